This design comes from an exercise in tuning for small area on the open sky130 flow, not from production work. RTL that was checked went through simulation tests only; none was proved equivalent to the original. Order is by start time. A run may have started before the one above it ended, and the first run may already hold edits. The series may have gaps, and a smaller design here may also do less where the tests do not look. The RTL of run 3 was laid out without a check of its function. The clock port is modelled as an ideal driver; clocking choices that lean on that would not hold on a real chip.

--- flow/design.v ---
`default_nettype none
package battle_pkg;
	typedef logic [7:0] coord_t;  
	typedef logic [2:0] colour_t;  
	typedef logic [4:0] fuel_t;
	typedef logic [3:0] jump_t;
	typedef enum logic [2:0] {
		CLEAR,
		PAINT_MAP,
		DRAW_TANKS,
		WAIT_FRAME,
		ERASE,
		STEP,
		DRAW
	} painter_state_t;
endpackage
`default_nettype wire
`timescale 1ns/10ps
`default_nettype none
module frame_tick #(
	parameter int FRAME_PERIOD = 1000
) (
	input logic clock,
	input logic rst,
	output logic frame
);
	localparam int CW = $clog2(FRAME_PERIOD + 1);
	logic [CW-1:0] count;
	always_ff @(posedge clock) begin
		if (rst) begin
			count <= CW'(FRAME_PERIOD - 1);
			frame <= 1'b0;
		end else if (count == '0) begin
			count <= CW'(FRAME_PERIOD - 1);  
			frame <= 1'b1;
		end else begin
			count <= count - 1'b1;
			frame <= 1'b0;
		end
	end
endmodule
`default_nettype wire
`timescale 1ns/10ps
`default_nettype none
module terrain_map
(
	input logic clock,
	input logic rst,
	output logic map_ready,
	input battle_pkg::coord_t paint_x,
	output battle_pkg::coord_t paint_height,
	input battle_pkg::coord_t probe_x,
	output battle_pkg::coord_t probe_height
);
	battle_pkg::coord_t build_x;
	battle_pkg::coord_t paint_h, probe_h;
	assign paint_h = (((paint_x >= 8'd20) && (paint_x < 8'd40)) ||
		((paint_x >= 8'd60) && (paint_x < 8'd80)) ||
		((paint_x >= 8'd100) && (paint_x < 8'd120))) ? 8'd102 : 8'd117;
	assign probe_h = (((probe_x >= 8'd20) && (probe_x < 8'd40)) ||
		((probe_x >= 8'd60) && (probe_x < 8'd80)) ||
		((probe_x >= 8'd100) && (probe_x < 8'd120))) ? 8'd102 : 8'd117;
	always_ff @(posedge clock) begin
		if (rst) begin
			build_x <= '0;
			map_ready <= 1'b0;
		end else if (!map_ready) begin
			if (build_x == 8'd160 - 8'd1) begin
				map_ready <= 1'b1;
			end else begin
				build_x <= build_x + 8'd1;
			end
		end
	end
	always_ff @(posedge clock) begin
		paint_height <= paint_h;
		probe_height <= probe_h;
	end
endmodule
`default_nettype wire
`timescale 1ns/10ps
`default_nettype none
module tank_motion
(
	input logic clock,
	input logic rst,
	input logic [3:0] key,
	input logic step,
	output logic step_done,
	output battle_pkg::coord_t probe_x,
	input battle_pkg::coord_t probe_height,
	output battle_pkg::coord_t tank1_x,
	output battle_pkg::coord_t tank1_y,
	output battle_pkg::coord_t tank2_x,
	output battle_pkg::coord_t tank2_y,
	output battle_pkg::fuel_t fuel,
	output logic turn
);
	logic [2:0] phase;  
	battle_pkg::jump_t jump_cap;
	battle_pkg::coord_t cur_x, cur_y;
	battle_pkg::coord_t h_here, h_right;
	battle_pkg::coord_t nx, ny;
	battle_pkg::jump_t njump;
	battle_pkg::fuel_t nfuel;
	logic moved_up;
	logic fire_key, right_key, left_key, jump_key;
	assign fire_key = ~key[0];  
	assign right_key = ~key[1];
	assign left_key = ~key[2];
	assign jump_key = ~key[3];
	assign cur_x = turn ? tank2_x : tank1_x;
	assign cur_y = turn ? tank2_y : tank1_y;
	assign step_done = (phase == 3'd4);
	always_comb begin
		case (phase)
			3'd2: probe_x = cur_x + 8'd1;
			3'd3: probe_x = (cur_x == 8'd0) ? cur_x : cur_x - 8'd1;
			default: probe_x = cur_x;
		endcase
	end
	always_comb begin
		ny = cur_y;
		njump = jump_cap;
		moved_up = 1'b0;
		if (!jump_key && cur_y == h_here) begin
			njump = 4'd10;  
		end else if ((!jump_key || jump_cap == 4'd0) && cur_y < h_here) begin
			ny = cur_y + 8'd1;  
			njump = 4'd0;
		end else if (jump_key && jump_cap != 4'd0) begin
			ny = cur_y - 8'd1;
			njump = jump_cap - 4'd1;
			moved_up = 1'b1;
		end
		nx = cur_x;
		if (right_key && cur_x < 8'd144 && h_right >= cur_y) begin
			nx = cur_x + 8'd1;
		end else if (left_key && cur_x > 8'd0 && probe_height >= cur_y) begin
			nx = cur_x - 8'd1;
		end
		nfuel = (nx != cur_x || moved_up) ? fuel - 5'd1 : fuel;  
	end
	always_ff @(posedge clock) begin
		if (rst) begin
			phase <= 3'd0;
		end else if (phase == 3'd0) begin
			phase <= step ? 3'd1 : 3'd0;
		end else begin
			phase <= (phase == 3'd4) ? 3'd0 : phase + 3'd1;
		end
	end
	always_ff @(posedge clock) begin
		if (phase == 3'd2) h_here <= probe_height;
		if (phase == 3'd3) h_right <= probe_height;
	end
	always_ff @(posedge clock) begin
		if (rst) begin
			turn <= 1'b0;
			fuel <= 5'd30;
			jump_cap <= 4'd10;
			tank1_x <= 8'd5;
			tank1_y <= 8'd110;
			tank2_x <= 8'd76;
			tank2_y <= 8'd110;
		end else if (phase == 3'd4) begin
			if (fire_key) begin
				turn <= ~turn;  
				fuel <= 5'd30;
				jump_cap <= 4'd10;
			end else if (fuel != 5'd0) begin
				jump_cap <= njump;
				fuel <= nfuel;
				if (turn) begin
					tank2_x <= nx;
					tank2_y <= ny;
				end else begin
					tank1_x <= nx;
					tank1_y <= ny;
				end
			end
		end
	end
endmodule
`default_nettype wire
`timescale 1ns/10ps
`default_nettype none
module screen_painter
(
	input logic clock,
	input logic rst,
	input logic frame,
	input logic map_ready,
	output battle_pkg::coord_t paint_x,
	input battle_pkg::coord_t paint_height,
	input battle_pkg::coord_t tank1_x,
	input battle_pkg::coord_t tank1_y,
	input battle_pkg::coord_t tank2_x,
	input battle_pkg::coord_t tank2_y,
	output logic step,
	input logic step_done,
	output battle_pkg::coord_t pix_x,
	output battle_pkg::coord_t pix_y,
	output battle_pkg::colour_t pix_colour,
	output logic plot
);
	battle_pkg::painter_state_t state;
	battle_pkg::coord_t cx, cy;  
	logic tsel;  
	battle_pkg::coord_t nxt_cx, nxt_cy;
	logic full_screen, row_end, screen_last, tank_last;
	battle_pkg::coord_t tx, ty;
	battle_pkg::coord_t sel_x, sel_y;
	battle_pkg::colour_t sel_colour;
	logic painting;
	battle_pkg::colour_t colour_q;
	logic map_q;  
	assign paint_x = cx;
	assign tx = tsel ? tank2_x : tank1_x;
	assign ty = tsel ? tank2_y : tank1_y;
	always_comb begin
		full_screen = (state == battle_pkg::CLEAR) || (state == battle_pkg::PAINT_MAP);
		row_end = full_screen ? (cx == 8'd160 - 8'd1) : (cx == 8'd16 - 8'd1);
		nxt_cx = row_end ? 8'd0 : cx + 8'd1;
		nxt_cy = row_end ? cy + 8'd1 : cy;
		screen_last = (cx == 8'd160 - 8'd1) && (cy == 8'd120 - 8'd1);
		tank_last = (cx == 8'd16 - 8'd1) && (cy == 8'd2 - 8'd1);
	end
	always_comb begin
		sel_x = cx;
		sel_y = cy;
		sel_colour = 3'b000;
		painting = 1'b0;
		case (state)
			battle_pkg::CLEAR: painting = 1'b1;
			battle_pkg::PAINT_MAP: painting = map_ready;
			battle_pkg::DRAW_TANKS, battle_pkg::DRAW, battle_pkg::ERASE: begin
				sel_x = tx + cx;
				sel_y = ty - 8'd1 + cy;  
				painting = 1'b1;
				if (state != battle_pkg::ERASE) sel_colour = tsel ? 3'b001 : 3'b010;
			end
			default: painting = 1'b0;
		endcase
	end
	always_ff @(posedge clock) begin
		if (rst) begin
			state <= battle_pkg::CLEAR;
			cx <= 8'd0;
			cy <= 8'd0;
			tsel <= 1'b0;
			step <= 1'b0;
		end else begin
			step <= 1'b0;
			case (state)
				battle_pkg::CLEAR, battle_pkg::PAINT_MAP: begin
					if (state == battle_pkg::CLEAR || map_ready) begin
						if (screen_last) begin
							state <= (state == battle_pkg::CLEAR) ? battle_pkg::PAINT_MAP : battle_pkg::DRAW_TANKS;
							cx <= 8'd0;
							cy <= 8'd0;
						end else begin
							cx <= nxt_cx;
							cy <= nxt_cy;
						end
					end
				end
				battle_pkg::DRAW_TANKS, battle_pkg::ERASE, battle_pkg::DRAW: begin
					if (tank_last) begin
						cx <= 8'd0;
						cy <= 8'd0;
						tsel <= ~tsel;
						if (tsel) begin  
							state <= (state == battle_pkg::ERASE) ? battle_pkg::STEP : battle_pkg::WAIT_FRAME;
							step <= (state == battle_pkg::ERASE);
						end
					end else begin
						cx <= nxt_cx;
						cy <= nxt_cy;
					end
				end
				battle_pkg::WAIT_FRAME: if (frame) state <= battle_pkg::ERASE;
				battle_pkg::STEP: if (step_done) state <= battle_pkg::DRAW;
				default: state <= battle_pkg::CLEAR;
			endcase
		end
	end
	always_ff @(posedge clock) begin
		if (rst) begin
			plot <= 1'b0;
			map_q <= 1'b0;
		end else begin
			plot <= painting;
			map_q <= (state == battle_pkg::PAINT_MAP);
		end
	end
	always_ff @(posedge clock) begin
		pix_x <= sel_x;
		pix_y <= sel_y;
		colour_q <= sel_colour;
	end
	assign pix_colour = map_q ? ((pix_y > paint_height) ? 3'b111 : 3'b000) : colour_q;
endmodule
`default_nettype wire
`timescale 1ns/10ps
`default_nettype none
module battle_top
#(
	parameter int FRAME_PERIOD = 1000
) (
	input logic clock,
	input logic rst,
	input logic [3:0] key,
	output battle_pkg::coord_t pix_x,
	output battle_pkg::coord_t pix_y,
	output battle_pkg::colour_t pix_colour,
	output logic plot,
	output battle_pkg::fuel_t fuel,
	output logic turn
);
	logic frame, map_ready, step, step_done;
	battle_pkg::coord_t paint_x, paint_height, probe_x, probe_height;
	battle_pkg::coord_t tank1_x, tank1_y, tank2_x, tank2_y;
	frame_tick #(.FRAME_PERIOD(FRAME_PERIOD)) u_frame_tick (
		.clock(clock), .rst(rst), .frame(frame)
	);
	terrain_map u_terrain_map (
		.clock(clock), .rst(rst), .map_ready(map_ready),
		.paint_x(paint_x), .paint_height(paint_height),
		.probe_x(probe_x), .probe_height(probe_height)
	);
	tank_motion u_tank_motion (
		.clock(clock), .rst(rst), .key(key), .step(step), .step_done(step_done),
		.probe_x(probe_x), .probe_height(probe_height),
		.tank1_x(tank1_x), .tank1_y(tank1_y), .tank2_x(tank2_x), .tank2_y(tank2_y),
		.fuel(fuel), .turn(turn)
	);
	screen_painter u_screen_painter (
		.clock(clock), .rst(rst), .frame(frame), .map_ready(map_ready),
		.paint_x(paint_x), .paint_height(paint_height),
		.tank1_x(tank1_x), .tank1_y(tank1_y), .tank2_x(tank2_x), .tank2_y(tank2_y),
		.step(step), .step_done(step_done),
		.pix_x(pix_x), .pix_y(pix_y), .pix_colour(pix_colour), .plot(plot)
	);
endmodule
`default_nettype wire
--- flow/run.sh ---
#!/bin/bash
# synth_recipe.tcl (not shown) runs the flow's synth.tcl, then flattens the netlist and writes it again
# the make line also repeats each setting of config.mk as NAME=value (left out here)
make -C /OpenROAD-flow-scripts/flow DESIGN_CONFIG=/design/flow/config.mk WORK_HOME=/design/flow/orfs CLKGATE_MAP_FILE= SYNTH_SCRIPT=/design/flow/synth_recipe.tcl finish
--- flow/config.mk ---
export PLATFORM = sky130hd
export DESIGN_NAME = battle_top
export DESIGN_NICKNAME = battle_top
export VERILOG_FILES = /design/flow/design.v
export SDC_FILE = /design/flow/constraint.sdc
export NUM_CORES = 4
export LEC_CHECK = 0
export CAP_MARGIN = 20
export CORE_MARGIN = 2
export CORE_UTILIZATION = 40
export SLEW_MARGIN = 20
--- flow/constraint.sdc ---
create_clock -name core_clock -period 10.0 [get_ports {clock}]
set_input_delay 2.0000 -clock core_clock [delete_from_list [all_inputs] [get_ports {clock}]]
set_output_delay 2.0000 -clock core_clock [all_outputs]
set_load 0.01 [all_outputs]
==> out/metrics.csv, run 1 <==
metric;value;unit
H-Tree Depth;4;
Synth area leader;dfxtp_1;
total CTS buffers;17;
clock latency (worst-skew pair);0.42;ns
Slew Viols, Final;0;
cts hold-fix bufs;0;
CTS tree;built;
Clk pin slew, worst setup/hold paths;0.06;ns
setup violators final;0;
top_reg_cell synth;dfxtp_1;
Area Overhead vs Synth;15.4;%
Port Buf Inserts;31;
commonest cells after routing, fill and taps aside;109 x dfxtp_1, 76 x nor2_1, 62 x inv_1;
highest routed layer;met4;
clk_skew;0.0126;ns
Largest register FFs;10;
flops & latches, synth;114;
largest net degree at the start of global routing;60;
Mapped Cells;833;
crit path to;pix_colour[1];
die area;0.0188;mm2
WL met3;407;um
post-route insts no fill;1089;
Root Driver;clkbuf_16;
num ports;32;
arrival time worst endpoint;2.51;ns
Syn Area/Cell;8.52;um2
routed wire length per instance;15.1;um
Worst Path Max Fanout;3;
Post-CTS Resized;0;
worst hold path type;register to register;
ranking of synthesized cells by area;dfxtp_1 31%, ha_1 9.2%, nor2_1 4.0%;
fmax;222;MHz
met2 WL;7910;um
post-route ant nets;0;
Ys Warns;4;
Initial Util;41.0;%
Critical path origin;u_terrain_map.paint_height[1];
Post-Route WL;16400;um
via count;5928;
clk buf depth;2;
initial antenna violation count;0;
unrepaired setup endpoints after global routing;false;
DIE HEIGHT;137;um
CP Data Required Time;8.00;ns
Final min period;4.51;ns
die width;137;um
Final #Nets;912;
row count;48;
fin crit share;45.1;%
diode count;0;
worst flop-to-flop path startpoint;u_tank_motion.turn;
Initial DRC Count;280;
R2R setup slack;6.02;ns
clock sinks;114;
Core Region;0.0173;mm2
Worst Hold Launch;u_frame_tick.count[0];
M1 WL;7880;um
Post-CTS Setup Bufs;0;
Biggest register;u_frame_tick.count;
R2R depth;11;
total gr overflow;0;
commonest non-fill, non-tap cell in the layout;dfxtp_1;
dpl hpwl;11900;um
GR Util All Layers;18.4;%
Inst Count DP;1058;
Crit. End Element;output pin;
slew at the pin closest to its max-slew limit;1.04;ns
syn nets;893;
CP Class;register to output pin;
Hold Fails Final Rpt;0;
area share of the largest cell type after synthesis;31.0;%
Syn Std Cell Area;0.00710;mm2
setup TNS;0;ns
Rel. slew slack;29.9;%
ys async rst share;0;%
post-synthesis sequential area ratio;32.7;%
Residual DRC;0;
Via density;5.44;
GP Congestion;0.823;
terminus of the critical flop-to-flop path;u_tank_motion.tank1_x[5];
crit start category;register;
Distinct cells, synth;77;
share of cells above drive strength 1;8.91;%
status;timing/DRC/antenna clean;
vias in the first global route;5477;
number of flops mapped to enable cells by yosys;4;
number of max-cap violations;0;
DRT Pass-1 Iters;5;
first-pass GRT wire length;27300;um
## critical path, stage by stage, from the launching register on
cell,delay (ns)
dfxtp_1,0.30
inv_1,0.04
ha_1,0.27
nor2b_1,0.13
o21ai_0,0.15
nand2b_1,0.08
a21oi_1,0.12
nor2_1,0.09
o21ai_0,0.28
o21ai_0,0.14
clkdlybuf4s50_1,0.50
## per-stage QoR
step | hold WS (ns) | utilization [%] | setup WS (ns) | cell area [um2]
after floorplan | 0.371 | - | 6.38 | 7100
after global placement | 0.386 | 43.7 | 5.55 | 7550
after detailed placement | 0.392 | 43.7 | 5.49 | 7550
after CTS | 0.405 | 47.4 | 5.42 | 8190
after global routing | 0.415 | 47.4 | 5.18 | 8190
final | 0.399 | 47.4 | 5.49 | 8190
## worst min path at each step
stage | depth (start not counted) | slack, ns | to
2_1_floorplan | 1 | 0.37 | u_frame_tick.count[0]
4_1_cts | 1 | 0.41 | u_frame_tick.count[0]
6_report | 1 | 0.40 | u_frame_tick.count[0]
3_5_place_dp | 1 | 0.39 | u_frame_tick.count[0]
5_1_grt | 1 | 0.41 | u_frame_tick.count[0]
3_3_place_gp | 1 | 0.39 | u_frame_tick.count[0]
## synth_stat cells, types with 6 or more instances
cell,n
o31ai_1,6
xor2_1,19
a31oi_1,7
a211o_1,6
inv_1,62
a211oi_1,12
dfxtp_1,110
or4_1,7
nor3_1,28
nor2b_1,7
o21ai_0,43
ha_1,52
nor4_1,7
mux2_2,13
a221o_1,7
nand4_1,10
nand2_1,59
and3_1,13
a21oi_1,43
nand3_1,25
o211ai_1,6
mux2i_1,27
a21o_1,8
clkbuf_1,27
xnor2_1,31
or3_1,9
nor2_1,76
and2_1,7
a31o_2,8
## cells by family after synthesis
family	count (synthesis)	synth area share, %
and+or+nand+nor	279	20.7
AOI/OAI and AO/OA	194	18.6
muxes	42	6.22
DFF	114	32.7
xor gates and xnor gates	50	6.17
adders and majority gates	56	10.0
buffers and inverters	98	5.57
## final cells by class
| cell class | instances | area, um2 |
|---|---|---|
| Fill cell | 1679 | 9100 |
| Multi-Input combinational cell | 621 | 4380 |
| Sequential cell | 114 | 2320 |
| Clock buffer | 22 | 485 |
| Timing Repair Buffer | 35 | 335 |
| Tap cell | 225 | 282 |
| Inverter | 63 | 236 |
| Clock inverter | 9 | 151 |
## per-layer routing
metal / vias up / GRT usage [%]
li1: 3029 / -
met1: 2808 / 24.0
met2: 74 / 30.5
met3: 17 / 3.75
met4: 0 / 5.56
met5: - / 0
Power of run 1 is not shown: the default activity estimate is doubtful for this run.
==> run 2, diff against run 1 <==
==> flow/design.v (replaced) <==
`default_nettype none
package battle_pkg;
	typedef logic [7:0] coord_t;  
	typedef logic [2:0] colour_t;  
	typedef logic [4:0] fuel_t;
	typedef logic [3:0] jump_t;
	typedef enum logic [2:0] {
		CLEAR,
		PAINT_MAP,
		DRAW_TANKS,
		WAIT_FRAME,
		ERASE,
		STEP,
		DRAW
	} painter_state_t;
endpackage
`default_nettype wire
`timescale 1ns/10ps
`default_nettype none
module battle_top
#(
	parameter int FRAME_PERIOD = 1000
) (
	input logic clock,
	input logic rst,
	input logic [3:0] key,
	output battle_pkg::coord_t pix_x,
	output battle_pkg::coord_t pix_y,
	output battle_pkg::colour_t pix_colour,
	output logic plot,
	output battle_pkg::fuel_t fuel,
	output logic turn
);
	localparam logic [1:0] M_CLEAR = 2'd0, M_MAP = 2'd1, M_TANKS = 2'd2, M_RUN = 2'd3;
	logic [1:0] mode;
	logic [7:0] px;  
	logic [6:0] py;  
	logic [9:0] c;  
	assign c = {py[1:0], px};
	battle_pkg::coord_t tank1_x, tank1_y, tank2_x, tank2_y;
	battle_pkg::jump_t jump_cap;
	logic screen_mode, row_end, col_end;
	logic erase_win, draw_win, upd;
	logic [5:0] wi;  
	logic tsel;
	battle_pkg::coord_t tx, ty;
	logic hill_px, ground;
	assign screen_mode = ~mode[1];
	assign row_end = (px == 8'd160 - 8'd1);
	assign col_end = (py == 7'd119);
	assign erase_win = (c[9:6] == 4'd0);
	assign draw_win = (c >= 10'd69) && (c <= 10'd132);
	assign upd = (mode == M_RUN) && (c == 10'd67);
	assign wi = erase_win ? c[5:0] : c[5:0] - 6'd5;
	assign tsel = upd ? turn : wi[5];
	assign tx = tsel ? tank2_x : tank1_x;
	assign ty = tsel ? tank2_y : tank1_y;
	assign hill_px = ((px >= 8'd20) && (px < 8'd40)) ||
		((px >= 8'd60) && (px < 8'd80)) ||
		((px >= 8'd100) && (px < 8'd120));
	assign ground = hill_px ? (py > 7'd102) : (py > 7'd117);
	always_comb begin
		if (screen_mode) begin
			pix_x = px;
			pix_y = {1'b0, py};
			plot = (mode == M_MAP) || !(px[7] && px[6]);
			pix_colour = (mode == M_MAP && ground) ? 3'b111 : 3'b000;
		end else begin
			pix_x = tx + {4'd0, wi[3:0]};
			pix_y = wi[4] ? ty : ty - 8'd1;
			plot = erase_win || draw_win;
			pix_colour = erase_win ? 3'b000 : (tsel ? 3'b001 : 3'b010);
		end
	end
	always_ff @(posedge clock) begin
		if (rst) begin
			mode <= M_CLEAR;
			px <= 8'd255;
			py <= 7'd0;
		end else if (screen_mode) begin
			if (row_end) begin
				px <= 8'd0;
				if (col_end) begin
					py <= 7'd0;
					if (mode == M_MAP) begin
						mode <= M_TANKS;
						px <= 8'd69;
					end else begin
						mode <= M_MAP;
					end
				end else begin
					py <= py + 7'd1;
				end
			end else begin
				px <= px + 8'd1;
			end
		end else begin
			if (mode == M_TANKS && c == 10'd132) begin
				mode <= M_RUN;
				{py[1:0], px} <= 10'd463;
			end else if (c == 10'(FRAME_PERIOD - 1)) begin
				{py[1:0], px} <= 10'd0;
			end else begin
				{py[1:0], px} <= c + 10'd1;
			end
		end
	end
	battle_pkg::coord_t cur_x, cur_y, nx, ny;
	battle_pkg::jump_t njump;
	logic moved_up, moved_side, stand, fall, rise, go_right, go_left;
	logic hill_here, hill_right, hill_left;
	logic fire_key, right_key, left_key, jump_key;
	assign fire_key = ~key[0];
	assign right_key = ~key[1];
	assign left_key = ~key[2];
	assign jump_key = ~key[3];
	assign cur_x = tx;
	assign cur_y = ty;
	assign hill_here = ((cur_x >= 8'd20) && (cur_x < 8'd40)) ||
		((cur_x >= 8'd60) && (cur_x < 8'd80)) ||
		((cur_x >= 8'd100) && (cur_x < 8'd120));
	assign hill_right = ((cur_x >= 8'd19) && (cur_x < 8'd39)) ||
		((cur_x >= 8'd59) && (cur_x < 8'd79)) ||
		((cur_x >= 8'd99) && (cur_x < 8'd119));
	assign hill_left = ((cur_x >= 8'd21) && (cur_x < 8'd41)) ||
		((cur_x >= 8'd61) && (cur_x < 8'd81)) ||
		((cur_x >= 8'd101) && (cur_x < 8'd121));
	logic y_le_hill, y_le_flat, y_eq_hill, y_eq_flat;
	assign y_le_hill = (cur_y <= 8'd102);
	assign y_le_flat = (cur_y <= 8'd117);
	assign y_eq_hill = (cur_y == 8'd102);
	assign y_eq_flat = (cur_y == 8'd117);
	logic on_ground, above_ground;
	assign on_ground = hill_here ? y_eq_hill : y_eq_flat;
	assign above_ground = (hill_here ? y_le_hill : y_le_flat) && !on_ground;
	always_comb begin
		stand = !jump_key && on_ground;
		fall = !stand && (!jump_key || jump_cap == 4'd0) && above_ground;
		rise = !stand && !fall && jump_key && jump_cap != 4'd0;
		ny = cur_y;
		njump = jump_cap;
		if (stand) begin
			njump = 4'd10;
		end else if (fall) begin
			ny = cur_y + 8'd1;
			njump = 4'd0;
		end else if (rise) begin
			ny = cur_y - 8'd1;
			njump = jump_cap - 4'd1;
		end
		moved_up = rise;
		go_right = right_key && (cur_x < 8'd144) && (hill_right ? y_le_hill : y_le_flat);
		go_left = !go_right && left_key && (cur_x != 8'd0) && (hill_left ? y_le_hill : y_le_flat);
		nx = cur_x;
		if (go_right) nx = cur_x + 8'd1;
		else if (go_left) nx = cur_x - 8'd1;
		moved_side = go_right || go_left;
	end
	always_ff @(posedge clock) begin
		if (rst) begin
			turn <= 1'b0;
			fuel <= 5'd30;
			jump_cap <= 4'd10;
			tank1_x <= 8'd5;
			tank1_y <= 8'd110;
			tank2_x <= 8'd76;
			tank2_y <= 8'd110;
		end else if (upd) begin
			if (fire_key) begin
				turn <= ~turn;
				fuel <= 5'd30;
				jump_cap <= 4'd10;
			end else if (fuel != 5'd0) begin
				jump_cap <= njump;
				if (moved_side || moved_up) fuel <= fuel - 5'd1;
				if (turn) begin
					tank2_x <= nx;
					tank2_y <= ny;
				end else begin
					tank1_x <= nx;
					tank1_y <= ny;
				end
			end
		end
	end
endmodule
`default_nettype wire
==> out/metrics.csv, run 2 <==
metric;value;unit;change
num ports;32;;unchanged
slew at the pin closest to its max-slew limit;1.05;ns;+0.00709 ns
crit start category;register;;
ys async rst share;0;%;unchanged
Crit. End Element;output pin;;
Hold Fails Final Rpt;0;;unchanged
Slew Viols, Final;0;;unchanged
Root Driver;clkbuf_16;;
clk buf depth;2;;unchanged
Post-CTS Setup Bufs;0;;unchanged
CP Class;register to output pin;;
Worst Path Max Fanout;25;;+22
Initial Util;40.8;%;-0.25 points
Post-Route WL;17000;um;+3.6%
diode count;0;;unchanged
complex-gate fraction of the synthesized area;25.1;%;+6.6 points
via count;5563;;-6.2%
Core Region;0.0132;mm2;-24%
terminus of the critical flop-to-flop path;tank1_x[5];;
Syn Std Cell Area;0.00538;mm2;-24%
number of flops mapped to enable cells by yosys;0;;-4
status;timing/DRC/antenna clean;;
Simple-Gate Fraction of Synth Area;28.2;%;+7.4 points
fmax;145;MHz;-34%
post-synthesis sequential area ratio;22.0;%;-11 points
die width;120;um;-13%
post-synthesis adder-cell area fraction;5.07;%;-5.0 points
XOR/XNOR share of the synthesized area;6.68;%;+0.51 points
fin util;46.0;%;-1.4 points
H-Tree Depth;3;;-1
Clk pin slew, worst setup/hold paths;0.05;ns;about the same
die area;0.0144;mm2;-24%
post-synthesis mux area share;7.42;%;+1.2 points
Initial DRC Count;461;;+65%
clk_skew;0.00534;ns;-0.00723 ns
post-route insts no fill;911;;-16%
arrival time worst endpoint;4.89;ns;+2.38 ns
CP Data Required Time;8.00;ns;about the same
top cells by count, synth;71 x nand2_1, 68 x nor2_1, 59 x dfxtp_1;;
worst flop-to-flop path startpoint;px[0];;
R2R setup slack;4.02;ns;-2.00 ns
most frequent cell after synthesis;nand2_1;;
ranking of synthesized cells by area;dfxtp_1 22%, nand2_1 5.0%, ha_1 4.9%;;
routed wire length per instance;18.7;um;+24%
worst hold path type;register to register;;
setup violators final;0;;unchanged
cts hold-fix bufs;0;;unchanged
flops & latches, synth;59;;-48%
Syn Area/Cell;7.35;um2;-14%
largest family of logic cells by synthesized area;simple AND/OR/NAND/NOR gates;;
commonest cells after routing, fill and taps aside;71 x nand2_1, 68 x nor2_1, 59 x dfxtp_1;;
row count;42;;-13%
fin crit share;68.9;%;+24 points
Residual DRC;0;;unchanged
Mapped Cells;732;;-12%
Filler cells;1311;;-22%
top_reg_cell synth;dfxtp_1;;
area share of the largest cell type after synthesis;22.0;%;-9.1 points
GP Congestion;0.967;;+18%
Final min period;6.89;ns;+2.38 ns
setup TNS;0;ns;unchanged
syn nets;759;;-15%
Distinct cells, synth;77;;unchanged
Ys Warns;1;;-3
share of cells above drive strength 1;6.67;%;-2.2 points
total gr overflow;0;;unchanged
largest net degree at the start of global routing;40;;-33%
vias in the first global route;5227;;-4.6%
WHS Endpoint;jump_cap[0];;
initial antenna violation count;0;;unchanged
Inst Count DP;895;;-15%
Port Buf Inserts;31;;unchanged
commonest non-fill, non-tap cell in the layout;nand2_1;;
WHS Path Cells;2;;+1
Final #Nets;757;;-17%
clock sinks;59;;-48%
unrepaired setup endpoints after global routing;false;;
DIE HEIGHT;120;um;-13%
Post-CTS Resized;0;;unchanged
Area Overhead vs Synth;12.7;%;
post-route ant nets;0;;unchanged
GR Util All Layers;24.1;%;+5.7 points
total CTS buffers;9;;-8
number of max-cap violations;0;;unchanged
Rel. slew slack;29.5;%;-0.36 points
Via density;6.11;;+12%
Worst Hold Launch;jump_cap[0];;
DRT Pass-1 Iters;5;;unchanged
dpl hpwl;12000;um;+1.5%
Synth area leader;dfxtp_1;;
Critical path origin;px[0];;
CTS tree;built;;
first-pass GRT wire length;27700;um;+1.4%
clock latency (worst-skew pair);0.34;ns;-0.08 ns
R2R depth;15;;+4
-- run 2: changes by cell type after synthesis, sizes merged, moves of 6 or more --
cell / delta
inv: -37
nand2: +12
dfxtp: -51
nor2: -7
nor3: +8
ha: -31
a21oi: +8
nand2b: +7
a221o: -6
clkbuf: +13
-- run 2: worst max-delay path, cell delays in order (launching register included) --
cell and delay, ns:
dfxtp_1 0.45, ha_1 0.35, nand4bb_1 0.13, or3_1 0.56, o2bb2ai_4 0.71, mux2i_1 0.71, ha_1 0.40, and3_1 0.23
nand2_1 0.08, xor2_1 0.17, mux2_2 0.29, clkdlybuf4s50_1 0.47
-- run 2: layout make-up --
type,count,area [um2],area share (%)
Multi-Input combinational cell,598,3900,64.4
Timing Repair Buffer,36,348,5.74
Tap cell,176,220,3.63
Clock buffer,12,267,4.40
Sequential cell,59,1180,19.5
Inverter,26,97.6,1.61
Clock inverter,4,47.5,0.784
-- run 2: logic make-up after synthesis --
group | Yosys count
AOI/OAI and AO/OA | 196
DFF | 59
buffers and inverters | 75
and+or+nand+nor | 301
adders and majority gates | 22
xor gates and xnor gates | 41
muxes | 38
-- run 2: routing by layer --
| layer | part of all wire (%) | track usage [%] | vias to the layer above |
|---|---|---|---|
| met4 | 2.6 | 11.3 | 0 |
| met3 | 6.9 | 2.99 | 31 |
| li1 | - | - | 2680 |
| met5 | 0 | 0 | - |
| met2 | 47 | 38.4 | 221 |
| met1 | 44 | 32.4 | 2631 |
-- run 2: metrics by stage --
step / worst slack [ns] / cell area, um2 / hold WS [ns]
global route: 2.87 / 6060 / 0.515
floorplan: 3.99 / 5380 / 0.458
CTS: 3.17 / 6060 / 0.497
global placement: 3.71 / 5750 / 0.479
finish: 3.11 / 6060 / 0.503
detailed placement: 3.55 / 5750 / 0.489
-- run 2: how the worst max path moves through the flow --
stage                    end  slack, ns  cells past startpoint
detailed placement  pix_y[4]       3.55                     11
CTS                 pix_y[4]       3.17                     11
floorplan           pix_x[7]       3.99                     16
finish              pix_y[4]       3.11                     11
global route        pix_y[4]       2.87                     11
global placement    pix_y[4]       3.71                     11
Power of run 2 is not shown: the default activity estimate is doubtful for this run.
==> run 3, diff against run 2 <==
==> flow/design.v (replaced) <==
`default_nettype none
package battle_pkg;
	typedef logic [7:0] coord_t;  
	typedef logic [2:0] colour_t;  
	typedef logic [4:0] fuel_t;
	typedef logic [3:0] jump_t;
	typedef enum logic [2:0] {
		CLEAR,
		PAINT_MAP,
		DRAW_TANKS,
		WAIT_FRAME,
		ERASE,
		STEP,
		DRAW
	} painter_state_t;
endpackage
`default_nettype wire
`timescale 1ns/10ps
`default_nettype none
module battle_top
#(
	parameter int FRAME_PERIOD = 1000
) (
	input logic clock,
	input logic rst,
	input logic [3:0] key,
	output battle_pkg::coord_t pix_x,
	output battle_pkg::coord_t pix_y,
	output battle_pkg::colour_t pix_colour,
	output logic plot,
	output battle_pkg::fuel_t fuel,
	output logic turn
);
	logic [1:0] mode;  
	logic [14:0] q;
	logic [7:0] px;
	logic [6:0] py;
	logic [9:0] c;
	assign px = q[7:0];
	assign py = q[14:8];
	assign c = q[9:0];
	logic [15:0] q_inc;
	logic row_wrap, screen_wrap, map_end, frame_wrap, first_jump;
	logic screen_mode;
	assign screen_mode = ~mode[1];
	assign q_inc = {1'b0, q} + 16'd1;
	assign row_wrap = (px == 8'd255);
	assign screen_wrap = q_inc[15];
	assign map_end = screen_wrap && (mode == 2'd1);
	assign frame_wrap = mode[1] && (c == 10'd1023);
	assign first_jump = (mode == 2'd2) && (c[8:0] == 9'd511);
	always_ff @(posedge clock) begin
		if (rst) begin
			mode <= 2'd0;
			q <= {7'd7, 8'd255};  
		end else begin
			q <= q_inc[14:0] |
				{3'd0, screen_wrap, 3'd0, 8'd0} |  
				{7'd0, 1'b0, {2{screen_mode && row_wrap && !map_end}}, 5'd0} |  
				(map_end ? 15'd133 : 15'd0) |
				(frame_wrap ? 15'd24 : 15'd0) |
				(first_jump ? 15'd330 : 15'd0);
			if (screen_mode) mode <= mode + {1'b0, screen_wrap};
			else if (first_jump) mode <= 2'd3;
		end
	end
	battle_pkg::coord_t a_x, a_y, b_x, b_y;
	battle_pkg::jump_t jump_cap;
	logic erase_win, draw_win, upd, rot;
	logic [5:0] wi;  
	logic hill_px, ground;
	assign erase_win = (c[9:6] == 4'd1);
	assign draw_win = (c >= 10'd133) && (c <= 10'd196);
	assign upd = mode[1] && (c == 10'd131);
	assign wi = erase_win ? c[5:0] : c[5:0] - 6'd5;
	assign hill_px = ((px >= 8'd116) && (px < 8'd136)) ||
		((px >= 8'd156) && (px < 8'd176)) ||
		((px >= 8'd196) && (px < 8'd216));
	assign ground = hill_px ? (py > 7'd110) : (py > 7'd125);
	battle_pkg::coord_t sum_y;
	logic [7:0] dy;
	always_comb begin
		if (screen_mode) begin
			pix_x = {px[7:5] - 3'd3, px[4:0]};
			pix_y = {1'b0, py[6:3] - 4'd1, py[2:0]};
			plot = mode[0] || (py[6:3] != 4'd0);
			pix_colour = (mode[0] && ground) ? 3'b111 : 3'b000;
		end else begin
			pix_x = a_x + {4'd0, wi[3:0]};
			pix_y = sum_y;
			plot = erase_win || draw_win;
			pix_colour = erase_win ? 3'b000 : (wi[5] ? 3'b001 : 3'b010);
		end
	end
	battle_pkg::coord_t nx;
	battle_pkg::jump_t njump;
	logic stand, fall, rise, go_right, go_left, move_ok;
	logic hill_here, hill_right, hill_left;
	logic fire_key, right_key, left_key, jump_key;
	assign fire_key = ~key[0];
	assign right_key = ~key[1];
	assign left_key = ~key[2];
	assign jump_key = ~key[3];
	assign move_ok = upd && !fire_key && (fuel != 5'd0);
	assign hill_here = ((a_x >= 8'd20) && (a_x < 8'd40)) ||
		((a_x >= 8'd60) && (a_x < 8'd80)) ||
		((a_x >= 8'd100) && (a_x < 8'd120));
	assign hill_right = ((a_x >= 8'd19) && (a_x < 8'd39)) ||
		((a_x >= 8'd59) && (a_x < 8'd79)) ||
		((a_x >= 8'd99) && (a_x < 8'd119));
	assign hill_left = ((a_x >= 8'd21) && (a_x < 8'd41)) ||
		((a_x >= 8'd61) && (a_x < 8'd81)) ||
		((a_x >= 8'd101) && (a_x < 8'd121));
	logic y_le_hill, y_le_flat, y_eq_hill, y_eq_flat, on_ground, above_ground;
	assign y_le_hill = (a_y <= 8'd102);
	assign y_le_flat = (a_y <= 8'd117);
	assign y_eq_hill = (a_y == 8'd102);
	assign y_eq_flat = (a_y == 8'd117);
	assign on_ground = hill_here ? y_eq_hill : y_eq_flat;
	assign above_ground = (hill_here ? y_le_hill : y_le_flat) && !on_ground;
	always_comb begin
		stand = !jump_key && on_ground;
		fall = (!jump_key || jump_cap == 4'd0) && above_ground;
		rise = jump_key && (jump_cap != 4'd0);
		njump = jump_cap;
		if (stand) njump = 4'd10;
		else if (fall) njump = 4'd0;
		else if (rise) njump = jump_cap - 4'd1;
		go_right = right_key && (a_x < 8'd144) && (hill_right ? y_le_hill : y_le_flat);
		go_left = !go_right && left_key && (a_x != 8'd0) && (hill_left ? y_le_hill : y_le_flat);
	end
	logic dx_on, dx_neg;
	assign dx_on = move_ok && (go_right || go_left);
	assign dx_neg = move_ok && go_left;
	assign nx = a_x + {{7{dx_neg}}, dx_on};
	always_comb begin
		if (erase_win || draw_win) dy = wi[4] ? 8'd0 : 8'hff;
		else if (move_ok && rise) dy = 8'hff;
		else if (move_ok && fall) dy = 8'd1;
		else dy = 8'd0;
	end
	assign sum_y = a_y + dy;
	assign rot = ((erase_win || draw_win) && wi[4:0] == 5'd31) ||
		(mode[1] && c == 10'd130 && turn) ||
		(upd && !fire_key) ||
		(mode[1] && c == 10'd132 && !turn);
	always_ff @(posedge clock) begin
		if (rst) begin
			a_x <= 8'd5;
			a_y <= 8'd110;
			b_x <= 8'd76;
			b_y <= 8'd110;
		end else if (rot) begin
			a_x <= b_x;
			a_y <= b_y;
			b_x <= nx;
			b_y <= sum_y;
		end
	end
	always_ff @(posedge clock) begin
		if (rst) begin
			turn <= 1'b0;
			fuel <= 5'd30;
			jump_cap <= 4'd10;
		end else if (upd) begin
			if (fire_key) begin
				turn <= ~turn;
				fuel <= 5'd30;
				jump_cap <= 4'd10;
			end else if (fuel != 5'd0) begin
				jump_cap <= njump;
				if (go_right || go_left || rise) fuel <= fuel - 5'd1;
			end
		end
	end
endmodule
`default_nettype wire
--- a/flow/config.mk
+++ b/flow/config.mk
@@ -8,4 +8,7 @@
 export CAP_MARGIN = 20
 export CORE_MARGIN = 2
 export CORE_UTILIZATION = 40
+export CTS_BUF_LIST = sky130_fd_sc_hd__clkbuf_8
+export CTS_CLUSTER_DIAMETER = 100
+export CTS_CLUSTER_SIZE = 30
 export SLEW_MARGIN = 20
==> out/metrics.csv, run 3 <==
metric;value;unit;change
status;timing/DRC/antenna clean;;
routed wire length per instance;15.1;um;-19%
Via density;5.47;;-10%
post-route insts no fill;700;;-23%
ranking of synthesized cells by area;dfxtp_1 26%, ha_1 9.2%, mux2i_1 5.8%;;
die width;110;um;-8.2%
top_reg_cell synth;dfxtp_1;;
fin crit share;77.9;%;+9.0 points
diode count;0;;unchanged
Syn Area/Cell;8.26;um2;+12%
slew at the pin closest to its max-slew limit;0.851;ns;-0.199 ns
vias in the first global route;3672;;-30%
syn nets;587;;-23%
CP top delay family;compound AO/OA/AOI/OAI gates;;
number of max-cap violations;0;;unchanged
GP Congestion;0.841;;-13%
initial antenna violation count;0;;unchanged
flops & latches, synth;59;;unchanged
area of the multi-input gates;0.00305;mm2;-22%
Largest register FFs;15;;
via count;3832;;-31%
clk buf depth;2;;unchanged
Synth area leader;dfxtp_1;;
Reg area;0.00118;mm2;unchanged
Slew Viols, Final;0;;unchanged
setup TNS;0;ns;unchanged
Inst Count DP;684;;-24%
largest net degree at the start of global routing;42;;+5.0%
Post-Route WL;10600;um;-38%
unrepaired setup endpoints after global routing;false;;
CP Buf/Inv Count;2;;+1
Initial DRC Count;214;;-54%
fmax;128;MHz;-12%
CTS tree;built;;
Crit path top cell by count;a21oi_1;;
DRT Pass-1 Iters;5;;unchanged
total CTS buffers;9;;unchanged
arrival time worst endpoint;5.79;ns;+0.90 ns
clk_skew;0.00795;ns;+0.00261 ns
Initial Util;41.3;%;+0.58 points
row count;38;;-9.5%
commonest non-fill, non-tap cell in the layout;dfxtp_1;;
Ys Warns;1;;unchanged
commonest cells after routing, fill and taps aside;59 x dfxtp_1, 51 x nor2_1, 50 x nand2_1;;
H-Tree Depth;3;;unchanged
CP cell instances;clkdlybuf4s50_1 > a21oi_1 > nand3_1 > a21oi_2 > ha_1 > a21o_1 > a21oi_1 > nor2_1 > a211o_1 > a21o_1 > a21oi_1 > xnor2_1 > and2_1 > clkdlybuf4s50_1;;
Distinct cells, synth;75;;-2.6%
crit path max-delay cell type;clkdlybuf4s50_1;;
Post-CTS Resized;0;;unchanged
ys async rst share;0;%;unchanged
num ports;32;;unchanged
number of flops mapped to enable cells by yosys;0;;unchanged
Mapped Cells;545;;-26%
Port Buf Inserts;31;;unchanged
Worst Path Max Fanout;8;;-68%
Crit. End Element;output pin;;
clock latency (worst-skew pair);0.34;ns;about the same
Filler cells;1078;;-18%
top cells by count, synth;59 x dfxtp_1, 51 x nor2_1, 50 x nand2_1;;
dpl hpwl;7460;um;-38%
Post-CTS Setup Bufs;0;;unchanged
Syn Std Cell Area;0.00450;mm2;-16%
Rel. slew slack;43.2;%;+14 points
die area;0.0121;mm2;-16%
Core Region;0.0109;mm2;-17%
CP Class;input port to output pin;;
area share of the largest cell type after synthesis;26.2;%;+4.3 points
Final #Nets;597;;-21%
Clk pin slew, worst setup/hold paths;0.06;ns;about the same
crit-path max cell delay;0.53;ns;-0.18 ns
worst hold path type;register to register;;
GR Util All Layers;18.8;%;-5.3 points
post-route ant nets;0;;unchanged
Hold Fails Final Rpt;0;;unchanged
post-synthesis sequential area ratio;26.2;%;+4.3 points
total gr overflow;0;;unchanged
crit start category;input port;;
Biggest register;q;;
Residual DRC;0;;unchanged
first-pass GRT wire length;17800;um;-36%
most frequent cell after synthesis;dfxtp_1;;
Final min period;7.79;ns;+0.901 ns
Root Driver;clkbuf_8;;
share of cells above drive strength 1;7.32;%;+0.65 points
setup violators final;0;;unchanged
CP Data Required Time;8.00;ns;about the same
DIE HEIGHT;110;um;-8.2%
clock sinks;59;;unchanged
Area Overhead vs Synth;11.4;%;
cts hold-fix bufs;0;;unchanged
## run 3: changes by cell type in the layout (fill, tap and decap cells not counted), sizes merged, moves of 8 or more
cell,delta
a21oi,-19
mux2,-8
ha,+12
nand4,-8
nand2,-21
nor3,-27
a211oi,-9
o21ai,-27
nor2,-18
## run 3: metrics by stage
| stage | utilization (%) | instance area, um2 | setup WS (ns) | hold slack, ns |
|---|---|---|---|---|
| 2_1_floorplan | - | 4500 | 3.52 | 0.431 |
| 3_3_place_gp | 44.3 | 4830 | 2.29 | 0.439 |
| 5_1_grt | 46.0 | 5010 | 1.95 | 0.492 |
| 3_5_place_dp | 44.3 | 4830 | 2.20 | 0.444 |
| 4_1_cts | 46.0 | 5010 | 2.18 | 0.452 |
| 6_report | 46.0 | 5010 | 2.21 | 0.451 |
## run 3: area by class of cell
class	count	share of cell area (%)
multi-input cells	427	60.8
flip-flops and latches	59	23.6
repair buffers	34	6.64
well taps	140	3.49
clock buffers	9	2.47
inverters	24	1.80
clock inverters	7	1.22
## run 3: path summary, 6_finish.rpt
kind / from / slack, ns / to / cells after the start
min reg2reg: b_x[1] / 0.45 / b_x[1] / 2
max reg2reg: q[7] / 5.86 / b_y[7] / 14
max: key[3] / 2.21 / pix_y[7] / 14
min: b_x[1] / 0.45 / b_x[1] / 2
## run 3: cells by family (layout without fill, tap and decap cells)
kind of cell / count (synthesis) / in the layout / share of synthesized area, %
DFF: 59 / 59 / 26.2
AOI/OAI and AO/OA: 118 / 118 / 18.2
muxes: 32 / 32 / 7.48
xor gates and xnor gates: 38 / 38 / 7.39
buffers and inverters: 59 / 74 / 6.03
and+or+nand+nor: 203 / 203 / 24.2
adders and majority gates: 36 / 36 / 10.5
## run 3: worst min-delay path, cell delays in order (launching register included)
cell	delay [ns]
dfxtp_1	0.31
nand2_1	0.05
a21oi_1	0.05
## run 3: per-layer routing
metal	share of wire, %	vias up	GRT usage [%]
met5	0	-	0
met4	1.0	0	5.70
met3	4.4	7	3.88
met2	46	79	30.1
met1	49	1792	25.4
li1	-	1954	-
Power of run 3 is not shown: the default activity estimate is doubtful for this run.
==> run 4, diff against run 3 <==
--- a/flow/design.v
+++ b/flow/design.v
@@ -35,44 +35,44 @@
 	logic [14:0] q;
 	logic [7:0] px;
 	logic [6:0] py;
-	logic [9:0] c;
+	logic [10:0] c;
 	assign px = q[7:0];
 	assign py = q[14:8];
-	assign c = q[9:0];
+	assign c = q[10:0];
 	logic [15:0] q_inc;
-	logic row_wrap, screen_wrap, map_end, frame_wrap, first_jump;
-	logic screen_mode;
+	logic screen_mode, row_wrap, screen_wrap, map_end, frame_wrap, first_jump;
+	logic walk, erase_end;
 	assign screen_mode = ~mode[1];
 	assign q_inc = {1'b0, q} + 16'd1;
 	assign row_wrap = (px == 8'd255);
 	assign screen_wrap = q_inc[15];
 	assign map_end = screen_wrap && (mode == 2'd1);
-	assign frame_wrap = mode[1] && (c == 10'd1023);
-	assign first_jump = (mode == 2'd2) && (c[8:0] == 9'd511);
+	assign frame_wrap = mode[1] && (c == 11'd2047);
+	assign first_jump = (mode == 2'd2) && row_wrap && q[8];
+	assign walk = mode[1] && c[10] && (c[9:8] == 2'd0) && !c[6];
+	assign erase_end = walk && !c[7] && (c[5:0] == 6'd63);
 	always_ff @(posedge clock) begin
 		if (rst) begin
 			mode <= 2'd0;
 			q <= {7'd7, 8'd255};  
 		end else begin
 			q <= q_inc[14:0] |
-				{3'd0, screen_wrap, 3'd0, 8'd0} |  
-				{7'd0, 1'b0, {2{screen_mode && row_wrap && !map_end}}, 5'd0} |  
-				(map_end ? 15'd133 : 15'd0) |
-				(frame_wrap ? 15'd24 : 15'd0) |
+				(screen_wrap ? 15'd8 << 8 : 15'd0) |  
+				((screen_mode && row_wrap && !map_end) ? 15'd96 : 15'd0) |  
+				(map_end ? 15'd1152 : 15'd0) |
+				(erase_end ? 15'd59 : 15'd0) |
+				(frame_wrap ? 15'd989 : 15'd0) |
 				(first_jump ? 15'd330 : 15'd0);
 			if (screen_mode) mode <= mode + {1'b0, screen_wrap};
 			else if (first_jump) mode <= 2'd3;
 		end
 	end
 	battle_pkg::coord_t a_x, a_y, b_x, b_y;
-	battle_pkg::jump_t jump_cap;
-	logic erase_win, draw_win, upd, rot;
-	logic [5:0] wi;  
-	logic hill_px, ground;
-	assign erase_win = (c[9:6] == 4'd1);
-	assign draw_win = (c >= 10'd133) && (c <= 10'd196);
-	assign upd = mode[1] && (c == 10'd131);
-	assign wi = erase_win ? c[5:0] : c[5:0] - 6'd5;
+	logic [3:0] jump_st;  
+	logic upd, rot, hill_px, ground;
+	localparam logic [3:0] JUMP_ZERO = 4'b0001;
+	localparam logic [3:0] JUMP_TEN = 4'b0110;  
+	assign upd = mode[1] && (c == 11'd1150);
 	assign hill_px = ((px >= 8'd116) && (px < 8'd136)) ||
 		((px >= 8'd156) && (px < 8'd176)) ||
 		((px >= 8'd196) && (px < 8'd216));
@@ -86,14 +86,14 @@
 			plot = mode[0] || (py[6:3] != 4'd0);
 			pix_colour = (mode[0] && ground) ? 3'b111 : 3'b000;
 		end else begin
-			pix_x = a_x + {4'd0, wi[3:0]};
+			pix_x = a_x + {4'd0, c[3:0]};
 			pix_y = sum_y;
-			plot = erase_win || draw_win;
-			pix_colour = erase_win ? 3'b000 : (wi[5] ? 3'b001 : 3'b010);
+			plot = walk;
+			pix_colour = !c[7] ? 3'b000 : (c[5] ? 3'b001 : 3'b010);
 		end
 	end
 	battle_pkg::coord_t nx;
-	battle_pkg::jump_t njump;
+	logic [3:0] njump;
 	logic stand, fall, rise, go_right, go_left, move_ok;
 	logic hill_here, hill_right, hill_left;
 	logic fire_key, right_key, left_key, jump_key;
@@ -120,12 +120,12 @@
 	assign above_ground = (hill_here ? y_le_hill : y_le_flat) && !on_ground;
 	always_comb begin
 		stand = !jump_key && on_ground;
-		fall = (!jump_key || jump_cap == 4'd0) && above_ground;
-		rise = jump_key && (jump_cap != 4'd0);
-		njump = jump_cap;
-		if (stand) njump = 4'd10;
-		else if (fall) njump = 4'd0;
-		else if (rise) njump = jump_cap - 4'd1;
+		fall = (!jump_key || jump_st == JUMP_ZERO) && above_ground;
+		rise = jump_key && (jump_st != JUMP_ZERO);
+		njump = jump_st;
+		if (stand) njump = JUMP_TEN;
+		else if (fall) njump = JUMP_ZERO;
+		else if (rise) njump = {jump_st[2:0], jump_st[3] ^ jump_st[2]};
 		go_right = right_key && (a_x < 8'd144) && (hill_right ? y_le_hill : y_le_flat);
 		go_left = !go_right && left_key && (a_x != 8'd0) && (hill_left ? y_le_hill : y_le_flat);
 	end
@@ -134,41 +134,42 @@
 	assign dx_neg = move_ok && go_left;
 	assign nx = a_x + {{7{dx_neg}}, dx_on};
 	always_comb begin
-		if (erase_win || draw_win) dy = wi[4] ? 8'd0 : 8'hff;
+		if (walk) dy = c[4] ? 8'd0 : 8'hff;
 		else if (move_ok && rise) dy = 8'hff;
 		else if (move_ok && fall) dy = 8'd1;
 		else dy = 8'd0;
 	end
 	assign sum_y = a_y + dy;
-	assign rot = ((erase_win || draw_win) && wi[4:0] == 5'd31) ||
-		(mode[1] && c == 10'd130 && turn) ||
+	assign rot = screen_mode ||
+		(walk && c[4:0] == 5'd31) ||
+		(mode[1] && c == 11'd1149 && turn) ||
 		(upd && !fire_key) ||
-		(mode[1] && c == 10'd132 && !turn);
+		(mode[1] && c == 11'd1151 && !turn);
 	always_ff @(posedge clock) begin
-		if (rst) begin
-			a_x <= 8'd5;
-			a_y <= 8'd110;
-			b_x <= 8'd76;
-			b_y <= 8'd110;
-		end else if (rot) begin
+		if (rot) begin
 			a_x <= b_x;
 			a_y <= b_y;
-			b_x <= nx;
-			b_y <= sum_y;
+			if (screen_mode) begin
+				b_x <= px[0] ? 8'd76 : 8'd5;
+				b_y <= 8'd110;
+			end else begin
+				b_x <= nx;
+				b_y <= sum_y;
+			end
 		end
 	end
 	always_ff @(posedge clock) begin
 		if (rst) begin
 			turn <= 1'b0;
 			fuel <= 5'd30;
-			jump_cap <= 4'd10;
+			jump_st <= JUMP_TEN;
 		end else if (upd) begin
 			if (fire_key) begin
 				turn <= ~turn;
 				fuel <= 5'd30;
-				jump_cap <= 4'd10;
+				jump_st <= JUMP_TEN;
 			end else if (fuel != 5'd0) begin
-				jump_cap <= njump;
+				jump_st <= njump;
 				if (go_right || go_left || rise) fuel <= fuel - 5'd1;
 			end
 		end
==> out/metrics.csv, run 4 <==
metric;value;unit;change
status;timing/DRC/antenna clean;;
WHS Endpoint;a_x[3];;
R2R depth;14;;unchanged
post-route ant nets;0;;unchanged
Ys Warns;1;;unchanged
top cells by count, synth;37 x nor2_1, 33 x nand2_1, 32 x edfxtp_1;;
num ports;32;;unchanged
number of flops mapped to enable cells by yosys;32;;+32
Post-CTS Setup Bufs;0;;unchanged
Crit. End Element;output pin;;
die area;0.0110;mm2;-9.3%
Post-Route WL;9640;um;-8.9%
number of max-cap violations;0;;unchanged
Initial Util;41.4;%;+0.078 points
CTS tree;built;;
R2R setup slack;5.67;ns;-0.19 ns
Worst Hold Launch;b_x[3];;
Biggest register;q;;
Syn Area/Cell;9.37;um2;+13%
row count;36;;-5.3%
slew at the pin closest to its max-slew limit;0.732;ns;-0.120 ns
CP Class;input port to output pin;;
Area Overhead vs Synth;14.2;%;
Filler cells;985;;-8.6%
via count;3291;;-14%
WHS Path Cells;0;;-2
Final #Nets;502;;-16%
top_reg_cell synth;edfxtp_1;;
most frequent cell after synthesis;nor2_1;;
crit start category;input port;;
Syn Std Cell Area;0.00407;mm2;-9.6%
clock sinks;59;;unchanged
routed wire length per instance;16.1;um;+6.5%
GP Congestion;0.816;;-3.0%
largest net degree at the start of global routing;51;;+21%
DRT Pass-1 Iters;4;;-1
flops & latches, synth;59;;unchanged
Place WS;2.25;ns;+0.0503 ns
Largest register FFs;15;;unchanged
first-pass GRT wire length;15900;um;-11%
total gr overflow;0;;unchanged
Mapped Cells;434;;-20%
post-synthesis sequential area ratio;36.9;%;+11 points
Inst Count DP;584;;-15%
vias in the first global route;3210;;-13%
Clk pin slew, worst setup/hold paths;0.06;ns;about the same
clock latency (worst-skew pair);0.35;ns;about the same
crit path max-delay cell type;clkdlybuf4s50_1;;
cts hold-fix bufs;0;;unchanged
Core Region;0.00982;mm2;-9.8%
area share of the largest cell type after synthesis;23.6;%;-2.6 points
Port Buf Inserts;31;;unchanged
diode count;0;;unchanged
setup violators final;0;;unchanged
share of cells above drive strength 1;7.30;%;-0.025 points
Distinct cells, synth;69;;-8.0%
Via density;5.49;;+0.36%
clk buf depth;2;;unchanged
initial antenna violation count;0;;unchanged
ys async rst share;0;%;unchanged
worst flop-to-flop path startpoint;a_y[7];;
ranking of synthesized cells by area;edfxtp_1 24%, dfxtp_1 13%, ha_1 9.5%;;
dpl hpwl;7000;um;-6.2%
CP Data Required Time;8.00;ns;about the same
Final min period;7.73;ns;-0.0586 ns
Worst Path Max Fanout;11;;+3
terminus of the critical flop-to-flop path;b_x[7];;
fmax;129;MHz;+0.76%
Hold Fails Final Rpt;0;;unchanged
die width;105;um;-4.8%
worst hold path type;register to register;;
post-route insts no fill;599;;-14%
commonest non-fill, non-tap cell in the layout;nor2_1;;
H-Tree Depth;3;;unchanged
unrepaired setup endpoints after global routing;false;;
Synth area leader;edfxtp_1;;
Rel. slew slack;51.1;%;+7.9 points
total CTS buffers;9;;unchanged
fin crit share;77.3;%;-0.59 points
Root Driver;clkbuf_8;;
CP cell instances;clkdlybuf4s50_1 > a21oi_1 > and2_1 > o2bb2ai_1 > ha_1 > a21o_1 > a21oi_1 > o21bai_1 > a21oi_1 > o21ai_0 > xnor2_1 > and2_1 > clkdlybuf4s50_1;;
GR Util All Layers;18.4;%;-0.44 points
Final WS setup;2.27;ns;+0.0586 ns
Initial DRC Count;210;;-1.9%
Residual DRC;0;;unchanged
arrival time worst endpoint;5.73;ns;-0.06 ns
Post-CTS Resized;0;;unchanged
DIE HEIGHT;105;um;-4.8%
clk_skew;0.00913;ns;+0.00118 ns
Crit path top cell by count;a21oi_1;;
crit-path max cell delay;0.59;ns;+0.06 ns
syn nets;474;;-19%
setup TNS;0;ns;unchanged
commonest cells after routing, fill and taps aside;37 x nor2_1, 33 x nand2_1, 32 x edfxtp_1;;
Slew Viols, Final;0;;unchanged
==> run 4: kinds of logic after synthesis <==
logic type	synth area share, %
simple gates	18.7
buf+inv	4.64
xor+xnor	7.11
fa+ha+maj	11.0
flops	36.9
compound gates	17.9
mux	3.69
==> run 4: worst max-delay path by stage <==
stage                     startpoint        to  slack, ns  cells past startpoint
after global placement        key[0]  pix_y[7]       2.37                     13
after floorplan               key[0]    a_x[0]       3.69                      5
after detailed placement      key[0]  pix_y[7]       2.25                     13
final                         key[0]  pix_y[7]       2.27                     13
after global routing          key[0]  pix_y[7]       2.01                     13
after CTS                     key[0]  pix_y[7]       2.25                     13
==> run 4: critical path: cells and delay by family <==
family	cells	cell delay, ns
AO/OA/AOI/OAI	7	1.67
XOR/XNOR	1	0.21
adder cells (fa/ha/maj)	1	0.36
buffers and inverters	2	1.12
AND/OR/NAND/NOR	2	0.39
==> run 4: metrics by stage <==
stage | hold WS, ns | utilization [%] | cell area (um2)
finish | 0.420 | 47.3 | 4650
global route | 0.427 | 47.3 | 4650
CTS | 0.423 | 47.3 | 4650
detailed placement | 0.405 | 45.7 | 4490
global placement | 0.401 | 45.7 | 4490
floorplan | 0.400 | - | 4070
==> run 4: layout make-up <==
type / instances / area, um2 / share of cell area (%)
Tap cell: 133 / 166 / 3.58
Multi-Input combinational cell: 330 / 2380 / 51.3
Sequential cell: 59 / 1500 / 32.3
Inverter: 29 / 109 / 2.34
Clock buffer: 10 / 138 / 2.96
Clock inverter: 5 / 22.5 / 0.485
Timing Repair Buffer: 33 / 325 / 7.00
==> run 4: metal layers <==
metal	wire, um	share of wire, %	vias up	GRT usage (%)
met1	4610	48	1576	23.6
met4	171	1.8	0	8.67
met2	4500	47	72	29.0
met3	364	3.8	12	4.30
met5	0	0	-	0
li1	-	-	1631	-
Power of run 4 is not shown: the default activity estimate is doubtful for this run.
==> run 5, diff against run 4 <==
--- a/flow/config.mk
+++ b/flow/config.mk
@@ -8,7 +8,7 @@
 export CAP_MARGIN = 20
 export CORE_MARGIN = 2
 export CORE_UTILIZATION = 40
-export CTS_BUF_LIST = sky130_fd_sc_hd__clkbuf_8
-export CTS_CLUSTER_DIAMETER = 100
-export CTS_CLUSTER_SIZE = 30
+export CTS_BUF_LIST = sky130_fd_sc_hd__clkbuf_4
+export CTS_CLUSTER_DIAMETER = 300
+export CTS_CLUSTER_SIZE = 60
 export SLEW_MARGIN = 20
==> out/metrics.csv, run 5 <==
metric;value;unit;change
post-synthesis mux area share;3.69;%;unchanged
commonest cells after routing, fill and taps aside;37 x nor2_1, 33 x nand2_1, 32 x edfxtp_1;;
CP Class;input port to output pin;;
crit path max-delay cell type;clkdlybuf4s50_1;;
CTS tree;built;;
dpl hpwl;7000;um;unchanged
worst hold path type;register to register;;
Synth area leader;edfxtp_1;;
clk buf depth;2;;unchanged
Post-CTS Setup Bufs;0;;unchanged
status;timing/DRC/antenna clean;;
Post-CTS Resized;0;;unchanged
Port Buf Inserts;31;;unchanged
Mapped Cells;434;;unchanged
ys async rst share;0;%;unchanged
Filler cells;989;;+0.41%
Syn Area/Cell;9.37;um2;unchanged
H-Tree Depth;3;;unchanged
setup violators final;0;;unchanged
area share of the largest cell type after synthesis;23.6;%;unchanged
CP Data Required Time;8.00;ns;about the same
share of cells above drive strength 1;7.73;%;+0.43 points
commonest non-fill, non-tap cell in the layout;nor2_1;;
post-route ant nets;0;;unchanged
Initial DRC Count;201;;-4.3%
initial antenna violation count;0;;unchanged
ranking of synthesized cells by area;edfxtp_1 24%, dfxtp_1 13%, ha_1 9.5%;;
GP Congestion;0.816;;unchanged
Hold Fails Final Rpt;0;;unchanged
total CTS buffers;9;;unchanged
Largest register FFs;15;;unchanged
CP top delay family;compound AO/OA/AOI/OAI gates;;
Area Overhead vs Synth;12.8;%;
Root Driver;clkbuf_4;;
Final min period;7.75;ns;+0.0237 ns
Biggest register;q;;
CP Buf/Inv Count;2;;unchanged
crit start category;input port;;
XOR/XNOR share of the synthesized area;7.11;%;unchanged
most frequent cell after synthesis;nor2_1;;
top_reg_cell synth;edfxtp_1;;
GR Util All Layers;18.5;%;+0.16 points
Reg area;0.00150;mm2;unchanged
largest family of logic cells by synthesized area;simple AND/OR/NAND/NOR gates;;
post-synthesis sequential area ratio;36.9;%;unchanged
post-synthesis adder-cell area fraction;11.0;%;unchanged
largest net degree at the start of global routing;51;;unchanged
Distinct cells, synth;69;;unchanged
final instance area;0.00459;mm2;-1.3%
area of the multi-input gates;0.00238;mm2;unchanged
unrepaired setup endpoints after global routing;false;;
Crit. End Element;output pin;;
top cells by count, synth;37 x nor2_1, 33 x nand2_1, 32 x edfxtp_1;;
CP cell instances;clkdlybuf4s50_1 > a21oi_1 > and2_1 > o2bb2ai_1 > ha_1 > a21o_1 > a21oi_1 > o21bai_1 > a21oi_1 > o21ai_0 > xnor2_1 > and2_1 > clkdlybuf4s50_1;;
Initial Util;41.4;%;unchanged
total gr overflow;0;;unchanged
die area;0.0110;mm2;unchanged
DRT Pass-1 Iters;4;;unchanged
complex-gate fraction of the synthesized area;17.9;%;unchanged
clock sinks;59;;unchanged
Rel. slew slack;51.1;%;+0.057 points
vias in the first global route;3221;;+0.34%
die width;105;um;unchanged
setup TNS;0;ns;unchanged
Residual DRC;0;;unchanged
fin crit share;77.5;%;+0.24 points
clock latency (worst-skew pair);0.43;ns;+0.08 ns
first-pass GRT wire length;16000;um;+0.74%
Slew Viols, Final;0;;unchanged
crit-path max cell delay;0.60;ns;about the same
Ys Warns;1;;unchanged
number of flops mapped to enable cells by yosys;32;;unchanged
Worst Path Max Fanout;11;;unchanged
placed inst area;0.00449;mm2;unchanged
arrival time worst endpoint;5.75;ns;+0.02 ns
Post-Route WL;9700;um;+0.62%
Crit path top cell by count;a21oi_1;;
routed wire length per instance;16.2;um;+0.62%
flops & latches, synth;59;;unchanged
DIE HEIGHT;105;um;unchanged
Final #Nets;502;;unchanged
number of max-cap violations;0;;unchanged
Syn Std Cell Area;0.00407;mm2;unchanged
num ports;32;;unchanged
Via density;5.54;;+0.91%
Simple-Gate Fraction of Synth Area;18.7;%;unchanged
syn nets;474;;unchanged
fmax;129;MHz;-0.30%
R2R setup slack;5.67;ns;about the same
Core Region;0.00982;mm2;unchanged
clk_skew;0.0154;ns;+0.00623 ns
via count;3321;;+0.91%
slew at the pin closest to its max-slew limit;0.731;ns;-0.000859 ns
row count;36;;unchanged
cts hold-fix bufs;0;;unchanged
Clk pin slew, worst setup/hold paths;0.08;ns;+0.02 ns
diode count;0;;unchanged
-- run 5: cell counts after synthesis --
No cell type changed its count.
-- run 5: cell type report --
cell class,instances,share of cell area (%)
Clock buffer,11,1.80
Inverter,29,2.37
Tap cell,133,3.63
Multi-Input combinational cell,330,52.0
Sequential cell,59,32.7
Clock inverter,4,0.409
Timing Repair Buffer,33,7.09
-- run 5: routing by layer --
| layer | routed length [um] | part of all wire [%] | global-route usage, % | up-vias |
|---|---|---|---|---|
| met2 | 4540 | 47 | 29.3 | 92 |
| met5 | 0 | 0 | 0 | - |
| met4 | 223 | 2.3 | 7.14 | 0 |
| met3 | 439 | 4.5 | 5.43 | 19 |
| li1 | - | - | - | 1634 |
| met1 | 4500 | 46 | 23.8 | 1576 |
-- run 5: worst paths after layout --
| check | from | end | cells past startpoint |
|---|---|---|---|
| worst max-delay path | key[0] | pix_y[7] | 13 |
| worst min-delay path | b_x[3] | a_x[3] | 0 |
| worst max register to register | a_y[6] | b_x[7] | 15 |
| worst min register to register | b_x[3] | a_x[3] | 0 |
-- run 5: cell families (layout without fill, tap and decap cells) --
logic type               Yosys count  count (layout)
AND/OR/NAND/NOR                  145             145
flip-flops                        59              59
adder cells (fa/ha/maj)           34              34
AO/OA/AOI/OAI                    104             104
XOR/XNOR                          33              33
buffers and inverters             45              77
multiplexers                      14              14
-- run 5: per-stage QoR --
step	worst slack, ns	util, %	hold slack (ns)	std cells
6_report	2.25	46.7	0.427	599
5_1_grt	2.00	46.7	0.436	599
4_1_cts	2.25	46.7	0.430	599
3_5_place_dp	2.25	45.7	0.405	584
3_3_place_gp	2.37	45.7	0.401	584
2_1_floorplan	3.69	-	0.400	434
Power of run 5 is not shown: the default activity estimate is doubtful for this run.
==> run 6, diff against run 5 <==
--- a/flow/design.v
+++ b/flow/design.v
@@ -36,10 +36,16 @@
 	logic [7:0] px;
 	logic [6:0] py;
 	logic [10:0] c;
+	logic [3:0] jump_st;
 	assign px = q[7:0];
 	assign py = q[14:8];
 	assign c = q[10:0];
+	assign jump_st = q[14:11];
+	localparam logic [3:0] JUMP_TEN = 4'b0001;
+	localparam logic [3:0] JUMP_ZERO = 4'b0111;  
 	logic [15:0] q_inc;
+	logic [14:0] q_nxt;
+	logic [3:0] njump;
 	logic screen_mode, row_wrap, screen_wrap, map_end, frame_wrap, first_jump;
 	logic walk, erase_end;
 	assign screen_mode = ~mode[1];
@@ -51,38 +57,47 @@
 	assign first_jump = (mode == 2'd2) && row_wrap && q[8];
 	assign walk = mode[1] && c[10] && (c[9:8] == 2'd0) && !c[6];
 	assign erase_end = walk && !c[7] && (c[5:0] == 6'd63);
+	assign q_nxt = q_inc[14:0] |
+		(screen_wrap ? 15'd8 << 8 : 15'd0) |  
+		((screen_mode && row_wrap && !map_end) ? 15'd96 : 15'd0) |  
+		(map_end ? 15'd1152 : 15'd0) |
+		(erase_end ? 15'd59 : 15'd0) |
+		(frame_wrap ? 15'd989 : 15'd0) |
+		(first_jump ? 15'd330 : 15'd0);
 	always_ff @(posedge clock) begin
 		if (rst) begin
 			mode <= 2'd0;
 			q <= {7'd7, 8'd255};  
 		end else begin
-			q <= q_inc[14:0] |
-				(screen_wrap ? 15'd8 << 8 : 15'd0) |  
-				((screen_mode && row_wrap && !map_end) ? 15'd96 : 15'd0) |  
-				(map_end ? 15'd1152 : 15'd0) |
-				(erase_end ? 15'd59 : 15'd0) |
-				(frame_wrap ? 15'd989 : 15'd0) |
-				(first_jump ? 15'd330 : 15'd0);
+			q[14:11] <= screen_mode ? q_nxt[14:11] : njump;
+			q[10:0] <= q_nxt[10:0];
 			if (screen_mode) mode <= mode + {1'b0, screen_wrap};
 			else if (first_jump) mode <= 2'd3;
 		end
 	end
 	battle_pkg::coord_t a_x, a_y, b_x, b_y;
-	logic [3:0] jump_st;  
 	logic upd, rot, hill_px, ground;
-	localparam logic [3:0] JUMP_ZERO = 4'b0001;
-	localparam logic [3:0] JUMP_TEN = 4'b0110;  
 	assign upd = mode[1] && (c == 11'd1150);
-	assign hill_px = ((px >= 8'd116) && (px < 8'd136)) ||
-		((px >= 8'd156) && (px < 8'd176)) ||
-		((px >= 8'd196) && (px < 8'd216));
-	assign ground = hill_px ? (py > 7'd110) : (py > 7'd125);
+	logic [4:0] sk;  
+	logic [2:0] sx_hi;  
+	logic [3:0] sy_hi;  
+	assign sx_hi = {px[7] && px[6] && px[5], px[6] ^ px[5], !px[5]};
+	assign sy_hi = py[6:3] - 4'd1;
+	assign sk = {sx_hi[1:0], px[4:2]};
+	assign hill_px = !sx_hi[2] && (
+		sk == 5'd5 || sk == 5'd6 || sk == 5'd7 || sk == 5'd8 || sk == 5'd9 ||
+		sk == 5'd15 || sk == 5'd16 || sk == 5'd17 || sk == 5'd18 || sk == 5'd19 ||
+		sk == 5'd25 || sk == 5'd26 || sk == 5'd27 || sk == 5'd28 || sk == 5'd29);
+	logic sy_gt_hill, sy_gt_flat;
+	assign sy_gt_hill = (sy_hi > 4'd12) || (sy_hi == 4'd12 && py[2:0] > 3'd6);
+	assign sy_gt_flat = (sy_hi == 4'd14) && py[2:1] == 2'b11;
+	assign ground = hill_px ? sy_gt_hill : sy_gt_flat;
 	battle_pkg::coord_t sum_y;
 	logic [7:0] dy;
 	always_comb begin
 		if (screen_mode) begin
-			pix_x = {px[7:5] - 3'd3, px[4:0]};
-			pix_y = {1'b0, py[6:3] - 4'd1, py[2:0]};
+			pix_x = {sx_hi, px[4:0]};
+			pix_y = {1'b0, sy_hi, py[2:0]};
 			plot = mode[0] || (py[6:3] != 4'd0);
 			pix_colour = (mode[0] && ground) ? 3'b111 : 3'b000;
 		end else begin
@@ -93,8 +108,7 @@
 		end
 	end
 	battle_pkg::coord_t nx;
-	logic [3:0] njump;
-	logic stand, fall, rise, go_right, go_left, move_ok;
+	logic jump_step_ok, stand, fall, rise, go_right, go_left, move_ok;
 	logic hill_here, hill_right, hill_left;
 	logic fire_key, right_key, left_key, jump_key;
 	assign fire_key = ~key[0];
@@ -102,18 +116,32 @@
 	assign left_key = ~key[2];
 	assign jump_key = ~key[3];
 	assign move_ok = upd && !fire_key && (fuel != 5'd0);
-	assign hill_here = ((a_x >= 8'd20) && (a_x < 8'd40)) ||
-		((a_x >= 8'd60) && (a_x < 8'd80)) ||
-		((a_x >= 8'd100) && (a_x < 8'd120));
-	assign hill_right = ((a_x >= 8'd19) && (a_x < 8'd39)) ||
-		((a_x >= 8'd59) && (a_x < 8'd79)) ||
-		((a_x >= 8'd99) && (a_x < 8'd119));
-	assign hill_left = ((a_x >= 8'd21) && (a_x < 8'd41)) ||
-		((a_x >= 8'd61) && (a_x < 8'd81)) ||
-		((a_x >= 8'd101) && (a_x < 8'd121));
+	logic [4:0] ak;
+	logic hk_here, hk_next, hk_prev;
+	assign ak = a_x[6:2];
+	assign hk_here =
+		ak == 5'd5 || ak == 5'd6 || ak == 5'd7 || ak == 5'd8 || ak == 5'd9 ||
+		ak == 5'd15 || ak == 5'd16 || ak == 5'd17 || ak == 5'd18 || ak == 5'd19 ||
+		ak == 5'd25 || ak == 5'd26 || ak == 5'd27 || ak == 5'd28 || ak == 5'd29;
+	assign hk_next =
+		ak == 5'd4 || ak == 5'd5 || ak == 5'd6 || ak == 5'd7 || ak == 5'd8 ||
+		ak == 5'd14 || ak == 5'd15 || ak == 5'd16 || ak == 5'd17 || ak == 5'd18 ||
+		ak == 5'd24 || ak == 5'd25 || ak == 5'd26 || ak == 5'd27 || ak == 5'd28;
+	assign hk_prev =
+		ak == 5'd6 || ak == 5'd7 || ak == 5'd8 || ak == 5'd9 || ak == 5'd10 ||
+		ak == 5'd16 || ak == 5'd17 || ak == 5'd18 || ak == 5'd19 || ak == 5'd20 ||
+		ak == 5'd26 || ak == 5'd27 || ak == 5'd28 || ak == 5'd29 || ak == 5'd30;
+	assign hill_here = !a_x[7] && hk_here;
+	assign hill_right = !a_x[7] && ((a_x[1:0] == 2'd3) ? hk_next : hk_here);
+	assign hill_left = !a_x[7] && ((a_x[1:0] == 2'd0) ? hk_prev : hk_here);
+	function automatic logic le_const(input logic [7:0] v, input logic [7:0] k);
+		le_const = 1'b1;
+		for (int i = 0; i < 8; i++)
+			le_const = k[i] ? (!v[i] || le_const) : (!v[i] && le_const);
+	endfunction
 	logic y_le_hill, y_le_flat, y_eq_hill, y_eq_flat, on_ground, above_ground;
-	assign y_le_hill = (a_y <= 8'd102);
-	assign y_le_flat = (a_y <= 8'd117);
+	assign y_le_hill = le_const(a_y, 8'd102);
+	assign y_le_flat = le_const(a_y, 8'd117);
 	assign y_eq_hill = (a_y == 8'd102);
 	assign y_eq_flat = (a_y == 8'd117);
 	assign on_ground = hill_here ? y_eq_hill : y_eq_flat;
@@ -123,10 +151,15 @@
 		fall = (!jump_key || jump_st == JUMP_ZERO) && above_ground;
 		rise = jump_key && (jump_st != JUMP_ZERO);
 		njump = jump_st;
-		if (stand) njump = JUMP_TEN;
-		else if (fall) njump = JUMP_ZERO;
-		else if (rise) njump = {jump_st[2:0], jump_st[3] ^ jump_st[2]};
-		go_right = right_key && (a_x < 8'd144) && (hill_right ? y_le_hill : y_le_flat);
+		if (upd) begin
+			if (fire_key) njump = JUMP_TEN;
+			else if (fuel != 5'd0) begin
+				if (stand) njump = JUMP_TEN;
+				else if (fall) njump = JUMP_ZERO;
+				else if (rise) njump = {jump_st[2:0], jump_st[3] ^ jump_st[2]};
+			end
+		end
+		go_right = right_key && !(a_x[7] && a_x[4]) && (hill_right ? y_le_hill : y_le_flat);
 		go_left = !go_right && left_key && (a_x != 8'd0) && (hill_left ? y_le_hill : y_le_flat);
 	end
 	logic dx_on, dx_neg;
@@ -162,14 +195,11 @@
 		if (rst) begin
 			turn <= 1'b0;
 			fuel <= 5'd30;
-			jump_st <= JUMP_TEN;
 		end else if (upd) begin
 			if (fire_key) begin
 				turn <= ~turn;
 				fuel <= 5'd30;
-				jump_st <= JUMP_TEN;
 			end else if (fuel != 5'd0) begin
-				jump_st <= njump;
 				if (go_right || go_left || rise) fuel <= fuel - 5'd1;
 			end
 		end
==> flow/flow/run.sh (new file) <==
#!/bin/bash
# The standard layout (standard.sh, the standard flow's own ORFS run with the standard
# synthesis), with two changes:
#  - the port buffers are the smallest buffer, sky130_fd_sc_hd__buf_1; each
#    port drives or is driven by one cell, so a larger one is not needed;
#  - clock tree synthesis inserts no dummy loads.
# Each step's full output stays in orfs/logs; make's own output goes to
# make.log in this folder.
set -euo pipefail
export BUFFER_PORTS_ARGS="-buffer_cell sky130_fd_sc_hd__buf_1"
export CTS_ARGS="-sink_clustering_enable -repair_clock_nets -buf_list sky130_fd_sc_hd__clkbuf_8 -sink_clustering_size 60 -sink_clustering_max_diameter 300 -dont_use_dummy_load"
bash standard.sh > make.log 2>&1
==> flow/standard.sh (new file) <==
#!/bin/bash
# synth_recipe.tcl (not shown) runs the flow's synth.tcl, then flattens the netlist and writes it again
# the make line also repeats each setting of config.mk as NAME=value (left out here)
make -C /OpenROAD-flow-scripts/flow DESIGN_CONFIG=/design/flow/config.mk WORK_HOME=/design/flow/orfs CLKGATE_MAP_FILE= SYNTH_SCRIPT=/design/flow/synth_recipe.tcl "${@:-finish}"
--- a/flow/config.mk
+++ b/flow/config.mk
@@ -8,7 +8,4 @@
 export CAP_MARGIN = 20
 export CORE_MARGIN = 2
 export CORE_UTILIZATION = 40
-export CTS_BUF_LIST = sky130_fd_sc_hd__clkbuf_4
-export CTS_CLUSTER_DIAMETER = 300
-export CTS_CLUSTER_SIZE = 60
 export SLEW_MARGIN = 20
removed: flow/run.sh
==> out/metrics.csv, run 6 <==
metric;value;unit;change
first-pass GRT wire length;15500;um;-3.0%
vias in the first global route;3028;;-6.0%
clk buf depth;2;;unchanged
routed wire length per instance;15.9;um;-2.0%
Via density;5.41;;-2.4%
GR Util All Layers;17.6;%;-0.87 points
DRT Pass-1 Iters;4;;unchanged
top cells by count, synth;43 x nand2_1, 39 x nor2_1, 33 x ha_1;;
num ports;32;;unchanged
Residual DRC;0;;unchanged
syn nets;481;;+1.5%
Worst Hold Launch;b_x[5];;
Slew Viols, Final;0;;unchanged
total gr overflow;0;;unchanged
area of the multi-input gates;0.00240;mm2;+0.68%
fin crit share;65.1;%;-12 points
Post-CTS Setup Bufs;0;;unchanged
ys async rst share;0;%;unchanged
row count;36;;unchanged
CP Data Required Time;8.00;ns;about the same
initial antenna violation count;0;;unchanged
number of flops mapped to enable cells by yosys;32;;unchanged
Final min period;6.51;ns;-1.24 ns
worst flop-to-flop path startpoint;q[1];;
flops & latches, synth;55;;-6.8%
Initial DRC Count;144;;-28%
Critical path origin;key[0];;
clock latency (worst-skew pair);0.33;ns;-0.10 ns
die area;0.0108;mm2;-2.1%
most frequent cell after synthesis;nand2_1;;
Synth area leader;edfxtp_1;;
cts hold-fix bufs;0;;unchanged
Final #Nets;500;;-0.40%
die width;104;um;-1.1%
area share of the largest cell type after synthesis;24.2;%;+0.54 points
Area Overhead vs Synth;7.11;%;
Clk pin slew, worst setup/hold paths;0.09;ns;about the same
unrepaired setup endpoints after global routing;false;;
post-route ant nets;0;;unchanged
slew at the pin closest to its max-slew limit;0.764;ns;+0.0329 ns
GP Congestion;0.910;;+12%
Root Driver;clkbuf_8;;
top_reg_cell synth;edfxtp_1;;
Post-Route WL;9350;um;-3.7%
Post-CTS Resized;0;;unchanged
via count;3188;;-4.0%
share of cells above drive strength 1;4.61;%;-3.1 points
arrival time worst endpoint;4.51;ns;-1.24 ns
CP Class;input port to output pin;;
dpl hpwl;7000;um;about the same
Ys Warns;1;;unchanged
setup violators final;0;;unchanged
DIE HEIGHT;104;um;-1.1%
Largest register FFs;15;;unchanged
worst hold path type;register to register;;
terminus of the critical flop-to-flop path;b_x[7];;
Rel. slew slack;49.0;%;-2.1 points
Syn Area/Cell;9.06;um2;-3.3%
Initial Util;40.9;%;-0.54 points
ranking of synthesized cells by area;edfxtp_1 24%, dfxtp_1 12%, ha_1 10%;;
Core Region;0.00973;mm2;-0.92%
clk_skew;0.0282;ns;+0.0128 ns
crit start category;input port;;
total CTS buffers;5;;-4
number of max-cap violations;0;;unchanged
commonest non-fill, non-tap cell in the layout;nand2_1;;
Biggest register;q;;
Mapped Cells;439;;+1.2%
Filler cells;1005;;+1.6%
Hold Fails Final Rpt;0;;unchanged
Worst Path Max Fanout;7;;-4
Crit. End Element;output pin;;
Distinct cells, synth;64;;-7.2%
clock sinks;55;;-6.8%
status;timing/DRC/antenna clean;;
CTS tree;built;;
post-synthesis sequential area ratio;35.7;%;-1.2 points
setup TNS;0;ns;unchanged
WHS Path Cells;0;;unchanged
R2R depth;15;;unchanged
diode count;0;;unchanged
largest net degree at the start of global routing;39;;-24%
Reg area;0.00142;mm2;-5.3%
commonest cells after routing, fill and taps aside;43 x nand2_1, 39 x nor2_1, 33 x ha_1;;
WHS Endpoint;a_x[5];;
H-Tree Depth;2;;-1
Syn Std Cell Area;0.00398;mm2;-2.2%
R2R setup slack;5.54;ns;-0.13 ns
fmax;154;MHz;+19%
Port Buf Inserts;31;;unchanged
-- run 6: layout make-up --
class,count,area share (%)
Timing Repair Buffer,33,3.08
Tap cell,133,3.91
Inverter,19,1.67
Multi-Input combinational cell,344,56.4
Clock buffer,5,1.62
Sequential cell,55,33.4
-- run 6: metal layers --
metal | vias up | track usage [%] | part of all wire (%)
met5 | - | 0 | 0
met1 | 1496 | 25.0 | 48
met2 | 72 | 28.6 | 47
met3 | 7 | 2.83 | 4.4
met4 | 0 | 3.76 | 0.72
li1 | 1613 | - | -
-- run 6: how the worst max path moves through the flow --
stage | end | slack (ns) | cells past startpoint
3_5_place_dp | pix_y[7] | 3.50 | 13
3_3_place_gp | pix_y[7] | 3.63 | 13
2_1_floorplan | pix_y[6] | 3.98 | 13
6_report | pix_y[7] | 3.49 | 13
5_1_grt | pix_y[7] | 3.25 | 13
4_1_cts | pix_y[7] | 3.49 | 13
-- run 6: logic make-up after synthesis --
| group | synth area share [%] |
|---|---|
| DFF | 35.7 |
| xor gates and xnor gates | 6.17 |
| adders and majority gates | 11.9 |
| buffers and inverters | 3.90 |
| and+or+nand+nor | 21.1 |
| muxes | 3.43 |
| AOI/OAI and AO/OA | 17.8 |
-- run 6: through the flow --
step / utilization, % / hold slack [ns] / area [um2] / setup slack, ns / cells
after floorplan: - / 0.400 / 3980 / 3.98 / 439
after global placement: 43.1 / 0.400 / 4190 / 3.63 / 584
after detailed placement: 43.1 / 0.405 / 4190 / 3.50 / 584
after CTS: 43.8 / 0.429 / 4260 / 3.49 / 589
after global routing: 43.8 / 0.439 / 4260 / 3.25 / 589
final: 43.8 / 0.427 / 4260 / 3.49 / 589
-- run 6: critical path, cell delays in order --
cell and delay, ns:
buf_1 0.19, nand2_1 0.20, o22a_1 0.30, inv_1 0.23, ha_1 0.28, a21o_1 0.17
a21oi_1 0.23, o21bai_1 0.09, a21oi_1 0.21, o21ai_0 0.15, xnor2_1 0.24, nor2_1 0.06
buf_1 0.16
Power of run 6 is not shown: the default activity estimate is doubtful for this run.
==> run 7, diff against run 6 <==
==> flow/flow/run.sh (replaced) <==
#!/bin/bash
# Own layout flow:
#  1. the standard synthesis (standard.sh synth), unchanged;
#  2. the logic between its registers remapped by Yosys/ABC for area
#     (remap.ys, remap.abc); every register keeps its cell and its name;
#  3. the standard layout (standard.sh) of that netlist, given to ORFS
#     as SYNTH_NETLIST_FILES, with two changes:
#     - the port buffers are sky130_fd_sc_hd__buf_1: each port drives or is
#       driven by one cell, so a larger buffer is not needed;
#     - clock tree synthesis inserts no dummy loads.
# Logs: make_synth.log and synth_orfs/ (step 1), yosys_remap.log (step 2),
# make.log and orfs/logs (step 3), all in this folder.
set -euo pipefail
work=$(pwd)
plat=$FLOW_PLATFORM
lib=$FLOW_HOME/platforms/$plat/lib/sky130_fd_sc_hd__tt_025C_1v80.lib
dontuse=""
for c in probe_p_8 probec_p_8 lpflow_bleeder_1 lpflow_clkbufkapwr_1 lpflow_clkbufkapwr_16 \
	lpflow_clkbufkapwr_2 lpflow_clkbufkapwr_4 lpflow_clkbufkapwr_8 lpflow_clkinvkapwr_1 \
	lpflow_clkinvkapwr_16 lpflow_clkinvkapwr_2 lpflow_clkinvkapwr_4 lpflow_clkinvkapwr_8 \
	lpflow_decapkapwr_12 lpflow_decapkapwr_3 lpflow_decapkapwr_4 lpflow_decapkapwr_6 \
	lpflow_decapkapwr_8 lpflow_inputiso0n_1 lpflow_inputiso0p_1 lpflow_inputiso1n_1 \
	lpflow_inputiso1p_1 lpflow_inputisolatch_1 lpflow_isobufsrc_1 lpflow_isobufsrc_16 \
	lpflow_isobufsrc_2 lpflow_isobufsrc_4 lpflow_isobufsrc_8 lpflow_isobufsrckapwr_16 \
	lpflow_lsbuf_lh_hl_isowell_tap_1 lpflow_lsbuf_lh_hl_isowell_tap_2 \
	lpflow_lsbuf_lh_hl_isowell_tap_4 lpflow_lsbuf_lh_isowell_4 lpflow_lsbuf_lh_isowell_tap_1 \
	lpflow_lsbuf_lh_isowell_tap_2 lpflow_lsbuf_lh_isowell_tap_4; do
	dontuse="$dontuse -dont_use sky130_fd_sc_hd__$c"
done

# 1. standard synthesis
bash standard.sh synth > make_synth.log 2>&1
cp orfs/results/$plat/battle_top/base/1_2_yosys.v std_synth.v
mv orfs synth_orfs

# 2. remap the logic
sed -e "s|@LIB@|$lib|g" -e "s|@TOP@|$FLOW_TOP|g" -e "s|@WORK@|$work|g" \
	-e "s|@DONTUSE@|$dontuse|g" flow/remap.ys > remap_run.ys
yosys -l yosys_remap.log remap_run.ys > /dev/null 2>&1

# 3. layout
export SYNTH_NETLIST_FILES=$work/remap.v
export BUFFER_PORTS_ARGS="-buffer_cell sky130_fd_sc_hd__buf_1"
export CTS_ARGS="-sink_clustering_enable -repair_clock_nets -buf_list sky130_fd_sc_hd__clkbuf_8 -sink_clustering_size 60 -sink_clustering_max_diameter 300 -dont_use_dummy_load"
bash standard.sh > make.log 2>&1
==> flow/flow/remap.abc (new file) <==
strash
balance
rewrite
refactor
balance
rewrite
rewrite -z
balance
refactor -z
rewrite -z
balance
dch -f
amap
strash
dch -f
amap
strash
dch -f
amap
topo
stime -c
==> flow/flow/remap.ys (new file) <==
# Remaps the logic between the registers of the standard synthesis for
# area. The registers stay as they are: same cells, same instance names.
read_liberty -ignore_miss_func @LIB@
read_verilog @WORK@/std_synth.v
hierarchy -top @TOP@
setattr -mod -set keep_hierarchy 1 sky130_fd_sc_hd__df* sky130_fd_sc_hd__edf* sky130_fd_sc_hd__sdf* sky130_fd_sc_hd__sedf* sky130_fd_sc_hd__dl*
flatten
opt_clean -purge
blackbox sky130_fd_sc_hd__*
read_liberty -lib -nooverwrite -ignore_miss_func @LIB@
abc -script @WORK@/flow/remap.abc -liberty @LIB@ @DONTUSE@ @TOP@
opt_clean -purge
splitnets
setundef -zero
hilomap -singleton -hicell sky130_fd_sc_hd__conb_1 HI -locell sky130_fd_sc_hd__conb_1 LO
insbuf -buf sky130_fd_sc_hd__buf_4 A X
opt_clean -purge
hierarchy -top @TOP@
check -assert -mapped
stat -liberty @LIB@
write_verilog -noattr -nohex -nodec @WORK@/remap.v
==> out/metrics.csv, run 7 <==
metric;value;unit;change
Slew Viols, Final;0;;unchanged
Final min period;8.06;ns;+1.54 ns
routed wire length per instance;15.3;um;-3.3%
setup violators final;0;;unchanged
fin crit share;80.6;%;+15 points
clock sinks;55;;unchanged
die width;98.3;um;-5.3%
fmax;124;MHz;-19%
clk buf depth;2;;unchanged
slew at the pin closest to its max-slew limit;0.981;ns;+0.217 ns
Root Driver;clkbuf_8;;
syn nets;471;;-2.1%
crit-path max cell delay;0.66;ns;+0.36 ns
arrival time worst endpoint;6.06;ns;+1.55 ns
unrepaired setup endpoints after global routing;false;;
Initial DRC Count;189;;+31%
commonest cells after routing, fill and taps aside;91 x nor2_1, 65 x clkinv_1, 33 x o21ai_0;;
Worst Path Max Fanout;11;;+4
CTS tree;built;;
GP Congestion;0.850;;-6.6%
CP Class;input port to output pin;;
CP cell instances;buf_1 > clkinv_1 > or3_1 > o22ai_1 > clkinv_1 > o21ai_0 > nand2_1 > o22ai_1 > nor2_1 > nor2_1 > nand2_1 > o21ai_0 > nand2_1 > o21ai_0 > and2_0 > a21oi_1 > o22ai_1 > nor2_1 > a211oi_1 > buf_1;;
die area;0.00965;mm2;-10%
initial antenna violation count;0;;unchanged
GR Util All Layers;18.8;%;+1.1 points
share of cells above drive strength 1;1.88;%;-2.7 points
H-Tree Depth;2;;unchanged
Clk pin slew, worst setup/hold paths;0.08;ns;about the same
row count;34;;-5.6%
DIE HEIGHT;98.3;um;-5.3%
Rel. slew slack;34.5;%;-14 points
Post-Route WL;9000;um;-3.7%
clk_skew;0.0270;ns;-0.00118 ns
diode count;0;;unchanged
vias in the first global route;2948;;-2.6%
first-pass GRT wire length;14700;um;-5.2%
Final #Nets;487;;-2.6%
worst hold path type;register to register;;
cts hold-fix bufs;0;;unchanged
Hold Fails Final Rpt;0;;unchanged
DRT Pass-1 Iters;5;;+1
largest net degree at the start of global routing;33;;-15%
crit path max-delay cell type;o22ai_1;;
Syn Area/Cell;7.64;um2;-16%
Syn Std Cell Area;0.00355;mm2;-11%
via count;3303;;+3.6%
Residual DRC;0;;unchanged
Initial Util;40.9;%;+0.064 points
Via density;5.63;;+4.0%
Area Overhead vs Synth;5.53;%;
CP top delay family;compound AO/OA/AOI/OAI gates;;
Post-CTS Setup Bufs;0;;unchanged
crit start category;input port;;
Filler cells;905;;-10%
status;timing/DRC/antenna clean;;
number of max-cap violations;0;;unchanged
Biggest register;q;;
Ys Warns;0;;-1
CP Buf/Inv Count;4;;+1
total CTS buffers;5;;unchanged
Largest register FFs;15;;unchanged
Core Region;0.00868;mm2;-11%
CP Data Required Time;8.00;ns;about the same
Post-CTS Resized;0;;unchanged
setup TNS;0;ns;unchanged
total gr overflow;0;;unchanged
clock latency (worst-skew pair);0.32;ns;about the same
num ports;32;;unchanged
dpl hpwl;6740;um;-3.7%
commonest non-fill, non-tap cell in the layout;nor2_1;;
Mapped Cells;465;;+5.9%
Crit. End Element;output pin;;
post-route ant nets;0;;unchanged
Port Buf Inserts;31;;unchanged
run 7: metrics by stage:
stage	setup WS [ns]	hold slack, ns	cell area [um2]	std cells	util [%]
2_1_floorplan	2.82	0.400	3550	465	-
3_3_place_gp	2.20	0.400	3650	581	42.1
3_5_place_dp	2.02	0.405	3650	581	42.1
4_1_cts	2.01	0.425	3720	586	42.9
5_1_grt	1.38	0.428	3750	587	43.2
6_report	1.94	0.424	3750	587	43.2
run 7: worst paths after layout:
path	from	end	slack (ns)	cells after the start
setup / recovery	key[0]	pix_y[7]	1.94	20
hold / removal	b_x[2]	a_x[2]	0.42	0
setup reg to reg	q[4]	b_y[7]	4.64	22
hold reg to reg	b_x[2]	a_x[2]	0.42	0
run 7: per-layer routing:
layer | GRT usage (%) | wire (um) | share of wire (%)
met1 | 26.5 | 4530 | 50
met2 | 30.0 | 4000 | 44
met3 | 3.15 | 387 | 4.3
met5 | 0 | 0 | 0
met4 | 4.95 | 94 | 1.0
run 7: final cells by class:
class                           count  area, um2  area share [%]
Timing Repair Buffer               34        159            4.24
Clock buffer                        5       68.8            1.84
Sequential cell                    55       1420            37.9
Tap cell                          108        135            3.60
Multi-Input combinational cell    320       1720            45.9
Inverter                           65        244            6.51
run 7: worst register-to-register path, stage by stage, from the launching register on:
cell and delay (ns):
dfxtp_1 0.44, clkinv_1 0.19, nor3_1 0.47, clkinv_1 0.17, nor3_1 0.17, nand4_1 0.14
or3_1 0.52, o22ai_1 0.66, clkinv_1 0.47, o21ai_0 0.23, nand2_1 0.14, o22ai_1 0.22
nor2_1 0.06, nor2_1 0.12, nand2_1 0.09, o21ai_0 0.13, nand2_1 0.08, o21ai_0 0.10
and2_0 0.18, a21oi_1 0.07, o22ai_1 0.21, nor2_1 0.08, a211oi_1 0.25
Power of run 7 is not shown: the default activity estimate is doubtful for this run.
==> run 8, diff against run 7 <==
--- a/flow/flow/run.sh
+++ b/flow/flow/run.sh
@@ -2,13 +2,16 @@
 # Own layout flow:
 #  1. the standard synthesis (standard.sh synth), unchanged;
 #  2. the logic between its registers remapped by Yosys/ABC for area
-#     (remap.ys, remap.abc); every register keeps its cell and its name;
+#     (remap.ys with each of remap_*.abc; the smallest result is kept);
+#     every register keeps its cell and its name;
 #  3. the standard layout (standard.sh) of that netlist, given to ORFS
 #     as SYNTH_NETLIST_FILES, with two changes:
 #     - the port buffers are sky130_fd_sc_hd__buf_1: each port drives or is
 #       driven by one cell, so a larger buffer is not needed;
-#     - clock tree synthesis inserts no dummy loads.
-# Logs: make_synth.log and synth_orfs/ (step 1), yosys_remap.log (step 2),
+#     - clock tree synthesis inserts no dummy loads, and a clock buffer
+#       whose flip-flop clock pins see a slew over 100 ps is upsized
+#       (post_cts.tcl, run as ORFS's POST_CTS_TCL hook).
+# Logs: make_synth.log and synth_orfs/ (step 1), yosys_remap_*.log (step 2),
 # make.log and orfs/logs (step 3), all in this folder.
 set -euo pipefail
 work=$(pwd)
@@ -34,12 +37,29 @@
 mv orfs synth_orfs
 
 # 2. remap the logic
-sed -e "s|@LIB@|$lib|g" -e "s|@TOP@|$FLOW_TOP|g" -e "s|@WORK@|$work|g" \
-	-e "s|@DONTUSE@|$dontuse|g" flow/remap.ys > remap_run.ys
-yosys -l yosys_remap.log remap_run.ys > /dev/null 2>&1
+best=""
+best_area=""
+for script in flow/remap_*.abc; do
+	name=$(basename $script .abc)
+	sed -e "s|@LIB@|$lib|g" -e "s|@TOP@|$FLOW_TOP|g" -e "s|@WORK@|$work|g" \
+		-e "s|@DONTUSE@|$dontuse|g" -e "s|@ABC@|$work/$script|g" \
+		-e "s|@OUT@|$work/$name.v|g" flow/remap.ys > ${name}_run.ys
+	if yosys -l yosys_$name.log ${name}_run.ys > /dev/null 2>&1; then
+		area=$(grep 'Chip area' yosys_$name.log | tail -1 | awk '{print $NF}')
+		echo "$name: $area" >> remap_areas.txt
+		if [[ -z "$best" ]] || awk "BEGIN { exit !($area < $best_area) }"; then
+			best=$name
+			best_area=$area
+		fi
+	fi
+done
+[[ -n "$best" ]]
+echo "kept: $best" >> remap_areas.txt
+cp $best.v remap.v
 
 # 3. layout
 export SYNTH_NETLIST_FILES=$work/remap.v
 export BUFFER_PORTS_ARGS="-buffer_cell sky130_fd_sc_hd__buf_1"
 export CTS_ARGS="-sink_clustering_enable -repair_clock_nets -buf_list sky130_fd_sc_hd__clkbuf_8 -sink_clustering_size 60 -sink_clustering_max_diameter 300 -dont_use_dummy_load"
+export POST_CTS_TCL=$work/flow/post_cts.tcl
 bash standard.sh > make.log 2>&1
==> flow/flow/post_cts.tcl (new file) <==
# Upsizes each clock tree buffer whose flip-flop clock pins see a slew over
# 100 ps (placement estimate) to sky130_fd_sc_hd__clkbuf_16, then legalizes.
estimate_parasitics -placement
set changed 0
foreach inst [get_cells *] {
  set m [get_property $inst ref_name]
  if {![string match "sky130_fd_sc_hd__clkbuf_*" $m] || $m eq "sky130_fd_sc_hd__clkbuf_16"} { continue }
  set out [get_pins -of_objects $inst -filter "direction == output"]
  set net [get_nets -of_objects $out]
  set worst 0
  foreach p [get_pins -of_objects $net -filter "direction == input"] {
    if {[string match "*/CLK" [get_full_name $p]]} {
      set s [get_property $p slew_max]
      if {$s > $worst} { set worst $s }
    }
  }
  if {$worst > 0.100} {
    puts "post_cts: [get_full_name $inst] $m clock pin slew $worst ns, now sky130_fd_sc_hd__clkbuf_16"
    replace_cell $inst sky130_fd_sc_hd__clkbuf_16
    incr changed
  }
}
if {$changed > 0} {
  detailed_placement
  estimate_parasitics -placement
}
--- a/flow/flow/remap.ys
+++ b/flow/flow/remap.ys
@@ -8,7 +8,7 @@
 opt_clean -purge
 blackbox sky130_fd_sc_hd__*
 read_liberty -lib -nooverwrite -ignore_miss_func @LIB@
-abc -script @WORK@/flow/remap.abc -liberty @LIB@ @DONTUSE@ @TOP@
+abc -script @ABC@ -liberty @LIB@ @DONTUSE@ @TOP@
 opt_clean -purge
 splitnets
 setundef -zero
@@ -18,4 +18,4 @@
 hierarchy -top @TOP@
 check -assert -mapped
 stat -liberty @LIB@
-write_verilog -noattr -nohex -nodec @WORK@/remap.v
+write_verilog -noattr -nohex -nodec @OUT@
==> flow/flow/remap_a.abc (new file) <==
strash
balance
rewrite
refactor
balance
rewrite
rewrite -z
balance
refactor -z
rewrite -z
balance
dch -f
amap
strash
dch -f
amap
strash
dch -f
amap
topo
stime -c
==> flow/flow/remap_b.abc (new file) <==
strash
balance
rewrite
refactor
balance
rewrite
rewrite -z
balance
refactor -z
rewrite -z
balance
dch -f
amap
strash
dch -f
map -a
strash
dch -f
amap
topo
stime -c
==> flow/flow/remap_c.abc (new file) <==
strash
ifraig
balance
rewrite
refactor
balance
rewrite
rewrite -z
balance
refactor -z
rewrite -z
balance
dch -f
amap
strash
dch -f
amap
strash
dch -f
amap
topo
stime -c
removed: flow/flow/remap.abc
==> out/metrics.csv, run 8 <==
metric;value;unit;change
status;timing/DRC/antenna clean;;
via count;3224;;-2.4%
die width;97.3;um;-0.98%
initial antenna violation count;0;;unchanged
DRT Pass-1 Iters;5;;unchanged
GR Util All Layers;18.2;%;-0.60 points
Ys Warns;0;;unchanged
Largest register FFs;15;;unchanged
Hold Fails Final Rpt;0;;unchanged
setup TNS;0;ns;unchanged
num ports;32;;unchanged
CP Class;register to output pin;;
Initial Util;40.5;%;-0.44 points
total gr overflow;0;;unchanged
WHS Path Cells;0;;unchanged
Port Buf Inserts;31;;unchanged
R2R depth;24;;+9.1%
first-pass GRT wire length;14200;um;-3.1%
Rel. slew slack;34.5;%;-0.086 points
Worst Path Max Fanout;10;;-1
Biggest register;q;;
Area Overhead vs Synth;5.07;%;
DIE HEIGHT;97.3;um;-0.98%
Mapped Cells;453;;-2.6%
Crit. End Element;output pin;;
clock sinks;55;;unchanged
CP Data Required Time;8.00;ns;about the same
CTS tree;built;;
commonest cells after routing, fill and taps aside;88 x nor2_1, 66 x clkinv_1, 41 x nand2_1;;
Initial DRC Count;163;;-14%
diode count;0;;unchanged
setup violators final;0;;unchanged
vias in the first global route;2916;;-1.1%
GP Congestion;0.887;;+4.3%
arrival time worst endpoint;5.75;ns;-0.31 ns
number of max-cap violations;0;;unchanged
Final #Nets;475;;-2.5%
Via density;5.61;;-0.35%
commonest non-fill, non-tap cell in the layout;nor2_1;;
Syn Std Cell Area;0.00348;mm2;-2.0%
routed wire length per instance;15.1;um;-1.8%
largest net degree at the start of global routing;35;;+6.1%
Clk pin slew, worst setup/hold paths;0.08;ns;about the same
clock latency (worst-skew pair);0.31;ns;about the same
Residual DRC;0;;unchanged
fin crit share;77.5;%;-3.1 points
slew at the pin closest to its max-slew limit;0.983;ns;+0.00263 ns
dpl hpwl;6610;um;-1.8%
terminus of the critical flop-to-flop path;b_y[7];;
Slew Viols, Final;0;;unchanged
row count;34;;unchanged
Post-Route WL;8660;um;-3.8%
clk_skew;0.0106;ns;-0.0163 ns
share of cells above drive strength 1;1.93;%;+0.048 points
syn nets;459;;-2.5%
fmax;129;MHz;+4.0%
worst hold path type;register to register;;
WHS Endpoint;a_x[5];;
worst flop-to-flop path startpoint;a_x[6];;
Syn Area/Cell;7.68;um2;+0.55%
die area;0.00946;mm2;-2.0%
crit start category;register;;
Final min period;7.75;ns;-0.309 ns
unrepaired setup endpoints after global routing;false;;
post-route ant nets;0;;unchanged
Core Region;0.00859;mm2;-0.98%
Filler cells;902;;-0.33%
R2R setup slack;4.55;ns;-0.09 ns
Worst Hold Launch;b_x[5];;
-- run 8: changes by cell type in the layout (fill, tap and decap cells not counted), moves of 3 or more --
cell,delta
a21oi_1,-13
nand2_1,+13
nor3_1,-7
o32ai_1,+7
a31oi_1,+6
a22oi_1,+4
nor2b_1,-4
a211oi_1,-3
nor2_1,-3
o21bai_1,-3
-- run 8: layout make-up --
cell class	instances	area [um2]	share of cell area (%)
clock buffer	5	80.1	2.19
multi-input combinational	307	1630	44.7
timing repair buffer	34	139	3.80
inverter	66	248	6.77
tap	108	135	3.69
sequential	55	1420	38.9
-- run 8: worst max path at each step --
stage	startpoint	end	slack [ns]	cells past startpoint
2_1_floorplan	key[3]	pix_y[7]	3.25	20
3_3_place_gp	key[3]	pix_y[7]	2.61	18
3_5_place_dp	key[3]	pix_y[7]	2.49	18
5_1_grt	a_x[5]	pix_y[7]	1.82	25
6_report	a_x[6]	pix_y[7]	2.25	25
-- run 8: worst max-delay path, stage by stage, from the launching register on --
cell and delay, ns:
edfxtp_1 0.48, clkinv_1 0.31, nor2_1 0.31, nor3_1 0.08
a2111oi_0 0.63, nand2_1 0.19, a31oi_1 0.18, nor4_1 0.10
a2111oi_0 0.68, clkinv_1 0.21, o21ai_0 0.26, nand2_1 0.15
o22ai_1 0.18, nand2_1 0.11, o21ai_0 0.12, nand2_1 0.13
o21ai_0 0.15, nand2_1 0.08, o21ai_0 0.11, nand2_1 0.10
o21ai_0 0.14, nor2_1 0.08, nor2_1 0.13, nor2_1 0.06
a211oi_1 0.27, buf_1 0.19
-- run 8: routing by layer --
layer / GRT usage [%] / part of all wire (%) / up-vias
met4: 3.63 / 0.60 / 0
li1: - / - / 1648
met2: 29.1 / 45 / 76
met3: 3.24 / 4.8 / 4
met1: 26.0 / 49 / 1496
met5: 0 / 0 / -
-- run 8: metrics by stage --
stage          setup WS (ns)  hold WS (ns)  util (%)  instances  area [um2]
2_1_floorplan           3.25         0.400         -        453        3480
3_3_place_gp            2.61         0.400      41.6        570        3570
3_5_place_dp            2.49         0.405      41.6        570        3570
5_1_grt                 1.82         0.429      42.6        575        3660
6_report                2.25         0.422      42.6        575        3660
Power of run 8 is not shown: the default activity estimate is doubtful for this run.
==> run 9, diff against run 8 <==
--- a/flow/config.mk
+++ b/flow/config.mk
@@ -5,7 +5,7 @@
 export SDC_FILE = /design/flow/constraint.sdc
 export NUM_CORES = 4
 export LEC_CHECK = 0
-export CAP_MARGIN = 20
+export CAP_MARGIN = 0
 export CORE_MARGIN = 2
 export CORE_UTILIZATION = 40
-export SLEW_MARGIN = 20
+export SLEW_MARGIN = 0
==> out/metrics.csv, run 9 <==
metric;value;unit;change
Syn Area/Cell;7.68;um2;unchanged
Core Region;0.00859;mm2;unchanged
worst hold path type;register to register;;
clk_skew;0.00992;ns;-0.000722 ns
Rel. slew slack;31.4;%;-3.1 points
vias in the first global route;2916;;unchanged
Clk pin slew, worst setup/hold paths;0.08;ns;about the same
Worst Path Max Fanout;10;;unchanged
GR Util All Layers;18.2;%;unchanged
GP Congestion;0.887;;unchanged
row count;34;;unchanged
Slew Viols, Final;0;;unchanged
Final #Nets;475;;unchanged
first-pass GRT wire length;14200;um;unchanged
Biggest register;q;;
Area Overhead vs Synth;5.00;%;about the same
routed wire length per instance;15.1;um;about the same
syn nets;459;;unchanged
final hold slack;0.422;ns;+0.000106 ns
slew at the pin closest to its max-slew limit;1.00;ns;+0.0199 ns
worst flop-to-flop path startpoint;a_x[6];;
area of the multi-input gates;0.00163;mm2;-0.15%
CP Data Required Time;8.00;ns;about the same
share of cells above drive strength 1;1.93;%;unchanged
initial antenna violation count;0;;unchanged
Syn Std Cell Area;0.00348;mm2;unchanged
unrepaired setup endpoints after global routing;false;;
CP Class;register to output pin;;
crit start category;register;;
diode count;0;;unchanged
Largest register FFs;15;;unchanged
Post-Route WL;8670;um;about the same
die area;0.00946;mm2;unchanged
total gr overflow;0;;unchanged
setup violators final;0;;unchanged
Reg area;0.00142;mm2;unchanged
clock latency (worst-skew pair);0.31;ns;about the same
Hold Fails Final Rpt;0;;unchanged
DIE HEIGHT;97.3;um;unchanged
Crit. End Element;output pin;;
clock sinks;55;;unchanged
setup TNS;0;ns;unchanged
arrival time worst endpoint;5.73;ns;-0.02 ns
commonest cells after routing, fill and taps aside;88 x nor2_1, 66 x clkinv_1, 41 x nand2_1;;
fin crit share;77.3;%;-0.18 points
dpl hpwl;6610;um;unchanged
largest net degree at the start of global routing;35;;unchanged
Initial DRC Count;147;;-9.8%
Worst Hold Launch;b_x[5];;
CTS tree;built;;
fmax;129;MHz;+0.23%
number of max-cap violations;0;;unchanged
Port Buf Inserts;31;;unchanged
Initial Util;40.5;%;unchanged
post-route ant nets;0;;unchanged
status;timing/DRC/antenna clean;;
Ys Warns;0;;unchanged
Filler cells;902;;unchanged
num ports;32;;unchanged
Residual DRC;0;;unchanged
via count;3227;;+0.093%
DRT Pass-1 Iters;5;;unchanged
Final min period;7.73;ns;-0.0178 ns
die width;97.3;um;unchanged
Via density;5.61;;about the same
commonest non-fill, non-tap cell in the layout;nor2_1;;
Mapped Cells;453;;unchanged
Critical path origin;a_x[6];;
==> run 9: cell count changes in the layout (fill, tap and decap cells not counted) <==
| cell | change |
|---|---|
| a2111oi_0 | +2 |
| a2111oi_1 | -2 |
==> run 9: path summary, 6_finish.rpt <==
check | slack, ns | depth (start not counted) | to
worst min-delay path | 0.42 | 0 | a_x[5]
worst max register to register | 4.52 | 18 | b_x[6]
worst max-delay path | 2.27 | 25 | pix_y[7]
worst min register to register | 0.42 | 0 | a_x[5]
==> run 9: critical path, cell delays in order (launching register included) <==
cell and delay, ns:
edfxtp_1 0.48, clkinv_1 0.31, nor2_1 0.32, nor3_1 0.08
a2111oi_0 0.61, nand2_1 0.19, a31oi_1 0.18, nor4_1 0.10
a2111oi_0 0.68, clkinv_1 0.21, o21ai_0 0.26, nand2_1 0.14
o22ai_1 0.18, nand2_1 0.11, o21ai_0 0.12, nand2_1 0.13
o21ai_0 0.15, nand2_1 0.08, o21ai_0 0.11, nand2_1 0.10
o21ai_0 0.14, nor2_1 0.08, nor2_1 0.13, nor2_1 0.06
a211oi_1 0.27, buf_1 0.19
==> run 9: routing by layer <==
| layer | global-route usage [%] | part of all wire, % | up-vias |
|---|---|---|---|
| li1 | - | - | 1645 |
| met1 | 26.0 | 49 | 1491 |
| met2 | 29.1 | 45 | 87 |
| met3 | 3.24 | 5.2 | 4 |
| met4 | 3.63 | 0.60 | 0 |
| met5 | 0 | 0 | - |
==> run 9: final cells by class <==
cell class	count	area share [%]
Multi-Input combinational cell	307	44.6
Sequential cell	55	38.9
Inverter	66	6.78
Timing Repair Buffer	34	3.80
Tap cell	108	3.70
Clock buffer	5	2.19
==> run 9: per-stage QoR <==
step / setup WS, ns / std cells / instance area, um2 / utilization [%]
after detailed placement: 2.49 / 570 / 3570 / 41.6
after global placement: 2.61 / 570 / 3570 / 41.6
after global routing: 1.82 / 575 / 3650 / 42.5
after floorplan: 3.25 / 453 / 3480 / -
final: 2.27 / 575 / 3650 / 42.5
Power of run 9 is not shown: the default activity estimate is doubtful for this run.
==> run 10, diff against run 9 <==
--- a/flow/design.v
+++ b/flow/design.v
@@ -92,6 +92,9 @@
 	assign sy_gt_hill = (sy_hi > 4'd12) || (sy_hi == 4'd12 && py[2:0] > 3'd6);
 	assign sy_gt_flat = (sy_hi == 4'd14) && py[2:1] == 2'b11;
 	assign ground = hill_px ? sy_gt_hill : sy_gt_flat;
+	battle_pkg::coord_t sum_x;
+	logic [7:0] op_x;
+	logic cin_x;
 	battle_pkg::coord_t sum_y;
 	logic [7:0] dy;
 	always_comb begin
@@ -101,7 +104,7 @@
 			plot = mode[0] || (py[6:3] != 4'd0);
 			pix_colour = (mode[0] && ground) ? 3'b111 : 3'b000;
 		end else begin
-			pix_x = a_x + {4'd0, c[3:0]};
+			pix_x = sum_x;
 			pix_y = sum_y;
 			plot = walk;
 			pix_colour = !c[7] ? 3'b000 : (c[5] ? 3'b001 : 3'b010);
@@ -116,24 +119,20 @@
 	assign left_key = ~key[2];
 	assign jump_key = ~key[3];
 	assign move_ok = upd && !fire_key && (fuel != 5'd0);
-	logic [4:0] ak;
-	logic hk_here, hk_next, hk_prev;
-	assign ak = a_x[6:2];
-	assign hk_here =
-		ak == 5'd5 || ak == 5'd6 || ak == 5'd7 || ak == 5'd8 || ak == 5'd9 ||
-		ak == 5'd15 || ak == 5'd16 || ak == 5'd17 || ak == 5'd18 || ak == 5'd19 ||
-		ak == 5'd25 || ak == 5'd26 || ak == 5'd27 || ak == 5'd28 || ak == 5'd29;
+	logic [5:0] ak;
+	logic hk_this, hk_next;
+	assign ak = a_x[7:2];
+	assign hk_this =
+		ak == 6'd9 || ak == 6'd10 || ak == 6'd11 || ak == 6'd12 || ak == 6'd13 ||
+		ak == 6'd19 || ak == 6'd20 || ak == 6'd21 || ak == 6'd22 || ak == 6'd23 ||
+		ak == 6'd29 || ak == 6'd30 || ak == 6'd31 || ak == 6'd32 || ak == 6'd33;
 	assign hk_next =
-		ak == 5'd4 || ak == 5'd5 || ak == 5'd6 || ak == 5'd7 || ak == 5'd8 ||
-		ak == 5'd14 || ak == 5'd15 || ak == 5'd16 || ak == 5'd17 || ak == 5'd18 ||
-		ak == 5'd24 || ak == 5'd25 || ak == 5'd26 || ak == 5'd27 || ak == 5'd28;
-	assign hk_prev =
-		ak == 5'd6 || ak == 5'd7 || ak == 5'd8 || ak == 5'd9 || ak == 5'd10 ||
-		ak == 5'd16 || ak == 5'd17 || ak == 5'd18 || ak == 5'd19 || ak == 5'd20 ||
-		ak == 5'd26 || ak == 5'd27 || ak == 5'd28 || ak == 5'd29 || ak == 5'd30;
-	assign hill_here = !a_x[7] && hk_here;
-	assign hill_right = !a_x[7] && ((a_x[1:0] == 2'd3) ? hk_next : hk_here);
-	assign hill_left = !a_x[7] && ((a_x[1:0] == 2'd0) ? hk_prev : hk_here);
+		ak == 6'd8 || ak == 6'd9 || ak == 6'd10 || ak == 6'd11 || ak == 6'd12 ||
+		ak == 6'd18 || ak == 6'd19 || ak == 6'd20 || ak == 6'd21 || ak == 6'd22 ||
+		ak == 6'd28 || ak == 6'd29 || ak == 6'd30 || ak == 6'd31 || ak == 6'd32;
+	assign hill_left = hk_this;
+	assign hill_here = (a_x[1:0] == 2'd3) ? hk_next : hk_this;
+	assign hill_right = a_x[1] ? hk_next : hk_this;
 	function automatic logic le_const(input logic [7:0] v, input logic [7:0] k);
 		le_const = 1'b1;
 		for (int i = 0; i < 8; i++)
@@ -159,13 +158,23 @@
 				else if (rise) njump = {jump_st[2:0], jump_st[3] ^ jump_st[2]};
 			end
 		end
-		go_right = right_key && !(a_x[7] && a_x[4]) && (hill_right ? y_le_hill : y_le_flat);
-		go_left = !go_right && left_key && (a_x != 8'd0) && (hill_left ? y_le_hill : y_le_flat);
+		go_right = right_key && (a_x != 8'd159) && (hill_right ? y_le_hill : y_le_flat);
+		go_left = !go_right && left_key && (a_x != 8'd15) && (hill_left ? y_le_hill : y_le_flat);
 	end
 	logic dx_on, dx_neg;
 	assign dx_on = move_ok && (go_right || go_left);
 	assign dx_neg = move_ok && go_left;
-	assign nx = a_x + {{7{dx_neg}}, dx_on};
+	always_comb begin
+		if (walk) begin
+			op_x = {4'hf, c[3:0]};
+			cin_x = 1'b1;
+		end else begin
+			op_x = {8{dx_neg}};
+			cin_x = dx_on && !dx_neg;
+		end
+	end
+	assign sum_x = a_x + op_x + {7'd0, cin_x};
+	assign nx = sum_x;
 	always_comb begin
 		if (walk) dy = c[4] ? 8'd0 : 8'hff;
 		else if (move_ok && rise) dy = 8'hff;
@@ -183,7 +192,7 @@
 			a_x <= b_x;
 			a_y <= b_y;
 			if (screen_mode) begin
-				b_x <= px[0] ? 8'd76 : 8'd5;
+				b_x <= px[0] ? 8'd76 + 8'd15 : 8'd5 + 8'd15;
 				b_y <= 8'd110;
 			end else begin
 				b_x <= nx;
==> flow/flow/remap_e4.abc (new file) <==
strash
ifraig
balance
rewrite
refactor
balance
rewrite
rewrite -z
balance
refactor -z
rewrite -z
balance
dch -f
amap
strash
dch -f
amap
strash
dch -f
amap
topo
stime -c
==> flow/flow/remap_f1.abc (new file) <==
strash
ifraig
balance -l
resub -K 6 -l
rewrite -l
resub -K 6 -N 2 -l
refactor -l
resub -K 8 -l
balance -l
resub -K 8 -N 2 -l
rewrite -l
resub -K 10 -l
rewrite -z -l
resub -K 10 -N 2 -l
balance -l
resub -K 12 -l
refactor -z -l
resub -K 12 -N 2 -l
rewrite -z -l
balance -l
dch -f
amap
strash
dch -f
amap
strash
dch -f
amap
topo
stime -c
==> flow/flow/remap_f3.abc (new file) <==
strash
ifraig
balance
rewrite
refactor
balance
rewrite
rewrite -z
balance
refactor -z
rewrite -z
balance
balance -l
resub -K 6 -l
rewrite -l
resub -K 6 -N 2 -l
refactor -l
resub -K 8 -l
balance -l
resub -K 8 -N 2 -l
rewrite -l
resub -K 10 -l
rewrite -z -l
resub -K 10 -N 2 -l
balance -l
resub -K 12 -l
refactor -z -l
resub -K 12 -N 2 -l
rewrite -z -l
balance -l
dch -f
amap
strash
dch -f
amap
strash
dch -f
amap
topo
stime -c
==> flow/flow/remap_f4.abc (new file) <==
strash
ifraig
balance -l
resub -K 6 -l
rewrite -l
resub -K 6 -N 2 -l
refactor -l
resub -K 8 -l
balance -l
resub -K 8 -N 2 -l
rewrite -l
resub -K 10 -l
rewrite -z -l
resub -K 10 -N 2 -l
balance -l
resub -K 12 -l
refactor -z -l
resub -K 12 -N 2 -l
rewrite -z -l
balance -l
dch -f
amap
strash
balance -l
resub -K 6 -l
rewrite -l
resub -K 6 -N 2 -l
refactor -l
resub -K 8 -l
balance -l
resub -K 8 -N 2 -l
rewrite -l
resub -K 10 -l
rewrite -z -l
resub -K 10 -N 2 -l
balance -l
resub -K 12 -l
refactor -z -l
resub -K 12 -N 2 -l
rewrite -z -l
balance -l
dch -f
amap
topo
stime -c
==> flow/flow/remap_f6.abc (new file) <==
strash
ifraig
balance -l
resub -K 6 -l
rewrite -l
resub -K 6 -N 2 -l
refactor -l
resub -K 8 -l
balance -l
resub -K 8 -N 2 -l
rewrite -l
resub -K 10 -l
rewrite -z -l
resub -K 10 -N 2 -l
balance -l
resub -K 12 -l
refactor -z -l
resub -K 12 -N 2 -l
rewrite -z -l
balance -l
dch -f
amap
strash
dch -f
amap
strash
dch -f
amap
strash
dch -f
amap
strash
dch -f
amap
topo
stime -c
--- a/flow/config.mk
+++ b/flow/config.mk
@@ -5,7 +5,7 @@
 export SDC_FILE = /design/flow/constraint.sdc
 export NUM_CORES = 4
 export LEC_CHECK = 0
-export CAP_MARGIN = 0
+export CAP_MARGIN = 20
 export CORE_MARGIN = 2
 export CORE_UTILIZATION = 40
-export SLEW_MARGIN = 0
+export SLEW_MARGIN = 20
removed: flow/flow/remap_a.abc
removed: flow/flow/remap_b.abc
removed: flow/flow/remap_c.abc
==> out/metrics.csv, run 10 <==
metric;value;unit;change
status;timing/DRC/antenna clean;;
total gr overflow;0;;unchanged
Final #Nets;439;;-7.6%
clock latency (worst-skew pair);0.31;ns;about the same
vias in the first global route;2717;;-6.8%
Crit path top cell by count;nand2_1;;
Area Overhead vs Synth;5.00;%;about the same
terminus of the critical flop-to-flop path;b_y[7];;
Initial Util;40.9;%;+0.43 points
crit path max-delay cell type;o22ai_1;;
Post-Route WL;8150;um;-5.9%
die area;0.00907;mm2;-4.2%
arrival time worst endpoint;6.24;ns;+0.51 ns
row count;33;;-2.9%
Residual DRC;0;;unchanged
GR Util All Layers;19.0;%;+0.84 points
CP cell instances;buf_1 > nand2_1 > nor3_1 > clkinv_1 > o22ai_1 > clkinv_1 > o21ai_0 > nand2_1 > clkinv_1 > nor2_1 > a21oi_1 > nand2_1 > o21ai_0 > nand2_1 > o21ai_0 > nand2_1 > o21ai_0 > nand2_1 > o21ai_0 > nand2_1 > o21ai_0 > nor2_1 > a211oi_1 > buf_1;;
WHS Endpoint;a_y[5];;
CP Class;input port to output pin;;
Via density;5.51;;-1.7%
commonest non-fill, non-tap cell in the layout;nor2_1;;
worst hold path type;register to register;;
fin crit share;82.4;%;+5.1 points
unrepaired setup endpoints after global routing;false;;
largest net degree at the start of global routing;37;;+5.7%
worst flop-to-flop path startpoint;q[5];;
diode count;0;;unchanged
Largest register FFs;15;;unchanged
Filler cells;826;;-8.4%
via count;2956;;-8.4%
Mapped Cells;418;;-7.7%
Hold Fails Final Rpt;0;;unchanged
CTS tree;built;;
slew at the pin closest to its max-slew limit;0.863;ns;-0.140 ns
post-route ant nets;0;;unchanged
Final min period;8.24;ns;+0.510 ns
Core Region;0.00813;mm2;-5.3%
commonest cells after routing, fill and taps aside;65 x nor2_1, 58 x clkinv_1, 43 x o21ai_0;;
fmax;121;MHz;-6.2%
GP Congestion;0.900;;+1.5%
routed wire length per instance;15.2;um;+0.91%
initial antenna violation count;0;;unchanged
clk_skew;0.0114;ns;+0.00153 ns
Critical path origin;key[0];;
Syn Std Cell Area;0.00333;mm2;-4.3%
die width;95.2;um;-2.1%
clock sinks;55;;unchanged
Port Buf Inserts;31;;unchanged
WHS Path Cells;0;;unchanged
Initial DRC Count;185;;+26%
final hold slack;0.414;ns;-0.00790 ns
Syn Area/Cell;7.97;um2;+3.7%
DIE HEIGHT;95.2;um;-2.1%
R2R setup slack;4.22;ns;-0.30 ns
num ports;32;;unchanged
Rel. slew slack;42.2;%;+11 points
number of max-cap violations;0;;unchanged
area of the multi-input gates;0.00151;mm2;-7.2%
Worst Hold Launch;b_y[5];;
setup TNS;0;ns;unchanged
Slew Viols, Final;0;;unchanged
Biggest register;q;;
Ys Warns;0;;unchanged
crit-path max cell delay;0.59;ns;-0.09 ns
CP Data Required Time;8.00;ns;about the same
Crit. End Element;output pin;;
DRT Pass-1 Iters;5;;unchanged
Worst Path Max Fanout;13;;+3
syn nets;424;;-7.6%
first-pass GRT wire length;13400;um;-6.1%
setup violators final;0;;unchanged
Reg area;0.00142;mm2;unchanged
share of cells above drive strength 1;1.86;%;-0.071 points
dpl hpwl;6080;um;-8.0%
R2R depth;27;;+9
crit start category;input port;;
Clk pin slew, worst setup/hold paths;0.09;ns;about the same
==> run 10: changes by cell type in the layout (fill, tap and decap cells not counted), sizes merged, moves of 4 or more <==
cell / previous run / this run
a2111oi: 4 / 0
a21oi: 17 / 24
a31oi: 13 / 4
clkinv: 66 / 58
nand2: 41 / 34
nor2: 88 / 65
o211ai: 2 / 6
o21ai: 35 / 43
o22ai: 13 / 9
o32ai: 14 / 2
==> run 10: worst max path at each step <==
stage,cells past startpoint,end
detailed placement,24,pix_y[7]
global route,28,pix_y[7]
floorplan,24,pix_y[7]
finish,24,pix_y[7]
global placement,24,pix_y[7]
==> run 10: critical path: cells and delay by family <==
family	cells	cell delay (ns)
compound gates	9	1.84
buf+inv	5	1.12
simple gates	10	1.31
==> run 10: per-layer routing <==
layer	GRT usage (%)	wire length [um]
met5	0	0
met4	4.95	94
met3	3.48	417
met2	30.6	3770
met1	26.3	3870
==> run 10: per-stage QoR <==
| stage | area, um2 | utilization, % | std cells | setup WS (ns) |
|---|---|---|---|---|
| global route | 3500 | 43.0 | 536 | 1.06 |
| detailed placement | 3420 | 42.0 | 531 | 1.77 |
| global placement | 3420 | 42.0 | 531 | 1.86 |
| floorplan | 3330 | - | 418 | 2.71 |
| finish | 3500 | 43.0 | 536 | 1.76 |
==> run 10: cell type report <==
| cell class | instances | share of cell area (%) |
|---|---|---|
| tap | 105 | 3.76 |
| multi-input combinational | 280 | 43.3 |
| timing repair buffer | 33 | 3.76 |
| inverter | 58 | 6.23 |
| sequential | 55 | 40.7 |
| clock buffer | 5 | 2.29 |
Power of run 10 is not shown: the default activity estimate is doubtful for this run.
==> run 11, diff against run 10 <==
==> flow/flow/remap_g3.abc (new file) <==
strash
ifraig
balance -l
resub -K 6 -l
rewrite -l
resub -K 6 -N 2 -l
refactor -l
resub -K 8 -l
balance -l
resub -K 8 -N 2 -l
rewrite -l
resub -K 10 -l
rewrite -z -l
resub -K 10 -N 2 -l
balance -l
resub -K 12 -l
refactor -z -l
resub -K 12 -N 2 -l
rewrite -z -l
balance -l
dch -f
amap
strash
dch -f
map -a
strash
dch -f
amap
topo
stime -c
==> flow/flow/remap_g5.abc (new file) <==
strash
ifraig
balance -l
resub -K 6 -l
rewrite -l
resub -K 6 -N 2 -l
refactor -l
resub -K 8 -l
balance -l
resub -K 8 -N 2 -l
rewrite -l
resub -K 10 -l
rewrite -z -l
resub -K 10 -N 2 -l
balance -l
resub -K 12 -l
refactor -z -l
resub -K 12 -N 2 -l
rewrite -z -l
balance -l
dch -f
amap -F 3
strash
dch -f
amap -F 3
topo
stime -c
==> flow/flow/remap_h3.abc (new file) <==
strash
ifraig
balance -l
resub -K 6 -l
rewrite -l
resub -K 6 -N 2 -l
refactor -l
resub -K 8 -l
balance -l
resub -K 8 -N 2 -l
rewrite -l
resub -K 10 -l
rewrite -z -l
resub -K 10 -N 2 -l
balance -l
resub -K 12 -l
refactor -z -l
resub -K 12 -N 2 -l
rewrite -z -l
balance -l
dch -f
amap -F 3 -m
strash
dch -f
amap -F 3 -m
topo
stime -c
==> flow/flow/remap_h6.abc (new file) <==
strash
ifraig
balance -l
resub -K 6 -l
rewrite -l
resub -K 6 -N 2 -l
refactor -l
resub -K 8 -l
balance -l
resub -K 8 -N 2 -l
rewrite -l
resub -K 10 -l
rewrite -z -l
resub -K 10 -N 2 -l
balance -l
resub -K 12 -l
refactor -z -l
resub -K 12 -N 2 -l
rewrite -z -l
balance -l
dch -f
amap -F 3
strash
dch -f
amap -F 3
strash
dch -f
amap -F 3
topo
stime -c
removed: flow/flow/remap_e4.abc
removed: flow/flow/remap_f1.abc
removed: flow/flow/remap_f4.abc
removed: flow/flow/remap_f6.abc
==> out/metrics.csv, run 11 <==
metric;value;unit;change
clock latency (worst-skew pair);0.31;ns;about the same
R2R setup slack;4.31;ns;+0.09 ns
clock sinks;55;;unchanged
syn nets;417;;-1.7%
Residual DRC;0;;unchanged
Initial DRC Count;169;;-8.6%
R2R depth;23;;-15%
Critical path origin;q[5];;
CTS tree;built;;
status;timing/DRC/antenna clean;;
Via density;5.62;;+1.9%
post-route ant nets;0;;unchanged
total gr overflow;0;;unchanged
Crit. End Element;output pin;;
GP Congestion;0.942;;+4.7%
initial antenna violation count;0;;unchanged
Worst Hold Launch;b_x[6];;
Area Overhead vs Synth;5.64;%;
Core Region;0.00809;mm2;-0.51%
worst flop-to-flop path startpoint;q[5];;
first-pass GRT wire length;13600;um;+1.4%
crit start category;register;;
WHS Path Cells;0;;unchanged
DRT Pass-1 Iters;5;;unchanged
slew at the pin closest to its max-slew limit;0.728;ns;-0.136 ns
arrival time worst endpoint;6.02;ns;-0.22 ns
number of max-cap violations;0;;unchanged
Clk pin slew, worst setup/hold paths;0.09;ns;about the same
clk_skew;0.0131;ns;+0.00164 ns
Ys Warns;0;;unchanged
via count;2972;;+0.54%
Syn Area/Cell;7.99;um2;+0.33%
WHS Endpoint;a_x[6];;
Critical Path Stages;24;;unchanged
share of cells above drive strength 1;1.89;%;+0.031 points
crit-path max cell delay;0.57;ns;-0.02 ns
die area;0.00895;mm2;-1.3%
fin crit share;80.2;%;-2.2 points
CP cell instances;clkinv_1 > o22ai_1 > nand2_1 > o21ai_0 > o22ai_1 > or4_1 > or3_1 > nor3_1 > a31oi_1 > nor2_1 > nor2_1 > a21oi_1 > a22oi_1 > o22ai_1 > nand2_1 > o21ai_0 > nand2_1 > o21ai_0 > o21ai_0 > o21ai_0 > nor2_1 > a211oi_1 > o21bai_1 > buf_1;;
commonest cells after routing, fill and taps aside;63 x nor2_1, 55 x clkinv_1, 40 x a21oi_1;;
Syn Std Cell Area;0.00328;mm2;-1.4%
Port Buf Inserts;31;;unchanged
CP Class;register to output pin;;
CP top delay family;compound AO/OA/AOI/OAI gates;;
unrepaired setup endpoints after global routing;false;;
CP Buf/Inv Count;2;;-3
Largest register FFs;15;;unchanged
crit path max-delay cell type;nor3_1;;
row count;33;;unchanged
vias in the first global route;2736;;+0.70%
Worst Path Max Fanout;9;;-4
Rel. slew slack;51.2;%;+9.1 points
dpl hpwl;6230;um;+2.5%
GR Util All Layers;19.3;%;+0.33 points
Final min period;8.02;ns;-0.218 ns
Final #Nets;432;;-1.6%
setup TNS;0;ns;unchanged
terminus of the critical flop-to-flop path;b_y[7];;
Hold Fails Final Rpt;0;;unchanged
largest net degree at the start of global routing;33;;-11%
routed wire length per instance;15.5;um;+1.6%
Post-Route WL;8180;um;+0.28%
commonest non-fill, non-tap cell in the layout;nor2_1;;
worst hold path type;register to register;;
fmax;125;MHz;+2.7%
setup violators final;0;;unchanged
num ports;32;;unchanged
Mapped Cells;411;;-1.7%
die width;94.6;um;-0.65%
Initial Util;40.6;%;-0.35 points
DIE HEIGHT;94.6;um;-0.65%
Biggest register;q;;
Crit path top cell by count;o21ai_0;;
CP Data Required Time;8.00;ns;about the same
diode count;0;;unchanged
Slew Viols, Final;0;;unchanged
## run 11: cell types whose count changed in the layout (fill, tap and decap cells not counted), moves of 4 or more
| cell | change |
|---|---|
| o22ai_1 | +6 |
| a21oi_1 | +16 |
| o21ai_0 | -4 |
| a22oi_1 | -8 |
| a31oi_1 | +4 |
| nand2_1 | -11 |
## run 11: worst max-delay path by stage
| stage | end | slack (ns) |
|---|---|---|
| floorplan | pix_y[7] | 3.02 |
| global placement | pix_y[6] | 2.51 |
| detailed placement | pix_y[6] | 2.35 |
| global route | pix_y[6] | 1.36 |
| finish | pix_x[6] | 1.98 |
## run 11: per-stage QoR
stage | area [um2] | utilization (%) | hold slack (ns) | setup WS [ns] | cells
final | 3470 | 42.9 | 0.423 | 1.98 | 529
after global routing | 3470 | 42.9 | 0.427 | 1.36 | 529
after detailed placement | 3370 | 41.7 | 0.405 | 2.35 | 523
after global placement | 3370 | 41.7 | 0.401 | 2.51 | 523
after floorplan | 3280 | - | 0.400 | 3.02 | 411
## run 11: cell type report
cell class | instances | area (um2)
Inverter | 55 | 206
Tap cell | 105 | 131
Fill cell | 878 | 4620
Timing Repair Buffer | 33 | 151
Clock buffer | 5 | 68.8
Sequential cell | 55 | 1420
Multi-Input combinational cell | 276 | 1490
## run 11: layer usage
metal | track usage, % | vias to the layer above | share of wire [%]
met5 | 0 | - | 0
met4 | 5.43 | 0 | 1.6
met3 | 2.63 | 10 | 3.1
met2 | 31.7 | 60 | 49
met1 | 26.8 | 1383 | 46
li1 | - | 1519 | -
Power of run 11 is not shown: the default activity estimate is doubtful for this run.
==> run 12, diff against run 11 <==
--- a/flow/flow/run.sh
+++ b/flow/flow/run.sh
@@ -37,14 +37,22 @@
 mv orfs synth_orfs
 
 # 2. remap the logic
-best=""
-best_area=""
+# each script in its own Yosys run, four at a time; &deepsyn runs stop
+# after a set time
 for script in flow/remap_*.abc; do
 	name=$(basename $script .abc)
 	sed -e "s|@LIB@|$lib|g" -e "s|@TOP@|$FLOW_TOP|g" -e "s|@WORK@|$work|g" \
 		-e "s|@DONTUSE@|$dontuse|g" -e "s|@ABC@|$work/$script|g" \
 		-e "s|@OUT@|$work/$name.v|g" flow/remap.ys > ${name}_run.ys
-	if yosys -l yosys_$name.log ${name}_run.ys > /dev/null 2>&1; then
+	( yosys -l yosys_$name.log ${name}_run.ys > /dev/null 2>&1 && touch $name.ok ) &
+	while (( $(jobs -rp | wc -l) >= 4 )); do sleep 1; done
+done
+wait
+best=""
+best_area=""
+for script in flow/remap_*.abc; do
+	name=$(basename $script .abc)
+	if [[ -f $name.ok ]]; then
 		area=$(grep 'Chip area' yosys_$name.log | tail -1 | awk '{print $NF}')
 		echo "$name: $area" >> remap_areas.txt
 		if [[ -z "$best" ]] || awk "BEGIN { exit !($area < $best_area) }"; then
==> flow/flow/remap_ds0.abc (new file) <==
strash
ifraig
&get -n
&deepsyn -T 40 -S 0
&put
dch -f
amap -F 3
strash
dch -f
amap -F 3
topo
stime -c
==> flow/flow/remap_ds11.abc (new file) <==
strash
ifraig
&get -n
&deepsyn -T 40 -S 11
&put
dch -f
amap -F 3
strash
dch -f
amap -F 3
topo
stime -c
==> flow/flow/remap_ds3.abc (new file) <==
strash
ifraig
&get -n
&deepsyn -T 40 -S 3
&put
dch -f
amap -F 3
strash
dch -f
amap -F 3
topo
stime -c
==> flow/flow/remap_ds42.abc (new file) <==
strash
ifraig
&get -n
&deepsyn -T 40 -S 42
&put
dch -f
amap -F 3
strash
dch -f
amap -F 3
topo
stime -c
removed: flow/flow/remap_f3.abc
removed: flow/flow/remap_g3.abc
removed: flow/flow/remap_h6.abc
==> out/metrics.csv, run 12 <==
metric;value;unit;change
status;timing/DRC/antenna clean;;
Mapped Cells;391;;-4.9%
DRT Pass-1 Iters;4;;-1
first-pass GRT wire length;12900;um;-4.7%
crit-path max cell delay;0.26;ns;-0.31 ns
routed wire length per instance;15.1;um;-2.1%
number of max-cap violations;0;;unchanged
clock latency (worst-skew pair);0.31;ns;about the same
commonest cells after routing, fill and taps aside;60 x nor2_1, 54 x clkinv_1, 36 x nand2_1, 36 x o21ai_0, 32 x edfxtp_1;;
GR Util All Layers;18.8;%;-0.56 points
Via density;5.45;;-3.0%
syn nets;397;;-4.8%
slew at the pin closest to its max-slew limit;0.969;ns;+0.241 ns
Biggest register;q;;
Hold Fails Final Rpt;0;;unchanged
crit start category;input port;;
CP Buf/Inv Count;6;;+4
setup TNS;0;ns;unchanged
via count;2763;;-7.0%
share of cells above drive strength 1;2.22;%;+0.34 points
diode count;0;;unchanged
fin crit share;82.6;%;+2.4 points
row count;32;;-3.0%
Worst Path Max Fanout;4;;-5
Core Region;0.00769;mm2;-5.0%
vias in the first global route;2629;;-3.9%
Post-Route WL;7670;um;-6.2%
post-route ant nets;0;;unchanged
CP Class;input port to output pin;;
clock sinks;55;;unchanged
Syn Std Cell Area;0.00316;mm2;-3.7%
Initial Util;41.1;%;+0.56 points
Slew Viols, Final;0;;unchanged
arrival time worst endpoint;6.26;ns;+0.24 ns
crit path max-delay cell type;a31oi_1;;
Residual DRC;0;;unchanged
CTS tree;built;;
total gr overflow;0;;unchanged
Crit path top cell by count;nor2_1;;
CP Data Required Time;8.00;ns;about the same
Final #Nets;413;;-4.4%
Crit. End Element;output pin;;
clk_skew;0.0244;ns;+0.0113 ns
commonest non-fill, non-tap cell in the layout;nor2_1;;
Port Buf Inserts;31;;unchanged
die width;92.9;um;-1.8%
Rel. slew slack;33.7;%;-18 points
setup violators final;0;;unchanged
Final min period;8.26;ns;+0.242 ns
Clk pin slew, worst setup/hold paths;0.10;ns;about the same
num ports;32;;unchanged
initial antenna violation count;0;;unchanged
Syn Area/Cell;8.09;um2;+1.2%
CP top delay family;compound AO/OA/AOI/OAI gates;;
die area;0.00864;mm2;-3.5%
largest net degree at the start of global routing;33;;unchanged
Ys Warns;0;;unchanged
dpl hpwl;5820;um;-6.7%
Initial DRC Count;205;;+21%
Largest register FFs;15;;unchanged
fmax;121;MHz;-2.9%
GP Congestion;0.886;;-6.0%
Area Overhead vs Synth;6.33;%;
unrepaired setup endpoints after global routing;false;;
DIE HEIGHT;92.9;um;-1.8%
worst hold path type;register to register;;
run 12: cell types whose count changed in the layout (fill, tap and decap cells not counted), moves of 3 or more:
cell / delta
a21oi_1: -21
nand2_1: +13
nand3_1: +8
o22ai_1: -8
a22oi_1: -4
or2_0: -4
a222oi_1: -3
a31oi_1: +3
nor2_1: -3
o21ai_0: -3
o221ai_1: +3
run 12: cell type report:
| type | instances | area [um2] |
|---|---|---|
| clock buffers | 5 | 80.1 |
| fillers | 802 | 4320 |
| inverters | 54 | 203 |
| multi-input cells | 257 | 1370 |
| flip-flops and latches | 55 | 1420 |
| well taps | 102 | 128 |
| repair buffers | 34 | 159 |
run 12: final timing paths:
| path | start | end | depth (start not counted) | slack, ns |
|---|---|---|---|---|
| max | key[0] | pix_x[7] | 30 | 1.74 |
| min | b_y[0] | a_y[0] | 0 | 0.40 |
| min reg2reg | b_y[0] | a_y[0] | 0 | 0.40 |
| max reg2reg | mode[1] | b_x[6] | 31 | 4.66 |
run 12: metrics by stage:
stage	std cells	instance area, um2	hold WS (ns)	setup slack, ns	utilization [%]
2_1_floorplan	391	3160	0.388	2.63	-
3_3_place_gp	501	3260	0.400	2.08	42.4
3_5_place_dp	501	3260	0.405	1.80	42.4
5_1_grt	507	3360	0.411	1.01	43.8
6_report	507	3360	0.398	1.74	43.8
run 12: per-layer routing:
layer	share of wire, %	track usage (%)	up-vias	routed length [um]
met4	1.0	4.17	0	80
met5	0	0	-	0
li1	-	-	1411	-
met2	46	30.6	64	3570
met3	4.3	3.09	8	327
met1	48	26.3	1280	3690
Power of run 12 is not shown: the default activity estimate is doubtful for this run.
==> run 13, diff against run 12 <==
--- a/flow/design.v
+++ b/flow/design.v
@@ -31,7 +31,8 @@
 	output battle_pkg::fuel_t fuel,
 	output logic turn
 );
-	logic [1:0] mode;  
+	logic [1:0] mode;
+	logic first_frame;  
 	logic [14:0] q;
 	logic [7:0] px;
 	logic [6:0] py;
@@ -41,6 +42,13 @@
 	assign py = q[14:8];
 	assign c = q[10:0];
 	assign jump_st = q[14:11];
+	logic fire_key, right_key, left_key, jump_key;
+	logic upd;  
+	assign fire_key = ~key[0];
+	assign right_key = ~key[1];
+	assign left_key = ~key[2];
+	assign jump_key = ~key[3];
+	assign upd = mode[1] && (c == 11'd1150);
 	localparam logic [3:0] JUMP_TEN = 4'b0001;
 	localparam logic [3:0] JUMP_ZERO = 4'b0111;  
 	logic [15:0] q_inc;
@@ -54,11 +62,12 @@
 	assign screen_wrap = q_inc[15];
 	assign map_end = screen_wrap && (mode == 2'd1);
 	assign frame_wrap = mode[1] && (c == 11'd2047);
-	assign first_jump = (mode == 2'd2) && row_wrap && q[8];
+	assign first_frame = mode[1] && (jump_st == 4'b0000);
+	assign first_jump = first_frame && row_wrap && q[8];
 	assign walk = mode[1] && c[10] && (c[9:8] == 2'd0) && !c[6];
 	assign erase_end = walk && !c[7] && (c[5:0] == 6'd63);
 	assign q_nxt = q_inc[14:0] |
-		(screen_wrap ? 15'd8 << 8 : 15'd0) |  
+		((screen_wrap && !map_end) ? 15'd8 << 8 : 15'd0) |  
 		((screen_mode && row_wrap && !map_end) ? 15'd96 : 15'd0) |  
 		(map_end ? 15'd1152 : 15'd0) |
 		(erase_end ? 15'd59 : 15'd0) |
@@ -72,12 +81,11 @@
 			q[14:11] <= screen_mode ? q_nxt[14:11] : njump;
 			q[10:0] <= q_nxt[10:0];
 			if (screen_mode) mode <= mode + {1'b0, screen_wrap};
-			else if (first_jump) mode <= 2'd3;
+			else if (upd && fire_key) mode[0] <= ~mode[0];  
 		end
 	end
 	battle_pkg::coord_t a_x, a_y, b_x, b_y;
-	logic upd, rot, hill_px, ground;
-	assign upd = mode[1] && (c == 11'd1150);
+	logic rot, hill_px, ground;
 	logic [4:0] sk;  
 	logic [2:0] sx_hi;  
 	logic [3:0] sy_hi;  
@@ -113,11 +121,6 @@
 	battle_pkg::coord_t nx;
 	logic jump_step_ok, stand, fall, rise, go_right, go_left, move_ok;
 	logic hill_here, hill_right, hill_left;
-	logic fire_key, right_key, left_key, jump_key;
-	assign fire_key = ~key[0];
-	assign right_key = ~key[1];
-	assign left_key = ~key[2];
-	assign jump_key = ~key[3];
 	assign move_ok = upd && !fire_key && (fuel != 5'd0);
 	logic [5:0] ak;
 	logic hk_this, hk_next;
@@ -150,6 +153,7 @@
 		fall = (!jump_key || jump_st == JUMP_ZERO) && above_ground;
 		rise = jump_key && (jump_st != JUMP_ZERO);
 		njump = jump_st;
+		if (first_jump) njump = JUMP_TEN;
 		if (upd) begin
 			if (fire_key) njump = JUMP_TEN;
 			else if (fuel != 5'd0) begin
@@ -200,13 +204,12 @@
 			end
 		end
 	end
+	assign turn = mode[1] && mode[0];
 	always_ff @(posedge clock) begin
 		if (rst) begin
-			turn <= 1'b0;
 			fuel <= 5'd30;
 		end else if (upd) begin
 			if (fire_key) begin
-				turn <= ~turn;
 				fuel <= 5'd30;
 			end else if (fuel != 5'd0) begin
 				if (go_right || go_left || rise) fuel <= fuel - 5'd1;
==> out/metrics.csv, run 13 <==
metric;value;unit;change
CP Buf/Inv Count;4;;-2
arrival time worst endpoint;6.55;ns;+0.29 ns
die area;0.00853;mm2;-1.2%
GR Util All Layers;18.7;%;-0.12 points
routed wire length per instance;15.0;um;-0.68%
DIE HEIGHT;92.4;um;-0.61%
commonest cells after routing, fill and taps aside;75 x nor2_1, 47 x clkinv_1, 35 x o21ai_0;;
row count;32;;unchanged
Crit path top cell by count;o21ai_0;;
R2R depth;29;;-6.5%
Crit. End Element;output pin;;
crit-path max cell delay;0.57;ns;+0.31 ns
Syn Std Cell Area;0.00312;mm2;-1.3%
total gr overflow;0;;unchanged
worst hold path type;register to register;;
Initial DRC Count;121;;-41%
dpl hpwl;5670;um;-2.6%
DRT Pass-1 Iters;5;;+1
CP Class;input port to output pin;;
Rel. slew slack;37.2;%;+3.4 points
status;timing/DRC/antenna clean;;
Post-Route WL;7620;um;-0.68%
clk_skew;0.0171;ns;-0.00729 ns
CP top delay family;compound AO/OA/AOI/OAI gates;;
via count;2737;;-0.94%
CTS tree;built;;
post-route insts no fill;507;;unchanged
Area Overhead vs Synth;5.21;%;
Residual DRC;0;;unchanged
diode count;0;;unchanged
Port Buf Inserts;31;;unchanged
clock latency (worst-skew pair);0.32;ns;about the same
Final #Nets;413;;unchanged
die width;92.4;um;-0.61%
vias in the first global route;2503;;-4.8%
share of cells above drive strength 1;1.98;%;-0.25 points
Initial Util;40.8;%;-0.31 points
Final min period;8.55;ns;+0.288 ns
CP Data Required Time;8.00;ns;about the same
number of max-cap violations;0;;unchanged
largest net degree at the start of global routing;33;;unchanged
Critical Path Stages;25;;-17%
Worst Path Max Fanout;4;;unchanged
Biggest register;q;;
slew at the pin closest to its max-slew limit;0.934;ns;-0.0347 ns
initial antenna violation count;0;;unchanged
worst flop-to-flop path startpoint;q[4];;
clock sinks;54;;-1.8%
Slew Viols, Final;0;;unchanged
Core Region;0.00765;mm2;-0.52%
Hold Fails Final Rpt;0;;unchanged
first-pass GRT wire length;12600;um;-2.8%
setup TNS;0;ns;unchanged
unrepaired setup endpoints after global routing;false;;
Via density;5.40;;-0.94%
Ys Warns;0;;unchanged
Filler cells;762;;-5.0%
Mapped Cells;391;;unchanged
crit start category;input port;;
Inst Count DP;502;;+0.20%
Clk pin slew, worst setup/hold paths;0.09;ns;about the same
Syn Area/Cell;7.99;um2;-1.3%
post-route ant nets;0;;unchanged
commonest non-fill, non-tap cell in the layout;nor2_1;;
fin crit share;85.5;%;+2.9 points
R2R setup slack;4.14;ns;-0.52 ns
syn nets;397;;unchanged
Largest register FFs;15;;unchanged
num ports;32;;unchanged
setup violators final;0;;unchanged
crit path max-delay cell type;a2111oi_0;;
terminus of the critical flop-to-flop path;b_x[6];;
crit path to;pix_x[7];;
fmax;117;MHz;-3.4%
GP Congestion;0.927;;+4.7%
Critical path origin;key[2];;
-- run 13: cell types whose count changed in the layout (fill, tap and decap cells not counted), sizes merged, moves of 3 or more --
cell	change
a211oi	+4
clkinv	-7
a21oi	+6
nor3	+8
nand2	-7
nor2	+15
nand3	-9
a31oi	-4
o31ai	+3
-- run 13: worst min-delay path by stage --
stage          startpoint      to  slack, ns  cells past startpoint
2_1_floorplan      b_x[0]  a_x[0]       0.40                      0
3_3_place_gp       b_y[5]  a_y[5]       0.40                      0
3_5_place_dp       b_x[7]  a_x[7]       0.40                      0
5_1_grt            b_y[4]  a_y[4]       0.43                      0
6_report           b_x[3]  a_x[3]       0.42                      0
-- run 13: worst register-to-register path, delay by kind of cell, from the launching register on --
kind / cells / cell delay (ns)
and+or+nand+nor: 13 / 2.24
AOI/OAI and AO/OA: 13 / 2.52
DFF: 1 / 0.51
buffers and inverters: 3 / 0.36
-- run 13: stage by stage --
step	utilization [%]	area [um2]	hold slack [ns]	setup WS, ns
after detailed placement	41.9	3210	0.405	1.59
after global placement	41.9	3210	0.401	1.90
after global routing	43.0	3290	0.430	0.895
after floorplan	-	3120	0.400	2.37
final	43.0	3290	0.416	1.45
-- run 13: layout make-up --
| class | instances | area (um2) | share of cell area, % |
|---|---|---|---|
| Inverter | 47 | 176 | 5.37 |
| Sequential cell | 54 | 1400 | 42.7 |
| Multi-Input combinational cell | 265 | 1360 | 41.4 |
| Tap cell | 102 | 128 | 3.88 |
| Timing Repair Buffer | 34 | 139 | 4.23 |
| Clock buffer | 5 | 80.1 | 2.44 |
-- run 13: layer usage --
metal / share of wire [%] / GRT usage [%]
met5: 0 / 0
met3: 5.6 / 4.15
met4: 2.2 / 6.72
met2: 44 / 28.6
met1: 48 / 26.0
Power of run 13 is not shown: the default activity estimate is doubtful for this run.
==> run 14, diff against run 13 <==
--- a/flow/config.mk
+++ b/flow/config.mk
@@ -7,5 +7,5 @@
 export LEC_CHECK = 0
 export CAP_MARGIN = 20
 export CORE_MARGIN = 2
-export CORE_UTILIZATION = 40
+export CORE_UTILIZATION = 70
 export SLEW_MARGIN = 20
==> out/metrics.csv, run 14 <==
metric;value;unit;change
GP Congestion;1.03;;+11%
DRT Pass-1 Iters;6;;+1
Slew Viols, Final;0;;unchanged
Clk pin slew, worst setup/hold paths;0.07;ns;-0.02 ns
crit path max-delay cell type;a21oi_1;;
Syn Std Cell Area;0.00313;mm2;+0.24%
Final min period;7.70;ns;-0.855 ns
Residual DRC;0;;unchanged
DIE HEIGHT;70.9;um;-23%
CP cell instances;buf_1 > nand2b_1 > a21oi_1 > clkinv_1 > nor2_1 > clkinv_1 > o21ai_0 > clkinv_1 > o21ai_0 > clkinv_1 > nor2_1 > clkinv_1 > nor2_1 > nand2_1 > nor2_1 > nand2_1 > nand2_1 > nand2_1 > nor3_1 > nand2_1 > o21ai_0 > o21a_1 > buf_1;;
Ys Warns;0;;unchanged
Via density;6.38;;+18%
clock sinks;54;;unchanged
Worst Path Max Fanout;4;;unchanged
total gr overflow;0;;unchanged
number of max-cap violations;0;;unchanged
die width;70.9;um;-23%
Rel. slew slack;28.6;%;-8.5 points
final hold slack;0.422;ns;+0.00545 ns
commonest cells after routing, fill and taps aside;70 x nor2_1, 58 x clkinv_1, 34 x o21ai_0;;
die area;0.00502;mm2;-41%
worst hold path type;register to register;;
Initial DRC Count;342;;+180%
worst flop-to-flop path startpoint;q[5];;
routed wire length per instance;16.3;um;+8.8%
post-route insts no fill;453;;-11%
setup violators final;0;;unchanged
Core Region;0.00432;mm2;-43%
fin crit share;77.0;%;-8.6 points
clock latency (worst-skew pair);0.31;ns;about the same
WHS Endpoint;a_x[3];;
Inst Count DP;448;;-11%
R2R depth;25;;-14%
terminus of the critical flop-to-flop path;b_y[7];;
slew at the pin closest to its max-slew limit;1.07;ns;+0.136 ns
Hold Fails Final Rpt;0;;unchanged
clk_skew;0.0243;ns;+0.00721 ns
Port Buf Inserts;31;;unchanged
R2R setup slack;4.80;ns;+0.66 ns
num ports;32;;unchanged
Area Overhead vs Synth;2.92;%;
fmax;130;MHz;+11%
largest net degree at the start of global routing;33;;unchanged
CP Buf/Inv Count;7;;+3
diode count;0;;unchanged
first-pass GRT wire length;12200;um;-3.1%
syn nets;395;;-0.50%
setup TNS;0;ns;unchanged
unrepaired setup endpoints after global routing;false;;
Worst Hold Launch;b_x[3];;
via count;2891;;+5.6%
status;timing/DRC/antenna clean;;
dpl hpwl;5610;um;-0.98%
crit-path max cell delay;0.34;ns;-0.23 ns
share of cells above drive strength 1;1.75;%;-0.23 points
Final WS setup;2.30;ns;+0.855 ns
CP top delay family;simple AND/OR/NAND/NOR gates;;
Syn Area/Cell;8.05;um2;+0.76%
Largest register FFs;15;;unchanged
Final #Nets;409;;-0.97%
Place WS;2.43;ns;+0.841 ns
commonest non-fill, non-tap cell in the layout;nor2_1;;
CP Data Required Time;8.00;ns;about the same
arrival time worst endpoint;5.70;ns;-0.85 ns
Biggest register;q;;
WHS Path Cells;0;;unchanged
CTS tree;built;;
crit start category;input port;;
initial antenna violation count;0;;unchanged
Crit. End Element;output pin;;
row count;24;;-25%
GR Util All Layers;30.6;%;+12 points
Initial Util;72.4;%;+32 points
post-route ant nets;0;;unchanged
CP Class;input port to output pin;;
Mapped Cells;389;;-0.51%
vias in the first global route;2639;;+5.4%
Post-Route WL;7400;um;-2.8%
## run 14: cell types whose count changed in the layout (fill, tap and decap cells not counted), moves of 5 or more
cell,change
a21oi_1,-7
clkinv_1,+11
nand3_1,+5
nor2_1,-5
nor3_1,-7
o21a_1,-5
o22ai_1,+6
## run 14: cell type report
cell class	instances	area, um2
Clock buffer	5	68.8
Fill cell	314	1100
Inverter	58	218
Multi-Input combinational cell	252	1350
Sequential cell	54	1400
Tap cell	52	65.1
Timing Repair Buffer	32	124
## run 14: stage by stage
stage | instance area, um2 | util, %
2_1_floorplan | 3130 | -
3_3_place_gp | 3150 | 72.9
3_5_place_dp | 3150 | 72.9
5_1_grt | 3220 | 74.5
6_report | 3220 | 74.5
## run 14: metal layers
layer	wire length, um	global-route usage (%)	part of all wire [%]
met1	3090	41.9	42
met2	3470	48.7	47
met3	622	4.99	8.4
met4	225	12.8	3.0
met5	0	0	0
## run 14: worst max path at each step
stage	depth (start not counted)	to	from
after floorplan	18	pix_x[7]	key[1]
after global placement	23	pix_y[6]	key[0]
after detailed placement	23	pix_y[6]	key[0]
after global routing	26	pix_y[6]	q[5]
final	23	pix_y[6]	key[0]
Power of run 14 is not shown: the default activity estimate is doubtful for this run.
==> run 15, diff against run 14 <==
==> flow/config.mk (replaced) <==
export PLATFORM = sky130hd
export DESIGN_NAME = battle_top
export DESIGN_NICKNAME = battle_top
export VERILOG_FILES = /design/flow/design.v
export SDC_FILE = /design/flow/constraint.sdc
export NUM_CORES = 4
export LEC_CHECK = 0
export CAP_MARGIN = 0
export CORE_MARGIN = 2
export CORE_UTILIZATION = 60
export SLEW_MARGIN = 0
==> out/metrics.csv, run 15 <==
metric;value;unit;change
Initial DRC Count;251;;-27%
WL met3;456;um;-27%
Initial Util;61.7;%;-11 points
Rel. slew slack;30.4;%;+1.8 points
Biggest register;q;;
Crit. End Element;output pin;;
unrepaired setup endpoints after global routing;false;;
Largest register FFs;15;;unchanged
routed wire length per instance;15.7;um;-3.9%
crit path max-delay cell type;a21oi_1;;
fmax;131;MHz;+0.84%
num ports;32;;unchanged
Post-Route WL;7400;um;about the same
clock sinks;54;;unchanged
slew at the pin closest to its max-slew limit;1.04;ns;-0.0266 ns
setup violators final;0;;unchanged
Clk pin slew, worst setup/hold paths;0.07;ns;about the same
Inst Count DP;466;;+4.0%
die area;0.00581;mm2;+16%
Filler cells;467;;+49%
highest routed layer;met4;;
syn nets;395;;unchanged
DRT Pass-1 Iters;5;;-1
vias in the first global route;2503;;-5.2%
crit-path max cell delay;0.35;ns;about the same
Ys Warns;0;;unchanged
Syn Std Cell Area;0.00313;mm2;unchanged
clk_skew;0.0246;ns;+0.000290 ns
arrival time worst endpoint;5.63;ns;-0.07 ns
Final min period;7.63;ns;-0.0642 ns
post-route insts no fill;471;;+4.0%
placed inst area;0.00318;mm2;+0.71%
commonest cells after routing, fill and taps aside;70 x nor2_1, 58 x clkinv_1, 34 x o21ai_0;;
Area Overhead vs Synth;4.00;%;
row count;26;;+8.3%
CP Data Required Time;8.00;ns;about the same
status;timing/DRC/antenna clean;;
diode count;0;;unchanged
fin crit share;76.3;%;-0.64 points
Final #Nets;409;;unchanged
via count;2803;;-3.0%
Worst Path Max Fanout;4;;unchanged
Via density;5.95;;-6.7%
Hold Fails Final Rpt;0;;unchanged
initial antenna violation count;0;;unchanged
first-pass GRT wire length;12400;um;+1.7%
Port Buf Inserts;31;;unchanged
Mapped Cells;389;;unchanged
GP Congestion;1.00;;-3.0%
M1 WL;3580;um;+16%
GR Util All Layers;26.6;%;-4.0 points
largest net degree at the start of global routing;33;;unchanged
post-route ant nets;0;;unchanged
die width;76.2;um;+7.6%
commonest non-fill, non-tap cell in the layout;nor2_1;;
crit start category;input port;;
worst hold path type;register to register;;
Syn Area/Cell;8.05;um2;unchanged
CP Class;input port to output pin;;
CTS tree;built;;
CP top delay family;simple AND/OR/NAND/NOR gates;;
CP Buf/Inv Count;7;;unchanged
setup TNS;0;ns;unchanged
Core Region;0.00507;mm2;+17%
total gr overflow;0;;unchanged
DIE HEIGHT;76.2;um;+7.6%
Residual DRC;0;;unchanged
share of cells above drive strength 1;1.75;%;unchanged
clock latency (worst-skew pair);0.32;ns;about the same
number of max-cap violations;0;;unchanged
Slew Viols, Final;0;;unchanged
final instance area;0.00326;mm2;+1.0%
CP cell instances;buf_1 > nand2b_1 > a21oi_1 > clkinv_1 > nor2_1 > clkinv_1 > o21ai_0 > clkinv_1 > o21ai_0 > clkinv_1 > nor2_1 > clkinv_1 > nor2_1 > nand2_1 > nor2_1 > nand2_1 > nand2_1 > nand2_1 > nor3_1 > nand2_1 > o21ai_0 > o21a_1 > buf_1;;
dpl hpwl;5530;um;-1.5%
met2 WL;3250;um;-6.4%
## run 15: changes by cell type in the layout (fill, tap and decap cells not counted)
cell / before / now
clkbuf_16: 0 / 1
clkbuf_8: 5 / 4
## run 15: final cells by class
class,instances,area [um2],area share (%)
well taps,70,87.6,2.69
flip-flops and latches,54,1400,43.0
multi-input cells,252,1350,41.3
repair buffers,32,124,3.80
inverters,58,218,6.69
clock buffers,5,80.1,2.46
## run 15: final timing paths
check / cells after the start / endpoint / startpoint / slack [ns]
setup / recovery: 23 / pix_y[6] / key[0] / 2.37
hold / removal: 0 / a_y[4] / b_y[4] / 0.42
setup reg to reg: 25 / b_y[7] / q[5] / 4.87
hold reg to reg: 0 / a_y[4] / b_y[4] / 0.42
## run 15: metrics by stage
stage | setup WS [ns] | util (%) | hold WS (ns)
floorplan | 3.31 | - | 0.400
finish | 2.37 | 64.2 | 0.423
detailed placement | 2.43 | 62.6 | 0.405
global route | 1.71 | 64.2 | 0.434
global placement | 2.49 | 62.6 | 0.401
## run 15: routing by layer
| metal | track usage (%) | vias to the layer above |
|---|---|---|
| met5 | 0 | - |
| met3 | 3.67 | 14 |
| met1 | 38.8 | 1292 |
| met4 | 8.36 | 0 |
| li1 | - | 1384 |
| met2 | 41.2 | 113 |
Power of run 15 is not shown: the default activity estimate is doubtful for this run.
==> run 16, diff against run 15 <==
==> flow/flow/remap_ds1.abc (new file) <==
strash
ifraig
&get -n
&deepsyn -T 40 -S 1
&put
dch -f
amap -F 3
strash
dch -f
amap -F 3
topo
stime -c
==> flow/flow/remap_ds17.abc (new file) <==
strash
ifraig
&get -n
&deepsyn -T 40 -S 17
&put
dch -f
amap -F 3
strash
dch -f
amap -F 3
topo
stime -c
==> flow/flow/remap_ds23.abc (new file) <==
strash
ifraig
&get -n
&deepsyn -T 40 -S 23
&put
dch -f
amap -F 3
strash
dch -f
amap -F 3
topo
stime -c
==> flow/flow/remap_ds5.abc (new file) <==
strash
ifraig
&get -n
&deepsyn -T 40 -S 5
&put
dch -f
amap -F 3
strash
dch -f
amap -F 3
topo
stime -c
==> flow/flow/remap_dso0.abc (new file) <==
strash
ifraig
&get -n
&deepsyn -T 40 -S 0 -o
&put
dch -f
amap -F 3
strash
dch -f
amap -F 3
topo
stime -c
==> flow/flow/remap_dso42.abc (new file) <==
strash
ifraig
&get -n
&deepsyn -T 40 -S 42 -o
&put
dch -f
amap -F 3
strash
dch -f
amap -F 3
topo
stime -c
==> flow/config.mk (replaced) <==
export PLATFORM = sky130hd
export DESIGN_NAME = battle_top
export DESIGN_NICKNAME = battle_top
export VERILOG_FILES = /design/flow/design.v
export SDC_FILE = /design/flow/constraint.sdc
export NUM_CORES = 4
export LEC_CHECK = 0
export CAP_MARGIN = 20
export CORE_MARGIN = 2
export CORE_UTILIZATION = 40
export SLEW_MARGIN = 20
==> out/metrics.csv, run 16 <==
metric;value;unit;change
total gr overflow;0;;unchanged
clock latency (worst-skew pair);0.32;ns;about the same
Slew Viols, Final;0;;unchanged
Initial Util;40.8;%;-21 points
die width;92.4;um;+21%
slew at the pin closest to its max-slew limit;0.934;ns;-0.109 ns
die area;0.00853;mm2;+47%
clk_skew;0.0171;ns;-0.00750 ns
Reg area;0.00140;mm2;unchanged
setup violators final;0;;unchanged
arrival time worst endpoint;6.55;ns;+0.92 ns
fin crit share;85.5;%;+9.2 points
syn nets;397;;+0.51%
Place WS;1.59;ns;-0.840 ns
R2R depth;29;;+16%
Final WS setup;1.45;ns;-0.919 ns
Port Buf Inserts;31;;unchanged
row count;32;;+23%
dpl hpwl;5670;um;+2.5%
unrepaired setup endpoints after global routing;false;;
Crit. End Element;output pin;;
commonest non-fill, non-tap cell in the layout;nor2_1;;
crit start category;input port;;
Area Overhead vs Synth;5.21;%;
Rel. slew slack;37.2;%;+6.7 points
status;timing/DRC/antenna clean;;
CP Class;input port to output pin;;
num ports;32;;unchanged
Initial DRC Count;121;;-52%
largest net degree at the start of global routing;33;;unchanged
vias in the first global route;2503;;unchanged
Residual DRC;0;;unchanged
Via density;5.40;;-9.3%
Ys Warns;0;;unchanged
GP Congestion;0.927;;-7.5%
Largest register FFs;15;;unchanged
WHS Path Cells;0;;unchanged
Post-Route WL;7620;um;+2.9%
diode count;0;;unchanged
Syn Area/Cell;7.99;um2;-0.75%
worst hold path type;register to register;;
routed wire length per instance;15.0;um;-4.4%
DIE HEIGHT;92.4;um;+21%
GR Util All Layers;18.7;%;-7.9 points
via count;2737;;-2.4%
share of cells above drive strength 1;1.98;%;+0.23 points
post-route ant nets;0;;unchanged
first-pass GRT wire length;12600;um;+1.5%
CTS tree;built;;
CP Data Required Time;8.00;ns;about the same
Filler cells;762;;+63%
Mapped Cells;391;;+0.51%
initial antenna violation count;0;;unchanged
Final min period;8.55;ns;+0.919 ns
Worst Path Max Fanout;4;;unchanged
area of the multi-input gates;0.00136;mm2;+1.2%
number of max-cap violations;0;;unchanged
Syn Std Cell Area;0.00312;mm2;-0.24%
Clk pin slew, worst setup/hold paths;0.09;ns;+0.02 ns
Biggest register;q;;
fmax;117;MHz;-11%
clock sinks;54;;unchanged
Core Region;0.00765;mm2;+51%
Hold Fails Final Rpt;0;;unchanged
setup TNS;0;ns;unchanged
DRT Pass-1 Iters;5;;unchanged
Final #Nets;413;;+0.98%
commonest cells after routing, fill and taps aside;75 x nor2_1, 47 x clkinv_1, 35 x o21ai_0;;
## run 16: changes by cell type in the layout (fill, tap and decap cells not counted), moves of 5 or more
cell,delta
clkinv_1,-11
o21a_1,+5
nor3_1,+7
o22ai_1,-6
nand3_1,-5
a21oi_1,+7
nor2_1,+5
## run 16: area by class of cell
cell class	count	area share [%]
tap	102	3.88
inverter	47	5.37
clock buffer	5	2.44
sequential	54	42.7
timing repair buffer	34	4.23
multi-input combinational	265	41.4
## run 16: metrics by stage
step,instance area [um2],hold WS [ns],instances,util (%)
6_report,3290,0.416,507,43.0
5_1_grt,3290,0.430,507,43.0
3_5_place_dp,3210,0.405,502,41.9
3_3_place_gp,3210,0.401,502,41.9
2_1_floorplan,3120,0.400,391,-
## run 16: path summary, 6_finish.rpt
path	to	start	slack, ns
min reg2reg	a_x[3]	b_x[3]	0.42
max	pix_x[7]	key[2]	1.45
min	a_x[3]	b_x[3]	0.42
max reg2reg	b_x[6]	q[4]	4.14
## run 16: critical path: stages
cell and delay [ns]:
buf_1 0.08, a2111oi_0 0.57, a31oi_1 0.23, o31ai_1 0.13
o21ai_0 0.16, nand2_1 0.11, nand2_1 0.05, nor2_1 0.13
a21oi_1 0.05, a31oi_1 0.20, clkinv_1 0.11, o21ai_0 0.23
nor2_1 0.10, o21a_1 0.19, a21oi_1 0.16, o21ai_0 0.18
o21ai_0 0.46, o22ai_1 0.20, clkinv_1 0.09, o221ai_1 0.15
nor3_1 0.24, nor2_1 0.07, a211oi_1 0.32, o21bai_1 0.17
buf_1 0.17
## run 16: metal layers
metal | vias to the layer above | track usage [%] | share of wire (%)
li1 | 1398 | - | -
met1 | 1237 | 26.0 | 48
met2 | 86 | 28.6 | 44
met3 | 16 | 4.15 | 5.6
met4 | 0 | 6.72 | 2.2
met5 | - | 0 | 0
Power of run 16 is not shown: the default activity estimate is doubtful for this run.
==> run 17, diff against run 16 <==
--- a/flow/design.v
+++ b/flow/design.v
@@ -119,7 +119,7 @@
 		end
 	end
 	battle_pkg::coord_t nx;
-	logic jump_step_ok, stand, fall, rise, go_right, go_left, move_ok;
+	logic stand, fall, rise, go_right, go_left, move_ok;
 	logic hill_here, hill_right, hill_left;
 	assign move_ok = upd && !fire_key && (fuel != 5'd0);
 	logic [5:0] ak;
removed: flow/flow/remap_ds1.abc
removed: flow/flow/remap_ds17.abc
removed: flow/flow/remap_ds23.abc
removed: flow/flow/remap_ds5.abc
removed: flow/flow/remap_dso0.abc
removed: flow/flow/remap_dso42.abc
==> out/metrics.csv, run 17 <==
metric;value;unit;change
GP Congestion;0.892;;-3.8%
initial antenna violation count;0;;unchanged
post-route ant nets;0;;unchanged
first-pass GRT wire length;12400;um;-0.93%
num ports;32;;unchanged
R2R depth;25;;-14%
highest routed layer;met4;;
WL met3;338;um;-21%
Port Buf Inserts;31;;unchanged
clock latency (worst-skew pair);0.31;ns;about the same
CP cell instances;buf_1 > nand2b_1 > a21oi_1 > clkinv_1 > nor2_1 > clkinv_1 > o21ai_0 > clkinv_1 > o21ai_0 > clkinv_1 > nor2_1 > clkinv_1 > nor2_1 > nand2_1 > nor2_1 > nand2_1 > nand2_1 > nand2_1 > nor3_1 > nand2_1 > o21ai_0 > o21a_1 > buf_1;;
slew at the pin closest to its max-slew limit;0.809;ns;-0.125 ns
commonest non-fill, non-tap cell in the layout;nor2_1;;
Core Region;0.00765;mm2;unchanged
arrival time worst endpoint;5.65;ns;-0.90 ns
fin crit share;76.5;%;-9.0 points
Ys Warns;0;;unchanged
Initial DRC Count;174;;+44%
vias in the first global route;2604;;+4.0%
routed wire length per instance;15.0;um;-0.26%
worst hold path type;register to register;;
CP Class;input port to output pin;;
row count;32;;unchanged
diode count;0;;unchanged
die area;0.00855;mm2;+0.23%
dpl hpwl;5700;um;+0.55%
Via density;5.54;;+2.5%
GR Util All Layers;18.4;%;-0.24 points
Syn Area/Cell;8.05;um2;+0.76%
Area Overhead vs Synth;6.51;%;
setup TNS;0;ns;unchanged
die width;92.5;um;+0.11%
Rel. slew slack;45.6;%;+8.4 points
Crit. End Element;output pin;;
CP Buf/Inv Count;7;;+3
WHS Path Cells;0;;unchanged
largest net degree at the start of global routing;33;;unchanged
placed inst area;0.00322;mm2;+0.31%
CP Data Required Time;8.00;ns;about the same
CP top delay family;simple AND/OR/NAND/NOR gates;;
Critical Path Stages;23;;-8.0%
Clk pin slew, worst setup/hold paths;0.07;ns;-0.02 ns
commonest cells after routing, fill and taps aside;70 x nor2_1, 58 x clkinv_1, 34 x o21ai_0;;
met2 WL;3440;um;+3.3%
syn nets;395;;-0.50%
Biggest register;q;;
Syn Std Cell Area;0.00313;mm2;+0.24%
setup violators final;0;;unchanged
Final min period;7.65;ns;-0.899 ns
number of max-cap violations;0;;unchanged
unrepaired setup endpoints after global routing;false;;
share of cells above drive strength 1;1.99;%;+0.015 points
final instance area;0.00333;mm2;+1.5%
Hold Fails Final Rpt;0;;unchanged
fmax;131;MHz;+12%
Slew Viols, Final;0;;unchanged
total gr overflow;0;;unchanged
Worst Path Max Fanout;4;;unchanged
Largest register FFs;15;;unchanged
crit-path max cell delay;0.33;ns;-0.24 ns
clock sinks;54;;unchanged
CTS tree;built;;
Initial Util;40.9;%;+0.098 points
crit start category;input port;;
DRT Pass-1 Iters;5;;unchanged
status;timing/DRC/antenna clean;;
crit path max-delay cell type;a21oi_1;;
Final #Nets;410;;-0.73%
clk_skew;0.0154;ns;-0.00174 ns
M1 WL;3690;um;+0.22%
Post-Route WL;7550;um;-0.85%
DIE HEIGHT;92.5;um;+0.11%
Residual DRC;0;;unchanged
Mapped Cells;389;;-0.51%
via count;2790;;+1.9%
[run 17: path summary, 6_finish.rpt]
| kind | startpoint | endpoint | slack, ns |
|---|---|---|---|
| min | b_y[6] | a_y[6] | 0.42 |
| min reg2reg | b_y[6] | a_y[6] | 0.42 |
| max reg2reg | q[5] | b_y[7] | 4.80 |
| max | key[0] | pix_y[6] | 2.35 |
[run 17: layout make-up]
cell class | count | area [um2]
Sequential cell | 54 | 1400
Fill cell | 773 | 4310
Timing Repair Buffer | 33 | 151
Clock buffer | 5 | 91.3
Tap cell | 102 | 128
Multi-Input combinational cell | 252 | 1350
Inverter | 58 | 218
[run 17: metal layers]
| layer | vias to the layer above | track usage, % |
|---|---|---|
| met5 | - | 0 |
| li1 | 1386 | - |
| met2 | 70 | 30.0 |
| met3 | 5 | 2.52 |
| met1 | 1329 | 25.7 |
| met4 | 0 | 5.10 |
[run 17: stage by stage]
step	util, %	hold WS (ns)	std cells	setup WS, ns
6_report	43.6	0.420	504	2.35
5_1_grt	43.6	0.426	504	1.69
3_5_place_dp	42.0	0.405	498	2.44
3_3_place_gp	42.0	0.401	498	2.50
2_1_floorplan	-	0.400	389	3.31
Power of run 17 is not shown: the default activity estimate is doubtful for this run.

-- afterwards: timing with drivers on the ports --
The results above use ideal ports. As a check the final layouts listed here were re-extracted and re-timed, cells and wires unchanged. Step 1 sets driving cells, clkbuf_16 on the clock port and buf_2 on the other inputs (assumed; they add their load-dependent delay and slew). Step 2 also shifts input and output timing later by t, the mid clock arrival at the registers, as if the neighbouring blocks saw the same clock. a / b / c = ideal / step 1 / step 2; a / b = the first two.
run | t, ns | setup WS [ns] | worst setup path at the end | worst data-port slew with drivers (ns) | cell pins on the clock port's net
run 1 | 0.451 | 5.488 / 5.448 / 5.483 | input to register | 0.03 | 1
run 2 | 0.381 | 3.112 / 3.069 / 3.450 | register to output | 0.03 | 1
run 3 | 0.374 | 2.212 / 2.189 / 2.189 | input to output | 0.03 | 1
run 4 | 0.378 | 2.270 / 2.249 / 2.249 | input to output | 0.04 | 1
run 5 | 0.459 | 2.247 / 2.226 / 2.226 | input to output | 0.04 | 1
run 6 | 0.346 | 3.488 / 3.455 / 3.455 | input to output | 0.04 | 1
run 7 | 0.340 | 1.944 / 1.920 / 1.920 | input to output | 0.03 | 1
run 8 | 0.331 | 2.253 / 2.223 / 2.350 | input to output | 0.03 | 1
run 9 | 0.331 | 2.271 / 2.241 / 2.347 | input to output | 0.03 | 1
run 10 | 0.331 | 1.761 / 1.738 / 1.738 | input to output | 0.03 | 1
run 11 | 0.334 | 1.979 / 1.947 / 2.259 | input to output | 0.04 | 1
run 12 | 0.328 | 1.737 / 1.718 / 1.718 | input to output | 0.03 | 1
run 13 | 0.343 | 1.449 / 1.429 / 1.429 | input to output | 0.03 | 1
run 14 | 0.327 | 2.304 / 2.283 / 2.283 | input to output | 0.03 | 1
run 15 | 0.341 | 2.368 / 2.348 / 2.348 | input to output | 0.03 | 1
run 16 | 0.343 | 1.449 / 1.429 / 1.429 | input to output | 0.03 | 1
run 17 | 0.336 | 2.348 / 2.323 / 2.323 | input to output | 0.03 | 1
After both steps setup and hold are still met in every run listed. The setup slack of run 6, which loses most, moves by -0.033 ns with the drivers and by -0.033 ns with both steps.
